This design comes from an exercise in tuning for small area on the open sky130 flow, not from production work. At most, simulation tests tie the RTL to the original design; equivalence was not proved. Order is by start time. A run may have started before the one above it ended, and the first run may already hold edits. Some runs may be left out. An edit can pass the tests and still lose a function that they never use. Function not checked in runs 8 to 10: the RTL went through the layout flow alone. The flow treats the clock pin as an ideal source, which a real chip does not have.

==> design.v <==
`default_nettype none
package ep_pkg;
    localparam int DATA_W     = 32;     
    localparam int REG_ADDR_W = 5;      
    localparam int NUM_REGS   = 1 << REG_ADDR_W;
    localparam logic [6:0] FMT_TYPE_MRD32 = 7'b00_00000;   
    localparam logic [6:0] FMT_TYPE_MWR32 = 7'b10_00000;   
    localparam logic [6:0] FMT_TYPE_CPLD  = 7'b10_01010;   
    localparam logic [DATA_W-1:0] ID_REG_VALUE = 32'hE9D0_0001;
endpackage
`default_nettype wire
`default_nettype none
module ep_mem_access (
    input  logic        clk,
    input  logic        clr_i,       
    input  logic [3:0]  wr_be_i,     
    input  logic [31:0] wr_data_i,   
    output logic [31:0] head_o       
);
    localparam int WORDS = 31;
    logic [32*WORDS-1:0] ring;
    logic [31:0]         tail_d;
    assign head_o = ring[31:0];
    always_comb begin
        for (int b = 0; b < 4; b++)
            tail_d[31-8*b -: 8] = clr_i     ? 8'h00 :
                                  wr_be_i[b] ? wr_data_i[31-8*b -: 8] :
                                               ring[31-8*b -: 8];
    end
    always_ff @(posedge clk)
        ring <= {tail_d, ring[32*WORDS-1:32]};
endmodule
`default_nettype wire
`default_nettype none
import ep_pkg::*;
module ep_top (
    input  logic        clk,
    input  logic        rst_n,
    input  logic [31:0] trn_rd_i,
    input  logic        trn_rsof_n_i,
    input  logic        trn_reof_n_i,
    input  logic        trn_rsrc_rdy_n_i,
    output logic        trn_rdst_rdy_n_o,
    output logic [31:0] trn_td_o,
    output logic        trn_tsof_n_o,
    output logic        trn_teof_n_o,
    output logic        trn_tsrc_rdy_n_o,
    input  logic        trn_tdst_rdy_n_i,
    input  logic [15:0] cfg_completer_id_i
);
    localparam logic [3:0] S_CLR  = 4'b0000;   
    localparam logic [3:0] S_DW0  = 4'b0001;
    localparam logic [3:0] S_RD1  = 4'b0010;
    localparam logic [3:0] S_WR1  = 4'b0011;
    localparam logic [3:0] S_RD2  = 4'b0100;
    localparam logic [3:0] S_WR2  = 4'b0101;
    localparam logic [3:0] S_WR3  = 4'b0110;   
    localparam logic [3:0] S_SKIP = 4'b0111;
    localparam logic [3:0] S_B0   = 4'b1000;
    localparam logic [3:0] S_B1   = 4'b1001;
    localparam logic [3:0] S_B2   = 4'b1010;
    localparam logic [3:0] S_B3   = 4'b1011;
    localparam logic [3:0] S_RDW  = 4'b1100;   
    localparam logic [4:0] PTR_FIRST = 5'b00001;
    localparam logic [4:0] PTR_LAST  = 5'b10000;   
    localparam logic [31:0] ID_LL = {ID_REG_VALUE[7:0], ID_REG_VALUE[15:8],
                                     ID_REG_VALUE[23:16], ID_REG_VALUE[31:24]};
    logic [3:0]  state;
    logic [4:0]  ptr;         
    logic [31:0] hdr_q;       
    logic [3:0]  be_q;
    logic [1:0]  attr_q;
    logic [4:0]  addr;
    logic [2:0]  tc;
    logic        addr_zero;
    logic        hit;
    logic        rx_on;
    logic        beat_ok;
    logic        tx_ok;
    logic [6:0]  fmt_type;
    logic        one_dw;
    logic [31:0] head;
    logic [31:0] rd_word;
    logic [31:0] be_mask;
    logic [3:0]  wr_be;
    logic [1:0]  lo_idx;
    logic [2:0]  byte_cnt;
    assign addr      = hdr_q[6:2];
    assign tc        = {hdr_q[7], hdr_q[1:0]};
    assign addr_zero = (addr == 5'd0);
    assign hit       = (ptr == addr) || addr_zero;
    assign fmt_type  = trn_rd_i[30:24];
    assign one_dw    = (trn_rd_i[9:0] == 10'd1);
    assign rx_on            = !state[3] && (state != S_CLR) && (state != S_WR3 || hit);
    assign trn_rdst_rdy_n_o = !rx_on;
    assign beat_ok          = rx_on && !trn_rsrc_rdy_n_i;
    assign trn_tsrc_rdy_n_o = !(state[3] && !state[2]);
    assign trn_tsof_n_o     = state[1] || state[0];
    assign trn_teof_n_o     = !(state[1] && state[0]);
    assign tx_ok            = !trn_tsrc_rdy_n_o && !trn_tdst_rdy_n_i;
    assign wr_be = (state == S_WR3 && !trn_rsrc_rdy_n_i && ptr == addr) ? be_q : 4'b0000;
    ep_mem_access i_mem (
        .clk       (clk),
        .clr_i     (state == S_CLR),
        .wr_be_i   (wr_be),
        .wr_data_i (trn_rd_i),
        .head_o    (head)
    );
    always_ff @(posedge clk) begin
        if (!rst_n)
            ptr <= PTR_FIRST;
        else
            ptr <= {ptr[3:0], ptr[4] ^ ptr[2]};
    end
    always_ff @(posedge clk) begin
        if (!rst_n) begin
            state <= S_CLR;
        end else begin
            case (state)
                S_CLR: if (ptr == PTR_LAST) state <= S_DW0;
                S_DW0: begin
                    if (beat_ok && !trn_rsof_n_i && trn_reof_n_i) begin
                        if (one_dw && fmt_type == FMT_TYPE_MRD32)
                            state <= S_RD1;
                        else if (one_dw && fmt_type == FMT_TYPE_MWR32)
                            state <= S_WR1;
                        else
                            state <= S_SKIP;
                    end
                end
                S_RD1:  if (beat_ok) state <= trn_reof_n_i ? S_RD2 : S_DW0;
                S_WR1:  if (beat_ok) state <= trn_reof_n_i ? S_WR2 : S_DW0;
                S_RD2:  if (beat_ok) state <= trn_reof_n_i ? S_SKIP : S_B0;
                S_WR2:  if (beat_ok) state <= trn_reof_n_i ? S_WR3 : S_DW0;
                S_WR3:  if (beat_ok) state <= trn_reof_n_i ? S_SKIP : S_DW0;
                S_SKIP: if (beat_ok && !trn_reof_n_i) state <= S_DW0;
                S_B0:   if (tx_ok) state <= S_B1;
                S_B1:   if (tx_ok) state <= S_B2;
                S_B2:   if (tx_ok) state <= S_RDW;
                S_RDW:  if (hit) state <= S_B3;
                S_B3:   if (tx_ok) state <= S_DW0;
                default: state <= S_CLR;
            endcase
        end
    end
    assign rd_word = addr_zero ? ID_LL : head;
    assign be_mask = {{8{be_q[0]}}, {8{be_q[1]}}, {8{be_q[2]}}, {8{be_q[3]}}};
    always_ff @(posedge clk) begin
        if (state == S_DW0) begin
            {hdr_q[7], hdr_q[1:0]} <= trn_rd_i[22:20];
            attr_q                 <= trn_rd_i[13:12];
        end
        if (state == S_RD1 || state == S_WR1) begin
            hdr_q[31:8] <= trn_rd_i[31:8];
            be_q        <= trn_rd_i[3:0];
        end
        if (state == S_RD2 || state == S_WR2)
            hdr_q[6:2] <= trn_rd_i[6:2];
        if (state == S_RDW && hit)
            hdr_q <= rd_word & be_mask;
    end
    always_comb begin
        casez (be_q)
            4'b???1: lo_idx = 2'd0;
            4'b??10: lo_idx = 2'd1;
            4'b?100: lo_idx = 2'd2;
            4'b1000: lo_idx = 2'd3;
            default: lo_idx = 2'd0;
        endcase
        casez (be_q)
            4'b0000: byte_cnt = 3'd1;
            4'b1??1: byte_cnt = 3'd4;
            4'b01?1: byte_cnt = 3'd3;
            4'b1?10: byte_cnt = 3'd3;
            4'b0011: byte_cnt = 3'd2;
            4'b0110: byte_cnt = 3'd2;
            4'b1100: byte_cnt = 3'd2;
            default: byte_cnt = 3'd1;
        endcase
    end
    always_comb begin
        case (state[1:0])
            2'd0: trn_td_o = {1'b0, FMT_TYPE_CPLD, 1'b0, tc, 4'b0000,
                              1'b0, 1'b0, attr_q, 2'b00, 10'd1};
            2'd1: trn_td_o = {cfg_completer_id_i, 3'b000, 1'b0, 9'd0, byte_cnt};
            2'd2: trn_td_o = {hdr_q[31:8], 1'b0, addr, lo_idx};
            default: trn_td_o = hdr_q;
        endcase
    end
endmodule
`default_nettype wire
==> run.sh <==
#!/bin/bash
# synth_recipe.tcl (not shown) runs the flow's synth.tcl, then flattens the netlist and writes it again
# the make line also repeats each setting of config.mk as NAME=value (left out here)
make -C /OpenROAD-flow-scripts/flow DESIGN_CONFIG=/design/flow/config.mk WORK_HOME=/design/flow/orfs CLKGATE_MAP_FILE= SYNTH_SCRIPT=/design/flow/synth_recipe.tcl finish
==> config.mk <==
export PLATFORM = sky130hd
export DESIGN_NAME = ep_top
export DESIGN_NICKNAME = ep_top
export VERILOG_FILES = /design/flow/design.v
export SDC_FILE = /design/flow/constraint.sdc
export NUM_CORES = 4
export LEC_CHECK = 0
export CAP_MARGIN = 20
export CORE_MARGIN = 2
export CORE_UTILIZATION = 40
export SLEW_MARGIN = 20
==> constraint.sdc <==
create_clock -name core_clock -period 5.0 [get_ports {clk}]
set_input_delay 1.0000 -clock core_clock [delete_from_list [all_inputs] [get_ports {clk}]]
set_output_delay 1.0000 -clock core_clock [all_outputs]
set_load 0.01 [all_outputs]
==> metrics list, run 1 <==
* Area of the die: around 60000 um2
* Number of setup buffers added after CTS: 0
- Outcome: no timing/DRC/antenna violations
* Nets: between 1500 and 2000
* Grt ovf: 0
- Entering global routing, the biggest net connects 46 pins.
- Core region area: 57700 um2
* Post-Route Skew: 26.4 ps
- Via density per instance: roughly 4.2
- The library cell used most frequently in the layout, excluding fill and tap cells, is dfxtp_1.
- At the worst endpoint, the required time is ~4000 ps.
* Total detailed-routing wirelength: roughly 36000 um
* Setup crit end kind: output pin
* Count of endpoints failing setup in the final report: 0
* Total nets after synthesis: about 1400
* Vias in the first global route: around 10000
- Proportion of synthesized flip-flops having asynchronous set or reset: 0
* Actual transition at the worst max-transition pin: approximately 930 ps
- Data arrival time at the worst-slack endpoint: around 3100 ps
* Fin. max-slew vios: 0
- In this run, synthesis produced a sequential element count of around 1000.
- Number of buffers on the longest clock path: 3
- In the routed design, unresolved DRC markers number 0.
- In the final layout, the share of cells above drive strength 1 is 0.112.
- Critical path peak fanout: 22
- Iteration count of the initial detailed-routing pass: 5
- STA classifies the critical path startpoint as a register.
- Gates resized during post-CTS repair numbered 0.
- Summing all multi-input logic gate instances after layout gives between 1500 and 2000 um2.
- Non-Filler Cell Area, Final: about 28000 um2
- CTS Buf Count: 91
- Most area-consuming cells after synthesis: dfxtp_1, edfxtp_1, mux2i_1
- After the first detailed-routing iteration, the DRC count stood at a little under 800.
- Register area: 21200 um2
- Setup Total Neg Slack: 0 ps
- Port buffering added between 80 and 90 buffers.
- Wire length of the first global-routing pass: about 56000 um
- Cell row count: 88
- Buffers inserted to repair hold after CTS numbered 0.
* Horizontal die dimension: between 200 and 250 um
* RSZ-0062 raised after global routing: false
- Number of synthesized flops with an enable pin: 38
* Most used flip-flop cell after synthesis: dfxtp_1
* Yosys warns: 2
* Cell Area, Synth: ~23000 um2
* Level count of the clock H-tree: 3
- Area delta synth->final: 20.6%
- The detailed router placed between 9000 and 10000 vias in this run.
- The worst pin sits at a relative slew slack of 0.378.
- Counting every instance in the synthesized netlist gives between 1000 and 1500.
* Remaining antenna violation count after routing: 0
* GR Util All Layers: 0.123
* Most area-hungry cell type in the Yosys netlist: dfxtp_1
- Average footprint of a synthesized cell: 16.9 um2
- The worst hold path belongs to the class register to register.
- The worst setup path is of the register to output pin kind.
- From bottom edge to top edge, the die measures around 250 um.
- At the end of routability-driven placement, the weighted congestion stood at 0.772.
* Effective utilization at floorplan: 0.404
- TritonCTS clock tree: built
- Hold violation count in the final report: 0
- After layout, the minimum clock period comes to 4050 ps.
- Max Freq: 247 MHz
- The library cells used most frequently in the layout, excluding fill and tap cells, are dfxtp_1, clkbuf_16, clkdlybuf4s50_1, o21ai_0, nor2_1.
* Antenna violations before repair: 7
- Mean routed wirelength per cell: between 15 and 20 um
- Cell area after placement: ~25000 um2
- During I/O placement, the number of pins put on the boundary was 90.
- Counting distinct cell types in the post-synthesis netlist gives 56.
- Detailed placement finished with a half-perimeter wire length of 21200 um.
- Reported max-cap violation count: 0
- Root Buffer: clkbuf_16
- The share of synthesized area in the top cell type comes to 0.860.
* Clock slew seen by the registers of the worst setup and hold paths: around 60 ps
- Of the synthesized area, sequential elements account for 0.909.
- For this design, the sink count on the clock tree is a little over 1000.
* FILL cells: around 4800
* Fraction of the cycle the final worst path needs: 0.810
- The later pin in the worst-skew pair is clocked with a latency of 630 ps.
routing by layer:
metal	up-vias	track usage	wire [um]
met5	-	0	48
met3	79	0.0393	2710
met2	303	0.178	15100
met1	4685	0.168	17600
met4	8	0.0537	874
li1	4828	-	-
area by class of cell:
type | count | share of cell area
Sequential cell | 1039 | 0.754
Clock buffer | 142 | 0.100
Multi-Input combinational cell | 301 | 0.0690
Tap cell | 765 | 0.0341
Timing Repair Buffer | 96 | 0.0336
Clock inverter | 28 | 0.00815
Inverter | 10 | 0.00134
Antenna cell | 1 | 0.0000890
Yosys cell counts (2+ instances only):
cell type,n
o32ai_1,2
mux2i_1,38
nor2_2,2
nand2_1,24
nand4_2,4
clkbuf_1,18
buf_6,4
nand3_1,22
o211ai_1,2
buf_2,5
nor3_4,2
nand2b_1,2
edfxtp_1,38
o21ai_0,51
inv_1,9
a22o_1,12
xor2_1,6
nor2b_1,3
o22a_1,3
a21oi_1,12
dfxtp_1,1001
o21ai_1,25
nor2_1,41
o21ai_2,2
o22ai_1,2
nor4_1,6
and2_1,14
a22o_2,3
kinds of logic (layout without fill, tap and decap cells):
logic type / after synthesis / count (layout) / synth area share
buf+inv: 41 / 276 / 0.00859
simple gates: 132 / 132 / 0.0315
flops: 1039 / 1039 / 0.909
xor+xnor: 7 / 7 / 0.00263
compound gates: 124 / 124 / 0.0323
other cells: 0 / 1 / 0
mux: 38 / 38 / 0.0163
sequential cells by signal (all words and copies together) (netlist names):
| name | flops |
|---|---|
| be_q | 4 |
| state | 4 |
| hdr_q | 32 |
| attr_q | 2 |
| i_mem.ring | 992 |
| ptr | 5 |
stage by stage:
stage               hold WS (ps)   util  std cells  setup slack [ps]
floorplan                    310      -       1381              2150
global placement             310  0.434       2211              1510
detailed placement           312  0.434       2211              1550
CTS                          305  0.487       2381               943
global route                 308  0.487       2381               780
finish                       299  0.487       2382               951
path summary, 6_finish.rpt:
check,from,endpoint,slack [ps],cells after the start
max,state[0],trn_td_o[28],950,5
min,i_mem.ring[149],i_mem.ring[117],300,0
max reg2reg,state[0],hdr_q[13],1940,7
min reg2reg,i_mem.ring[149],i_mem.ring[117],300,0
critical path, cell delays in order (launching register included):
cell and delay (ps):
dfxtp_1 930, inv_1 200, nor2_1 150, buf_4 270, a22o_1 300, clkdlybuf4s50_1 580
Power of run 1 is not shown: the default activity estimate is doubtful for this run.
==> run 2, diff against run 1 <==
--- a/config.mk
+++ b/config.mk
@@ -9,3 +9,4 @@
 export CORE_MARGIN = 2
 export CORE_UTILIZATION = 40
+export CTS_BUF_LIST = sky130_fd_sc_hd__clkbuf_4
 export SLEW_MARGIN = 20
==> run 2 against run 1 <==
Compared with the run above: still clean; hold slack got worse by 14 ps; sequential cell count is the same; routed wire length grew 2.0%; register-to-register slack about the same; final area decreased by 0.14%; worst setup slack got worse by 390 ps; synthesized area stayed put; sequential share of layout area is 0.11 points higher; count of clock-buffer cells in the layout grew 202; core utilization is 0.069 points lower; non-clock buffer count did not move; critical path depth did not move.
==> metrics list, run 2 <==
- Iteration-0 DRC Markers: 609 (-23%)
- The top-level I/O count was 90 (unchanged).
- Effective utilization at floorplan: 0.404 (unchanged)
* Most area-hungry cell type in the Yosys netlist: dfxtp_1
* Level count of the clock H-tree: 4 (+1)
* Total nets after synthesis: 1435 (unchanged)
- The library cells used most frequently in the layout, excluding fill and tap cells, are dfxtp_1, clkbuf_4, clkdlybuf4s50_1, o21ai_0, nor2_1.
* Proportion of synthesized flip-flops having asynchronous set or reset: 0 (unchanged)
- The number of nets in the layout was 1728 (+8.5%).
- Cell row count: 88 (unchanged)
* Count of endpoints failing setup in the final report: 0 (unchanged)
- Most numerous cell types in the synthesized netlist: dfxtp_1, o21ai_0, nor2_1
- STA classifies the critical path endpoint as an output pin.
* Post-cts sizing count: 0 (unchanged)
- The hold buffer count at cts is 0 (unchanged).
* Flip-flop count of the largest register after layout: 992 (unchanged)
* Remaining antenna violation count after routing: 0 (unchanged)
* Clock slew seen by the registers of the worst setup and hold paths: 80 ps (+20 ps)
- The largest registers in the layout are i_mem.ring (992), hdr_q (32), ptr (5).
- The synthesized area per cell was 16.9 um2 (unchanged).
- The pin count of the biggest net entering global routing was 46 (unchanged).
- The count of buffers added by post-CTS timing repair for setup is 0 (unchanged).
- Setup Total Neg Slack: 0 ps (unchanged)
* Required time of the critical path: 4000 ps (about the same)
- Root Buffer: clkbuf_4
- i_mem.ring holds more flip-flops than any other register.
- Among all flip-flop cells after synthesis, the most frequent one is dfxtp_1.
- The number of warning messages in the yosys log came to 2 (unchanged).
- The max-cap violation count came to 0 (unchanged).
- Mean routed wirelength per cell: 14.1 um (-7.4%)
* Area of the die: 60200 um2 (unchanged)
- Area taken by multi-input logic gates: 1940 um2 (unchanged)
* CP Capture Point: trn_td_o[28]
- Cell Area, Synth: 23300 um2 (unchanged)
- Ratio of cells with drive above 1 in the final layout: 0.215 (+0.103)
- Cells after Synth: 1381 (unchanged)
- The area share of the leading cell type in the synthesized netlist is 0.860 (unchanged).
- Most area-consuming cells after synthesis: dfxtp_1, edfxtp_1, mux2i_1
- The data arrival time of the worst path came to 3440 ps (+390 ps).
- Register-to-Register Path Depth: 7 (unchanged)
- dfxtp_1 is the most common cell in the netlist.
- Horizontal die dimension: 245 um (unchanged)
- The maximum clock rate is 225 MHz (-8.8%).
* Core region area: 57700 um2 (unchanged)
- R2R Setup Slk: 1940 ps (about the same)
- The aggregate routed wire length was 37000 um (+2.0%).
- Most common library cell in the layout ignoring fill and taps: dfxtp_1
- The number of global-route vias before repair is 11000 (+10%).
- The die height came to 245 um (unchanged).
* Weighted congestion at the end of routability-driven global placement: 0.772 (unchanged)
- The clock sink total was 1039 (unchanged).
- Iteration count of the initial detailed-routing pass: 5 (unchanged)
* CTS Buf Count: 226 (+150%)
* Hold violation count in the final report: 0 (unchanged)
* Grt ovf: 0 (unchanged)
- Startpoint of the worst setup timing path: state[0]
- STA classifies the critical path startpoint as a register.
- Origin of the critical flop-to-flop path: state[0]
- The fill cell total of the finished layout is 4930 (+2.9%).
- Area delta synth->final: 20.4%
* Overall via count from detail_route: 10700 (+8.4%)
* Clock latency on the worst-skew pair: 1000 ps (+370 ps)
- Post-Route Skew: 40.1 ps (+13.8 ps)
* Synthesized flop and latch total: 1039 (unchanged)
* Outcome: no timing/DRC/antenna violations
* Critical path peak fanout: 22 (unchanged)
- The transition time at the pin with the least slew margin came to 932 ps (+0.366 ps).
* Number of port buffers: 89 (unchanged)
- TritonCTS clock tree: built
- The number of different library cells in the post-synthesis netlist came to 56 (unchanged).
* Crit path kind: register to output pin
- Antenna violations before repair: 6 (-1)
* Register area: 21200 um2 (unchanged)
* Final period demand of the worst path: 4440 ps (+388 ps)
- The wire length of the first global-routing pass is 58500 um (+4.0%).
- DRC violations left: 0 (unchanged)
- The overall track demand over capacity in global routing came to 0.128 (+0.00570).
- Worst-case headroom to the max-slew limit: 0.378 (about the same)
- Number of synthesized flops with an enable pin: 38 (unchanged)
- The final count of pins violating max slew is 0 (unchanged).
- RSZ-0062 raised after global routing: false
* Share of synthesized area occupied by flip-flops and latches: 0.909 (unchanged)
- The final worst-path cycle share came to 0.888 (+0.0777).
* Type of the worst min-delay path: register to register
- The clock tree buffer depth is 3 (unchanged).
- Via density per instance: 4.09 (-1.5%)
* Critical register-to-register path endpoint: hdr_q[19]
- HPWL Detailed: 21200 um (unchanged)
[run 2: cell counts after synthesis]
Identical to the previous run, type by type.
[run 2: cell type report]
cell class	instances	share of cell area
Sequential cell	1039	0.755
Clock buffer	344	0.0920
Multi-Input combinational cell	301	0.0691
Tap cell	765	0.0341
Timing Repair Buffer	96	0.0336
Clock inverter	62	0.0146
Inverter	10	0.00134
Antenna cell	5	0.000446
[run 2: worst min path at each step]
stage	slack (ps)	cells after the start	end	startpoint
after floorplan	310	0	i_mem.ring[0]	i_mem.ring[32]
after detailed placement	310	0	i_mem.ring[255]	i_mem.ring[287]
final	280	0	i_mem.ring[114]	i_mem.ring[146]
after global routing	290	0	i_mem.ring[615]	i_mem.ring[647]
after CTS	280	0	i_mem.ring[114]	i_mem.ring[146]
after global placement	310	0	i_mem.ring[27]	i_mem.ring[59]
[run 2: cells by family after synthesis]
logic type,count (synthesis),share of synthesized area
XOR/XNOR,7,0.00263
multiplexers,38,0.0163
AND/OR/NAND/NOR,132,0.0315
AO/OA/AOI/OAI,124,0.0323
buffers and inverters,41,0.00859
flip-flops,1039,0.909
[run 2: per-layer routing]
layer / track usage / wire length [um]
met1: 0.166 / 17800
met2: 0.176 / 15500
met3: 0.0605 / 2620
met4: 0.0724 / 1010
met5: 0 / 53
[run 2: worst max-delay path: stages (launching register included)]
cell             delay [ps]
dfxtp_1                 930
inv_1                   200
nor2_1                  150
buf_4                   260
a22o_1                  310
clkdlybuf4s50_1         590
[run 2: through the flow]
step                      hold WS [ps]  utilization  setup WS [ps]  cell area (um2)  cells
after floorplan                    310            -           2150            23300   1381
after global placement             310        0.434           1510            25100   2211
after detailed placement           312        0.434           1550            25100   2211
after CTS                          281        0.486            467            28000   2617
after global routing               291        0.486            307            28100   2618
final                              285        0.486            562            28100   2622
Power of run 2 is not shown: the default activity estimate is doubtful for this run.
==> run 3, diff against run 2 <==
--- a/config.mk
+++ b/config.mk
@@ -9,4 +9,6 @@
 export CORE_MARGIN = 2
 export CORE_UTILIZATION = 40
-export CTS_BUF_LIST = sky130_fd_sc_hd__clkbuf_4
+export CTS_BUF_LIST = sky130_fd_sc_hd__clkbuf_8
+export CTS_CLUSTER_DIAMETER = 50
+export CTS_CLUSTER_SIZE = 18
 export SLEW_MARGIN = 20
==> run 3 against run 2 <==
Compared with the run above: final cell count is 12% lower; count of clock-buffer cells in the layout is 261 lower; die area stayed put; register-to-register slack better by 30 ps; worst setup slack better by 360 ps; hold slack better by 26 ps; synthesized cell count stayed put.
==> metrics list, run 3 <==
* Outcome: no timing/DRC/antenna violations
- The worst max-slew margin expressed relative to the limit came to 0.399 (+0.0211).
- Actual transition at the worst max-transition pin: 901 ps (-31.7 ps)
* RSZ-0062 raised after global routing: false
- The signal on the critical path passes through inv_1 > nor2_1 > buf_4 > a22o_1 > clkdlybuf4s50_1.
- Required time of the critical path: 4000 ps (about the same)
* Number of port buffers: 89 (unchanged)
- Average footprint of a synthesized cell: 16.9 um2 (unchanged)
- Max Freq: 245 MHz (+8.8%)
- Height of the chip: 245 um (unchanged)
* Type of the worst min-delay path: register to register
- The fraction of layout instances using a drive strength above 1 is 0.0831 (-0.132).
- The final global-route overflow total is 0 (unchanged).
- Number of top-level pins: 90 (unchanged)
- Count of endpoints failing setup in the final report: 0 (unchanged)
- The area of the mapped netlist was 23300 um2 (unchanged).
* Effective utilization at floorplan: 0.404 (unchanged)
* Total detailed-routing wirelength: 35000 um (-5.3%)
* Clock latency on the worst-skew pair: 670 ps (-330 ps)
* Yosys warns: 2 (unchanged)
- The overall via count from detail_route is 9693 (-9.7%).
- Level count of the clock H-tree: 3 (-1)
* Post-cts sizing count: 0 (unchanged)
- The via-per-instance ratio came to 4.18 (+2.1%).
* Remaining antenna violation count after routing: 0 (unchanged)
- DRC violations left: 0 (unchanged)
- Number of antenna repair diodes: 0 (-5)
* TritonCTS clock tree: built
* Fraction of the cycle the final worst path needs: 0.815 (-0.0721)
- Compared with the post-synthesis result, the final layout area differs by 13.3%.
- Core region area: 57700 um2 (unchanged)
* Total number of clock tree sinks: 1039 (unchanged)
- Root Buffer: clkbuf_8
- Weighted congestion at the end of routability-driven global placement: 0.772 (unchanged)
- Among all cell types in the netlist, the one instantiated most often is dfxtp_1.
- Count of different cell masters after synthesis: 56 (unchanged)
* Cell type of the slowest stage on the worst timing path: dfxtp_1
- The number of flip-flops in the largest register was 992 (unchanged).
- Setup crit end kind: output pin
- More flip-flops sit in one register than any other, and that register is i_mem.ring.
- Proportion of synthesized flip-flops having asynchronous set or reset: 0 (unchanged)
* Most numerous cell types in the synthesized netlist: dfxtp_1, o21ai_0, nor2_1
- Critical Path Start Type: register
- Clock slew seen by the registers of the worst setup and hold paths: 90 ps (about the same)
- Hold violation count in the final report: 0 (unchanged)
- Among all flip-flop cells after synthesis, the most frequent one is dfxtp_1.
* Share of synthesized area occupied by flip-flops and latches: 0.909 (unchanged)
- Vias in the first global route: 9615 (-12%)
- The final count of pins violating max slew came to 0 (unchanged).
- The max-cap violation count came to 0 (unchanged).
- Most area-hungry cell type in the Yosys netlist: dfxtp_1
- The number of nets produced by synthesis was 1435 (unchanged).
- Yosys top cell area share: 0.860 (unchanged)
- The overall die width was 245 um (unchanged).
- The number of detailed-route iterations in the first pass came to 5 (unchanged).
- In the layout the commonest cells are dfxtp_1, clkdlybuf4s50_1, clkbuf_8, o21ai_0, nor2_1.
* CTS Buf Count: 73 (-68%)
* Number of setup buffers added after CTS: 0 (unchanged)
* HPWL Detailed: 21200 um (unchanged)
* Iteration-0 DRC Markers: 705 (+16%)
- The overall track demand over capacity in global routing came to 0.119 (-0.00927).
- The initial antenna violation count was 6 (unchanged).
* Crit path kind: register to output pin
* Setup Total Neg Slack: 0 ps (unchanged)
* Final period demand of the worst path: 4080 ps (-360 ps)
- The data arrival time of the worst path is 3080 ps (-360 ps).
- Most area-consuming cells after synthesis: dfxtp_1, edfxtp_1, mux2i_1
* Area of the die: 60200 um2 (unchanged)
- The instance count of the mapped netlist is 1381 (unchanged).
- Number of synthesized flops with an enable pin: 38 (unchanged)
- Mean routed wirelength per cell: 15.1 um (+7.1%)
- Number of buffers on the longest clock path: 3 (unchanged)
- Wire length of the first global-routing pass: 54700 um (-6.5%)
* Largest stage delay on the critical path: 920 ps (about the same)
- Most common library cell in the layout ignoring fill and taps: dfxtp_1
- The synthesis-stage register bit count is 1039 (unchanged).
- The hold buffer count at cts was 0 (unchanged).
- Maximum number of pins on one net before global-route repair: 46 (unchanged)
* Post-Route Skew: 46.8 ps (+6.70 ps)
* Cell row count: 88 (unchanged)
* Critical path peak fanout: 22 (unchanged)
- Nets: 1575 (-8.9%)
- The largest registers in the layout are i_mem.ring (992), hdr_q (32), ptr (5).
[run 3: cell counts after synthesis]
Identical to the previous run, type by type.
[run 3: worst paths after layout]
path | slack (ps) | from | cells past startpoint | end
max | 920 | state[0] | 5 | trn_td_o[28]
min | 310 | i_mem.ring[647] | 0 | i_mem.ring[615]
max reg2reg | 1970 | hdr_q[3] | 7 | hdr_q[20]
min reg2reg | 310 | i_mem.ring[647] | 0 | i_mem.ring[615]
[run 3: kinds of logic (layout without fill, tap and decap cells)]
family                    count (synthesis)  in the layout  synth area share
DFF                                    1039           1039             0.909
muxes                                    38             38            0.0163
and+or+nand+nor                         132            132            0.0315
xor gates and xnor gates                  7              7           0.00263
AOI/OAI and AO/OA                       124            124            0.0323
buffers and inverters                    41            213           0.00859
[run 3: area by class of cell]
type | count | area, um2
Clock buffer | 83 | 1140
Sequential cell | 1039 | 21200
Multi-Input combinational cell | 301 | 1940
Fill cell | 4991 | 31300
Inverter | 10 | 37.5
Tap cell | 765 | 957
Timing Repair Buffer | 96 | 943
Clock inverter | 24 | 198
[run 3: worst max-delay path: cells and delay by family (launching register included)]
kind	cells	cell delay, ps
buffers and inverters	3	1040
flip-flops	1	920
AO/OA/AOI/OAI	1	310
AND/OR/NAND/NOR	1	150
[run 3: layer usage]
metal / track usage / vias to the layer above / routed length, um
li1: - / 4738 / -
met1: 0.168 / 4614 / 17200
met2: 0.171 / 246 / 14300
met3: 0.0385 / 85 / 2520
met4: 0.0446 / 10 / 904
met5: 0 / - / 57
[run 3: per-stage QoR]
| stage | hold WS [ps] | instances | setup slack, ps | cell area (um2) | utilization |
|---|---|---|---|---|---|
| floorplan | 310 | 1381 | 2150 | 23300 | - |
| CTS | 312 | 2318 | 878 | 26400 | 0.458 |
| global placement | 310 | 2211 | 1510 | 25100 | 0.434 |
| finish | 311 | 2318 | 923 | 26400 | 0.458 |
| detailed placement | 312 | 2211 | 1550 | 25100 | 0.434 |
| global route | 309 | 2318 | 707 | 26400 | 0.458 |
Power of run 3 is not shown: the default activity estimate is doubtful for this run.
==> run 4, diff against run 3 <==
--- a/config.mk
+++ b/config.mk
@@ -9,6 +9,6 @@
 export CORE_MARGIN = 2
 export CORE_UTILIZATION = 40
-export CTS_BUF_LIST = sky130_fd_sc_hd__clkbuf_8
-export CTS_CLUSTER_DIAMETER = 50
-export CTS_CLUSTER_SIZE = 18
+export CTS_BUF_LIST = sky130_fd_sc_hd__clkbuf_16
+export CTS_CLUSTER_DIAMETER = 60
+export CTS_CLUSTER_SIZE = 36
 export SLEW_MARGIN = 20
==> run 4 against run 3 <==
Compared with the run above: final area rose by 1.3%; core utilization rose by 0.58 points; non-clock buffer count did not move; critical path depth did not move; hold slack got worse by 5.0 ps; routed wire length fell by 0.97%; via count fell by 0.86%; critical path type unchanged; critical endpoint unchanged; largest cell class unchanged; highest routed layer unchanged.
==> metrics list, run 4 <==
* Number of top-level pins: 90 (unchanged)
- The data arrival time of the worst path was 3070 ps (about the same).
- Grt ovf: 0 (unchanged)
- The worst max-slew margin expressed relative to the limit was 0.385 (-0.0135).
- Number of port buffers: 89 (unchanged)
* Reported max-cap violation count: 0 (unchanged)
- FILL cells: 4915 (-1.5%)
- The synthesized area per cell came to 16.9 um2 (unchanged).
- The hold buffer count at cts came to 0 (unchanged).
- Setup repair after global routing left no endpoint under its margin.
* Setup crit end kind: output pin
- Ratio of cells with drive above 1 in the final layout: 0.0689 (-0.0142)
- The cell depth of the worst flop-to-flop path came to 7 (unchanged).
- The post-cts gate resize count was 0 (unchanged).
* Antenna violations before repair: 6 (unchanged)
- Post-Route Skew: 29.2 ps (-17.6 ps)
- Actual transition at the worst max-transition pin: 921 ps (+20.2 ps)
- The footprint of the multi-input gates was 1940 um2 (unchanged).
* Hold path cells: 0 (unchanged)
- Max Freq: 246 MHz (+0.29%)
* GR Util All Layers: 0.116 (-0.00318)
- Most common library cell in the layout ignoring fill and taps: dfxtp_1
- The via-per-instance ratio came to 4.20 (+0.36%).
* Proportion of synthesized flip-flops having asynchronous set or reset: 0 (unchanged)
- Synthesized flop and latch total: 1039 (unchanged)
- The number of different library cells in the post-synthesis netlist is 56 (unchanged).
- Combinational family with the most area after synthesis: compound AO/OA/AOI/OAI gates
- Root Buffer: clkbuf_16
- The number of synthesized flops with an enable pin was 38 (unchanged).
- The area share of the leading cell type in the synthesized netlist was 0.860 (unchanged).
* Level count of the clock H-tree: 2 (-1)
- The peak fanout along the critical path is 22 (unchanged).
* Type of the worst min-delay path: register to register
* Fin. max-slew vios: 0 (unchanged)
* Biggest regs: i_mem.ring (992), hdr_q (32), ptr (5)
- The flip-flop and latch area came to 21200 um2 (unchanged).
- Cell Area, Synth: 23300 um2 (unchanged)
* Cells after Synth: 1381 (unchanged)
* Height of the chip: 245 um (unchanged)
- The placer congestion estimate is 0.772 (unchanged).
- Area of the die: 60200 um2 (unchanged)
- TritonCTS built the clock tree.
* Cell row count: 88 (unchanged)
- The share of the synthesized netlist area taken by xor and xnor gates is 0.00263 (unchanged).
* Commonest cells after routing, fill and taps aside: dfxtp_1, clkdlybuf4s50_1, o21ai_0, clkbuf_16, nor2_1
- The number of buffers added by the clock tree synthesis step is 45 (-38%).
* Yosys warns: 2 (unchanged)
- The share of synthesized cell area in and, or, nand and nor gates is 0.0315 (unchanged).
- The number of nets produced by synthesis is 1435 (unchanged).
* Most flops, register: i_mem.ring
- Final period demand of the worst path: 4070 ps (-11.7 ps)
- Flip-flop count of the largest register after layout: 992 (unchanged)
- The fraction of synthesized area in multiplexers was 0.0163 (unchanged).
- Maximum number of pins on one net before global-route repair: 46 (unchanged)
* Clock latency on the worst-skew pair: 610 ps (-60 ps)
* Outcome: no timing/DRC/antenna violations
- Mean routed wirelength per cell: 15.1 um (+0.24%)
- Total number of clock tree sinks: 1039 (unchanged)
- Iteration-0 DRC Markers: 689 (-2.3%)
- The clock tree buffer depth was 3 (unchanged).
* Area delta synth->final: 14.7%
- Most area-hungry cell type in the Yosys netlist: dfxtp_1
* Crit path kind: register to output pin
- Required time of the critical path: 4000 ps (about the same)
- Synthesized-area fraction occupied by adder cells: 0 (unchanged)
- Count leader, synth: dfxtp_1
- The HPWL after detailed placement was 21200 um (unchanged).
* Setup Total Neg Slack: 0 ps (unchanged)
- Effective utilization at floorplan: 0.404 (unchanged)
- The area of the core came to 57700 um2 (unchanged).
- The post-detailed-route DRC marker count was 0 (unchanged).
- Fraction of the cycle the final worst path needs: 0.813 (-0.00234)
- Overall via count from detail_route: 9610 (-0.86%)
- The aggregate routed wire length came to 34700 um (-0.97%).
* Wire length of the first global-routing pass: 53600 um (-1.9%)
- The setup violation total in the final timing report came to 0 (unchanged).
- The share of the synthesized area in compound gates (AO/OA/AOI/OAI) was 0.0323 (unchanged).
* Clock slew seen by the registers of the worst setup and hold paths: 120 ps (+30 ps)
- The proportion of synthesized chip area in sequential cells is 0.909 (unchanged).
* Most area-consuming cells after synthesis: dfxtp_1, edfxtp_1, mux2i_1
* Iteration count of the initial detailed-routing pass: 5 (unchanged)
- Number of setup buffers added after CTS: 0 (unchanged)
* Critical Path Start Type: register
* Hold violation count in the final report: 0 (unchanged)
- Remaining antenna violation count after routing: 0 (unchanged)
- Vias in the first global route: 9364 (-2.6%)
- Horizontal die dimension: 245 um (unchanged)
- The number of nets in the layout is 1547 (-1.8%).
- Most numerous cell types in the synthesized netlist: dfxtp_1, o21ai_0, nor2_1
* Most used flip-flop cell after synthesis: dfxtp_1
## run 4: cell counts after synthesis
No cell type changed its count.
## run 4: layer usage
| layer | share of wire | routed length (um) | track usage |
|---|---|---|---|
| met4 | 0.030 | 1060 | 0.0446 |
| met1 | 0.49 | 17000 | 0.166 |
| met5 | 0.0016 | 54 | 0 |
| met3 | 0.072 | 2490 | 0.0304 |
| met2 | 0.40 | 14000 | 0.168 |
## run 4: critical path, cell delays in order (launching register included)
cell and delay (ps):
dfxtp_1 950, inv_1 200, nor2_1 150, buf_4 270, a22o_1 310, clkdlybuf4s50_1 580
## run 4: path summary, 6_finish.rpt
| path | end | slack [ps] | from |
|---|---|---|---|
| hold / removal | i_mem.ring[691] | 310 | i_mem.ring[723] |
| setup reg to reg | hdr_q[30] | 1920 | state[0] |
| hold reg to reg | i_mem.ring[691] | 310 | i_mem.ring[723] |
| setup / recovery | trn_td_o[28] | 930 | state[0] |
## run 4: metrics by stage
| stage | std cells | util | area, um2 | setup WS (ps) | hold slack [ps] |
|---|---|---|---|---|---|
| 2_1_floorplan | 1381 | - | 23300 | 2150 | 310 |
| 3_3_place_gp | 2211 | 0.434 | 25100 | 1510 | 310 |
| 3_5_place_dp | 2211 | 0.434 | 25100 | 1550 | 312 |
| 4_1_cts | 2289 | 0.463 | 26700 | 938 | 308 |
| 5_1_grt | 2289 | 0.463 | 26700 | 764 | 305 |
| 6_report | 2290 | 0.463 | 26700 | 935 | 306 |
## run 4: layout make-up
type                            instances  area share
Sequential cell                      1039       0.792
Clock buffer                           47      0.0440
Inverter                               10     0.00140
Antenna cell                            1   0.0000936
Tap cell                              765      0.0358
Clock inverter                         31      0.0186
Timing Repair Buffer                   96      0.0353
Multi-Input combinational cell        301      0.0725
## run 4: logic make-up after synthesis
group / Yosys count
DFF: 1039
and+or+nand+nor: 132
AOI/OAI and AO/OA: 124
buffers and inverters: 41
muxes: 38
xor gates and xnor gates: 7
Power of run 4 is not shown: the default activity estimate is doubtful for this run.
==> run 5, diff against run 4 <==
--- a/config.mk
+++ b/config.mk
@@ -8,7 +8,7 @@
 export CAP_MARGIN = 20
 export CORE_MARGIN = 2
-export CORE_UTILIZATION = 40
-export CTS_BUF_LIST = sky130_fd_sc_hd__clkbuf_16
-export CTS_CLUSTER_DIAMETER = 60
-export CTS_CLUSTER_SIZE = 36
+export CORE_UTILIZATION = 70
+export CTS_BUF_LIST = sky130_fd_sc_hd__clkbuf_8
+export CTS_CLUSTER_DIAMETER = 40
+export CTS_CLUSTER_SIZE = 22
 export SLEW_MARGIN = 20
==> run 5 against run 4 <==
Compared with the run above: clock skew grew 3.9 ps; routed wire length is 3.9% higher; via count up 0.42%; non-clock buffer count fell by 1; critical path depth up 1; hold slack better by 10 ps; global-route usage up 9.8 points; die area decreased by 42%; final cell count down 12%; final area fell by 1.8%; first-iteration DRC count is 0.15% lower; still clean on timing, DRC and antenna; worst setup slack got worse by 150 ps.
==> metrics list, run 5 <==
* Nets: 1571 (+1.6%)
- The number of antenna-violating nets in the routed design came to 0 (unchanged).
* Yosys top cell area share: 0.860 (unchanged)
* Clock slew seen by the registers of the worst setup and hold paths: 120 ps (about the same)
- Among all cell types in the netlist, the one instantiated most often is dfxtp_1.
- Cell row count: 66 (-25%)
- Yosys warns: 2 (unchanged)
* Overall via count from detail_route: 9650 (+0.42%)
- Post-Route Skew: 33.1 ps (+3.87 ps)
* Hold path cells: 0 (unchanged)
* Cell Area, Synth: 23300 um2 (unchanged)
- Most used flip-flop cell after synthesis: dfxtp_1
- The number of design-rule violations left by the first detailed-router iteration is 688 (-0.15%).
- Most area-consuming cells after synthesis: dfxtp_1, edfxtp_1, mux2i_1
- Clock latency on the worst-skew pair: 650 ps (+40 ps)
- Hold path startpoint: i_mem.ring[590]
- Ordered cell list for the critical path: inv_1 > nor2_1 > buf_4 > o211ai_1 > o22ai_1 > clkdlybuf4s50_1
- The HPWL after detailed placement came to 20400 um (-4.1%).
* Required time of the critical path: 4000 ps (about the same)
- Hold violation count in the final report: 0 (unchanged)
- Max Freq: 237 MHz (-3.5%)
- TritonCTS built the clock tree.
- Share of synthesized area occupied by flip-flops and latches: 0.909 (unchanged)
* Weighted congestion at the end of routability-driven global placement: 0.816 (+5.7%)
- The number of standard cells in the layout, taps in and fillers out was 2011 (-12%).
- The count of input and output buffers is 89 (unchanged).
- CTS Buf Count: 70 (+56%)
- Proportion of synthesized flip-flops having asynchronous set or reset: 0 (unchanged)
- The instance count of the mapped netlist came to 1381 (unchanged).
- Origin of the critical flop-to-flop path: hdr_q[3]
- The worst hold path terminates at i_mem.ring[558].
- FILL cells: 1644 (-67%)
- The number of global-route vias before repair came to 9978 (+6.6%).
* Most area-hungry cell type in the Yosys netlist: dfxtp_1
* Largest stage delay on the critical path: 920 ps (-30 ps)
- Fraction of the cycle the final worst path needs: 0.843 (+0.0296)
- Critical Path Start Type: register
- The setup violation total in the final timing report came to 0 (unchanged).
* Outcome: no timing/DRC/antenna violations
* Number of setup buffers added after CTS: 0 (unchanged)
* Worst-case headroom to the max-slew limit: 0.403 (+0.0180)
- RSZ-0062 raised after global routing: false
* Setup crit end kind: output pin
* Wire length of the first global-routing pass: 56200 um (+4.7%)
- Commonest cells after routing, fill and taps aside: dfxtp_1, clkdlybuf4s50_1, clkbuf_8, o21ai_0, nor2_1
* Area delta synth->final: 12.7%
* Via density per instance: 4.80 (+14%)
- Level count of the clock H-tree: 3 (+1)
- The number of synthesized flops with an enable pin is 38 (unchanged).
- Cell type of the slowest stage on the worst timing path: dfxtp_1
- The commonest cells after synthesis are dfxtp_1, o21ai_0, nor2_1.
- Core region area: 32700 um2 (-43%)
- Count of different cell masters after synthesis: 56 (unchanged)
- Type of the worst min-delay path: register to register
* Synthesized flop and latch total: 1039 (unchanged)
- The routed wirelength normalized by instance count is 17.9 um (+18%).
- The overall die area was 34800 um2 (-42%).
- The cell sitting at the root of the clock tree is a clkbuf_8.
- More flip-flops sit in one register than any other, and that register is i_mem.ring.
- Most common library cell in the layout ignoring fill and taps: dfxtp_1
* GR Util All Layers: 0.214 (+0.0982)
- Worst hold slack across all endpoints: 316 ps (+10.4 ps)
- R2R Setup Slk: 1950 ps (+30 ps)
- The clock sink total is 1039 (unchanged).
* Reported max-cap violation count: 0 (unchanged)
* Total detailed-routing wirelength: 36000 um (+3.9%)
- Iteration count of the initial detailed-routing pass: 7 (+2)
* Grt ovf: 0 (unchanged)
- DRC violations left: 0 (unchanged)
* Ratio of cells with drive above 1 in the final layout: 0.0920 (+0.0231)
- The number of flip-flops in the largest register was 992 (unchanged).
- The shortest period the worst path allows came to 4210 ps (+148 ps).
- The clock tree buffer depth is 3 (unchanged).
* Maximum number of pins on one net before global-route repair: 47 (+2.2%)
* Setup Total Neg Slack: 0 ps (unchanged)
* Data arrival time at the worst-slack endpoint: 3210 ps (+140 ps)
* Number of hold-repair buffers added at the cts stage: 0 (unchanged)
- Fin. max-slew vios: 0 (unchanged)
- Actual transition at the worst max-transition pin: 894 ps (-26.9 ps)
- The number of nets produced by synthesis came to 1435 (unchanged).
* Post-cts sizing count: 0 (unchanged)
- Number of top-level pins: 90 (unchanged)
* Critical path peak fanout: 22 (unchanged)
- Crit path kind: register to output pin
* Critical register-to-register path endpoint: hdr_q[17]
- Biggest regs: i_mem.ring (992), hdr_q (32), ptr (5)
* Horizontal die dimension: 186 um (-24%)
- Height of the chip: 186 um (-24%)
* Register-to-Register Path Depth: 7 (unchanged)
- Antenna violations before repair: 6 (unchanged)
- The number of cells in the design after placement came to 1887 (-15%).
- The starting density of the core is 0.713 (+0.309).
- Average footprint of a synthesized cell: 16.9 um2 (unchanged)
## run 5: kinds of logic after synthesis
logic type,after synthesis,synth area share
XOR/XNOR,7,0.00263
AND/OR/NAND/NOR,132,0.0315
AO/OA/AOI/OAI,124,0.0323
buffers and inverters,41,0.00859
multiplexers,38,0.0163
flip-flops,1039,0.909
## run 5: worst max path at each step
| stage | startpoint | depth (start not counted) | endpoint |
|---|---|---|---|
| 4_1_cts | state[0] | 6 | trn_td_o[1] |
| 2_1_floorplan | hdr_q[3] | 7 | hdr_q[10] |
| 3_5_place_dp | state[0] | 6 | trn_td_o[1] |
| 6_report | state[0] | 6 | trn_td_o[1] |
| 5_1_grt | state[0] | 6 | trn_td_o[1] |
| 3_3_place_gp | state[0] | 6 | trn_td_o[1] |
## run 5: worst max-delay path, delay by kind of cell (launching register included)
family          cells  cell delay, ps
flops               1             920
compound gates      2             320
buf+inv             3            1040
simple gates        1             310
## run 5: layer usage
| metal | vias up | part of all wire | GRT usage |
|---|---|---|---|
| met5 | - | 0 | 0 |
| met4 | 0 | 0.033 | 0.0907 |
| met3 | 70 | 0.044 | 0.0466 |
| met2 | 248 | 0.46 | 0.336 |
| met1 | 4579 | 0.46 | 0.293 |
| li1 | 4753 | - | - |
## run 5: per-stage QoR
step                cell area (um2)   util  setup WS (ps)
floorplan                     23300      -           2150
global placement              24600  0.754           1540
detailed placement            24600  0.754           1480
CTS                           26300  0.803            764
global route                  26300  0.803            610
finish                        26300  0.803            787
## run 5: cell type report
type,instances,area [um2],share of cell area
flip-flops and latches,1039,21200,0.807
multi-input cells,301,1940,0.0738
inverters,10,37.5,0.00143
repair buffers,95,936,0.0356
clock inverters,46,576,0.0219
diodes,3,7.51,0.000286
clock buffers,75,1030,0.0393
well taps,442,553,0.0211
Power of run 5 is not shown: the default activity estimate is doubtful for this run.
==> run 6, diff against run 5 <==
==> flow/run.sh (new file) <==
#!/bin/bash
# Standard ORFS layout (standard.sh, standard synthesis unchanged) with
# three knobs: ports buffered with the smallest buffer, and a clock tree of
# clkbuf_8 leaf clusters without dummy loads.
set -euo pipefail
CTS="-sink_clustering_enable -repair_clock_nets -buf_list sky130_fd_sc_hd__clkbuf_8"
CTS="$CTS -sink_clustering_size 18 -sink_clustering_max_diameter 50 -dont_use_dummy_load"
bash standard.sh \
  "BUFFER_PORTS_ARGS=-buffer_cell sky130_fd_sc_hd__buf_1" \
  "CTS_ARGS=$CTS" \
  finish > flow.log 2>&1
==> standard.sh (new file) <==
#!/bin/bash
# synth_recipe.tcl (not shown) runs the flow's synth.tcl, then flattens the netlist and writes it again
# the make line also repeats each setting of config.mk as NAME=value (left out here)
make -C /OpenROAD-flow-scripts/flow DESIGN_CONFIG=/design/flow/config.mk WORK_HOME=/design/flow/orfs CLKGATE_MAP_FILE= SYNTH_SCRIPT=/design/flow/synth_recipe.tcl "${@:-finish}"
--- a/config.mk
+++ b/config.mk
@@ -8,7 +8,4 @@
 export CAP_MARGIN = 20
 export CORE_MARGIN = 2
-export CORE_UTILIZATION = 70
-export CTS_BUF_LIST = sky130_fd_sc_hd__clkbuf_8
-export CTS_CLUSTER_DIAMETER = 40
-export CTS_CLUSTER_SIZE = 22
+export CORE_UTILIZATION = 40
 export SLEW_MARGIN = 20
removed: run.sh
==> run 6 against run 5 <==
Compared with the run above: die area rose by 73%; core utilization fell by 36 points; clock skew rose by 27 ps; non-clock buffer count fell by 1; final cell count rose by 13%; final area fell by 3.0%; critical path type unchanged; largest cell class unchanged.
==> metrics list, run 6 <==
- The shortest period the worst path allows was 3790 ps (-424 ps).
- Number of setup buffers added after CTS: 0 (unchanged)
- The number of antenna-violating nets in the routed design is 0 (unchanged).
- Most flops, register: i_mem.ring
- The number of synthesized flops with an enable pin is 38 (unchanged).
- In this run the critical register-to-register path is launched from hdr_q[2].
- Commonest cells after routing, fill and taps aside: dfxtp_1, buf_1, clkbuf_8, o21ai_0, nor2_1
- The via-per-instance ratio came to 4.18 (-13%).
- The peak fanout along the critical path is 33 (+50%).
- Number of port buffers: 89 (unchanged)
- The setup violation total in the final timing report is 0 (unchanged).
* Ratio of cells with drive above 1 in the final layout: 0.0660 (-0.0259)
- Average footprint of a synthesized cell: 16.9 um2 (unchanged)
- The number of cells in the design after placement was 2209 (+17%).
- CTS placed an instance of clkbuf_8 at the clock tree root.
- The transition time at the pin with the least slew margin is 876 ps (-18.2 ps).
* Type of the worst min-delay path: register to register
- Hold violation count in the final report: 0 (unchanged)
- DRC violations left: 0 (unchanged)
- The clock insertion delay at the later pin of the skew report came to 650 ps (about the same).
- The smallest hold slack came to 277 ps (-39.2 ps).
- The overall track demand over capacity in global routing came to 0.115 (-0.0990).
- Wire length of the first global-routing pass: 52500 um (-6.5%)
* CTS Buf Count: 71 (+1.4%)
- Most area-hungry cell type in the Yosys netlist: dfxtp_1
- Effective utilization at floorplan: 0.404 (-0.309)
* Ordered cell list for the critical path: xor2_1 > nor3_4 > a21oi_4 > a21oi_1 > o21bai_1 > buf_1
- Vias in the first global route: 9260 (-7.2%)
- Mean routed wirelength per cell: 15.0 um (-16%)
* Yosys warns: 2 (unchanged)
- The number of different library cells in the post-synthesis netlist came to 56 (unchanged).
- FILL cells: 5105 (+210%)
- Sum of buffers and inverters on the critical path: 1 (-2)
- Total detailed-routing wirelength: 34300 um (-4.7%)
- For this design, the slowest cell found on the critical path is a21oi_4.
- Iteration count of the initial detailed-routing pass: 8 (+1)
- In the synthesized netlist the dominant register cell turns out to be dfxtp_1.
* Horizontal die dimension: 245 um (+32%)
- In this run the worst setup path begins at hdr_q[2].
- Reported max-cap violation count: 0 (unchanged)
* Share of synthesized area occupied by flip-flops and latches: 0.909 (unchanged)
- The final worst-path setup slack came to 1210 ps (+424 ps).
* Iteration-0 DRC Markers: 588 (-15%)
* Core region area: 57700 um2 (+76%)
- The post-cts gate resize count is 0 (unchanged).
* Required time of the critical path: 4000 ps (about the same)
- Number of buffers on the longest clock path: 3 (unchanged)
* Most area-consuming cells after synthesis: dfxtp_1, edfxtp_1, mux2i_1
- Proportion of synthesized flip-flops having asynchronous set or reset: 0 (unchanged)
- Sorting the synthesized cells by how often they occur yields dfxtp_1, o21ai_0, nor2_1.
- Cell row count: 88 (+33%)
- The post-route clock skew came to 60.4 ps (+27.3 ps).
- Max Freq: 264 MHz (+11%)
- Nets: 1571 (unchanged)
- The post-place setup slack is 1850 ps (+373 ps).
- Data arrival time at the worst-slack endpoint: 2790 ps (-420 ps)
- Critical Path Start Type: register
- The pin count of the biggest net entering global routing is 46 (-2.1%).
- The instance count of the mapped netlist was 1381 (unchanged).
* Hold path startpoint: i_mem.ring[958]
- Weighted congestion at the end of routability-driven global placement: 0.803 (-1.6%)
- The number of flip-flops in the largest register came to 992 (unchanged).
* Antenna violations before repair: 8 (+2)
- Critical path's top delay family: compound AO/OA/AOI/OAI gates
* HPWL Detailed: 21600 um (+6.2%)
* Largest stage delay on the critical path: 660 ps (-260 ps)
* Post-layout instance count excluding filler cells: 2282 (+13%)
* Height of the chip: 245 um (+32%)
- The number of nets produced by synthesis was 1435 (unchanged).
* Biggest regs: i_mem.ring (992), hdr_q (32), ptr (5)
* Area of the die: 60200 um2 (+73%)
- Number of top-level pins: 90 (unchanged)
* Area delta synth->final: 9.27%
- The area share of the leading cell type in the synthesized netlist is 0.860 (unchanged).
- Number of hold-repair buffers added at the cts stage: 0 (unchanged)
- The synthesis-stage register bit count came to 1039 (unchanged).
* Outcome: no timing/DRC/antenna violations
- The final count of pins violating max slew is 0 (unchanged).
- The worst setup path is captured at an output pin.
* Worst-case headroom to the max-slew limit: 0.415 (+0.0121)
- Leaving out fill and tap cells, the most frequent cell in the layout is dfxtp_1.
* TritonCTS clock tree: built
- RSZ-0062 raised after global routing: false
* Overall via count from detail_route: 9547 (-1.1%)
* Setup Total Neg Slack: 0 ps (unchanged)
- Fraction of the cycle the final worst path needs: 0.758 (-0.0848)
* Crit path kind: register to output pin
- Level count of the clock H-tree: 3 (unchanged)
- The clock transition at the register clock pins on the worst setup and hold paths after CTS is 100 ps (-20 ps).
* Grt ovf: 0 (unchanged)
- The clock sink total came to 1039 (unchanged).
- By instance count, the leading cell after synthesis is dfxtp_1.
- The area of the mapped netlist came to 23300 um2 (unchanged).
-- run 6: cell counts after synthesis --
Identical to the previous run, type by type.
-- run 6: routing by layer --
| layer | vias up | routed length, um | GRT usage |
|---|---|---|---|
| met5 | - | 69 | 0 |
| met4 | 12 | 1170 | 0.0504 |
| met3 | 100 | 2800 | 0.0433 |
| met2 | 255 | 13400 | 0.155 |
| met1 | 4498 | 16900 | 0.164 |
| li1 | 4682 | - | - |
-- run 6: worst paths after layout --
check | to | slack [ps] | depth (start not counted)
max | trn_rdst_rdy_n_o | 1210 | 6
min | i_mem.ring[926] | 280 | 0
min reg2reg | i_mem.ring[926] | 280 | 0
max reg2reg | hdr_q[21] | 2050 | 6
-- run 6: kinds of logic (layout without fill, tap and decap cells) --
family,after synthesis,after routing,share of synthesized area
AO/OA/AOI/OAI,124,124,0.0323
XOR/XNOR,7,7,0.00263
buffers and inverters,41,175,0.00859
flip-flops,1039,1039,0.909
multiplexers,38,38,0.0163
other,0,2,0
AND/OR/NAND/NOR,132,132,0.0315
-- run 6: final cells by class --
class / instances / area, um2 / area share
antenna: 2 / 5.00 / 0.000197
clock buffer: 71 / 977 / 0.0384
inverter: 10 / 37.5 / 0.00147
multi-input combinational: 301 / 1940 / 0.0761
sequential: 1039 / 21200 / 0.832
tap: 765 / 957 / 0.0376
timing repair buffer: 94 / 372 / 0.0146
-- run 6: worst register-to-register path: stages, from the launching register on --
cell,delay [ps]
edfxtp_1,530
xor2_1,300
nor3_4,120
a21oi_4,660
nand2b_4,560
o21ai_2,260
buf_4,300
-- run 6: metrics by stage --
step	util	cell area [um2]
final	0.441	25500
after global routing	0.441	25500
after CTS	0.441	25500
after detailed placement	0.424	24500
after global placement	0.424	24500
after floorplan	-	23300
Power of run 6 is not shown: the default activity estimate is doubtful for this run.
==> run 7, diff against run 6 <==
==> flow/run.sh (replaced) <==
#!/bin/bash
# Standard ORFS layout (standard.sh, standard synthesis unchanged) with
# three knobs: ports buffered with the smallest buffer, and a clock tree of
# clkbuf_8 leaf clusters without dummy loads.
set -euo pipefail
CTS="-sink_clustering_enable -repair_clock_nets -buf_list sky130_fd_sc_hd__clkbuf_16"
CTS="$CTS -sink_clustering_size 36 -sink_clustering_max_diameter 60 -dont_use_dummy_load"
bash standard.sh \
  "BUFFER_PORTS_ARGS=-buffer_cell sky130_fd_sc_hd__buf_1" \
  "CTS_ARGS=$CTS" \
  finish > flow.log 2>&1
==> run 7 against run 6 <==
Compared with the run above: critical endpoint unchanged; count of clock-buffer cells in the layout down 28; critical path depth unchanged; clock skew up 5.2 ps; die area unchanged; largest cell class unchanged; routed wire length down 1.1%; still clean on timing, DRC and antenna; worst setup slack better by 17 ps; sequential share of layout area down 0.32 points; hold slack worse by 3.6 ps; first-iteration DRC count down 6.6%; highest routed layer unchanged.
==> metrics list, run 7 <==
- The flow ran to the end and the layout has no timing, DRC or antenna violations.
- Sum of buffers and inverters on the critical path: 1 (unchanged)
- Iteration count of the initial detailed-routing pass: 5 (-3)
- Number of setup buffers added after CTS: 0 (unchanged)
* Post-cts sizing count: 0 (unchanged)
* Ordered cell list for the critical path: xor2_1 > nor3_4 > a21oi_4 > a21oi_1 > o21bai_1 > buf_1
- Required time of the critical path: 4000 ps (about the same)
- Cell Area, Synth: 23300 um2 (unchanged)
- The final count of pins violating max slew was 0 (unchanged).
- FILL cells: 5080 (-0.49%)
* Register-to-Register Path Depth: 6 (unchanged)
* Most area-consuming cells after synthesis: dfxtp_1, edfxtp_1, mux2i_1
- The worst hold path stage count was 0 (unchanged).
- Most numerous cell types in the synthesized netlist: dfxtp_1, o21ai_0, nor2_1
- The wire length of the first global-routing pass was 51700 um (-1.5%).
- The number of buffers added by the clock tree synthesis step came to 43 (-39%).
* Cell row count: 88 (unchanged)
* Cell count along the critical path: 6 (unchanged)
- The data arrival time of the worst path is 2770 ps (-20 ps).
* Weighted congestion at the end of routability-driven global placement: 0.803 (unchanged)
* Largest stage delay on the critical path: 690 ps (+30 ps)
- Maximum number of pins on one net before global-route repair: 46 (unchanged)
* Core region area: 57700 um2 (unchanged)
- GR Util All Layers: 0.113 (-0.00215)
* Cells after Synth: 1381 (unchanged)
- Type of the worst min-delay path: register to register
- Leaving out fill and tap cells, the most frequent cell in the layout is dfxtp_1.
- The number of warning messages in the yosys log is 2 (unchanged).
- By startpoint and endpoint, the worst setup path is classified as register to output pin.
* Actual transition at the worst max-transition pin: 888 ps (+12.4 ps)
- Proportion of synthesized flip-flops having asynchronous set or reset: 0 (unchanged)
- Height of the chip: 245 um (unchanged)
- Share of synthesized area occupied by flip-flops and latches: 0.909 (unchanged)
* Horizontal die dimension: 245 um (unchanged)
- The HPWL after detailed placement came to 21600 um (unchanged).
* Critical path's top delay family: compound AO/OA/AOI/OAI gates
- Level count of the clock H-tree: 2 (-1)
* Critical path peak fanout: 33 (unchanged)
* Most flops, register: i_mem.ring
- In this run the most used layer during global routing was met1.
- The synthesized area per cell is 16.9 um2 (unchanged).
- The hold buffer count at cts came to 0 (unchanged).
- Final period demand of the worst path: 3770 ps (-17.0 ps)
- Via density per instance: 4.18 (-0.12%)
- The post-route clock skew is 65.6 ps (+5.22 ps).
* Count leader, synth: dfxtp_1
* Mean routed wirelength per cell: 15.1 um (about the same)
* Critical Path Start Type: register
- Total nets after synthesis: 1435 (unchanged)
- The final worst-path cycle share is 0.754 (-0.00340).
- Nets: 1543 (-1.8%)
* Vias in the first global route: 8992 (-2.9%)
* Ratio of cells with drive above 1 in the final layout: 0.0484 (-0.0176)
- The number of flip-flops in the largest register is 992 (unchanged).
- The starting density of the core is 0.404 (unchanged).
* Register area: 21200 um2 (unchanged)
* Grt ovf: 0 (unchanged)
- In the final layout, the registers with the most flip-flops are i_mem.ring (992), hdr_q (32), ptr (5).
- The number of design-rule violations left by the first detailed-router iteration came to 549 (-6.6%).
- The clock tree buffer depth came to 3 (unchanged).
- Setup repair after global routing left no endpoint under its margin.
- The met1 track demand over resource was 0.163 (-0.00123).
* Most area-hungry cell type in the Yosys netlist: dfxtp_1
* Total detailed-routing wirelength: 33900 um (-1.1%)
* Setup Total Neg Slack: 0 ps (unchanged)
- Cell type of the slowest stage on the worst timing path: a21oi_4
* DRC violations left: 0 (unchanged)
- The area share of the leading cell type in the synthesized netlist was 0.860 (unchanged).
- Number of synthesized flops with an enable pin: 38 (unchanged)
- Root Buffer: clkbuf_16
- Area taken by multi-input logic gates: 1940 um2 (unchanged)
- Leaving out fill and tap cells, the most frequent cells in the layout are dfxtp_1, buf_1, o21ai_0, clkbuf_16, nor2_1.
- Setup crit end kind: output pin
- The synthesis-stage register bit count came to 1039 (unchanged).
- Met3 Resource Use GR: 0.0387 (-0.00458)
- Remaining antenna violation count after routing: 0 (unchanged)
- TritonCTS built the clock tree.
- Total number of clock tree sinks: 1039 (unchanged)
* Antenna violations before repair: 8 (unchanged)
- Reported max-cap violation count: 0 (unchanged)
- Clock slew seen by the registers of the worst setup and hold paths: 110 ps (about the same)
* Clock latency on the worst-skew pair: 610 ps (-40 ps)
- The worst max-slew margin expressed relative to the limit came to 0.407 (-0.00827).
- Count of endpoints failing setup in the final report: 0 (unchanged)
- The fraction of met2 tracks used by global routing is 0.156 (+0.00116).
- Overall via count from detail_route: 9419 (-1.3%)
- Count of different cell masters after synthesis: 56 (unchanged)
- The overall die area is 60200 um2 (unchanged).
- Hold violation count in the final report: 0 (unchanged)
- Area delta synth->final: 9.69%
- The top-level I/O count is 90 (unchanged).
- Max Freq: 265 MHz (+0.45%)
- Among all flip-flop cells after synthesis, the most frequent one is dfxtp_1.
* Number of port buffers: 89 (unchanged)
[run 7: cell families after synthesis]
group           Yosys count  share of synthesized area
buf+inv                  41                    0.00859
xor+xnor                  7                    0.00263
flops                  1039                      0.909
mux                      38                     0.0163
simple gates            132                     0.0315
compound gates          124                     0.0323
[run 7: path summary, 6_finish.rpt]
kind | from | end | slack [ps]
setup reg to reg | hdr_q[2] | hdr_q[9] | 2000
hold reg to reg | i_mem.ring[719] | i_mem.ring[687] | 270
hold / removal | i_mem.ring[719] | i_mem.ring[687] | 270
setup / recovery | hdr_q[2] | trn_rdst_rdy_n_o | 1230
[run 7: metal layers]
| layer | vias to the layer above | wire length (um) |
|---|---|---|
| li1 | 4640 | - |
| met1 | 4475 | 17000 |
| met2 | 213 | 13300 |
| met3 | 79 | 2420 |
| met4 | 12 | 1080 |
| met5 | - | 69 |
[run 7: metrics by stage]
| step | setup WS [ps] | cell area, um2 | instances | hold slack (ps) | utilization |
|---|---|---|---|---|---|
| 2_1_floorplan | 2150 | 23300 | 1381 | 310 | - |
| 3_3_place_gp | 1880 | 24500 | 2209 | 310 | 0.424 |
| 3_5_place_dp | 1850 | 24500 | 2209 | 312 | 0.424 |
| 4_1_cts | 1230 | 25600 | 2252 | 273 | 0.443 |
| 5_1_grt | 1070 | 25600 | 2253 | 266 | 0.443 |
| 6_report | 1230 | 25600 | 2254 | 274 | 0.443 |
[run 7: area by class of cell]
class                   count  share of cell area
flip-flops and latches   1039               0.828
repair buffers             94              0.0145
multi-input cells         301              0.0758
well taps                 765              0.0374
diodes                      2            0.000196
inverters                  10             0.00147
clock buffers              43              0.0421
[run 7: worst register-to-register path, delay by kind of cell, from the launching register on]
kind / cells / cell delay [ps]
XOR/XNOR: 1 / 300
buffers and inverters: 1 / 300
flip-flops: 1 / 530
AO/OA/AOI/OAI: 2 / 950
AND/OR/NAND/NOR: 2 / 690
Power of run 7 is not shown: the default activity estimate is doubtful for this run.
==> run 8, diff against run 7 <==
--- a/design.v
+++ b/design.v
@@ -11,7 +11,29 @@
 `default_nettype wire
 `default_nettype none
+module ep_rx_engine (
+    input  logic        clk,
+    input  logic [31:0] trn_rd_i,
+    input  logic        ld_dw0_i,    
+    input  logic        ld_dw1_i,    
+    input  logic        ld_dw2_i,    
+    input  logic        cap_i,       
+    input  logic [31:0] cap_en_i,    
+    input  logic [31:0] rd_word_i,   
+    output logic [31:0] hdr_q_o
+);
+    logic [31:0] ld_en;
+    logic [31:0] ld_d;
+    logic [31:0] hold;
+    assign ld_en = {{24{ld_dw1_i}}, ld_dw0_i, {5{ld_dw2_i}}, {2{ld_dw0_i}}};
+    assign ld_d  = {trn_rd_i[31:8], trn_rd_i[22], trn_rd_i[6:2], trn_rd_i[21:20]};
+    assign hold  = ~(ld_en | {32{cap_i}});
+    always_ff @(posedge clk)
+        hdr_q_o <= (rd_word_i & cap_en_i) | (ld_d & ld_en) | (hdr_q_o & hold);
+endmodule
+`default_nettype wire
+`default_nettype none
 module ep_mem_access (
     input  logic        clk,
-    input  logic        clr_i,       
+    input  logic [3:0]  keep_i,      
     input  logic [3:0]  wr_be_i,     
     input  logic [31:0] wr_data_i,   
@@ -24,10 +46,53 @@
     always_comb begin
         for (int b = 0; b < 4; b++)
-            tail_d[31-8*b -: 8] = clr_i     ? 8'h00 :
-                                  wr_be_i[b] ? wr_data_i[31-8*b -: 8] :
-                                               ring[31-8*b -: 8];
+            tail_d[31-8*b -: 8] = (ring[31-8*b -: 8]      & {8{keep_i[b]}}) |
+                                  (wr_data_i[31-8*b -: 8] & {8{wr_be_i[b]}});
     end
     always_ff @(posedge clk)
         ring <= {tail_d, ring[32*WORDS-1:32]};
+endmodule
+`default_nettype wire
+`default_nettype none
+import ep_pkg::*;
+module ep_tx_engine (
+    input  logic [1:0]  beat_i,
+    input  logic [31:0] hdr_q_i,     
+    input  logic [1:0]  attr_i,
+    input  logic [3:0]  be_i,
+    input  logic [15:0] cfg_completer_id_i,
+    output logic [31:0] trn_td_o
+);
+    logic [2:0] tc;
+    logic [1:0] lo_idx;
+    logic [2:0] byte_cnt;
+    assign tc = {hdr_q_i[7], hdr_q_i[1:0]};
+    always_comb begin
+        casez (be_i)
+            4'b???1: lo_idx = 2'd0;
+            4'b??10: lo_idx = 2'd1;
+            4'b?100: lo_idx = 2'd2;
+            4'b1000: lo_idx = 2'd3;
+            default: lo_idx = 2'd0;
+        endcase
+        casez (be_i)
+            4'b0000: byte_cnt = 3'd1;
+            4'b1??1: byte_cnt = 3'd4;
+            4'b01?1: byte_cnt = 3'd3;
+            4'b1?10: byte_cnt = 3'd3;
+            4'b0011: byte_cnt = 3'd2;
+            4'b0110: byte_cnt = 3'd2;
+            4'b1100: byte_cnt = 3'd2;
+            default: byte_cnt = 3'd1;
+        endcase
+    end
+    always_comb begin
+        case (beat_i)
+            2'd0: trn_td_o = {1'b0, FMT_TYPE_CPLD, 1'b0, tc, 4'b0000,
+                              1'b0, 1'b0, attr_i, 2'b00, 10'd1};
+            2'd1: trn_td_o = {cfg_completer_id_i, 3'b000, 1'b0, 9'd0, byte_cnt};
+            2'd2: trn_td_o = {hdr_q_i[31:8], 1'b0, hdr_q_i[6:2], lo_idx};
+            default: trn_td_o = hdr_q_i;
+        endcase
+    end
 endmodule
 `default_nettype wire
@@ -72,5 +137,4 @@
     logic [1:0]  attr_q;
     logic [4:0]  addr;
-    logic [2:0]  tc;
     logic        addr_zero;
     logic        hit;
@@ -82,10 +146,13 @@
     logic [31:0] head;
     logic [31:0] rd_word;
-    logic [31:0] be_mask;
+    logic [31:0] cap_en;
+    logic [3:0]  cap_b0;
+    logic [3:0]  cap_b1;
+    logic        cap;
+    logic        ld_dw0;
+    logic        ld_dw1;
+    logic        ld_dw2;
     logic [3:0]  wr_be;
-    logic [1:0]  lo_idx;
-    logic [2:0]  byte_cnt;
     assign addr      = hdr_q[6:2];
-    assign tc        = {hdr_q[7], hdr_q[1:0]};
     assign addr_zero = (addr == 5'd0);
     assign hit       = (ptr == addr) || addr_zero;
@@ -102,5 +169,5 @@
     ep_mem_access i_mem (
         .clk       (clk),
-        .clr_i     (state == S_CLR),
+        .keep_i    ((state == S_CLR) ? 4'b0000 : ~wr_be),
         .wr_be_i   (wr_be),
         .wr_data_i (trn_rd_i),
@@ -144,48 +211,41 @@
         end
     end
-    assign rd_word = addr_zero ? ID_LL : head;
-    assign be_mask = {{8{be_q[0]}}, {8{be_q[1]}}, {8{be_q[2]}}, {8{be_q[3]}}};
+    assign cap    = (state == S_RDW) && hit;
+    assign cap_b1 = {4{cap}} & be_q;
+    assign cap_b0 = cap_b1 & {4{!addr_zero}};
+    assign ld_dw0 = (state == S_DW0);
+    assign ld_dw1 = (state == S_RD1) || (state == S_WR1);
+    assign ld_dw2 = (state == S_RD2) || (state == S_WR2);
+    always_comb begin
+        for (int i = 0; i < 32; i++) begin
+            cap_en[i]  = ID_LL[i] ? cap_b1[3 - i/8] : cap_b0[3 - i/8];
+            rd_word[i] = ID_LL[i] ? (head[i] || addr_zero) : head[i];
+        end
+    end
+    ep_rx_engine i_rx (
+        .clk       (clk),
+        .trn_rd_i  (trn_rd_i),
+        .ld_dw0_i  (ld_dw0),
+        .ld_dw1_i  (ld_dw1),
+        .ld_dw2_i  (ld_dw2),
+        .cap_i     (cap),
+        .cap_en_i  (cap_en),
+        .rd_word_i (rd_word),
+        .hdr_q_o   (hdr_q)
+    );
     always_ff @(posedge clk) begin
-        if (state == S_DW0) begin
-            {hdr_q[7], hdr_q[1:0]} <= trn_rd_i[22:20];
-            attr_q                 <= trn_rd_i[13:12];
-        end
-        if (state == S_RD1 || state == S_WR1) begin
-            hdr_q[31:8] <= trn_rd_i[31:8];
-            be_q        <= trn_rd_i[3:0];
-        end
-        if (state == S_RD2 || state == S_WR2)
-            hdr_q[6:2] <= trn_rd_i[6:2];
-        if (state == S_RDW && hit)
-            hdr_q <= rd_word & be_mask;
-    end
-    always_comb begin
-        casez (be_q)
-            4'b???1: lo_idx = 2'd0;
-            4'b??10: lo_idx = 2'd1;
-            4'b?100: lo_idx = 2'd2;
-            4'b1000: lo_idx = 2'd3;
-            default: lo_idx = 2'd0;
-        endcase
-        casez (be_q)
-            4'b0000: byte_cnt = 3'd1;
-            4'b1??1: byte_cnt = 3'd4;
-            4'b01?1: byte_cnt = 3'd3;
-            4'b1?10: byte_cnt = 3'd3;
-            4'b0011: byte_cnt = 3'd2;
-            4'b0110: byte_cnt = 3'd2;
-            4'b1100: byte_cnt = 3'd2;
-            default: byte_cnt = 3'd1;
-        endcase
-    end
-    always_comb begin
-        case (state[1:0])
-            2'd0: trn_td_o = {1'b0, FMT_TYPE_CPLD, 1'b0, tc, 4'b0000,
-                              1'b0, 1'b0, attr_q, 2'b00, 10'd1};
-            2'd1: trn_td_o = {cfg_completer_id_i, 3'b000, 1'b0, 9'd0, byte_cnt};
-            2'd2: trn_td_o = {hdr_q[31:8], 1'b0, addr, lo_idx};
-            default: trn_td_o = hdr_q;
-        endcase
-    end
-endmodule
-`default_nettype wire
+        if (ld_dw0)
+            attr_q <= trn_rd_i[13:12];
+        if (ld_dw1)
+            be_q <= trn_rd_i[3:0];
+    end
+    ep_tx_engine i_tx (
+        .beat_i             (state[1:0]),
+        .hdr_q_i            (hdr_q),
+        .attr_i             (attr_q),
+        .be_i               (be_q),
+        .cfg_completer_id_i (cfg_completer_id_i),
+        .trn_td_o           (trn_td_o)
+    );
+endmodule
+`default_nettype wire
--- a/config.mk
+++ b/config.mk
@@ -10,2 +10,4 @@
 export CORE_UTILIZATION = 40
 export SLEW_MARGIN = 20
+export SYNTH_HIERARCHICAL = 1
+export SYNTH_MINIMUM_KEEP_SIZE = 0
==> run 8 against run 7 <==
Compared with the run above: global-route usage about the same; final area down 1.6%; first-iteration DRC count down 7.3%; critical path depth down 2; critical path type unchanged; highest routed layer unchanged.
==> metrics list, run 8 <==
* Synthesized-area fraction occupied by adder cells: 0 (unchanged)
* Horizontal die dimension: 245 um (-0.15%)
- The critical path is of the register to output pin type.
* Wire length of the first global-routing pass: 51400 um (-0.69%)
- The register with the most flip-flops in the final layout is i_mem.ring.
- The area of the mapped netlist came to 23200 um2 (-0.30%).
- Grt ovf: 0 (unchanged)
- Biggest regs: i_mem.ring (992), i_rx.hdr_q_o (32), ptr (5)
- Ratio of cells with drive above 1 in the final layout: 0.0444 (-0.00398)
- Root Buffer: clkbuf_16
- Simple-gate area share of the yosys netlist: 0.0279 (-0.00357)
- Yosys top cell area share: 0.890 (+0.0302)
- The shortest period the worst path allows came to 3750 ps (-23.7 ps).
* RSZ-0062 raised after global routing: false
* Commonest cells after routing, fill and taps aside: dfxtp_1, buf_1, a22o_1, clkbuf_16, and2_1
- Most numerous cell types in the synthesized netlist: dfxtp_1, a22o_1, buf_4
- Hold violation count in the final report: 0 (unchanged)
* Required time of the critical path: 4000 ps (about the same)
- The number of design-rule violations left by the first detailed-router iteration is 509 (-7.3%).
* Effective utilization at floorplan: 0.404 (-0.000444)
* Fraction of the cycle the final worst path needs: 0.750 (-0.00473)
- The clock transition at the register clock pins on the worst setup and hold paths after CTS was 100 ps (about the same).
- The instance count of the mapped netlist is 1371 (-0.72%).
* Largest stage delay on the critical path: 770 ps (+80 ps)
- Core region area: 57600 um2 (-0.19%)
* Most common library cell in the layout ignoring fill and taps: dfxtp_1
- Synthesized flop and latch total: 1039 (unchanged)
- The initial antenna violation count is 11 (+3).
* Level count of the clock H-tree: 2 (unchanged)
* Vias in the first global route: 8836 (-1.7%)
- Yosys warns: 10 (+8)
* Area delta synth->final: 8.24%
- The HPWL after detailed placement came to 22000 um (+1.6%).
* DRC violations left: 0 (unchanged)
* Total number of clock tree sinks: 1039 (unchanged)
* Via density per instance: 4.16 (-0.51%)
- The synthesized area per cell was 17.0 um2 (+0.43%).
- The post-cts gate resize count was 0 (unchanged).
* Number of synthesized flops with an enable pin: 6 (-84%)
* Post-synthesis mux area share: 0.00302 (-0.0133)
- Nets: 1496 (-3.0%)
- Area of the die: 60000 um2 (-0.30%)
- Critical Path Start Type: register
- The share of the synthesized area in compound gates (AO/OA/AOI/OAI) is 0.0483 (+0.0160).
- Most area-consuming cells after synthesis: dfxtp_1, a22o_1, buf_4
- The number of buffers added by the clock tree synthesis step was 41 (-4.7%).
* Maximum number of pins on one net before global-route repair: 55 (+20%)
* Combinational family with the most area after synthesis: compound AO/OA/AOI/OAI gates
- The share of the synthesized netlist area taken by xor and xnor gates was 0.00264 (+0.00000793).
- Post-Route Skew: 70.1 ps (+4.52 ps)
- Number of hold-repair buffers added at the cts stage: 0 (unchanged)
- The number of different library cells in the post-synthesis netlist is 49 (-13%).
- STA classifies the critical path endpoint as an output pin.
* Cell type of the slowest stage on the worst timing path: dfxtp_4
- GR Util All Layers: 0.113 (+0.000293)
* Flip-flop count of the largest register after layout: 992 (unchanged)
* Outcome: no timing/DRC/antenna violations
- The proportion of synthesized chip area in sequential cells came to 0.898 (-0.0110).
* Proportion of synthesized flip-flops having asynchronous set or reset: 0 (unchanged)
* Type of the worst min-delay path: register to register
* Reported max-cap violation count: 0 (unchanged)
* Remaining antenna violation count after routing: 0 (unchanged)
- Non-Filler Cell Area, Final: 25200 um2 (-1.6%)
- Critical path's top delay family: flip-flops
- TritonCTS built the clock tree.
- The utilization after layout came to 0.437 (-0.00634).
- Clock latency on the worst-skew pair: 610 ps (about the same)
* Cell row count: 88 (unchanged)
- Most area-hungry cell type in the Yosys netlist: dfxtp_1
- Number of top-level pins: 90 (unchanged)
- Count of endpoints failing setup in the final report: 0 (unchanged)
- Walking the worst path, the cells encountered are and2b_1 > o221a_1 > a31oi_1 > buf_1.
* Iteration count of the initial detailed-routing pass: 4 (-1)
- The cell area after placement is 24100 um2 (-1.5%).
* Number of setup buffers added after CTS: 0 (unchanged)
- Total detailed-routing wirelength: 33800 um (-0.27%)
* Count leader, synth: dfxtp_1
* Max Freq: 267 MHz (+0.63%)
- The worst max-slew margin expressed relative to the limit was 0.265 (-0.143).
* Sum of buffers and inverters on the critical path: 1 (unchanged)
* Number of buffers on the longest clock path: 3 (unchanged)
- The overall via count from detail_route came to 9180 (-2.5%).
* Data arrival time at the worst-slack endpoint: 2750 ps (-20 ps)
- Fin. max-slew vios: 0 (unchanged)
* Most used flip-flop cell after synthesis: dfxtp_1
* Mean routed wirelength per cell: 15.3 um (+1.8%)
- Setup Total Neg Slack: 0 ps (unchanged)
* Total nets after synthesis: 1425 (-0.70%)
- Weighted congestion at the end of routability-driven global placement: 0.780 (-2.9%)
* Critical path peak fanout: 54 (+64%)
* Number of port buffers: 89 (unchanged)
- Actual transition at the worst max-transition pin: 1100 ps (+210 ps)
- Height of the chip: 245 um (-0.15%)
## run 8: cell count changes in the layout (fill, tap and decap cells not counted), moves of 9 or more
| cell | before | now |
|---|---|---|
| a22o_1 | 12 | 68 |
| o21ai_0 | 50 | 9 |
| dfxtp_1 | 1000 | 1032 |
| edfxtp_1 | 38 | 6 |
| mux2i_1 | 38 | 7 |
| nor2_1 | 41 | 15 |
| o21ai_1 | 25 | 0 |
| a21o_1 | 0 | 24 |
| nand3_1 | 22 | 2 |
| and2_1 | 14 | 26 |
| nand2_1 | 24 | 15 |
| or2_2 | 1 | 10 |
## run 8: path summary, 6_finish.rpt
path                                 startpoint               to  slack, ps  depth (start not counted)
worst max-delay path                   state[1]      trn_td_o[0]       1250                          4
worst min-delay path            i_mem.ring[990]  i_mem.ring[958]        290                          0
worst max register to register         state[1]  i_mem.ring[965]       2410                          5
worst min register to register  i_mem.ring[990]  i_mem.ring[958]        290                          0
## run 8: final cells by class
type	instances	area, um2
Sequential cell	1039	20900
Antenna cell	3	7.51
Timing Repair Buffer	91	349
Multi-Input combinational cell	263	1930
Inverter	6	22.5
Tap cell	765	957
Clock buffer	41	1030
Fill cell	5080	32400
## run 8: cell families (layout without fill, tap and decap cells)
kind of cell              after synthesis  count (layout)
and+or+nand+nor                       110             110
buffers and inverters                  69             138
xor gates and xnor gates                7               7
muxes                                   7               7
other                                   0               3
AOI/OAI and AO/OA                     139             139
DFF                                  1039            1039
## run 8: layer usage
layer  part of all wire  up-vias  global-route usage  wire length [um]
met4              0.021       16              0.0292               698
met1               0.50     4428               0.166             17000
met3              0.080       64              0.0434              2720
li1                   -     4519                   -                 -
met5             0.0026        -                   0                87
met2               0.39      153               0.155             13300
## run 8: per-stage QoR
step | worst slack (ps) | cells | hold WS, ps
floorplan | 2530 | 1371 | 310
global placement | 1490 | 2164 | 310
detailed placement | 1460 | 2164 | 312
CTS | 826 | 2205 | 294
global route | 1100 | 2205 | 294
finish | 1250 | 2208 | 290
## run 8: per-module statistics from Yosys (local to each module, per instance)
module | cells | area [um2] | times used
ep_tx_engine | 68 | 444 | 1
ep_rx_engine | 104 | 1250 | 1
ep_mem_access | 1064 | 20400 | 1
ep_top | 135 | 1100 | 1
Power of run 8 is not shown: the default activity estimate is doubtful for this run.
==> run 9, diff against run 8 <==
==> flow/run.sh (replaced) <==
#!/bin/bash
# Standard ORFS layout (standard.sh, standard synthesis unchanged) with
# three knobs: ports buffered with the smallest buffer, and a clock tree of
# small leaf clusters without dummy loads.
set -euo pipefail
CTS="-sink_clustering_enable -repair_clock_nets -buf_list sky130_fd_sc_hd__clkbuf_8"
CTS="$CTS -sink_clustering_size 22 -sink_clustering_max_diameter 40 -dont_use_dummy_load"
bash standard.sh \
  "BUFFER_PORTS_ARGS=-buffer_cell sky130_fd_sc_hd__buf_1" \
  "CTS_ARGS=$CTS" \
  finish > flow.log 2>&1
--- a/config.mk
+++ b/config.mk
@@ -9,4 +9,5 @@
 export CORE_MARGIN = 2
 export CORE_UTILIZATION = 40
+export PLACE_DENSITY = 0.75
 export SLEW_MARGIN = 20
 export SYNTH_HIERARCHICAL = 1
==> run 9 against run 8 <==
Compared with the run above: still clean on timing, DRC and antenna; synthesized area is the same; routed wire length grew 4.3%; global-route usage increased by 0.31 points.
==> metrics list, run 9 <==
- Outcome: no timing/DRC/antenna violations
- Remaining antenna violation count after routing: 0 (unchanged)
- The peak fanout along the critical path is 19 (-65%).
- Iteration-0 DRC Markers: 642 (+26%)
- Number of port buffers: 89 (unchanged)
- The fill cell total of the finished layout is 4931 (-2.9%).
* Setup Total Neg Slack: 0 ps (unchanged)
- Count of endpoints failing setup in the final report: 0 (unchanged)
- Fin util: 0.432 (-0.00432)
- Fin. max-slew vios: 0 (unchanged)
- Maximum number of pins on one net before global-route repair: 55 (unchanged)
- The via-per-instance ratio is 4.16 (+0.17%).
- The die height is 245 um (unchanged).
- The number of synthesized flops with an enable pin came to 6 (unchanged).
* Total number of clock tree sinks: 1039 (unchanged)
- The area growth from synthesis to layout is 7.17%.
- The setup slack of the most critical reg-to-reg path came to 2170 ps (-240 ps).
- Cells after Synth: 1371 (unchanged)
* Required time of the critical path: 4000 ps (about the same)
* Wire length of the first global-routing pass: 53300 um (+3.7%)
- The clock insertion delay at the later pin of the skew report is 620 ps (about the same).
* Most area-consuming cells after synthesis: dfxtp_1, a22o_1, buf_4
- Crit path kind: register to output pin
- The post-detailed-route DRC marker count was 0 (unchanged).
* Yosys warns: 10 (unchanged)
* Clock slew seen by the registers of the worst setup and hold paths: 120 ps (+20 ps)
- The proportion of register bits with asynchronous set or reset after synthesis is 0 (unchanged).
- The count of buffers added by post-CTS timing repair for setup was 0 (unchanged).
- The commonest cells after synthesis are dfxtp_1, a22o_1, buf_4.
- The shortest period the worst path allows is 4150 ps (+402 ps).
- The footprint of the multi-input gates came to 1920 um2 (-0.45%).
- Critical Path Start Type: register
- TritonCTS built the clock tree.
- Worst-case headroom to the max-slew limit: 0.271 (+0.00657)
- Cell row count: 88 (unchanged)
* Total detailed-routing wirelength: 35300 um (+4.3%)
- The number of global-route vias before repair came to 9156 (+3.6%).
* Ratio of cells with drive above 1 in the final layout: 0.0556 (+0.0111)
- The HPWL after detailed placement came to 23000 um (+4.9%).
- Register area: 20900 um2 (about the same)
- The hold buffer count at cts is 0 (unchanged).
- The synthesis-stage register bit count is 1039 (unchanged).
- Count of different cell masters after synthesis: 49 (unchanged)
- The top-level I/O count is 90 (unchanged).
* Level count of the clock H-tree: 2 (unchanged)
- Share of synthesized area occupied by flip-flops and latches: 0.898 (unchanged)
* Critical register-to-register path endpoint: i_mem.ring[981]
- The cell area after placement was 24100 um2 (about the same).
- For this run, the leading register cell type out of synthesis is dfxtp_1.
- Type of the worst min-delay path: register to register
- The number of buffers added by the clock tree synthesis step is 56 (+37%).
* Post-Route Skew: 67.7 ps (-2.48 ps)
* Core region area: 57600 um2 (unchanged)
- Antenna violations before repair: 3 (-8)
- The clock tree buffer depth is 3 (unchanged).
- The number of nets in the layout was 1513 (+1.1%).
* Setup crit end kind: output pin
- Effective utilization at floorplan: 0.404 (unchanged)
- Area of the die: 60000 um2 (unchanged)
* Post-cts sizing count: 0 (unchanged)
* Weighted congestion at the end of routability-driven global placement: 0.822 (+5.4%)
* Startpoint of the worst setup timing path: state[0]
- The number of nets produced by synthesis came to 1425 (unchanged).
- Yosys instantiated no cell more often than dfxtp_1.
- Iteration count of the initial detailed-routing pass: 4 (unchanged)
- In this run the worst setup path terminates at trn_td_o[0].
- Root Buffer: clkbuf_8
* Grt ovf: 0 (unchanged)
- The overall track demand over capacity in global routing is 0.116 (+0.00310).
* Reported max-cap violation count: 0 (unchanged)
* RSZ-0062 raised after global routing: false
- The worst register-to-register path begins at state[1].
- The number of flip-flops in the largest register came to 992 (unchanged).
* Mean routed wirelength per cell: 15.9 um (+3.5%)
- More flip-flops sit in one register than any other, and that register is i_mem.ring.
* Overall via count from detail_route: 9271 (+0.99%)
- Register-to-Register Path Depth: 6 (+1)
- The library cell used most frequently in the layout, excluding fill and tap cells, is dfxtp_1.
- The smallest hold slack is 247 ps (-43.2 ps).
* Max Freq: 241 MHz (-9.7%)
- Non-Filler Cell Area, Final: 24900 um2 (-0.99%)
* Fraction of the cycle the final worst path needs: 0.830 (+0.0804)
* Yosys top cell area share: 0.890 (unchanged)
- The synthesized area per cell is 17.0 um2 (unchanged).
- The transition time at the pin with the least slew margin came to 1090 ps (-5.05 ps).
- Data arrival time at the worst-slack endpoint: 3150 ps (+400 ps)
- Hold violation count in the final report: 0 (unchanged)
* Horizontal die dimension: 245 um (unchanged)
* Commonest cells after routing, fill and taps aside: dfxtp_1, buf_1, a22o_1, clkbuf_8, and2_1
- The largest total area in the synthesized netlist belongs to dfxtp_1.
- The area of the mapped netlist was 23200 um2 (unchanged).
* Biggest regs: i_mem.ring (992), i_rx.hdr_q_o (32), ptr (5)
run 9: cell types whose count changed in the layout (fill, tap and decap cells not counted):
| cell | previous run | this run |
|---|---|---|
| nor4b_2 | 0 | 1 |
| buf_4 | 2 | 4 |
| clkbuf_16 | 41 | 0 |
| diode_2 | 3 | 4 |
| nor4b_4 | 1 | 0 |
| dfxtp_4 | 1 | 0 |
| clkbuf_8 | 0 | 56 |
| dfxtp_2 | 0 | 1 |
run 9: modules after synthesis, one instance, submodules excluded:
| module | copies in the design | cell area [um2] |
|---|---|---|
| ep_rx_engine | 1 | 1250 |
| ep_tx_engine | 1 | 444 |
| ep_top | 1 | 1100 |
| ep_mem_access | 1 | 20400 |
run 9: stage by stage:
stage / worst slack [ps] / cells
floorplan: 2530 / 1371
global placement: 1720 / 2166
detailed placement: 1610 / 2166
CTS: 891 / 2222
global route: 786 / 2223
finish: 849 / 2226
run 9: worst max-delay path, cell delays in order, from the launching register on:
cell and delay [ps]:
dfxtp_1 690, buf_4 350, and2b_1 890, o221a_1 330
a31oi_1 60, buf_1 190
run 9: final cells by class:
type                    instances  share of cell area
diodes                          4            0.000402
clock buffers                  56              0.0309
inverters                       6            0.000904
multi-input cells             263              0.0770
flip-flops and latches       1039               0.838
well taps                     765              0.0384
repair buffers                 93              0.0146
run 9: worst min-delay path by stage:
stage                                from               to  slack, ps  depth (start not counted)
after global routing      i_mem.ring[485]  i_mem.ring[453]        240                          0
after global placement    i_mem.ring[712]  i_mem.ring[680]        310                          0
after detailed placement  i_mem.ring[484]  i_mem.ring[452]        310                          0
final                     i_mem.ring[485]  i_mem.ring[453]        250                          0
after floorplan            i_mem.ring[32]    i_mem.ring[0]        310                          0
after CTS                 i_mem.ring[485]  i_mem.ring[453]        250                          0
run 9: cell families (layout without fill, tap and decap cells):
logic type	Yosys count	after routing	share of synthesized area
flops	1039	1039	0.898
compound gates	139	139	0.0483
simple gates	110	110	0.0279
buf+inv	69	155	0.0205
xor+xnor	7	7	0.00264
mux	7	7	0.00302
other cells	0	4	0
run 9: per-layer routing:
| metal | wire length, um | track usage |
|---|---|---|
| met5 | 0 | 0 |
| met4 | 708 | 0.0298 |
| met3 | 2900 | 0.0364 |
| met2 | 14100 | 0.163 |
| met1 | 17600 | 0.173 |
Power of run 9 is not shown: the default activity estimate is doubtful for this run.
==> run 10, diff against run 9 <==
==> flow/run.sh (replaced) <==
#!/bin/bash
# Standard ORFS layout (standard.sh, standard synthesis unchanged) with
# three knobs: ports buffered with the smallest buffer, and a clock tree of
# small leaf clusters without dummy loads.
set -euo pipefail
CTS="-sink_clustering_enable -repair_clock_nets -buf_list sky130_fd_sc_hd__clkbuf_16"
CTS="$CTS -sink_clustering_size 40 -sink_clustering_max_diameter 45 -dont_use_dummy_load"
bash standard.sh \
  "BUFFER_PORTS_ARGS=-buffer_cell sky130_fd_sc_hd__buf_1" \
  "CTS_ARGS=$CTS" \
  finish > flow.log 2>&1
==> run 10 against run 9 <==
Compared with the run above: still clean; final area grew 1.1%; die area is the same; global-route usage grew 0.12 points; via count grew 0.26%; final cell count shrank 0.67%; non-clock buffer count is the same; synthesized area is the same; core utilization grew 0.48 points; sequential cell count is the same; count of clock-buffer cells in the layout shrank 14; critical path type unchanged; highest routed layer unchanged.
==> metrics list, run 10 <==
* Count of different cell masters after synthesis: 49 (unchanged)
* Post-synthesis mux area share: 0.00302 (unchanged)
- The aggregate routed wire length was 35700 um (+1.2%).
- Max Freq: 249 MHz (+3.5%)
- The number of antenna-violating nets in the routed design is 0 (unchanged).
- The final global-route overflow total came to 0 (unchanged).
* Iteration-0 DRC Markers: 671 (+4.5%)
- Xor-xnor portion of the synthesized cell area: 0.00264 (unchanged)
- The worst hold path stage count is 0 (unchanged).
- Critical path's top delay family: simple AND/OR/NAND/NOR gates
- Mean routed wirelength per cell: 16.2 um (+1.9%)
- Number of setup buffers added after CTS: 0 (unchanged)
- The number of failing hold endpoints at the final stage is 0 (unchanged).
- Vias in the first global route: 9131 (-0.27%)
* Number of synthesized flops with an enable pin: 6 (unchanged)
* Wire length of the first global-routing pass: 53700 um (+0.76%)
- The initial antenna violation count came to 3 (unchanged).
- The instance count of the mapped netlist is 1371 (unchanged).
- Worst-case headroom to the max-slew limit: 0.303 (+0.0320)
* Cell count along the critical path: 5 (unchanged)
- The number of standard cells in the layout, taps in and fillers out was 2211 (-0.67%).
* Share of synthesized area occupied by flip-flops and latches: 0.898 (unchanged)
- The synthesized area per cell was 17.0 um2 (unchanged).
- The data required time of the worst path came to 4000 ps (about the same).
* Post-cts sizing count: 0 (unchanged)
- The slowest stage of the critical path belongs to the cell and2b_1.
* Crit path kind: register to output pin
- The signal on the critical path passes through buf_4 > and2b_1 > o221a_1 > a31oi_1 > buf_1.
* DRC violations left: 0 (unchanged)
* Count of endpoints failing setup in the final report: 0 (unchanged)
* Most used flip-flop cell after synthesis: dfxtp_1
- Cell Area, Synth: 23200 um2 (unchanged)
- Horizontal die dimension: 245 um (unchanged)
- The max-cap violation count was 0 (unchanged).
* Fin. max-slew vios: 0 (unchanged)
* Core region area: 57600 um2 (unchanged)
* Sum of buffers and inverters on the critical path: 2 (unchanged)
- CP Capture Point: trn_td_o[0]
- GR Util All Layers: 0.118 (+0.00116)
* Synthesized flop and latch total: 1039 (unchanged)
* Cell row count: 88 (unchanged)
- The depth of the CTS H-tree was 2 (unchanged).
- The number of cells in the design after placement came to 2166 (unchanged).
- Startpoint of the worst setup timing path: state[0]
- Overall via count from detail_route: 9295 (+0.26%)
- Proportion of synthesized flip-flops having asynchronous set or reset: 0 (unchanged)
* TritonCTS clock tree: built
* Origin of the critical flop-to-flop path: state[1]
- Nets: 1499 (-0.93%)
- The clock tree buffer depth came to 3 (unchanged).
- Number of top-level pins: 90 (unchanged)
* Area of the die: 60000 um2 (unchanged)
- Actual transition at the worst max-transition pin: 1050 ps (-47.9 ps)
- The smallest hold slack is 235 ps (-12.0 ps).
* Largest stage delay on the critical path: 850 ps (-40 ps)
- Outcome: no timing/DRC/antenna violations
- The shortest period the worst path allows was 4010 ps (-139 ps).
- Non-Filler Cell Area, Final: 25200 um2 (+1.1%)
- The HPWL after detailed placement came to 23000 um (unchanged).
* Most common library cell in the layout ignoring fill and taps: dfxtp_1
- R2R Setup Slk: 2150 ps (-20 ps)
- Area delta synth->final: 8.36%
* Type of the worst min-delay path: register to register
- Combinational family with the most area after synthesis: compound AO/OA/AOI/OAI gates
- Critical register-to-register path endpoint: i_mem.ring[980]
- Setup crit end kind: output pin
- The number of warning messages in the yosys log came to 10 (unchanged).
- The number of detailed-route iterations in the first pass came to 5 (+1).
- Data arrival time at the worst-slack endpoint: 3010 ps (-140 ps)
* Via density per instance: 4.20 (+0.94%)
* Most area-hungry cell type in the Yosys netlist: dfxtp_1
- Critical path peak fanout: 19 (unchanged)
- Setup Total Neg Slack: 0 ps (unchanged)
- The post-route clock skew came to 75.8 ps (+8.13 ps).
- The share of the synthesized area in compound gates (AO/OA/AOI/OAI) was 0.0483 (unchanged).
- Yosys attributes the largest share of cell area to dfxtp_1, a22o_1, buf_4.
- Flip-flop count of the largest register after layout: 992 (unchanged)
- The clock insertion delay at the later pin of the skew report is 580 ps (-40 ps).
- Simple-gate area share of the yosys netlist: 0.0279 (unchanged)
* Number of port buffers: 89 (unchanged)
- Effective utilization at floorplan: 0.404 (unchanged)
* Clock slew seen by the registers of the worst setup and hold paths: 130 ps (about the same)
- The number of nets produced by synthesis came to 1425 (unchanged).
- Most numerous cell types in the synthesized netlist: dfxtp_1, a22o_1, buf_4
* Yosys top cell area share: 0.890 (unchanged)
- CTS Buf Count: 42 (-25%)
- Synthesized-area fraction occupied by adder cells: 0 (unchanged)
* Cell area after placement: 24100 um2 (unchanged)
* RSZ-0062 raised after global routing: false
- Commonest cells after routing, fill and taps aside: dfxtp_1, buf_1, a22o_1, clkbuf_16, and2_1
* Most flops, register: i_mem.ring
- The pin count of the biggest net entering global routing came to 55 (unchanged).
- The die height is 245 um (unchanged).
* Total number of clock tree sinks: 1039 (unchanged)
- FILL cells: 4913 (-0.37%)
* Register-to-Register Path Depth: 6 (unchanged)
* Root Buffer: clkbuf_16
- Fraction of the cycle the final worst path needs: 0.802 (-0.0279)
- Weighted congestion at the end of routability-driven global placement: 0.822 (unchanged)
- Critical Path Start Type: register
- The hold buffer count at cts came to 0 (unchanged).
* Biggest regs: i_mem.ring (992), i_rx.hdr_q_o (32), ptr (5)
- Count leader, synth: dfxtp_1
- Ratio of cells with drive above 1 in the final layout: 0.0464 (-0.00916)
## run 10: final cells by class
cell class / count / area, um2 / area share
timing repair buffer: 93 / 364 / 0.0145
clock buffer: 42 / 1050 / 0.0417
tap: 765 / 957 / 0.0380
multi-input combinational: 263 / 1920 / 0.0762
antenna: 3 / 7.51 / 0.000298
sequential: 1039 / 20900 / 0.828
inverter: 6 / 22.5 / 0.000894
## run 10: metal layers
metal  vias up  share of wire  global-route usage
li1       4529              -                   -
met1      4523           0.51               0.175
met2       198           0.41               0.171
met3        45          0.058              0.0283
met4         0          0.016              0.0291
met5         -              0                   0
## run 10: logic make-up after synthesis
family	after synthesis
AO/OA/AOI/OAI	139
multiplexers	7
AND/OR/NAND/NOR	110
flip-flops	1039
XOR/XNOR	7
buffers and inverters	69
## run 10: per-module statistics from Yosys, one instance, submodules excluded
module / times used / flops+latches / cells inside
ep_rx_engine: 1 / 32 / 104
ep_tx_engine: 1 / 0 / 68
ep_top: 1 / 15 / 135
ep_mem_access: 1 / 992 / 1064
## run 10: worst min-delay path by stage
| stage | endpoint | slack, ps | from |
|---|---|---|---|
| 2_1_floorplan | i_mem.ring[0] | 310 | i_mem.ring[32] |
| 3_3_place_gp | i_mem.ring[680] | 310 | i_mem.ring[712] |
| 3_5_place_dp | i_mem.ring[452] | 310 | i_mem.ring[484] |
| 4_1_cts | i_mem.ring[422] | 240 | i_mem.ring[454] |
| 5_1_grt | i_mem.ring[422] | 250 | i_mem.ring[454] |
| 6_report | i_mem.ring[422] | 240 | i_mem.ring[454] |
## run 10: metrics by stage
step,util,setup WS [ps]
finish,0.437,989
CTS,0.437,1000
detailed placement,0.419,1610
floorplan,-,2530
global route,0.437,894
global placement,0.419,1720
Power of run 10 is not shown: the default activity estimate is doubtful for this run.
==> run 11, diff against run 10 <==
--- a/design.v
+++ b/design.v
@@ -114,17 +114,17 @@
     input  logic [15:0] cfg_completer_id_i
 );
-    localparam logic [3:0] S_CLR  = 4'b0000;   
-    localparam logic [3:0] S_DW0  = 4'b0001;
-    localparam logic [3:0] S_RD1  = 4'b0010;
-    localparam logic [3:0] S_WR1  = 4'b0011;
-    localparam logic [3:0] S_RD2  = 4'b0100;
-    localparam logic [3:0] S_WR2  = 4'b0101;
-    localparam logic [3:0] S_WR3  = 4'b0110;   
-    localparam logic [3:0] S_SKIP = 4'b0111;
+    localparam logic [3:0] S_DW0  = 4'b0000;
+    localparam logic [3:0] S_RD1  = 4'b0001;
+    localparam logic [3:0] S_RD2  = 4'b0010;
+    localparam logic [3:0] S_CLR  = 4'b0011;   
+    localparam logic [3:0] S_SKIP = 4'b0100;
+    localparam logic [3:0] S_WR1  = 4'b0101;
+    localparam logic [3:0] S_WR2  = 4'b0110;
+    localparam logic [3:0] S_WR3  = 4'b0111;   
     localparam logic [3:0] S_B0   = 4'b1000;
     localparam logic [3:0] S_B1   = 4'b1001;
     localparam logic [3:0] S_B2   = 4'b1010;
     localparam logic [3:0] S_B3   = 4'b1011;
-    localparam logic [3:0] S_RDW  = 4'b1100;   
+    localparam logic [3:0] S_RDW  = 4'b1110;   
     localparam logic [4:0] PTR_FIRST = 5'b00001;
     localparam logic [4:0] PTR_LAST  = 5'b10000;   
@@ -214,5 +214,5 @@
     assign cap_b1 = {4{cap}} & be_q;
     assign cap_b0 = cap_b1 & {4{!addr_zero}};
-    assign ld_dw0 = (state == S_DW0);
+    assign ld_dw0 = (state == S_DW0) || (state == S_SKIP);   
     assign ld_dw1 = (state == S_RD1) || (state == S_WR1);
     assign ld_dw2 = (state == S_RD2) || (state == S_WR2);
==> flow/run.sh (replaced) <==
#!/bin/bash
# Standard ORFS layout (standard.sh, standard synthesis unchanged) with
# three knobs: ports buffered with the smallest buffer, and a clock tree of
# small leaf clusters without dummy loads.
set -euo pipefail
CTS="-sink_clustering_enable -repair_clock_nets -buf_list sky130_fd_sc_hd__clkbuf_8"
CTS="$CTS -sink_clustering_size 20 -sink_clustering_max_diameter 40 -dont_use_dummy_load"
bash standard.sh \
  "BUFFER_PORTS_ARGS=-buffer_cell sky130_fd_sc_hd__buf_1" \
  "CTS_ARGS=$CTS" \
  finish > flow.log 2>&1
==> run 11 against run 10 <==
Compared with the run above: still clean on timing, DRC and antenna; final cell count increased by 0.14%; clock skew is 3.9 ps lower; global-route usage fell by 0.39 points; worst setup slack lost 100 ps; core utilization fell by 0.45 points; register-to-register slack worse by 80 ps; non-clock buffer count unchanged; fmax down 2.4%; sequential cell count is the same; via count is 0.65% lower; hold slack better by 22 ps; largest cell class unchanged.
==> metrics list, run 11 <==
- The setup violation total in the final timing report came to 0 (unchanged).
- Most area-consuming cells after synthesis: dfxtp_1, a22o_1, buf_4
* Nets: 1505 (+0.40%)
- The max-cap violation count is 0 (unchanged).
* Biggest regs: i_mem.ring (992), i_rx.hdr_q_o (32), ptr (5)
* HPWL Detailed: 22200 um (-3.5%)
- Cell Area, Synth: 23200 um2 (-0.34%)
* Vias in the first global route: 9212 (+0.89%)
- DRC violations left: 0 (unchanged)
- The critical path in this run is classified as register to output pin.
* Count leader, synth: dfxtp_1
* Fin. max-slew vios: 0 (unchanged)
- The final worst-path cycle share is 0.822 (+0.0200).
- Remaining antenna violation count after routing: 0 (unchanged)
* Total number of clock tree sinks: 1039 (unchanged)
- Type of the worst min-delay path: register to register
- Grt ovf: 0 (unchanged)
* Final period demand of the worst path: 4110 ps (+99.9 ps)
- Ratio of cells with drive above 1 in the final layout: 0.0594 (+0.0129)
- Walking the worst path, the cells encountered are and2b_1 > o221a_1 > a31oi_1 > buf_1.
- The initial antenna violation count came to 3 (unchanged).
* Height of the chip: 245 um (-0.17%)
- The worst max-slew margin expressed relative to the limit came to 0.252 (-0.0510).
* Clock latency on the worst-skew pair: 660 ps (+80 ps)
- The count of buffering cells on the critical path with inverters included came to 1 (-1).
- Critical path's top delay family: flip-flops
- The aggregate routed wire length was 34300 um (-4.0%).
* Root Buffer: clkbuf_8
* Yosys top cell area share: 0.893 (+0.00303)
* Most common library cell in the layout ignoring fill and taps: dfxtp_1
* GR Util All Layers: 0.114 (-0.00388)
- The number of detailed-route iterations in the first pass was 5 (unchanged).
- The pin count of the biggest net entering global routing came to 46 (-16%).
* Post-Route Skew: 71.9 ps (-3.93 ps)
* FILL cells: 4982 (+1.4%)
- Hold path cells: 0 (unchanged)
- Number of port buffers: 89 (unchanged)
* Number of synthesized flops with an enable pin: 6 (unchanged)
- Data arrival time at the worst-slack endpoint: 3110 ps (+100 ps)
- The synthesis-stage register bit count came to 1039 (unchanged).
- The top-level I/O count is 90 (unchanged).
- Number of hold-repair buffers added at the cts stage: 0 (unchanged)
- The number of design-rule violations left by the first detailed-router iteration came to 550 (-18%).
- Cell row count: 88 (unchanged)
* Wire length of the first global-routing pass: 52500 um (-2.2%)
* Average footprint of a synthesized cell: 17.1 um2 (+0.99%)
- RSZ-0062 raised after global routing: false
- The data required time of the worst path is 4000 ps (about the same).
- Cells after Synth: 1353 (-1.3%)
- Commonest cells after routing, fill and taps aside: dfxtp_1, buf_1, a22o_1, clkbuf_8, a21o_1
- The starting density of the core came to 0.403 (-0.000598).
* CTS Buf Count: 61 (+45%)
- Horizontal die dimension: 245 um (-0.17%)
- The peak fanout along the critical path came to 20 (+1).
- The biggest area contributor in the post-synthesis netlist is dfxtp_1.
- Actual transition at the worst max-transition pin: 1120 ps (+75.0 ps)
- The number of warning messages in the yosys log came to 10 (unchanged).
- Most flops, register: i_mem.ring
- Level count of the clock H-tree: 2 (unchanged)
- The setup slack of the most critical reg-to-reg path came to 2070 ps (-80 ps).
- Compared with the post-synthesis result, the final layout area differs by 7.40%.
* Hold Path End: i_mem.ring[293]
- Most used flip-flop cell after synthesis: dfxtp_1
- Weighted congestion at the end of routability-driven global placement: 0.867 (+5.5%)
- The cell depth of the worst flop-to-flop path was 6 (unchanged).
- Core region area: 57500 um2 (-0.19%)
* Count of different cell masters after synthesis: 53 (+8.2%)
- The total negative slack came to 0 ps (unchanged).
- Proportion of synthesized flip-flops having asynchronous set or reset: 0 (unchanged)
- Most numerous cell types in the synthesized netlist: dfxtp_1, a22o_1, buf_4
* Area of the die: 59800 um2 (-0.33%)
* Overall via count from detail_route: 9235 (-0.65%)
- Critical Path Start Type: register
- The number of nets produced by synthesis is 1407 (-1.3%).
* Mean routed wirelength per cell: 15.5 um (-4.1%)
- Outcome: no timing/DRC/antenna violations
* Flip-flop count of the largest register after layout: 992 (unchanged)
- The number of antenna diodes is 0 (-3).
* Largest stage delay on the critical path: 1070 ps (+220 ps)
* TritonCTS clock tree: built
- The number of failing hold endpoints at the final stage was 0 (unchanged).
* Critical register-to-register path endpoint: i_rx.hdr_q_o[21]
* Number of buffers on the longest clock path: 3 (unchanged)
* Hold path startpoint: i_mem.ring[325]
- Via density per instance: 4.17 (-0.78%)
- The proportion of synthesized chip area in sequential cells was 0.901 (+0.00306).
- The worst setup path is captured at an output pin.
- Origin of the critical flop-to-flop path: state[1]
- Clock slew seen by the registers of the worst setup and hold paths: 100 ps (-30 ps)
- The count of buffers added by post-CTS timing repair for setup came to 0 (unchanged).
* Post-cts sizing count: 0 (unchanged)
- The slowest stage of the critical path is the dfxtp_1 cell.
* Max Freq: 243 MHz (-2.4%)
==> run 11: cell count changes after synthesis, moves of 3 or more <==
| cell | before | now |
|---|---|---|
| nor2_1 | 15 | 12 |
| nand2b_1 | 7 | 2 |
| clkbuf_1 | 8 | 1 |
| inv_1 | 6 | 10 |
| a211oi_1 | 0 | 3 |
| mux2i_1 | 7 | 4 |
| nand2_1 | 15 | 10 |
==> run 11: worst max-delay path by stage <==
stage	slack, ps	from	depth (start not counted)	to
2_1_floorplan	2660	trn_rsrc_rdy_n_i	5	i_mem.ring[965]
3_3_place_gp	1740	state[0]	4	trn_td_o[0]
3_5_place_dp	1660	state[0]	4	trn_td_o[0]
4_1_cts	960	state[0]	4	trn_td_o[0]
5_1_grt	770	state[0]	4	trn_td_o[0]
6_report	890	state[0]	4	trn_td_o[0]
==> run 11: Yosys stat by module, one instance, submodules excluded <==
module,copies in the design,cells,cell area [um2],flip-flops and latches
ep_rx_engine,1,104,1250,32
ep_top,1,117,1020,15
ep_mem_access,1,1064,20400,992
ep_tx_engine,1,68,444,0
==> run 11: layout make-up <==
type | count | area, um2 | area share
inverter | 10 | 37.5 | 0.00151
tap | 765 | 957 | 0.0385
multi-input combinational | 246 | 1810 | 0.0729
timing repair buffer | 93 | 364 | 0.0146
clock buffer | 61 | 840 | 0.0338
sequential | 1039 | 20900 | 0.839
==> run 11: logic make-up (layout without fill, tap and decap cells) <==
group           after synthesis  count (layout)  synth area share
compound gates              141             141            0.0493
xor+xnor                      7               7           0.00265
buf+inv                      68             164            0.0213
flops                      1039            1039             0.901
mux                           4               4           0.00173
simple gates                 94              94            0.0244
==> run 11: routing by layer <==
layer  share of wire  vias up  GRT usage
li1                -     4501          -
met1            0.50     4425      0.167
met3           0.099       49     0.0503
met4           0.013        6     0.0276
met2            0.38      254      0.151
met5          0.0012        -          0
==> run 11: through the flow <==
| stage | util | cell area (um2) | hold WS [ps] | cells | worst slack [ps] |
|---|---|---|---|---|---|
| 6_report | 0.433 | 24900 | 257 | 2214 | 889 |
| 3_5_place_dp | 0.418 | 24000 | 312 | 2153 | 1660 |
| 2_1_floorplan | - | 23200 | 310 | 1353 | 2660 |
| 5_1_grt | 0.433 | 24900 | 249 | 2214 | 774 |
| 4_1_cts | 0.433 | 24900 | 258 | 2214 | 962 |
| 3_3_place_gp | 0.418 | 24000 | 310 | 2153 | 1740 |
Power of run 11 is not shown: the default activity estimate is doubtful for this run.
==> run 12, diff against run 11 <==
--- a/flow/run.sh
+++ b/flow/run.sh
@@ -5,5 +5,5 @@
 set -euo pipefail
 CTS="-sink_clustering_enable -repair_clock_nets -buf_list sky130_fd_sc_hd__clkbuf_8"
-CTS="$CTS -sink_clustering_size 20 -sink_clustering_max_diameter 40 -dont_use_dummy_load"
+CTS="$CTS -sink_clustering_size 21 -sink_clustering_max_diameter 35 -dont_use_dummy_load"
 bash standard.sh \
   "BUFFER_PORTS_ARGS=-buffer_cell sky130_fd_sc_hd__buf_1" \
==> run 12 against run 11 <==
Compared with the run above: still clean on timing, DRC and antenna; non-clock buffer count did not move; global-route usage rose by 0.13 points; count of clock-buffer cells in the layout rose by 17; final cell count rose by 0.77%; clock skew rose by 6.4 ps; synthesized cell count did not move; final area rose by 0.94%; synthesized area did not move; critical path type unchanged; largest cell class unchanged; highest routed layer unchanged.
==> metrics list, run 12 <==
- The run finished with no timing, DRC or antenna violations.
- Simple-gate area share of the yosys netlist: 0.0244 (unchanged)
- The initial antenna violation count was 4 (+1).
* GR Util All Layers: 0.115 (+0.00135)
- Biggest regs: i_mem.ring (992), i_rx.hdr_q_o (32), ptr (5)
- Number of port buffers: 89 (unchanged)
- Total detailed-routing wirelength: 34400 um (+0.27%)
* RSZ-0062 raised after global routing: false
- The clock sink total was 1039 (unchanged).
* Critical path's top delay family: flip-flops
- The area of the core came to 57500 um2 (unchanged).
* Iteration count of the initial detailed-routing pass: 5 (unchanged)
- Number of hold-repair buffers added at the cts stage: 0 (unchanged)
- The shortest period the worst path allows is 4030 ps (-80.5 ps).
* Cells after Synth: 1353 (unchanged)
- The starting density of the core was 0.403 (unchanged).
- The signal on the critical path passes through and2b_1 > o221a_1 > a31oi_1 > buf_1.
- The depth of the CTS H-tree is 3 (+1).
- The number of flip-flops in the largest register was 992 (unchanged).
* Post-synthesis mux area share: 0.00173 (unchanged)
- The number of nets produced by synthesis is 1407 (unchanged).
* HPWL Detailed: 22200 um (unchanged)
- Data arrival time at the worst-slack endpoint: 3030 ps (-80 ps)
- The number of global-route vias before repair came to 9323 (+1.2%).
* Largest stage delay on the critical path: 990 ps (-80 ps)
- Count leader, synth: dfxtp_1
- The number of buffers added by the clock tree synthesis step came to 78 (+28%).
- Combinational family with the most area after synthesis: compound AO/OA/AOI/OAI gates
- The total number of placement rows is 88 (unchanged).
- Most area-hungry cell type in the Yosys netlist: dfxtp_1
- The clock insertion delay at the later pin of the skew report came to 650 ps (about the same).
- Nets: 1522 (+1.1%)
* Proportion of synthesized flip-flops having asynchronous set or reset: 0 (unchanged)
* Weighted congestion at the end of routability-driven global placement: 0.867 (unchanged)
- The routed wirelength normalized by instance count came to 15.4 um (-0.49%).
- The peak fanout along the critical path is 20 (unchanged).
- After synthesis, the cell types taking the most area are dfxtp_1, a22o_1, buf_4.
- The final global-route overflow total was 0 (unchanged).
- The share of the synthesized netlist area taken by xor and xnor gates is 0.00265 (unchanged).
- Commonest cells after routing, fill and taps aside: dfxtp_1, buf_1, clkbuf_8, a22o_1, a21o_1
- Register area: 20900 um2 (unchanged)
- Number of setup buffers added after CTS: 0 (unchanged)
* Most flops, register: i_mem.ring
* Root Buffer: clkbuf_8
- The maximum clock rate is 248 MHz (+2.0%).
- From synthesis to final layout, the design area changed by 8.41%.
- The top-level I/O count came to 90 (unchanged).
* Most used flip-flop cell after synthesis: dfxtp_1
- The area share of the leading cell type in the synthesized netlist came to 0.893 (unchanged).
- The post-cts gate resize count was 0 (unchanged).
- The final count of pins violating max slew came to 0 (unchanged).
- Cell Area, Synth: 23200 um2 (unchanged)
- The setup violation total in the final timing report came to 0 (unchanged).
- TritonCTS built the clock tree.
- Fraction of the cycle the final worst path needs: 0.806 (-0.0161)
- Yosys warns: 10 (unchanged)
- Number of synthesized flops with an enable pin: 6 (unchanged)
* Sum of buffers and inverters on the critical path: 1 (unchanged)
* Number of buffers on the longest clock path: 3 (unchanged)
- Type of the worst min-delay path: register to register
* Crit path kind: register to output pin
- Count of different cell masters after synthesis: 53 (unchanged)
- The max-cap violation count came to 0 (unchanged).
- DRC violations left: 0 (unchanged)
- The library cell used most frequently in the layout, excluding fill and tap cells, is dfxtp_1.
* Cell type of the slowest stage on the worst timing path: dfxtp_1
- The worst max-slew margin expressed relative to the limit was 0.310 (+0.0582).
- STA classifies the critical path startpoint as a register.
- The number of antenna diodes was 0 (unchanged).
* Ratio of cells with drive above 1 in the final layout: 0.0703 (+0.0109)
- The final worst-path setup slack is 969 ps (+80.5 ps).
- Post-Route Skew: 78.2 ps (+6.36 ps)
* Worst setup timing slack at the placement stage: 1660 ps (unchanged)
- Maximum number of pins on one net before global-route repair: 46 (unchanged)
- Required time of the critical path: 4000 ps (about the same)
- The footprint of the multi-input gates was 1810 um2 (unchanged).
* Wire length of the first global-routing pass: 52700 um (+0.47%)
- The overall die area was 59800 um2 (unchanged).
- The fill cell total of the finished layout came to 4960 (-0.44%).
* Hold violation count in the final report: 0 (unchanged)
- The overall die width is 245 um (unchanged).
- The transition time at the pin with the least slew margin came to 1030 ps (-87.1 ps).
* Most numerous cell types in the synthesized netlist: dfxtp_1, a22o_1, buf_4
- The synthesis-stage register bit count was 1039 (unchanged).
* Setup Total Neg Slack: 0 ps (unchanged)
- Synthesized-area fraction occupied by adder cells: 0 (unchanged)
* Setup crit end kind: output pin
- The number of antenna-violating nets in the routed design is 0 (unchanged).
- The via-per-instance ratio was 4.22 (+1.1%).
- The clock transition at the register clock pins on the worst setup and hold paths after CTS was 100 ps (about the same).
- The die height is 245 um (unchanged).
- Compound-cell area share of the yosys netlist: 0.0493 (unchanged)
- Overall via count from detail_route: 9407 (+1.9%)
- Iteration-0 DRC Markers: 517 (-6.0%)
* Share of synthesized area occupied by flip-flops and latches: 0.901 (unchanged)
- The synthesized area per cell was 17.1 um2 (unchanged).
run 12: cell counts after synthesis:
Identical to the previous run, type by type.
run 12: modules after synthesis (local to each module, per instance):
module / cells inside / flip-flops and latches / area (um2) / copies in the design
ep_mem_access: 1064 / 992 / 20400 / 1
ep_top: 117 / 15 / 1020 / 1
ep_rx_engine: 104 / 32 / 1250 / 1
ep_tx_engine: 68 / 0 / 444 / 1
run 12: cell type report:
cell class	count	area share
Timing Repair Buffer	93	0.0145
Tap cell	765	0.0381
Multi-Input combinational cell	246	0.0723
Inverter	10	0.00149
Sequential cell	1039	0.831
Clock buffer	78	0.0428
run 12: stage by stage:
| stage | hold WS [ps] | instances | instance area (um2) | utilization |
|---|---|---|---|---|
| floorplan | 310 | 1353 | 23200 | - |
| global placement | 310 | 2153 | 24000 | 0.418 |
| detailed placement | 312 | 2153 | 24000 | 0.418 |
| CTS | 243 | 2231 | 25100 | 0.437 |
| global route | 248 | 2231 | 25100 | 0.437 |
| finish | 259 | 2231 | 25100 | 0.437 |
run 12: final timing paths:
path | start | to | slack, ps | cells after the start
worst min-delay path | i_mem.ring[126] | i_mem.ring[94] | 260 | 0
worst max-delay path | state[0] | trn_td_o[0] | 970 | 4
worst max register to register | state[1] | i_rx.hdr_q_o[16] | 2030 | 6
worst min register to register | i_mem.ring[126] | i_mem.ring[94] | 260 | 0
run 12: kinds of logic after synthesis:
family,count (synthesis)
AOI/OAI and AO/OA,141
xor gates and xnor gates,7
buffers and inverters,68
DFF,1039
muxes,4
and+or+nand+nor,94
run 12: routing by layer:
| metal | wire [um] | global-route usage |
|---|---|---|
| met1 | 17400 | 0.169 |
| met2 | 13100 | 0.153 |
| met3 | 3270 | 0.0476 |
| met4 | 651 | 0.0334 |
| met5 | 40 | 0 |
Power of run 12 is not shown: the default activity estimate is doubtful for this run.
==> run 13, diff against run 12 <==
==> flow/run.sh (replaced) <==
#!/bin/bash
# The standard layout (standard.sh: standard synthesis and ORFS steps,
# unchanged) with three knobs passed to make:
#  - every port buffered with the smallest buffer (buf_1);
#  - a clock tree of clkbuf_8 leaf clusters of up to 20 registers within
#    40 um, without dummy loads.
# make's full output (every tool's) goes to flow.log here; ORFS also keeps a
# log per step under orfs/logs/.
set -euo pipefail
CTS="-sink_clustering_enable -repair_clock_nets -buf_list sky130_fd_sc_hd__clkbuf_8"
CTS="$CTS -sink_clustering_size 20 -sink_clustering_max_diameter 40 -dont_use_dummy_load"
bash standard.sh \
  "BUFFER_PORTS_ARGS=-buffer_cell sky130_fd_sc_hd__buf_1" \
  "CTS_ARGS=$CTS" \
  finish > flow.log 2>&1
==> run 13 against run 12 <==
Compared with the run above: still clean on timing, DRC and antenna; first-iteration DRC count up 6.4%; clock skew down 6.4 ps; hold slack worse by 1.8 ps; global-route usage down 0.13 points; critical path depth unchanged; critical path type unchanged.
==> metrics list, run 13 <==
- Via density per instance: 4.17 (-1.1%)
- The starting density of the core was 0.403 (unchanged).
- The clock tree buffer depth is 3 (unchanged).
- RSZ-0062 raised after global routing: false
* Number of setup buffers added after CTS: 0 (unchanged)
- The wire length on met1 was 17300 um (-0.45%).
- The number of synthesized flops with an enable pin was 6 (unchanged).
* Number of antenna repair diodes: 0 (unchanged)
* Area of the die: 59800 um2 (unchanged)
* Met3 WL: 3400 um (+3.9%)
* Required time of the critical path: 4000 ps (about the same)
* Height of the chip: 245 um (unchanged)
* FILL cells: 4982 (+0.44%)
- Nets: 1505 (-1.1%)
- The routed wirelength normalized by instance count was 15.5 um (+0.50%).
* Yosys warns: 10 (unchanged)
* Critical Path Start Type: register
- Post-cts sizing count: 0 (unchanged)
- Cell Area, Synth: 23200 um2 (unchanged)
- The setup path with the least slack is of type register to output pin.
- Commonest cells after routing, fill and taps aside: dfxtp_1, buf_1, a22o_1, clkbuf_8, a21o_1
* Type of the worst min-delay path: register to register
- Number of top-level pins: 90 (unchanged)
* Post-Route Skew: 71.9 ps (-6.36 ps)
* Clock slew seen by the registers of the worst setup and hold paths: 100 ps (about the same)
- The final worst-path cycle share is 0.822 (+0.0161).
- The number of buffers added by the clock tree synthesis step is 61 (-22%).
- GR Util All Layers: 0.114 (-0.00135)
- The clock sink total was 1039 (unchanged).
- The proportion of register bits with asynchronous set or reset after synthesis is 0 (unchanged).
* Share of synthesized area occupied by flip-flops and latches: 0.901 (unchanged)
* TritonCTS clock tree: built
- The smallest hold slack came to 257 ps (-1.79 ps).
* Antenna violations before repair: 3 (-1)
- Most area-consuming cells after synthesis: dfxtp_1, a22o_1, buf_4
- The synthesis-stage register bit count was 1039 (unchanged).
- Vias in the first global route: 9212 (-1.2%)
* Cell row count: 88 (unchanged)
* Flip-flop count of the largest register after layout: 992 (unchanged)
- Final period demand of the worst path: 4110 ps (+80.5 ps)
- The clock insertion delay at the later pin of the skew report is 660 ps (about the same).
* Startpoint of the worst setup timing path: state[0]
* Setup crit end kind: output pin
- Biggest regs: i_mem.ring (992), i_rx.hdr_q_o (32), ptr (5)
* Wire length of the first global-routing pass: 52500 um (-0.47%)
* Highest signal layer in the routed design: met5
- Max Freq: 243 MHz (-2.0%)
- HPWL Detailed: 22200 um (unchanged)
- Remaining antenna violation count after routing: 0 (unchanged)
- Met2 wirelength from detailed routing: 13100 um (+0.57%)
- In this run the critical register-to-register path is launched from state[1].
* Hold path startpoint: i_mem.ring[325]
- The setup violation total in the final timing report is 0 (unchanged).
- Most used flip-flop cell after synthesis: dfxtp_1
- Data arrival time at the worst-slack endpoint: 3110 ps (+80 ps)
- DRC violations left: 0 (unchanged)
- Overall via count from detail_route: 9235 (-1.8%)
- Yosys instantiated no cell more often than dfxtp_1.
* Hold Path End: i_mem.ring[293]
* Critical path peak fanout: 20 (unchanged)
* Yosys top cell area share: 0.893 (unchanged)
- Ratio of cells with drive above 1 in the final layout: 0.0594 (-0.0109)
- Critical register-to-register path endpoint: i_rx.hdr_q_o[21]
- From synthesis to final layout, the design area changed by 7.40%.
- Iteration-0 DRC Markers: 550 (+6.4%)
* Hold path cells: 0 (unchanged)
- The area of the core was 57500 um2 (unchanged).
- Actual transition at the worst max-transition pin: 1120 ps (+87.1 ps)
- The aggregate routed wire length is 34300 um (-0.27%).
- The number of nets produced by synthesis is 1407 (unchanged).
* Hold violation count in the final report: 0 (unchanged)
- Horizontal die dimension: 245 um (unchanged)
- Area taken by multi-input logic gates: 1810 um2 (unchanged)
- The final global-route overflow total came to 0 (unchanged).
- The worst max-slew margin expressed relative to the limit is 0.252 (-0.0582).
- Average footprint of a synthesized cell: 17.1 um2 (unchanged)
- Register area: 20900 um2 (unchanged)
* Number of hold-repair buffers added at the cts stage: 0 (unchanged)
- Most flops, register: i_mem.ring
- The instance count of the mapped netlist came to 1353 (unchanged).
* Fin. max-slew vios: 0 (unchanged)
- Counting instances in the post-synthesis netlist gives the leading cell types as dfxtp_1, a22o_1, buf_4.
- dfxtp_1 takes more of the synthesized area than any other cell.
- R2R Setup Slk: 2070 ps (+40 ps)
- Most common library cell in the layout ignoring fill and taps: dfxtp_1
- The number of detailed-route iterations in the first pass came to 5 (unchanged).
* Outcome: no timing/DRC/antenna violations
* Number of port buffers: 89 (unchanged)
- Level count of the clock H-tree: 2 (-1)
- The cell depth of the worst flop-to-flop path came to 6 (unchanged).
* Root Buffer: clkbuf_8
- The placer congestion estimate was 0.867 (unchanged).
- Reported max-cap violation count: 0 (unchanged)
* Maximum number of pins on one net before global-route repair: 46 (unchanged)
* Count of different cell masters after synthesis: 53 (unchanged)
* Setup Total Neg Slack: 0 ps (unchanged)
==> run 13: per-stage QoR <==
step,setup WS (ps),util,area (um2),instances
after detailed placement,1660,0.418,24000,2153
after CTS,962,0.433,24900,2214
final,889,0.433,24900,2214
after global routing,774,0.433,24900,2214
after floorplan,2660,-,23200,1353
after global placement,1740,0.418,24000,2153
==> run 13: final cells by class <==
class,instances,area share
clock buffer,61,0.0338
sequential,1039,0.839
timing repair buffer,93,0.0146
multi-input combinational,246,0.0729
inverter,10,0.00151
tap,765,0.0385
==> run 13: worst max-delay path by stage <==
stage / slack [ps] / depth (start not counted) / end
floorplan: 2660 / 5 / i_mem.ring[965]
global placement: 1740 / 4 / trn_td_o[0]
detailed placement: 1660 / 4 / trn_td_o[0]
CTS: 960 / 4 / trn_td_o[0]
global route: 770 / 4 / trn_td_o[0]
finish: 890 / 4 / trn_td_o[0]
==> run 13: cell families (layout without fill, tap and decap cells) <==
group           count (synthesis)  in the layout  share of synthesized area
compound gates                141            141                     0.0493
xor+xnor                        7              7                    0.00265
simple gates                   94             94                     0.0244
flops                        1039           1039                      0.901
mux                             4              4                    0.00173
buf+inv                        68            164                     0.0213
==> run 13: modules after synthesis (local to each module, per instance) <==
module         times used  flip-flops and latches  cells inside
ep_mem_access           1                     992          1064
ep_rx_engine            1                      32           104
ep_top                  1                      15           117
ep_tx_engine            1                       0            68
==> run 13: critical path, stage by stage, from the launching register on <==
cell	delay, ps
dfxtp_1	1070
and2b_1	860
o221a_1	320
a31oi_1	50
buf_1	190
==> run 13: layer usage <==
layer | GRT usage | up-vias
li1 | - | 4501
met1 | 0.167 | 4425
met2 | 0.151 | 254
met3 | 0.0503 | 49
met4 | 0.0276 | 6
met5 | 0 | -
Power of run 13 is not shown: the default activity estimate is doubtful for this run.
==> run 14, diff against run 13 <==
--- a/flow/run.sh
+++ b/flow/run.sh
@@ -8,6 +8,6 @@
 # log per step under orfs/logs/.
 set -euo pipefail
-CTS="-sink_clustering_enable -repair_clock_nets -buf_list sky130_fd_sc_hd__clkbuf_8"
-CTS="$CTS -sink_clustering_size 20 -sink_clustering_max_diameter 40 -dont_use_dummy_load"
+CTS="-sink_clustering_enable -repair_clock_nets -buf_list \"sky130_fd_sc_hd__clkbuf_8 sky130_fd_sc_hd__clkbuf_16\""
+CTS="$CTS -sink_clustering_size 24 -sink_clustering_max_diameter 40 -dont_use_dummy_load"
 bash standard.sh \
   "BUFFER_PORTS_ARGS=-buffer_cell sky130_fd_sc_hd__buf_1" \
==> run 14 against run 13 <==
Compared with the run above: the flow now stops in clock tree synthesis; synthesized area unchanged; synthesized cell count stayed put.
==> metrics list, run 14 <==
* Most area-hungry cell type in the Yosys netlist: dfxtp_1
- The starting density of the core came to 0.403 (unchanged).
* Average footprint of a synthesized cell: 17.1 um2 (unchanged)
- The placer congestion estimate was 0.867 (unchanged).
- Number of top-level pins: 90 (unchanged)
- The post-synthesis share of cell area spent on full adders, half adders and majority gates was 0 (unchanged).
- The overall die width came to 245 um (unchanged).
- Simple-gate area share of the yosys netlist: 0.0244 (unchanged)
* Most used flip-flop cell after synthesis: dfxtp_1
- The number of cells in the design after placement was 2153 (unchanged).
- Outcome: aborted with a tool error
- Xor-xnor portion of the synthesized cell area: 0.00265 (unchanged)
- Worst setup timing slack at the placement stage: 1660 ps (unchanged)
- Cell Area, Synth: 23200 um2 (unchanged)
- The share of the synthesized area in compound gates (AO/OA/AOI/OAI) was 0.0493 (unchanged).
- The area share of the leading cell type in the synthesized netlist is 0.893 (unchanged).
* Cells after Synth: 1353 (unchanged)
- The proportion of synthesized chip area in sequential cells came to 0.901 (unchanged).
- By instance count, the leading cell after synthesis is dfxtp_1.
- The total number of placement rows came to 88 (unchanged).
* Post-synthesis mux area share: 0.00173 (unchanged)
- The number of nets produced by synthesis was 1407 (unchanged).
- Yosys warns: 10 (unchanged)
- The HPWL after detailed placement was 22200 um (unchanged).
- Most numerous cell types in the synthesized netlist: dfxtp_1, a22o_1, buf_4
- The number of different library cells in the post-synthesis netlist is 53 (unchanged).
- The number of synthesized flops with an enable pin came to 6 (unchanged).
- Proportion of synthesized flip-flops having asynchronous set or reset: 0 (unchanged)
- Most area-consuming cells after synthesis: dfxtp_1, a22o_1, buf_4
* Number of port buffers: 89 (unchanged)
- First error: [ERROR STA-0564] clock_tree_synthesis positional arguments not supported.
- Combinational family with the most area after synthesis: compound AO/OA/AOI/OAI gates
* Stage where the flow stopped: clock tree synthesis
* Synthesized flop and latch total: 1039 (unchanged)
- The die height is 245 um (unchanged).
-- run 14: logic make-up after synthesis --
| logic type | Yosys count |
|---|---|
| AND/OR/NAND/NOR | 94 |
| flip-flops | 1039 |
| AO/OA/AOI/OAI | 141 |
| XOR/XNOR | 7 |
| multiplexers | 4 |
| buffers and inverters | 68 |
-- run 14: Yosys stat by module, one instance, submodules excluded --
module / cells / flip-flops and latches
ep_rx_engine: 104 / 32
ep_mem_access: 1064 / 992
ep_tx_engine: 68 / 0
ep_top: 117 / 15
-- run 14: through the flow --
| step | cell area [um2] | hold slack [ps] |
|---|---|---|
| floorplan | 23200 | 310 |
| global placement | 24000 | 310 |
| detailed placement | 24000 | 312 |
-- run 14: worst max path at each step --
stage	to
3_5_place_dp	trn_td_o[0]
3_3_place_gp	trn_td_o[0]
2_1_floorplan	i_mem.ring[965]
==> run 15, diff against run 14 <==
--- a/flow/run.sh
+++ b/flow/run.sh
@@ -8,6 +8,6 @@
 # log per step under orfs/logs/.
 set -euo pipefail
-CTS="-sink_clustering_enable -repair_clock_nets -buf_list \"sky130_fd_sc_hd__clkbuf_8 sky130_fd_sc_hd__clkbuf_16\""
-CTS="$CTS -sink_clustering_size 24 -sink_clustering_max_diameter 40 -dont_use_dummy_load"
+CTS="-sink_clustering_enable -repair_clock_nets -buf_list sky130_fd_sc_hd__clkbuf_8"
+CTS="$CTS -sink_clustering_size 21 -sink_clustering_max_diameter 40 -dont_use_dummy_load"
 bash standard.sh \
   "BUFFER_PORTS_ARGS=-buffer_cell sky130_fd_sc_hd__buf_1" \
==> run 15 against run 14 <==
Compared with the run above: now clean on timing, DRC and antenna; synthesized area unchanged; synthesized cell count unchanged.
==> metrics list, run 15 <==
- The share of the synthesized netlist area taken by xor and xnor gates was 0.00265 (unchanged).
- HPWL Detailed: 22200 um (unchanged)
- The initial antenna violation count came to 4.
- Buffers inserted during clock tree synthesis total 59.
- The fraction of synthesized area in multiplexers was 0.00173 (unchanged).
- The share of the synthesized area in compound gates (AO/OA/AOI/OAI) is 0.0493 (unchanged).
- The proportion of synthesized chip area in sequential cells was 0.901 (unchanged).
- The run finished with no timing, DRC or antenna violations.
* Count of endpoints failing setup in the final report: 0
* Post-layout instance count excluding filler cells: about 2200
* Count of different cell masters after synthesis: 53 (unchanged)
- Worst-case headroom to the max-slew limit: 0.315
- In the routed layout, each cell is associated on average with a via count of roughly 4.2.
- Together, buffers and inverters on the worst path number 1.
- R2R Setup Slk: ~2000 ps
- Cells after Synth: 1353 (unchanged)
- The die covers 59800 um2.
- DRC violations left: 0
- The number of global-route vias before repair came to slightly above 9000.
- Clock latency on the worst-skew pair: between 600 and 700 ps
- GR Util All Layers: 0.113
* Yosys warns: 10 (unchanged)
* Cell type of the slowest stage on the worst timing path: dfxtp_1
- The detailed router placed ~9300 vias in this run.
- Biggest regs: i_mem.ring (992), i_rx.hdr_q_o (32), ptr (5)
* Area taken by multi-input logic gates: about 1800 um2
- After filler insertion, the fill cell instance count of the layout stands at 4984.
- Max Freq: 248 MHz
- The worst setup path is launched from a register.
- The area of the mapped netlist is 23200 um2 (unchanged).
- The register with the most flip-flops in the layout has 992 of them.
- Post-cts sizing count: 0
- Most common library cell in the layout ignoring fill and taps: dfxtp_1
- In the layout the commonest cells are dfxtp_1, buf_1, a22o_1, clkbuf_8, a21o_1.
- Largest stage delay on the critical path: 1000 ps
- Proportion of synthesized flip-flops having asynchronous set or reset: 0 (unchanged)
* Area delta synth->final: 7.30%
- The synthesis-stage register bit count was 1039 (unchanged).
* Fin. max-slew vios: 0
* Iteration count of the initial detailed-routing pass: 5
- Hold violation count in the final report: 0
- Most area-consuming cells after synthesis: dfxtp_1, a22o_1, buf_4
- Ordered cell list for the critical path: and2b_1 > o221a_1 > a31oi_1 > buf_1
* Total nets after synthesis: 1407 (unchanged)
* Worst hold slack across all endpoints: between 200 and 300 ps
* Nets: 1503
- For this run, the leading register cell type out of synthesis is dfxtp_1.
- The worst setup path is of the register to output pin kind.
* Non-Filler Cell Area, Final: ~25000 um2
- The total number of placement rows was 88 (unchanged).
* RSZ-0062 raised after global routing: false
- In the final layout, flip-flops and latches occupy 20900 um2.
- No sink is reached through more buffers than the 3 on the longest clock path.
- Maximum number of pins on one net before global-route repair: 46
- Dividing the final minimum period by the clock period gives 0.807.
- Mean routed wirelength per cell: roughly 15 um
- TritonCTS built the clock tree.
- Core region area: between 50000 and 60000 um2
- Critical path peak fanout: 20
- Level count of the clock H-tree: 2
* Yosys top cell area share: 0.893 (unchanged)
* Weighted congestion at the end of routability-driven global placement: 0.867 (unchanged)
- Across the run, the number of max-cap violations was 0.
- For the finished layout, the period the worst path requires is about 4000 ps.
* Number of port buffers: 89 (unchanged)
- Total number of clock tree sinks: 1039
- Yosys instantiated no cell more often than dfxtp_1.
- The overall die width was 245 um (unchanged).
- Number of top-level pins: 90 (unchanged)
- Type of the worst min-delay path: register to register
- Average footprint of a synthesized cell: 17.1 um2 (unchanged)
* Iteration-0 DRC Markers: 590
- For the final routed database, the setup TNS stands at 0 ps.
- Data on the critical path arrives at its endpoint at between 3000 and 4000 ps.
* Most area-hungry cell type in the Yosys netlist: dfxtp_1
- Of the cells placed in the final design, the portion with a size suffix greater than 1 is 0.0581.
* Required time of the critical path: roughly 4000 ps
* Setup crit end kind: output pin
- The post-synthesis share of cell area spent on full adders, half adders and majority gates came to 0 (unchanged).
- Remaining antenna violation count after routing: 0
- Clock-pin slew was measured on the worst setup and hold paths at 110 ps.
* Post-Place Cells: 2153 (unchanged)
- The share of synthesized cell area in and, or, nand and nor gates was 0.0244 (unchanged).
* Post-Route Skew: roughly 66 ps
* Wire length of the first global-routing pass: about 52000 um
* Actual transition at the worst max-transition pin: 1030 ps
- Clock tree synthesis selected as its root buffer the cell clkbuf_8.
- For this block, the routed nets add up to roughly 34000 um of wire.
- The die height was 245 um (unchanged).
- Number of setup buffers added after CTS: 0
- The number of synthesized flops with an enable pin was 6 (unchanged).
* Most numerous cell types in the synthesized netlist: dfxtp_1, a22o_1, buf_4
- The number of hold buffers added after CTS was 0.
* Most flops, register: i_mem.ring
* Critical path's top delay family: flip-flops
- Combinational family with the most area after synthesis: compound AO/OA/AOI/OAI gates
- Effective utilization at floorplan: 0.403 (unchanged)
- After global routing the overflow that remains totals 0.
* Cell area after placement: 24000 um2 (unchanged)
-- run 15: kinds of logic (layout without fill, tap and decap cells) --
family | count (synthesis) | after routing
flip-flops | 1039 | 1039
AO/OA/AOI/OAI | 141 | 141
AND/OR/NAND/NOR | 94 | 94
buffers and inverters | 68 | 162
XOR/XNOR | 7 | 7
multiplexers | 4 | 4
other | 0 | 2
-- run 15: worst paths after layout --
path	endpoint	cells past startpoint	from
worst max-delay path	trn_td_o[0]	4	state[0]
worst min-delay path	i_mem.ring[929]	0	i_mem.ring[961]
worst max register to register	i_rx.hdr_q_o[16]	6	state[1]
worst min register to register	i_mem.ring[929]	0	i_mem.ring[961]
-- run 15: modules after synthesis (local to each module, per instance) --
module | cells inside | area (um2) | copies in the design
ep_mem_access | 1064 | 20400 | 1
ep_rx_engine | 104 | 1250 | 1
ep_top | 117 | 1020 | 1
ep_tx_engine | 68 | 444 | 1
-- run 15: metrics by stage --
stage	worst slack, ps	utilization
after detailed placement	1660	0.418
after global routing	911	0.432
final	964	0.432
after CTS	1010	0.432
after floorplan	2660	-
after global placement	1740	0.418
-- run 15: routing by layer --
layer / part of all wire / up-vias / global-route usage
met1: 0.51 / 4471 / 0.173
met3: 0.098 / 63 / 0.0400
met5: 0.00079 / - / 0
met2: 0.38 / 287 / 0.150
met4: 0.016 / 4 / 0.0274
li1: - / 4504 / -
-- run 15: area by class of cell --
type                       count  area share
clock buffer                  59      0.0327
antenna                        2    0.000201
sequential                  1039       0.839
multi-input combinational    246      0.0730
tap                          765      0.0385
timing repair buffer          93      0.0147
inverter                      10     0.00151
Power of run 15 is not shown: the default activity estimate is doubtful for this run.
==> run 16, diff against run 15 <==
--- a/flow/run.sh
+++ b/flow/run.sh
@@ -8,6 +8,6 @@
 # log per step under orfs/logs/.
 set -euo pipefail
-CTS="-sink_clustering_enable -repair_clock_nets -buf_list sky130_fd_sc_hd__clkbuf_8"
-CTS="$CTS -sink_clustering_size 21 -sink_clustering_max_diameter 40 -dont_use_dummy_load"
+CTS="-sink_clustering_enable -repair_clock_nets -buf_list {sky130_fd_sc_hd__clkbuf_8 sky130_fd_sc_hd__clkbuf_16}"
+CTS="$CTS -sink_clustering_size 24 -sink_clustering_max_diameter 40 -dont_use_dummy_load"
 bash standard.sh \
   "BUFFER_PORTS_ARGS=-buffer_cell sky130_fd_sc_hd__buf_1" \
==> run 16 against run 15 <==
Compared with the run above: still clean; sequential share of layout area fell by 2.0 points; register-to-register slack improved by 20 ps; core utilization rose by 1.1 points; final area rose by 2.5%; first-iteration DRC count fell by 2.5%; non-clock buffer count did not move; fmax rose by 0.12%; clock skew fell by 19 ps; synthesized cell count did not move; via count rose by 0.19%; global-route usage rose by 0.39 points; critical endpoint unchanged; highest routed layer unchanged.
==> metrics list, run 16 <==
- The worst max-slew margin expressed relative to the limit came to 0.283 (-0.0325).
- Among all cell types in the netlist, the one instantiated most often is dfxtp_1.
* Commonest cells after routing, fill and taps aside: dfxtp_1, buf_1, a22o_1, clkbuf_16, a21o_1
- Origin of the critical flop-to-flop path: state[1]
* Fin util: 0.443 (+0.0106)
- The data required time of the worst path was 4000 ps (about the same).
- The number of warning messages in the yosys log is 10 (unchanged).
- Vias in the first global route: 9344 (+1.9%)
- Count of endpoints failing setup in the final report: 0 (unchanged)
* FILL cells: 4916 (-1.4%)
- Crit path kind: register to output pin
* Setup crit end kind: output pin
- The tree is rooted in a clkbuf_16.
- Startpoint of the worst setup timing path: state[0]
- The number of antenna-violating nets in the routed design is 0 (unchanged).
- The peak fanout along the critical path is 20 (unchanged).
- Weighted congestion at the end of routability-driven global placement: 0.867 (unchanged)
* Grt ovf: 0 (unchanged)
* Level count of the clock H-tree: 2 (unchanged)
- The final worst-path cycle share is 0.806 (-0.000957).
- The top-level I/O count came to 90 (unchanged).
* Cell row count: 88 (unchanged)
- The number of synthesized flops with an enable pin is 6 (unchanged).
- Most numerous cell types in the synthesized netlist: dfxtp_1, a22o_1, buf_4
- The count of buffers added by post-CTS timing repair for setup was 0 (unchanged).
* Nets: 1501 (-0.13%)
- Most area-consuming cells after synthesis: dfxtp_1, a22o_1, buf_4
* Total nets after synthesis: 1407 (unchanged)
- The smallest hold slack is 276 ps (+3.52 ps).
* Proportion of synthesized flip-flops having asynchronous set or reset: 0 (unchanged)
* Biggest regs: i_mem.ring (992), i_rx.hdr_q_o (32), ptr (5)
- The area of the core is 57500 um2 (unchanged).
- Total detailed-routing wirelength: 35200 um (+3.4%)
- The overall die area came to 59800 um2 (unchanged).
- The synthesized area per cell came to 17.1 um2 (unchanged).
* Number of hold-repair buffers added at the cts stage: 0 (unchanged)
- Post-Route Skew: 46.7 ps (-19.3 ps)
* Most common library cell in the layout ignoring fill and taps: dfxtp_1
- Height of the chip: 245 um (unchanged)
- Most used flip-flop cell after synthesis: dfxtp_1
* Outcome: no timing/DRC/antenna violations
- The count of input and output buffers was 89 (unchanged).
- The largest total area in the synthesized netlist belongs to dfxtp_1.
- Cells after Synth: 1353 (unchanged)
* Clock slew seen by the registers of the worst setup and hold paths: 80 ps (-30 ps)
* TritonCTS clock tree: built
- The initial antenna violation count is 4 (unchanged).
- R2R Setup Slk: 2020 ps (+20 ps)
- The number of buffers added by the clock tree synthesis step is 57 (-3.4%).
- Hold violation count in the final report: 0 (unchanged)
- Iteration count of the initial detailed-routing pass: 7 (+2)
- The clock tree buffer depth came to 3 (unchanged).
* Max Freq: 248 MHz (+0.12%)
- The data arrival time of the worst path was 3030 ps (about the same).
- Mean routed wirelength per cell: 15.9 um (+3.6%)
- DRC violations left: 0 (unchanged)
- The starting density of the core was 0.403 (unchanged).
- Clock latency on the worst-skew pair: 600 ps (-60 ps)
* Most flops, register: i_mem.ring
* Critical Path Start Type: register
- Reported max-cap violation count: 0 (unchanged)
- Iteration-0 DRC Markers: 575 (-2.5%)
- Post-cts sizing count: 0 (unchanged)
* Total number of clock tree sinks: 1039 (unchanged)
* Area delta synth->final: 9.95%
- Count of different cell masters after synthesis: 53 (unchanged)
- Via density per instance: 4.23 (+0.33%)
- Ratio of cells with drive above 1 in the final layout: 0.0567 (-0.00130)
* Actual transition at the worst max-transition pin: 1070 ps (+48.7 ps)
- The synthesis-stage register bit count is 1039 (unchanged).
- The overall track demand over capacity in global routing came to 0.117 (+0.00388).
* Yosys top cell area share: 0.893 (unchanged)
- Setup Total Neg Slack: 0 ps (unchanged)
- Overall via count from detail_route: 9347 (+0.19%)
- The shortest period the worst path allows was 4030 ps (-4.78 ps).
* Share of synthesized area occupied by flip-flops and latches: 0.901 (unchanged)
- The final count of pins violating max slew is 0 (unchanged).
- The overall die width was 245 um (unchanged).
* Hold path startpoint: i_mem.ring[325]
* HPWL Detailed: 22200 um (unchanged)
- The pin count of the biggest net entering global routing is 46 (unchanged).
- RSZ-0062 raised after global routing: false
* Type of the worst min-delay path: register to register
- The area of the mapped netlist came to 23200 um2 (unchanged).
* Wire length of the first global-routing pass: 53700 um (+2.7%)
- The number of flip-flops in the largest register was 992 (unchanged).
run 16: cell count changes in the layout (fill, tap and decap cells not counted):
cell	previous run	this run
diode_2	2	1
clkbuf_16	0	57
clkbuf_8	59	0
run 16: Yosys stat by module (local to each module, per instance):
module	times used	area [um2]
ep_tx_engine	1	444
ep_top	1	1020
ep_mem_access	1	20400
ep_rx_engine	1	1250
run 16: kinds of logic (layout without fill, tap and decap cells):
group,after synthesis,after routing,share of synthesized area
mux,4,4,0.00173
flops,1039,1039,0.901
other cells,0,1,0
xor+xnor,7,7,0.00265
compound gates,141,141,0.0493
buf+inv,68,160,0.0213
simple gates,94,94,0.0244
run 16: critical path, stage by stage, from the launching register on:
cell     delay (ps)
dfxtp_1        1020
and2b_1         880
o221a_1         320
a31oi_1          50
buf_1           190
run 16: metrics by stage:
step,std cells,setup WS (ps),area (um2)
detailed placement,2153,1660,24000
finish,2211,969,25500
global placement,2153,1740,24000
CTS,2210,1060,25500
floorplan,1353,2660,23200
global route,2211,947,25500
run 16: metal layers:
layer	global-route usage	vias to the layer above	share of wire
met3	0.0428	71	0.097
li1	-	4509	-
met2	0.161	289	0.39
met1	0.170	4474	0.50
met5	0.0253	-	0.00074
met4	0.0285	4	0.015
run 16: final timing paths:
check | endpoint | cells past startpoint
max | trn_td_o[0] | 4
min reg2reg | i_mem.ring[293] | 0
max reg2reg | i_rx.hdr_q_o[16] | 6
min | i_mem.ring[293] | 0
run 16: layout make-up:
type	count	area (um2)	share of cell area
clock buffers	57	1430	0.0560
flip-flops and latches	1039	20900	0.819
inverters	10	37.5	0.00147
well taps	765	957	0.0376
diodes	1	2.50	0.0000983
repair buffers	93	364	0.0143
multi-input cells	246	1810	0.0712
Power of run 16 is not shown: the default activity estimate is doubtful for this run.
==> run 17, diff against run 16 <==
==> flow/run.sh (replaced) <==
#!/bin/bash
# The standard layout (standard.sh: standard synthesis and ORFS steps,
# unchanged) with three knobs passed to make:
#  - every port buffered with the smallest buffer (buf_1);
#  - a clock tree of clkbuf_8 leaf clusters of up to 21 registers within
#    40 um, without dummy loads.
# make's full output (every tool's) goes to flow.log here; ORFS also keeps a
# log per step under orfs/logs/.
set -euo pipefail
CTS="-sink_clustering_enable -repair_clock_nets -buf_list sky130_fd_sc_hd__clkbuf_8"
CTS="$CTS -sink_clustering_size 21 -sink_clustering_max_diameter 40 -dont_use_dummy_load"
bash standard.sh \
  "BUFFER_PORTS_ARGS=-buffer_cell sky130_fd_sc_hd__buf_1" \
  "CTS_ARGS=$CTS" \
  finish > flow.log 2>&1
==> run 17 against run 16 <==
Compared with the run above: synthesized cell count unchanged; register-to-register slack worse by 20 ps; clock skew up 19 ps; hold slack worse by 3.5 ps; non-clock buffer count unchanged; fmax down 0.12%; critical path type unchanged; critical path depth unchanged; still clean; first-iteration DRC count up 2.6%; via count down 0.19%; highest routed layer unchanged; die area unchanged.
==> metrics list, run 17 <==
* Core region area: 57500 um2 (unchanged)
- Grt ovf: 0 (unchanged)
- The critical path in this run is classified as register to output pin.
- Sum of buffers and inverters on the critical path: 1 (unchanged)
- Ordered cell list for the critical path: and2b_1 > o221a_1 > a31oi_1 > buf_1
- Number of hold-repair buffers added at the cts stage: 0 (unchanged)
- By instance count, the leading cell after synthesis is dfxtp_1.
* Worst-case headroom to the max-slew limit: 0.315 (+0.0325)
- Cell Area, Synth: 23200 um2 (unchanged)
* GR Util All Layers: 0.113 (-0.00388)
* Cell type of the slowest stage on the worst timing path: dfxtp_1
- Antenna violations before repair: 4 (unchanged)
- Actual transition at the worst max-transition pin: 1030 ps (-48.7 ps)
- Synthesized flop and latch total: 1039 (unchanged)
- The wire length of the first global-routing pass is 52300 um (-2.7%).
- The number of antenna-violating nets in the routed design is 0 (unchanged).
- Type of the worst min-delay path: register to register
- Simple-gate area share of the yosys netlist: 0.0244 (unchanged)
- Mean routed wirelength per cell: 15.4 um (-3.5%)
- The worst hold path begins at i_mem.ring[961].
- The aggregate routed wire length came to 34000 um (-3.3%).
- Compound-cell area share of the yosys netlist: 0.0493 (unchanged)
- Xor-xnor portion of the synthesized cell area: 0.00265 (unchanged)
- Max Freq: 248 MHz (-0.12%)
* Cell row count: 88 (unchanged)
* Area delta synth->final: 7.30%
- The area share of the leading cell type in the synthesized netlist came to 0.893 (unchanged).
* Data arrival time at the worst-slack endpoint: 3040 ps (about the same)
* CTS Buf Count: 59 (+3.5%)
* Synthesized-area fraction occupied by adder cells: 0 (unchanged)
- Iteration-0 DRC Markers: 590 (+2.6%)
- Post-layout instance count excluding filler cells: 2214 (+0.14%)
- Post-synthesis mux area share: 0.00173 (unchanged)
* Startpoint of the worst setup timing path: state[0]
- Total nets after synthesis: 1407 (unchanged)
- Outcome: no timing/DRC/antenna violations
* Most used flip-flop cell after synthesis: dfxtp_1
- Number of buffers on the longest clock path: 3 (unchanged)
* Commonest cells after routing, fill and taps aside: dfxtp_1, buf_1, a22o_1, clkbuf_8, a21o_1
- Number of top-level pins: 90 (unchanged)
- The number of nets in the layout was 1503 (+0.13%).
* Origin of the critical flop-to-flop path: state[1]
- The number of different library cells in the post-synthesis netlist came to 53 (unchanged).
- The worst setup path is captured at an output pin.
* Post-Place Cells: 2153 (unchanged)
* Flip-flop count of the largest register after layout: 992 (unchanged)
- The post-cts gate resize count is 0 (unchanged).
* Number of port buffers: 89 (unchanged)
- Level count of the clock H-tree: 2 (unchanged)
* Clock slew seen by the registers of the worst setup and hold paths: 110 ps (+30 ps)
- The final worst-path cycle share was 0.807 (+0.000957).
* Clock latency on the worst-skew pair: 660 ps (+60 ps)
* Total number of clock tree sinks: 1039 (unchanged)
- Overall via count from detail_route: 9329 (-0.19%)
- Iteration count of the initial detailed-routing pass: 5 (-2)
- Most numerous cell types in the synthesized netlist: dfxtp_1, a22o_1, buf_4
* Post-Route Skew: 66.0 ps (+19.3 ps)
* Final period demand of the worst path: 4040 ps (+4.78 ps)
- The number of global-route vias before repair came to 9174 (-1.8%).
- The detailed route wirelength on metal2 was 12900 um (-6.2%).
- The post-detailed-route DRC marker count came to 0 (unchanged).
* RSZ-0062 raised after global routing: false
- Biggest regs: i_mem.ring (992), i_rx.hdr_q_o (32), ptr (5)
- Setup Total Neg Slack: 0 ps (unchanged)
- Reported max-cap violation count: 0 (unchanged)
- The die height is 245 um (unchanged).
* Effective utilization at floorplan: 0.403 (unchanged)
- The cell area after placement came to 24000 um2 (unchanged).
- The proportion of synthesized chip area in sequential cells came to 0.901 (unchanged).
* HPWL Detailed: 22200 um (unchanged)
- Area of the die: 59800 um2 (unchanged)
- The wire length on met1 is 17200 um (-1.5%).
* Cells after Synth: 1353 (unchanged)
- By area, the combinational part of the netlist is dominated by compound AO/OA/AOI/OAI gates.
- The peak fanout along the critical path was 20 (unchanged).
- Count of endpoints failing setup in the final report: 0 (unchanged)
* Weighted congestion at the end of routability-driven global placement: 0.867 (unchanged)
- Most common library cell in the layout ignoring fill and taps: dfxtp_1
- Highest signal layer in the routed design: met5
- The synthesized area per cell was 17.1 um2 (unchanged).
- By area the synthesized netlist is led by dfxtp_1, a22o_1, buf_4.
* Ratio of cells with drive above 1 in the final layout: 0.0581 (+0.00130)
- Root Buffer: clkbuf_8
- The number of failing hold endpoints at the final stage came to 0 (unchanged).
- Critical Path Start Type: register
- Most flops, register: i_mem.ring
- Met3 WL: 3340 um (-1.7%)
- The final count of pins violating max slew is 0 (unchanged).
* Most area-hungry cell type in the Yosys netlist: dfxtp_1
- TritonCTS built the clock tree.
* Number of synthesized flops with an enable pin: 6 (unchanged)
- Proportion of synthesized flip-flops having asynchronous set or reset: 0 (unchanged)
- Broken down by cell family, the worst path's largest delay share belongs to flip-flops.
- Yosys warns: 10 (unchanged)
* Largest stage delay on the critical path: 1000 ps (-20 ps)
- Maximum number of pins on one net before global-route repair: 46 (unchanged)
- The via-per-instance ratio is 4.21 (-0.33%).
* Non-Filler Cell Area, Final: 24900 um2 (-2.4%)
- Horizontal die dimension: 245 um (unchanged)
* Required time of the critical path: 4000 ps (about the same)
- Number of setup buffers added after CTS: 0 (unchanged)
## run 17: cell count changes in the layout (fill, tap and decap cells not counted)
cell	change
clkbuf_16	-57
clkbuf_8	+59
diode_2	+1
## run 17: cell families after synthesis
kind of cell / after synthesis
AO/OA/AOI/OAI: 141
XOR/XNOR: 7
buffers and inverters: 68
flip-flops: 1039
multiplexers: 4
AND/OR/NAND/NOR: 94
## run 17: modules after synthesis, one instance, submodules excluded
module | area, um2 | flops+latches | cells inside
ep_top | 1020 | 15 | 117
ep_mem_access | 20400 | 992 | 1064
ep_rx_engine | 1250 | 32 | 104
ep_tx_engine | 444 | 0 | 68
## run 17: path summary, 6_finish.rpt
| kind | end | slack (ps) | depth (start not counted) |
|---|---|---|---|
| setup / recovery | trn_td_o[0] | 960 | 4 |
| hold / removal | i_mem.ring[929] | 270 | 0 |
| setup reg to reg | i_rx.hdr_q_o[16] | 2000 | 6 |
| hold reg to reg | i_mem.ring[929] | 270 | 0 |
## run 17: per-layer routing
| layer | track usage | up-vias |
|---|---|---|
| li1 | - | 4504 |
| met1 | 0.173 | 4471 |
| met2 | 0.150 | 287 |
| met3 | 0.0400 | 63 |
| met4 | 0.0274 | 4 |
| met5 | 0 | - |
## run 17: cell type report
| class | count | area (um2) |
|---|---|---|
| Antenna cell | 2 | 5.00 |
| Clock buffer | 59 | 812 |
| Fill cell | 4984 | 32600 |
| Inverter | 10 | 37.5 |
| Multi-Input combinational cell | 246 | 1810 |
| Sequential cell | 1039 | 20900 |
| Tap cell | 765 | 957 |
| Timing Repair Buffer | 93 | 364 |
## run 17: through the flow
| stage | setup slack, ps | utilization | hold slack (ps) |
|---|---|---|---|
| floorplan | 2660 | - | 310 |
| global placement | 1740 | 0.418 | 310 |
| detailed placement | 1660 | 0.418 | 312 |
| CTS | 1010 | 0.432 | 255 |
| global route | 911 | 0.432 | 249 |
| finish | 964 | 0.432 | 272 |
Power of run 17 is not shown: the default activity estimate is doubtful for this run.

[static timing again, ports no longer ideal]
No port has a modelled driver above. Below, the same layouts with a new extraction and two added sets of constraints. Step 1: set_driving_cell puts a clkbuf_16 on clk and a buf_2 on each other input, an assumption about the parent block. Step 2 times the ports against the registers' clock, not the clock port: input delays grow and output delays shrink by t, the midpoint of the rising clock arrivals with the driver on. a / b / c = ideal ports / drivers / drivers and shift; a / b = the first two.
run	t, ns	slack for setup (ns)	hold WS [ns]	worst setup path at the end	pins driven straight from the clock port
run 1	0.671	0.951 / 0.894 / 1.514	0.299 / 0.299 / 0.299	input to output	1
run 2	1.028	0.562 / 0.512 / 1.483	0.285 / 0.285 / 0.285	input to output	1
run 3	0.699	0.923 / 0.870 / 1.481	0.311 / 0.311 / 0.311	input to output	1
run 4	0.647	0.935 / 0.881 / 1.502	0.306 / 0.306 / 0.306	input to output	1
run 5	0.684	0.787 / 0.735 / 1.420	0.316 / 0.316 / 0.316	register to output	1
run 6	0.674	1.211 / 1.158 / 1.833	0.277 / 0.277 / 0.277	register to output	1
run 7	0.631	1.228 / 1.172 / 1.803	0.274 / 0.274 / 0.274	register to output	1
run 8	0.631	1.251 / 1.196 / 1.826	0.290 / 0.290 / 0.290	register to output	1
run 9	0.657	0.849 / 0.801 / 1.458	0.247 / 0.247 / 0.247	register to output	1
run 10	0.607	0.989 / 0.936 / 1.543	0.235 / 0.235 / 0.235	register to output	1
run 11	0.660	0.889 / 0.840 / 1.500	0.257 / 0.257 / 0.257	register to output	1
run 12	0.664	0.969 / 0.920 / 1.584	0.259 / 0.259 / 0.259	register to output	1
run 13	0.660	0.889 / 0.840 / 1.500	0.257 / 0.257 / 0.257	register to output	1
run 15	0.678	0.964 / 0.915 / 1.593	0.272 / 0.272 / 0.272	register to output	1
run 16	0.620	0.969 / 0.918 / 1.538	0.276 / 0.276 / 0.276	register to output	1
run 17	0.678	0.964 / 0.915 / 1.593	0.272 / 0.272 / 0.272	register to output	1
After both steps setup and hold are still met in every run listed.
